Context: an optimization exercise on an open-source flow, tuned for small area, a short achievable clock period and few clock cycles per item. The choices shown serve that exercise and are no tape-out recipe. Where RTL was checked, it was by simulation tests only, not by an equivalence proof against the original. Order is by start time. A run may have started before the one above it ended, and the first run may already hold edits. The series may have gaps, and a smaller design here may also do less where the tests do not look. Function not checked in runs 3 and 5: the RTL went through the layout flow alone.

==> design/flow/design.v <==
package md5_pkg;
  typedef struct packed {
    logic [31:0] data_word;
    logic [2:0]  valid_bytes;
    logic        last_word;
  } md5_in_t;
  typedef struct packed {
    logic [31:0] digest_word;
    logic [1:0]  word_index;
    logic        digest_last;
  } md5_out_t;
  typedef struct packed {
    logic [31:0] data_word;
    logic [2:0]  nbytes;
    logic        last;
  } md5_item_t;
  typedef struct packed {
    logic      vld;
    md5_item_t item;
  } md5_qhead_t;
  typedef enum logic [5:0] {
    S_IDLE = 6'b000001,
    S_BYTE = 6'b000010,
    S_LOAD = 6'b000100,
    S_COMP = 6'b001000,
    S_ADD  = 6'b010000,
    S_OUT  = 6'b100000
  } md5_state_t;
  typedef enum logic [3:0] {
    SRC_DATA  = 4'b0001,
    SRC_PAD80 = 4'b0010,
    SRC_ZERO  = 4'b0100,
    SRC_LEN   = 4'b1000
  } md5_src_t;
  localparam logic [1:0] PH_F = 2'd0;
  localparam logic [1:0] PH_G = 2'd1;
  localparam logic [1:0] PH_H = 2'd2;
  localparam logic [2:0] MAX_BYTES = 3'd4;
  localparam logic [7:0] PAD_BYTE  = 8'h80;
  localparam logic [5:0] LEN_POS   = 6'd56;
  localparam logic [127:0] MD5_IV = {
    32'h10325476, 32'h98badcfe, 32'hefcdab89, 32'h67452301
  };
endpackage
module md5_front (
  input  logic                clk,
  input  logic                rst_n,
  input  md5_pkg::md5_in_t    in_data,
  input  logic                in_push,
  output logic                in_full,
  output md5_pkg::md5_qhead_t head_o,
  input  logic                pop_i
);
  md5_pkg::md5_item_t q0_r, q1_r;
  logic       wr_r, wr_nxt;
  logic       rd_r, rd_nxt;
  logic [1:0] cnt_r, cnt_nxt;
  logic       wr_en;
  logic       rd_en;
  md5_pkg::md5_item_t item;
  assign item = {in_data.data_word,
                 (in_data.valid_bytes > md5_pkg::MAX_BYTES) ? md5_pkg::MAX_BYTES
                                                            : in_data.valid_bytes,
                 in_data.last_word};
  assign in_full     = (cnt_r == 2'd2);
  assign wr_en       = in_push && !in_full;
  assign rd_en       = pop_i && (cnt_r != 2'd0);
  assign head_o.vld  = (cnt_r != 2'd0);
  assign head_o.item = rd_r ? q1_r : q0_r;
  always_comb begin
    wr_nxt  = wr_r ^ wr_en;
    rd_nxt  = rd_r ^ rd_en;
    cnt_nxt = cnt_r;
    if (wr_en && !rd_en) begin
      cnt_nxt = cnt_r + 2'd1;
    end else if (!wr_en && rd_en) begin
      cnt_nxt = cnt_r - 2'd1;
    end
  end
  always_ff @(posedge clk) begin
    if (!rst_n) begin
      wr_r  <= 1'b0;
      rd_r  <= 1'b0;
      cnt_r <= 2'd0;
    end else begin
      wr_r  <= wr_nxt;
      rd_r  <= rd_nxt;
      cnt_r <= cnt_nxt;
    end
  end
  always_ff @(posedge clk) begin
    if (wr_en && !wr_r) begin
      q0_r <= item;
    end
    if (wr_en && wr_r) begin
      q1_r <= item;
    end
  end
endmodule
module md5_core (
  input  logic                clk,
  input  logic                rst_n,
  input  md5_pkg::md5_qhead_t head_i,
  output logic                pop_o,
  output md5_pkg::md5_out_t   out_data,
  output logic                out_empty,
  input  logic                out_pop
);
  md5_pkg::md5_state_t state_r, state_nxt;
  md5_pkg::md5_src_t   src_r, src_nxt;
  logic [31:0] word_r;
  logic [2:0]  nb_r;
  logic        last_r;
  logic [2:0]  idx_r, idx_nxt;
  logic [5:0]  pos_r, pos_nxt;
  logic [63:0] blen_r, blen_nxt;
  logic [5:0]  step_r, step_nxt;
  logic [1:0]  oidx_r, oidx_nxt;
  logic [31:0] buf_r [16];
  logic [3:0][31:0] chain_r, chain_nxt;
  logic [31:0] a_r, b_r, c_r, d_r;
  logic [31:0] a_nxt, b_nxt, c_nxt, d_nxt;
  logic [31:0] pre_r, pre_nxt;
  logic        item_ld;
  logic        put;
  logic [7:0]  pbyte;
  logic [5:0]  nstep;
  logic [31:0] f;
  logic [31:0] t;
  logic [31:0] b_step;
  logic [4:0]  rot_s;
  logic [63:0] rot_dbl;
  logic [31:0] kc;
  logic [3:0]  midx;
  always_comb begin
    case (step_r[5:4])
      md5_pkg::PH_F: f = (b_r & c_r) | (~b_r & d_r);
      md5_pkg::PH_G: f = (b_r & d_r) | (c_r & ~d_r);
      md5_pkg::PH_H: f = b_r ^ c_r ^ d_r;
      default:       f = c_r ^ (b_r | ~d_r);
    endcase
    t = f + a_r + pre_r;
  end
  assign nstep   = (state_r == md5_pkg::S_LOAD) ? 6'd0 : step_r + 6'd1;
  assign pre_nxt = buf_r[midx] + kc;
  always_comb begin
    case ({step_r[5:4], step_r[1:0]})
      4'd0:  rot_s = 5'd7;
      4'd1:  rot_s = 5'd12;
      4'd2:  rot_s = 5'd17;
      4'd3:  rot_s = 5'd22;
      4'd4:  rot_s = 5'd5;
      4'd5:  rot_s = 5'd9;
      4'd6:  rot_s = 5'd14;
      4'd7:  rot_s = 5'd20;
      4'd8:  rot_s = 5'd4;
      4'd9:  rot_s = 5'd11;
      4'd10: rot_s = 5'd16;
      4'd11: rot_s = 5'd23;
      4'd12: rot_s = 5'd6;
      4'd13: rot_s = 5'd10;
      4'd14: rot_s = 5'd15;
      default: rot_s = 5'd21;
    endcase
    rot_dbl = {t, t} << rot_s;
  end
  assign b_step = b_r + rot_dbl[63:32];
  always_comb begin
    case (nstep[5:4])
      2'd0:    midx = nstep[3:0];
      2'd1:    midx = nstep[3:0] * 4'd5 + 4'd1;
      2'd2:    midx = nstep[3:0] * 4'd3 + 4'd5;
      default: midx = nstep[3:0] * 4'd7;
    endcase
  end
  always_comb begin
    case (nstep)
      6'd0:  kc = 32'hd76aa478;
      6'd1:  kc = 32'he8c7b756;
      6'd2:  kc = 32'h242070db;
      6'd3:  kc = 32'hc1bdceee;
      6'd4:  kc = 32'hf57c0faf;
      6'd5:  kc = 32'h4787c62a;
      6'd6:  kc = 32'ha8304613;
      6'd7:  kc = 32'hfd469501;
      6'd8:  kc = 32'h698098d8;
      6'd9:  kc = 32'h8b44f7af;
      6'd10: kc = 32'hffff5bb1;
      6'd11: kc = 32'h895cd7be;
      6'd12: kc = 32'h6b901122;
      6'd13: kc = 32'hfd987193;
      6'd14: kc = 32'ha679438e;
      6'd15: kc = 32'h49b40821;
      6'd16: kc = 32'hf61e2562;
      6'd17: kc = 32'hc040b340;
      6'd18: kc = 32'h265e5a51;
      6'd19: kc = 32'he9b6c7aa;
      6'd20: kc = 32'hd62f105d;
      6'd21: kc = 32'h02441453;
      6'd22: kc = 32'hd8a1e681;
      6'd23: kc = 32'he7d3fbc8;
      6'd24: kc = 32'h21e1cde6;
      6'd25: kc = 32'hc33707d6;
      6'd26: kc = 32'hf4d50d87;
      6'd27: kc = 32'h455a14ed;
      6'd28: kc = 32'ha9e3e905;
      6'd29: kc = 32'hfcefa3f8;
      6'd30: kc = 32'h676f02d9;
      6'd31: kc = 32'h8d2a4c8a;
      6'd32: kc = 32'hfffa3942;
      6'd33: kc = 32'h8771f681;
      6'd34: kc = 32'h6d9d6122;
      6'd35: kc = 32'hfde5380c;
      6'd36: kc = 32'ha4beea44;
      6'd37: kc = 32'h4bdecfa9;
      6'd38: kc = 32'hf6bb4b60;
      6'd39: kc = 32'hbebfbc70;
      6'd40: kc = 32'h289b7ec6;
      6'd41: kc = 32'heaa127fa;
      6'd42: kc = 32'hd4ef3085;
      6'd43: kc = 32'h04881d05;
      6'd44: kc = 32'hd9d4d039;
      6'd45: kc = 32'he6db99e5;
      6'd46: kc = 32'h1fa27cf8;
      6'd47: kc = 32'hc4ac5665;
      6'd48: kc = 32'hf4292244;
      6'd49: kc = 32'h432aff97;
      6'd50: kc = 32'hab9423a7;
      6'd51: kc = 32'hfc93a039;
      6'd52: kc = 32'h655b59c3;
      6'd53: kc = 32'h8f0ccc92;
      6'd54: kc = 32'hffeff47d;
      6'd55: kc = 32'h85845dd1;
      6'd56: kc = 32'h6fa87e4f;
      6'd57: kc = 32'hfe2ce6e0;
      6'd58: kc = 32'ha3014314;
      6'd59: kc = 32'h4e0811a1;
      6'd60: kc = 32'hf7537e82;
      6'd61: kc = 32'hbd3af235;
      6'd62: kc = 32'h2ad7d2bb;
      default: kc = 32'heb86d391;
    endcase
  end
  always_comb begin
    state_nxt = state_r;
    src_nxt   = src_r;
    idx_nxt   = idx_r;
    pos_nxt   = pos_r;
    blen_nxt  = blen_r;
    step_nxt  = step_r;
    oidx_nxt  = oidx_r;
    chain_nxt = chain_r;
    a_nxt     = a_r;
    b_nxt     = b_r;
    c_nxt     = c_r;
    d_nxt     = d_r;
    pop_o     = 1'b0;
    item_ld   = 1'b0;
    put       = 1'b0;
    pbyte     = 8'h00;
    case (state_r)
      md5_pkg::S_IDLE: begin
        if (head_i.vld) begin
          pop_o     = 1'b1;
          item_ld   = 1'b1;
          idx_nxt   = 3'd0;
          src_nxt   = md5_pkg::SRC_DATA;
          state_nxt = md5_pkg::S_BYTE;
        end
      end
      md5_pkg::S_BYTE: begin
        case (src_r)
          md5_pkg::SRC_DATA: begin
            if (idx_r < nb_r) begin
              put      = 1'b1;
              pbyte    = word_r[{idx_r[1:0], 3'b000} +: 8];
              idx_nxt  = idx_r + 3'd1;
              blen_nxt = blen_r + 64'd8;
            end
            if (idx_nxt >= nb_r) begin
              if (last_r) begin
                src_nxt = md5_pkg::SRC_PAD80;
              end else begin
                state_nxt = md5_pkg::S_IDLE;
              end
            end
          end
          md5_pkg::SRC_PAD80: begin
            put     = 1'b1;
            pbyte   = md5_pkg::PAD_BYTE;
            src_nxt = md5_pkg::SRC_ZERO;
          end
          md5_pkg::SRC_ZERO: begin
            if (pos_r == md5_pkg::LEN_POS) begin
              src_nxt = md5_pkg::SRC_LEN;
            end else begin
              put = 1'b1;
            end
          end
          md5_pkg::SRC_LEN: begin
            put   = 1'b1;
            pbyte = blen_r[{pos_r[2:0], 3'b000} +: 8];
          end
          default: ;
        endcase
        if (put) begin
          pos_nxt = pos_r + 6'd1;
          if (&pos_r) begin
            state_nxt = md5_pkg::S_LOAD;
          end
        end
      end
      md5_pkg::S_LOAD: begin
        a_nxt     = chain_r[0];
        b_nxt     = chain_r[1];
        c_nxt     = chain_r[2];
        d_nxt     = chain_r[3];
        step_nxt  = 6'd0;
        state_nxt = md5_pkg::S_COMP;
      end
      md5_pkg::S_COMP: begin
        a_nxt    = d_r;
        d_nxt    = c_r;
        c_nxt    = b_r;
        b_nxt    = b_step;
        step_nxt = step_r + 6'd1;
        if (&step_r) begin
          state_nxt = md5_pkg::S_ADD;
        end
      end
      md5_pkg::S_ADD: begin
        chain_nxt[0] = chain_r[0] + a_r;
        chain_nxt[1] = chain_r[1] + b_r;
        chain_nxt[2] = chain_r[2] + c_r;
        chain_nxt[3] = chain_r[3] + d_r;
        state_nxt    = (src_r == md5_pkg::SRC_LEN) ? md5_pkg::S_OUT : md5_pkg::S_BYTE;
      end
      md5_pkg::S_OUT: begin
        if (out_pop) begin
          oidx_nxt = oidx_r + 2'd1;
          if (&oidx_r) begin
            chain_nxt = md5_pkg::MD5_IV;
            blen_nxt  = 64'd0;
            state_nxt = md5_pkg::S_IDLE;
          end
        end
      end
      default: state_nxt = md5_pkg::S_IDLE;
    endcase
  end
  always_ff @(posedge clk) begin
    if (!rst_n) begin
      state_r <= md5_pkg::S_IDLE;
      src_r   <= md5_pkg::SRC_DATA;
      idx_r   <= 3'd0;
      pos_r   <= 6'd0;
      blen_r  <= 64'd0;
      step_r  <= 6'd0;
      oidx_r  <= 2'd0;
      chain_r <= md5_pkg::MD5_IV;
    end else begin
      state_r <= state_nxt;
      src_r   <= src_nxt;
      idx_r   <= idx_nxt;
      pos_r   <= pos_nxt;
      blen_r  <= blen_nxt;
      step_r  <= step_nxt;
      oidx_r  <= oidx_nxt;
      chain_r <= chain_nxt;
    end
  end
  always_ff @(posedge clk) begin
    a_r   <= a_nxt;
    b_r   <= b_nxt;
    c_r   <= c_nxt;
    d_r   <= d_nxt;
    pre_r <= pre_nxt;
    if (item_ld) begin
      word_r <= head_i.item.data_word;
      nb_r   <= head_i.item.nbytes;
      last_r <= head_i.item.last;
    end
    if (put) begin
      buf_r[pos_r[5:2]][{pos_r[1:0], 3'b000} +: 8] <= pbyte;
    end
  end
  assign out_empty            = (state_r != md5_pkg::S_OUT);
  assign out_data.digest_word = chain_r[oidx_r];
  assign out_data.word_index  = oidx_r;
  assign out_data.digest_last = &oidx_r;
endmodule
module md5_hash_engine_top (
  input  logic                clk,
  input  logic                rst_n,
  input  md5_pkg::md5_in_t    in_data,
  input  logic                in_push,
  output logic                in_full,
  output md5_pkg::md5_out_t   out_data,
  output logic                out_empty,
  input  logic                out_pop
);
  md5_pkg::md5_qhead_t head;
  logic                pop;
  md5_front u_front (
    .clk     (clk),
    .rst_n   (rst_n),
    .in_data (in_data),
    .in_push (in_push),
    .in_full (in_full),
    .head_o  (head),
    .pop_i   (pop)
  );
  md5_core u_core (
    .clk       (clk),
    .rst_n     (rst_n),
    .head_i    (head),
    .pop_o     (pop),
    .out_data  (out_data),
    .out_empty (out_empty),
    .out_pop   (out_pop)
  );
endmodule
==> design/flow/run.sh <==
#!/bin/bash
# synth_recipe.tcl (not shown) runs the flow's synth.tcl, then flattens the netlist and writes it again
# the make line also repeats each setting of config.mk as NAME=value (left out here)
make -C /OpenROAD-flow-scripts/flow DESIGN_CONFIG=/design/flow/config.mk WORK_HOME=/design/flow/orfs CLKGATE_MAP_FILE= SYNTH_SCRIPT=/design/flow/synth_recipe.tcl finish
==> design/flow/config.mk <==
export PLATFORM = sky130hd
export DESIGN_NAME = md5_hash_engine_top
export DESIGN_NICKNAME = md5_hash_engine_top
export VERILOG_FILES = /design/flow/design.v
export SDC_FILE = /design/flow/constraint.sdc
export NUM_CORES = 4
export LEC_CHECK = 0
export CAP_MARGIN = 20
export CORE_MARGIN = 2
export CORE_UTILIZATION = 40
export SLEW_MARGIN = 20
==> design/flow/constraint.sdc <==
create_clock -name core_clock -period 11.0 [get_ports {clk}]
set_input_delay 2.2000 -clock core_clock [delete_from_list [all_inputs] [get_ports {clk}]]
set_output_delay 2.2000 -clock core_clock [all_outputs]
set_load 0.01 [all_outputs]
==> results_dict.tcl, run 1 <==
set metrics [dict create \
    pin_count_of_the_biggest_net_entering_global_routing 95 \
    layout.nets 6436 \
    post_cts_buffers 0 \
    grt_pass1_vias 45500 \
    detailed_routing_iterations_pass_1 6 \
    yosysSeqAreaShare 0.464 \
    worst-setup-path-type "flip-flop to flip-flop" \
    num_rows 141 \
    worst_hold_startpoint "u_core.chain_r[3]" \
    detail_route.iter0.violations 4988 \
    cts.htree.levels 3 \
    drc 0 \
    dp_worst_setup_slack_ns 1.17 \
    initial_antenna_violation_count 5 \
    vias_per_cell 5.94 \
    max_cap_viols 0 \
    grt.total_usage 0.246 \
    cts.clk_slew.worst_paths_ns 0.06 \
    startpoint_types "flip-flop" \
    nFillCells 13900 \
    syn2layout_area_growth_pct 10.8 \
    worst_skew_ns 0.0957 \
    outcome "no timing/DRC/antenna violations" \
    drt_wl_total_mm 193 \
    worst-slew-pin-transition_ns 1.14 \
    placeableCoreArea_um2 148000 \
    cts_inserted_buffers 108 \
    fp.dieW_um 390 \
    grt_setup_unrepaired "false" \
    async_sr_flop_fraction 0 \
    final_ws_setup_ns 1.06 \
    clkLatencyLatePin_ns 0.76 \
    post_synth_instance_area_um2 59400 \
    reg2reg_from "u_core.step_r[5]" \
    worstPathRequired_ns 11.59 \
    synth.distinct_cells 97 \
    mappedNetlistNets 6496 \
    hold_class "flip-flop to flip-flop" \
    floorplan.die_area_um2 152000 \
    timing.setup.tns_ns 0 \
    layout.cells.most_common_list "1124 x sky130_fd_sc_hd__nand2_1, 748 x sky130_fd_sc_hd__edfxtp_1, 442 x sky130_fd_sc_hd__nor2_1" \
    share_of_final_layout_standard_cells_stronger_than_drive_strength_1 0.0778 \
    drtAntennaViolNets 0 \
    syn-instance-count 6149 \
    fmax_mhz 101 \
    layout.cells.most_common "sky130_fd_sc_hd__nand2_1" \
    synth-seq-cells 1005 \
    synth-main-ff-cell "sky130_fd_sc_hd__edfxtp_1" \
    cts.sink_count 1005 \
    worst_slew_margin_rel 0.234 \
    vias 48200 \
    place.gp.congestion 0.961 \
    arrival_time_at_the_worst_endpoint_ns 10.53 \
    worst_path_largest_cell_delay_ns 0.81 \
    synth_area_per_cell_um2 9.67 \
    die_height_um 390 \
    synth_enable_flop_cells 748 \
    critical_path_peak_fanout 34 \
    wire_per_inst_um 23.8 \
    post_cts.resized_instances 0 \
    final_min_period_over_clock_period 0.904 \
    start_util 0.403 \
    cts_tree "built" \
    place.port_buffers 76 \
    boundaryPins 77 \
    cts_hold_repair.buffers 0 \
    worst_path_max_delay_cell "sky130_fd_sc_hd__nor2b_4" \
    setup.worst_path.start "u_core.step_r[5]" \
    total_half_perimeter_wirelength_after_legalization_and_detailed_placement_mm 135 \
    timing.final.setup_violations 0 \
    finalMaxSlewViolations 0 \
    timing_hold_violations_final 0 \
    synth_warnings 2 \
    post-route-min-period_ns 9.94 \
    globalRoute.totalOverflow 0 \
    root_buffer "sky130_fd_sc_hd__clkbuf_16" \
    setup.worst_path.end_class "flip-flop" \
    global_route_wire_length_before_repair_mm 287 \
    max-clock-path-buffers 3 \
]
-- metal layers --
| layer | share of wire | vias up | global-route usage |
|---|---|---|---|
| met5 | 0 | - | 0 |
| met4 | 0.036 | 0 | 0.0882 |
| met3 | 0.063 | 304 | 0.0311 |
| met2 | 0.47 | 1756 | 0.400 |
| met1 | 0.43 | 23700 | 0.337 |
| li1 | - | 22400 | - |
-- state kept, by name (all words and copies together), names as in the netlist, 3 cells and up --
register	count
u_core.blen_r	61
u_front.q1_r	36
u_core.a_r	32
u_core.pre_r	32
u_core.pos_r	6
u_core.word_r	32
u_core.buf_r	512
u_core.chain_r	128
u_core.nb_r	3
u_core.state_r	6
u_core.idx_r	3
u_core.rot_s	5
u_core.src_r	4
u_core.c_r	32
u_core.d_r	32
u_front.q0_r	36
u_core.b_r	32
u_core.step_r	6
-- critical path: cells and delay by family (launching register included) --
family / cells / cell delay [ns]
compound gates: 14 / 4.38
xor+xnor: 1 / 0.09
fa+ha+maj: 3 / 1.06
buf+inv: 2 / 0.24
flops: 1 / 0.58
mux: 4 / 1.45
simple gates: 5 / 2.03
-- area by class of cell --
cell class	count	area [um2]	share of cell area
Antenna cell	3	7.51	0.000114
Inverter	250	945	0.0143
Tap cell	1930	2410	0.0367
Clock inverter	57	546	0.00828
Multi-Input combinational cell	4553	29800	0.452
Sequential cell	1005	27600	0.419
Timing Repair Buffer	171	1510	0.0230
Clock buffer	145	3030	0.0460
-- cell usage after synthesis (all sizes together), types with 42 or more instances --
master / instances / share of area
a211oi: 47 / 0.0061
nor3: 83 / 0.0072
o211ai: 49 / 0.0063
nand2: 1131 / 0.071
dfxtp: 257 / 0.087
and3: 99 / 0.011
mux4: 69 / 0.026
nor2: 467 / 0.029
a31oi: 96 / 0.010
ha: 266 / 0.056
xnor2: 140 / 0.021
mux2: 68 / 0.013
a22oi: 42 / 0.0053
o22ai: 77 / 0.0081
mux2i: 92 / 0.015
a21o: 86 / 0.011
o21ai: 290 / 0.024
edfxtp: 748 / 0.38
xor2: 140 / 0.021
nand3: 224 / 0.019
buf: 56 / 0.0037
clkbuf: 285 / 0.018
a311oi: 102 / 0.015
o21a: 63 / 0.0080
o221ai: 44 / 0.0065
inv: 245 / 0.015
a21oi: 358 / 0.030
-- cell families after synthesis --
logic type	after synthesis	synth area share
buffers and inverters	591	0.0375
AOI/OAI and AO/OA	1460	0.162
muxes	229	0.0546
adders and majority gates	337	0.0748
xor gates and xnor gates	280	0.0413
and+or+nand+nor	2247	0.165
DFF	1005	0.464
-- through the flow --
stage	util	std cells	hold WS, ns	instance area [um2]
2_1_floorplan	-	6149	0.454	59400
3_3_place_gp	0.421	7906	0.472	62200
3_5_place_dp	0.421	7907	0.484	62200
4_1_cts	0.445	8109	0.493	65800
5_1_grt	0.446	8111	0.520	65800
6_report	0.446	8114	0.493	65900
-- final timing paths --
kind / end / slack (ns) / cells after the start
hold / removal: u_core.chain_r[3] / 0.49 / 2
setup reg to reg: u_core.b_r[31] / 1.06 / 29
setup / recovery: u_core.b_r[31] / 1.06 / 29
hold reg to reg: u_core.chain_r[3] / 0.49 / 2
Testbench counts, summed over its fixed seeds: cycles 122,626, bytes 43,719.
Power of run 1 is not shown: the default activity estimate is doubtful for this run.
==> run 2: changes to the inputs <==
==> design/flow/design.v (replaced) <==
package md5_pkg;
  typedef struct packed {
    logic [31:0] data_word;
    logic [2:0]  valid_bytes;
    logic        last_word;
  } md5_in_t;
  typedef struct packed {
    logic [31:0] digest_word;
    logic [1:0]  word_index;
    logic        digest_last;
  } md5_out_t;
  localparam logic [127:0] MD5_IV = {
    32'h10325476, 32'h98badcfe, 32'hefcdab89, 32'h67452301
  };
endpackage
module md5_front (
  input  logic                clk,
  input  logic                rst_n,
  input  md5_pkg::md5_in_t    in_data,
  input  logic                in_push,
  output logic                in_full,
  output logic                wvalid_o,
  output logic [31:0]         wdata_o,
  output logic                wend_o,
  input  logic                wready_i,
  input  logic [3:0]          wptr_i
);
  localparam logic [1:0] P_DATA = 2'd0;
  localparam logic [1:0] P_PADW = 2'd1;
  localparam logic [1:0] P_ZERO = 2'd2;
  localparam logic [1:0] P_LEN1 = 2'd3;
  logic        ir_v;
  logic [31:0] ir_word;
  logic [2:0]  ir_vb;
  logic        ir_last;
  logic [1:0]  pst_r, pst_nxt;
  logic [1:0]  lc_r, lc_nxt;
  logic [23:0] lo_r, lo_nxt;
  logic [60:0] blen_r, blen_nxt;
  logic [2:0]  nb;
  logic [2:0]  tot;
  logic [23:0] lo_m;
  logic [39:0] ext;
  logic [63:0] comb;
  logic        take;
  logic        consume;
  assign nb  = ir_vb[2] ? 3'd4 : ir_vb;
  assign tot = {1'b0, lc_r} + nb;
  always_comb begin
    case (lc_r)
      2'd0:    lo_m = 24'h0;
      2'd1:    lo_m = {16'h0, lo_r[7:0]};
      2'd2:    lo_m = {8'h0, lo_r[15:0]};
      default: lo_m = lo_r;
    endcase
    case (nb)
      3'd0:    ext = {32'h0, 8'h80};
      3'd1:    ext = {24'h0, 8'h80, ir_word[7:0]};
      3'd2:    ext = {16'h0, 8'h80, ir_word[15:0]};
      3'd3:    ext = {8'h0, 8'h80, ir_word[23:0]};
      default: ext = {8'h80, ir_word};
    endcase
    if (!(ir_last && !tot[2])) begin
      ext[{nb, 3'b000} +: 8] = 8'h00;
    end
    case (lc_r)
      2'd0:    comb = {24'h0, ext};
      2'd1:    comb = {16'h0, ext, 8'h0} | {40'h0, lo_m};
      2'd2:    comb = {8'h0, ext, 16'h0} | {40'h0, lo_m};
      default: comb = {ext, 24'h0} | {40'h0, lo_m};
    endcase
  end
  always_comb begin
    pst_nxt  = pst_r;
    lc_nxt   = lc_r;
    lo_nxt   = lo_r;
    blen_nxt = blen_r;
    wvalid_o = 1'b0;
    wdata_o  = comb[31:0];
    wend_o   = 1'b0;
    consume  = 1'b0;
    case (pst_r)
      P_DATA: begin
        if (ir_v) begin
          wvalid_o = tot[2] | ir_last;
          consume  = wready_i | !(tot[2] | ir_last);
          if (consume) begin
            blen_nxt = blen_r + {58'h0, nb};
            if (tot[2]) begin
              lc_nxt = tot[1:0];
              lo_nxt = comb[55:32];
            end else begin
              lc_nxt = tot[1:0];
              lo_nxt = comb[23:0];
            end
            if (ir_last) begin
              pst_nxt = tot[2] ? P_PADW : P_ZERO;
            end
          end
        end
      end
      P_PADW: begin
        wvalid_o = 1'b1;
        wdata_o  = {8'h0, lo_m} | ({24'h0, 8'h80} << {lc_r, 3'b000});
        if (wready_i) begin
          pst_nxt = P_ZERO;
          lc_nxt  = 2'd0;
        end
      end
      P_ZERO: begin
        wvalid_o = 1'b1;
        wdata_o  = (wptr_i == 4'd14) ? {blen_r[28:0], 3'b000} : 32'h0;
        if (wready_i) begin
          lc_nxt = 2'd0;
          if (wptr_i == 4'd14) begin
            pst_nxt = P_LEN1;
          end
        end
      end
      default: begin
        wvalid_o = 1'b1;
        wdata_o  = blen_r[60:29];
        wend_o   = 1'b1;
        if (wready_i) begin
          pst_nxt  = P_DATA;
          blen_nxt = 61'h0;
        end
      end
    endcase
  end
  assign in_full = ir_v && !consume;
  assign take    = in_push && !in_full;
  always_ff @(posedge clk) begin
    if (!rst_n) begin
      ir_v   <= 1'b0;
      pst_r  <= P_DATA;
      lc_r   <= 2'd0;
      blen_r <= 61'h0;
    end else begin
      ir_v   <= take | (ir_v & !consume);
      pst_r  <= pst_nxt;
      lc_r   <= lc_nxt;
      blen_r <= blen_nxt;
    end
  end
  always_ff @(posedge clk) begin
    lo_r <= lo_nxt;
    if (take) begin
      ir_word <= in_data.data_word;
      ir_vb   <= in_data.valid_bytes;
      ir_last <= in_data.last_word;
    end
  end
endmodule
module md5_core (
  input  logic                clk,
  input  logic                rst_n,
  input  logic                wvalid_i,
  input  logic [31:0]         wdata_i,
  input  logic                wend_i,
  output logic                wready_o,
  output logic [3:0]          wptr_o,
  output md5_pkg::md5_out_t   out_data,
  output logic                out_empty,
  input  logic                out_pop
);
  localparam logic [1:0] C_IDLE  = 2'd0;
  localparam logic [1:0] C_START = 2'd1;
  localparam logic [1:0] C_COMP  = 2'd2;
  localparam logic [1:0] C_ADD   = 2'd3;
  logic [31:0] buf_r [16];
  logic [3:0]  wptr_r;
  logic        wpar_r;
  logic        rdy_r;
  logic        rdy_last_r;
  logic [3:0]  wslot;
  logic        wr;
  logic [1:0]  st_r, st_nxt;
  logic [5:0]  step_r;
  logic        rpar_r;
  logic        cur_last_r;
  logic [31:0] a_r, b_r, c_r, d_r;
  logic [31:0] xr_r;
  logic [3:0][31:0] chain_r;
  logic        ovld_r;
  logic [1:0]  oidx_r;
  logic [5:0]  nstep;
  logic [3:0]  midx;
  logic [3:0]  rslot;
  logic [31:0] kc;
  logic [31:0] f;
  logic [31:0] t;
  logic [4:0]  rot_s;
  logic [63:0] rot_dbl;
  logic [31:0] b_step;
  logic [31:0] sum0, sum1, sum2, sum3;
  logic        start;
  logic        add_go;
  assign wptr_o   = wptr_r;
  assign wready_o = !rdy_r &&
                    ((st_r == C_IDLE) || (st_r == C_ADD) ||
                     ((st_r == C_COMP) && ({1'b0, step_r} >= (7'd47 + {3'b000, wptr_r}))));
  assign wr    = wvalid_i && wready_o;
  assign wslot = wpar_r ? (wptr_r * 4'd7) : wptr_r;
  always_ff @(posedge clk) begin
    if (wr) begin
      buf_r[wslot] <= wdata_i;
    end
  end
  always_comb begin
    case (step_r[5:4])
      2'd0:    f = (b_r & c_r) | (~b_r & d_r);
      2'd1:    f = (b_r & d_r) | (c_r & ~d_r);
      2'd2:    f = b_r ^ c_r ^ d_r;
      default: f = c_r ^ (b_r | ~d_r);
    endcase
    t = f + xr_r;
  end
  always_comb begin
    case ({step_r[5:4], step_r[1:0]})
      4'd0:  rot_s = 5'd7;
      4'd1:  rot_s = 5'd12;
      4'd2:  rot_s = 5'd17;
      4'd3:  rot_s = 5'd22;
      4'd4:  rot_s = 5'd5;
      4'd5:  rot_s = 5'd9;
      4'd6:  rot_s = 5'd14;
      4'd7:  rot_s = 5'd20;
      4'd8:  rot_s = 5'd4;
      4'd9:  rot_s = 5'd11;
      4'd10: rot_s = 5'd16;
      4'd11: rot_s = 5'd23;
      4'd12: rot_s = 5'd6;
      4'd13: rot_s = 5'd10;
      4'd14: rot_s = 5'd15;
      default: rot_s = 5'd21;
    endcase
    rot_dbl = {t, t} << rot_s;
  end
  assign b_step = b_r + rot_dbl[63:32];
  assign nstep = (st_r == C_COMP) ? step_r + 6'd1 : 6'd0;
  always_comb begin
    case (nstep[5:4])
      2'd0:    midx = nstep[3:0];
      2'd1:    midx = nstep[3:0] * 4'd5 + 4'd1;
      2'd2:    midx = nstep[3:0] * 4'd3 + 4'd5;
      default: midx = nstep[3:0] * 4'd7;
    endcase
    rslot = rpar_r ? (midx * 4'd7) : midx;
  end
  always_comb begin
    case (nstep)
      6'd0: kc = 32'hd76aa478;
      6'd1: kc = 32'he8c7b756;
      6'd2: kc = 32'h242070db;
      6'd3: kc = 32'hc1bdceee;
      6'd4: kc = 32'hf57c0faf;
      6'd5: kc = 32'h4787c62a;
      6'd6: kc = 32'ha8304613;
      6'd7: kc = 32'hfd469501;
      6'd8: kc = 32'h698098d8;
      6'd9: kc = 32'h8b44f7af;
      6'd10: kc = 32'hffff5bb1;
      6'd11: kc = 32'h895cd7be;
      6'd12: kc = 32'h6b901122;
      6'd13: kc = 32'hfd987193;
      6'd14: kc = 32'ha679438e;
      6'd15: kc = 32'h49b40821;
      6'd16: kc = 32'hf61e2562;
      6'd17: kc = 32'hc040b340;
      6'd18: kc = 32'h265e5a51;
      6'd19: kc = 32'he9b6c7aa;
      6'd20: kc = 32'hd62f105d;
      6'd21: kc = 32'h02441453;
      6'd22: kc = 32'hd8a1e681;
      6'd23: kc = 32'he7d3fbc8;
      6'd24: kc = 32'h21e1cde6;
      6'd25: kc = 32'hc33707d6;
      6'd26: kc = 32'hf4d50d87;
      6'd27: kc = 32'h455a14ed;
      6'd28: kc = 32'ha9e3e905;
      6'd29: kc = 32'hfcefa3f8;
      6'd30: kc = 32'h676f02d9;
      6'd31: kc = 32'h8d2a4c8a;
      6'd32: kc = 32'hfffa3942;
      6'd33: kc = 32'h8771f681;
      6'd34: kc = 32'h6d9d6122;
      6'd35: kc = 32'hfde5380c;
      6'd36: kc = 32'ha4beea44;
      6'd37: kc = 32'h4bdecfa9;
      6'd38: kc = 32'hf6bb4b60;
      6'd39: kc = 32'hbebfbc70;
      6'd40: kc = 32'h289b7ec6;
      6'd41: kc = 32'heaa127fa;
      6'd42: kc = 32'hd4ef3085;
      6'd43: kc = 32'h04881d05;
      6'd44: kc = 32'hd9d4d039;
      6'd45: kc = 32'he6db99e5;
      6'd46: kc = 32'h1fa27cf8;
      6'd47: kc = 32'hc4ac5665;
      6'd48: kc = 32'hf4292244;
      6'd49: kc = 32'h432aff97;
      6'd50: kc = 32'hab9423a7;
      6'd51: kc = 32'hfc93a039;
      6'd52: kc = 32'h655b59c3;
      6'd53: kc = 32'h8f0ccc92;
      6'd54: kc = 32'hffeff47d;
      6'd55: kc = 32'h85845dd1;
      6'd56: kc = 32'h6fa87e4f;
      6'd57: kc = 32'hfe2ce6e0;
      6'd58: kc = 32'ha3014314;
      6'd59: kc = 32'h4e0811a1;
      6'd60: kc = 32'hf7537e82;
      6'd61: kc = 32'hbd3af235;
      6'd62: kc = 32'h2ad7d2bb;
      default: kc = 32'heb86d391;
    endcase
  end
  assign sum0 = chain_r[0] + a_r;
  assign sum1 = chain_r[1] + b_r;
  assign sum2 = chain_r[2] + c_r;
  assign sum3 = chain_r[3] + d_r;
  assign add_go = (st_r == C_ADD) && !ovld_r;
  assign start  = rdy_r && ((st_r == C_IDLE) || add_go);
  always_comb begin
    st_nxt = st_r;
    case (st_r)
      C_IDLE:  if (start) st_nxt = C_START;
      C_START: st_nxt = C_COMP;
      C_COMP:  if (&step_r) st_nxt = C_ADD;
      default: if (add_go) st_nxt = start ? C_START : C_IDLE;
    endcase
  end
  always_ff @(posedge clk) begin
    if (!rst_n) begin
      wptr_r     <= 4'd0;
      wpar_r     <= 1'b0;
      rdy_r      <= 1'b0;
      st_r       <= C_IDLE;
      ovld_r     <= 1'b0;
      oidx_r     <= 2'd0;
      chain_r    <= md5_pkg::MD5_IV;
      a_r        <= md5_pkg::MD5_IV[31:0];
      b_r        <= md5_pkg::MD5_IV[63:32];
      c_r        <= md5_pkg::MD5_IV[95:64];
      d_r        <= md5_pkg::MD5_IV[127:96];
    end else begin
      st_r <= st_nxt;
      if (wr) begin
        wptr_r <= wptr_r + 4'd1;
        if (&wptr_r) begin
          rdy_r      <= 1'b1;
          rdy_last_r <= wend_i;
          wpar_r     <= !wpar_r;
        end
      end
      if (start) begin
        rdy_r      <= 1'b0;
        rpar_r     <= !wpar_r;
        cur_last_r <= rdy_last_r;
      end
      if (st_r == C_COMP) begin
        a_r <= d_r;
        b_r <= b_step;
        c_r <= b_r;
        d_r <= c_r;
      end
      if (add_go) begin
        chain_r <= {sum3, sum2, sum1, sum0};
        ovld_r  <= cur_last_r;
        oidx_r  <= 2'd0;
        if (cur_last_r) begin
          a_r <= md5_pkg::MD5_IV[31:0];
          b_r <= md5_pkg::MD5_IV[63:32];
          c_r <= md5_pkg::MD5_IV[95:64];
          d_r <= md5_pkg::MD5_IV[127:96];
        end else begin
          a_r <= sum0;
          b_r <= sum1;
          c_r <= sum2;
          d_r <= sum3;
        end
      end
      if (ovld_r && out_pop) begin
        oidx_r <= oidx_r + 2'd1;
        if (&oidx_r) begin
          ovld_r  <= 1'b0;
          chain_r <= md5_pkg::MD5_IV;
        end
      end
    end
  end
  always_ff @(posedge clk) begin
    step_r <= (st_r == C_COMP) ? step_r + 6'd1 : 6'd0;
    xr_r   <= ((st_r == C_COMP) ? d_r : a_r) + kc + buf_r[rslot];
  end
  assign out_empty            = !ovld_r;
  assign out_data.digest_word = chain_r[oidx_r];
  assign out_data.word_index  = oidx_r;
  assign out_data.digest_last = &oidx_r;
endmodule
module md5_hash_engine_top (
  input  logic                clk,
  input  logic                rst_n,
  input  md5_pkg::md5_in_t    in_data,
  input  logic                in_push,
  output logic                in_full,
  output md5_pkg::md5_out_t   out_data,
  output logic                out_empty,
  input  logic                out_pop
);
  logic        wvalid;
  logic        wready;
  logic [31:0] wdata;
  logic        wend;
  logic [3:0]  wptr;
  md5_front u_front (
    .clk     (clk),
    .rst_n   (rst_n),
    .in_data (in_data),
    .in_push (in_push),
    .in_full (in_full),
    .wvalid_o(wvalid),
    .wdata_o (wdata),
    .wend_o  (wend),
    .wready_i(wready),
    .wptr_i  (wptr)
  );
  md5_core u_core (
    .clk       (clk),
    .rst_n     (rst_n),
    .wvalid_i  (wvalid),
    .wdata_i   (wdata),
    .wend_i    (wend),
    .wready_o  (wready),
    .wptr_o    (wptr),
    .out_data  (out_data),
    .out_empty (out_empty),
    .out_pop   (out_pop)
  );
endmodule
==> run 2 against run 1 <==
  * Still clean on timing, DRC and antenna
  * Global-route usage is 0.27 points higher
  * Critical endpoint is now u_core.xr_r[28]
  * Wire length is 2.8% lower
  * Via count is 5.2% lower
  * Synthesized area is 2.8% lower
  * Highest routed layer is now met5
  * Core utilization is 0.28 points higher
  * Worst setup slack better by 0.68 ns
  * Critical path depth is 2 higher
  * Non-clock buffer count is 11 higher
  * Sequential share of layout area is 3.4 points lower
  * Die area is 2.7% lower
==> results_dict.tcl, run 2 <==
set metrics [dict create \
    share_of_final_layout_standard_cells_stronger_than_drive_strength_1 0.111 \
    cts_inserted_buffers 100 \
    worstSetupPathDepth 31 \
    globalRoute.totalOverflow 0 \
    antenna_fix_cells 0 \
    crit_end "u_core.xr_r[28]" \
    arrival_time_at_the_worst_endpoint_ns 9.86 \
    dp_worst_setup_slack_ns 1.91 \
    grt_setup_unrepaired "false" \
    place.gp.congestion 0.949 \
    hold_ws_ns 0.431 \
    cts.sink_count 951 \
    synth-seq-cells 951 \
    place.port_buffers 76 \
    nFillCells 13400 \
    pin_count_of_the_biggest_net_entering_global_routing 122 \
    layout.nets 5989 \
    layout.cells.most_common_list "581 x sky130_fd_sc_hd__nand2_1, 575 x sky130_fd_sc_hd__edfxtp_1, 495 x sky130_fd_sc_hd__a21oi_1" \
    synthMostInstantiatedCell "sky130_fd_sc_hd__nand2_1" \
    hold_class "flip-flop to flip-flop" \
    critical_path_peak_fanout 24 \
    syn-instance-count 5627 \
    setup.worst_path.end_class "flip-flop" \
    synth_area_per_cell_um2 10.3 \
    wire_per_inst_um 24.7 \
    worst_slew_margin_rel 0.229 \
    synth.distinct_cells 101 \
    start_util 0.403 \
    synth_top_area_share 0.299 \
    timing.final.setup_violations 0 \
    path_delay_family "adder cells" \
    vias 45700 \
    cts_hold_repair.buffers 0 \
    worst_path_largest_cell_delay_ns 0.64 \
    async_sr_flop_fraction 0 \
    worst_path_max_delay_cell "sky130_fd_sc_hd__dfxtp_1" \
    root_buffer "sky130_fd_sc_hd__clkbuf_16" \
    timing.setup.tns_ns 0 \
    mappedNetlistNets 6007 \
    netlist_top_cells_count "583 x sky130_fd_sc_hd__nand2_1, 575 x sky130_fd_sc_hd__edfxtp_1, 504 x sky130_fd_sc_hd__a21oi_1" \
    ff2ff_setup_slack_ns 1.73 \
    total_half_perimeter_wirelength_after_legalization_and_detailed_placement_mm 131 \
    cp_num_buf_inv 6 \
    worstPathRequired_ns 11.59 \
    startpoint_types "flip-flop" \
    synth-main-ff-cell "sky130_fd_sc_hd__edfxtp_1" \
    outcome "no timing/DRC/antenna violations" \
    grt_pass1_vias 43500 \
    finalMaxSlewViolations 0 \
    yosys-top-cells-area "sky130_fd_sc_hd__edfxtp_1 30%, sky130_fd_sc_hd__dfxtp_1 13%, sky130_fd_sc_hd__mux4_2 8.4%" \
    layout.cells.most_common "sky130_fd_sc_hd__nand2_1" \
    max-clock-path-buffers 3 \
    worst_skew_ns 0.0800 \
    postPlaceCellArea_um2 60900 \
    r2r.worst_path.cells 31 \
    reg2reg_from "u_core.step_r[0]" \
    synth_enable_flop_cells 575 \
    syn2layout_area_growth_pct 11.4 \
    post_cts_buffers 0 \
    initial_antenna_violation_count 1 \
    drtAntennaViolNets 0 \
    setup.worst_path.start "u_core.step_r[0]" \
    worst-setup-path-type "flip-flop to flip-flop" \
    die_height_um 384 \
    boundaryPins 77 \
    vias_per_cell 6.01 \
    final_area_um2 64400 \
    post_synth_instance_area_um2 57800 \
    largest_reg_flops 512 \
    max_cap_viols 0 \
    placeableCoreArea_um2 143000 \
    post_cts.resized_instances 0 \
    fmax_mhz 108 \
    synth_warnings 2 \
    floorplan.die_area_um2 148000 \
    drt_wl_total_mm 187 \
    detailed_routing_iterations_pass_1 6 \
    final_min_period_over_clock_period 0.843 \
    cts.clk_slew.worst_paths_ns 0.07 \
    timing_hold_violations_final 0 \
    global_route_wire_length_before_repair_mm 280 \
    detail_route.iter0.violations 4643 \
    regToRegEndpoint "u_core.xr_r[28]" \
    post-route-min-period_ns 9.27 \
    grt.total_usage 0.249 \
    cts_tree "built" \
    yosys.area.top_type "sky130_fd_sc_hd__edfxtp_1" \
    final_ws_setup_ns 1.73 \
    worst-slew-pin-transition_ns 1.16 \
    yosysSeqAreaShare 0.429 \
    fp.dieW_um 384 \
    num_rows 139 \
    cts.htree.levels 3 \
    drc 0 \
    clkLatencyLatePin_ns 0.77 \
]
## run 2: cell types whose count changed after synthesis, sizes merged, moves of 53 or more
cell    previous run  this run
dfxtp            257       376
o21ai            290       368
mux4              69       215
a21oi            358       504
clkbuf           285       228
nor2             467       390
xnor2            140       219
edfxtp           748       575
nand3            224       104
a311oi           102        10
xor2             140        68
and3              99        46
mux2i             92       147
nand2           1131       583
## run 2: cell type report
| cell class | count | area (um2) | share of cell area |
|---|---|---|---|
| Timing Repair Buffer | 182 | 1600 | 0.0249 |
| Clock inverter | 47 | 646 | 0.0100 |
| Clock buffer | 141 | 2800 | 0.0434 |
| Multi-Input combinational cell | 4156 | 31300 | 0.487 |
| Sequential cell | 951 | 24800 | 0.385 |
| Tap cell | 1903 | 2380 | 0.0370 |
| Inverter | 218 | 818 | 0.0127 |
## run 2: kinds of logic (layout without fill, tap and decap cells)
logic type,after synthesis,after routing,share of synthesized area
adders and majority gates,340,340,0.0797
and+or+nand+nor,1551,1551,0.123
muxes,409,409,0.118
buffers and inverters,520,588,0.0344
AOI/OAI and AO/OA,1567,1567,0.171
DFF,951,951,0.429
xor gates and xnor gates,289,289,0.0443
## run 2: metal layers
metal,up-vias,share of wire,GRT usage
li1,21000,-,-
met2,1721,0.48,0.418
met3,313,0.061,0.0308
met4,2,0.033,0.0814
met5,-,0.000069,0
met1,22600,0.42,0.332
## run 2: through the flow
| step | utilization | cells |
|---|---|---|
| 3_5_place_dp | 0.424 | 7410 |
| 3_3_place_gp | 0.424 | 7410 |
| 4_1_cts | 0.448 | 7598 |
| 5_1_grt | 0.449 | 7598 |
| 6_report | 0.449 | 7598 |
| 2_1_floorplan | - | 5627 |
## run 2: worst register-to-register path: cells and delay by family (launching register included)
family | cells | cell delay, ns
fa+ha+maj | 7 | 2.72
buf+inv | 6 | 0.91
flops | 1 | 0.64
xor+xnor | 4 | 0.88
mux | 1 | 0.37
simple gates | 5 | 1.05
compound gates | 8 | 2.55
## run 2: worst min path at each step
stage                      start           endpoint  slack [ns]  depth (start not counted)
2_1_floorplan  u_core.rdy_last_r  u_core.cur_last_r        0.40                          0
5_1_grt        u_core.rdy_last_r  u_core.cur_last_r        0.44                          0
3_5_place_dp   u_core.rdy_last_r  u_core.cur_last_r        0.41                          0
3_3_place_gp   u_core.rdy_last_r  u_core.cur_last_r        0.40                          0
4_1_cts        u_core.rdy_last_r  u_core.cur_last_r        0.43                          0
6_report       u_core.rdy_last_r  u_core.cur_last_r        0.43                          0
Testbench counts for the RTL of run 2, summed over its fixed seeds: cycles 55,910, bytes 43,719.
Power of run 2 is not shown: the default activity estimate is doubtful for this run.
==> run 3: changes to the inputs <==
--- a/design/flow/design.v
+++ b/design/flow/design.v
@@ -167,7 +167,10 @@
   localparam logic [1:0] C_IDLE  = 2'd0;
   localparam logic [1:0] C_START = 2'd1;
   localparam logic [1:0] C_COMP  = 2'd2;
-  localparam logic [1:0] C_ADD   = 2'd3;
+  localparam logic [31:0] IV_A = 32'h67452301;
+  localparam logic [31:0] IV_B = 32'hefcdab89;
+  localparam logic [31:0] IV_C = 32'h98badcfe;
+  localparam logic [31:0] IV_D = 32'h10325476;
   logic [31:0] buf_r [16];
   logic [3:0]  wptr_r;
   logic        wpar_r;
@@ -184,22 +187,29 @@
   logic [3:0][31:0] chain_r;
   logic        ovld_r;
   logic [1:0]  oidx_r;
-  logic [5:0]  nstep;
-  logic [3:0]  midx;
+  logic        comp;
+  logic        fin;
+  logic        hold;
+  logic        adv;
+  logic        start;
+  logic [3:0]  slot_n;
   logic [3:0]  rslot;
+  logic [31:0] kc_n;
   logic [31:0] kc;
   logic [31:0] f;
   logic [31:0] t;
   logic [4:0]  rot_s;
   logic [63:0] rot_dbl;
+  logic [31:0] bsel;
   logic [31:0] b_step;
-  logic [31:0] sum0, sum1, sum2, sum3;
-  logic        start;
-  logic        add_go;
+  logic [31:0] csel;
+  logic [31:0] s1;
+  logic [31:0] s2;
+  logic [31:0] xa;
   assign wptr_o   = wptr_r;
   assign wready_o = !rdy_r &&
-                    ((st_r == C_IDLE) || (st_r == C_ADD) ||
-                     ((st_r == C_COMP) && ({1'b0, step_r} >= (7'd47 + {3'b000, wptr_r}))));
+                    ((st_r == C_IDLE) ||
+                     (comp && ({1'b0, step_r} >= (7'd47 + {3'b000, wptr_r}))));
   assign wr    = wvalid_i && wready_o;
   assign wslot = wpar_r ? (wptr_r * 4'd7) : wptr_r;
   always_ff @(posedge clk) begin
@@ -207,6 +217,10 @@
       buf_r[wslot] <= wdata_i;
     end
   end
+  assign comp = (st_r == C_COMP);
+  assign fin  = comp && (&step_r);
+  assign hold = comp && (step_r == 6'd46) && ovld_r;
+  assign adv  = comp && !hold;
   always_comb begin
     case (step_r[5:4])
       2'd0:    f = (b_r & c_r) | (~b_r & d_r);
@@ -237,98 +251,233 @@
     endcase
     rot_dbl = {t, t} << rot_s;
   end
-  assign b_step = b_r + rot_dbl[63:32];
-  assign nstep = (st_r == C_COMP) ? step_r + 6'd1 : 6'd0;
   always_comb begin
-    case (nstep[5:4])
-      2'd0:    midx = nstep[3:0];
-      2'd1:    midx = nstep[3:0] * 4'd5 + 4'd1;
-      2'd2:    midx = nstep[3:0] * 4'd3 + 4'd5;
-      default: midx = nstep[3:0] * 4'd7;
-    endcase
-    rslot = rpar_r ? (midx * 4'd7) : midx;
-  end
-  always_comb begin
-    case (nstep)
-      6'd0: kc = 32'hd76aa478;
-      6'd1: kc = 32'he8c7b756;
-      6'd2: kc = 32'h242070db;
-      6'd3: kc = 32'hc1bdceee;
-      6'd4: kc = 32'hf57c0faf;
-      6'd5: kc = 32'h4787c62a;
-      6'd6: kc = 32'ha8304613;
-      6'd7: kc = 32'hfd469501;
-      6'd8: kc = 32'h698098d8;
-      6'd9: kc = 32'h8b44f7af;
-      6'd10: kc = 32'hffff5bb1;
-      6'd11: kc = 32'h895cd7be;
-      6'd12: kc = 32'h6b901122;
-      6'd13: kc = 32'hfd987193;
-      6'd14: kc = 32'ha679438e;
-      6'd15: kc = 32'h49b40821;
-      6'd16: kc = 32'hf61e2562;
-      6'd17: kc = 32'hc040b340;
-      6'd18: kc = 32'h265e5a51;
-      6'd19: kc = 32'he9b6c7aa;
-      6'd20: kc = 32'hd62f105d;
-      6'd21: kc = 32'h02441453;
-      6'd22: kc = 32'hd8a1e681;
-      6'd23: kc = 32'he7d3fbc8;
-      6'd24: kc = 32'h21e1cde6;
-      6'd25: kc = 32'hc33707d6;
-      6'd26: kc = 32'hf4d50d87;
-      6'd27: kc = 32'h455a14ed;
-      6'd28: kc = 32'ha9e3e905;
-      6'd29: kc = 32'hfcefa3f8;
-      6'd30: kc = 32'h676f02d9;
-      6'd31: kc = 32'h8d2a4c8a;
-      6'd32: kc = 32'hfffa3942;
-      6'd33: kc = 32'h8771f681;
-      6'd34: kc = 32'h6d9d6122;
-      6'd35: kc = 32'hfde5380c;
-      6'd36: kc = 32'ha4beea44;
-      6'd37: kc = 32'h4bdecfa9;
-      6'd38: kc = 32'hf6bb4b60;
-      6'd39: kc = 32'hbebfbc70;
-      6'd40: kc = 32'h289b7ec6;
-      6'd41: kc = 32'heaa127fa;
-      6'd42: kc = 32'hd4ef3085;
-      6'd43: kc = 32'h04881d05;
-      6'd44: kc = 32'hd9d4d039;
-      6'd45: kc = 32'he6db99e5;
-      6'd46: kc = 32'h1fa27cf8;
-      6'd47: kc = 32'hc4ac5665;
-      6'd48: kc = 32'hf4292244;
-      6'd49: kc = 32'h432aff97;
-      6'd50: kc = 32'hab9423a7;
-      6'd51: kc = 32'hfc93a039;
-      6'd52: kc = 32'h655b59c3;
-      6'd53: kc = 32'h8f0ccc92;
-      6'd54: kc = 32'hffeff47d;
-      6'd55: kc = 32'h85845dd1;
-      6'd56: kc = 32'h6fa87e4f;
-      6'd57: kc = 32'hfe2ce6e0;
-      6'd58: kc = 32'ha3014314;
-      6'd59: kc = 32'h4e0811a1;
-      6'd60: kc = 32'hf7537e82;
-      6'd61: kc = 32'hbd3af235;
-      6'd62: kc = 32'h2ad7d2bb;
-      default: kc = 32'heb86d391;
-    endcase
-  end
-  assign sum0 = chain_r[0] + a_r;
-  assign sum1 = chain_r[1] + b_r;
-  assign sum2 = chain_r[2] + c_r;
-  assign sum3 = chain_r[3] + d_r;
-  assign add_go = (st_r == C_ADD) && !ovld_r;
-  assign start  = rdy_r && ((st_r == C_IDLE) || add_go);
+    case (step_r[1:0])
+      2'd1:    csel = chain_r[0];
+      2'd2:    csel = chain_r[3];
+      default: csel = chain_r[2];
+    endcase
+  end
+  assign s1 = csel + b_r;
+  assign s2 = chain_r[1] + b_r;
+  assign bsel   = (&step_r) ? s2 : b_r;
+  assign b_step = bsel + rot_dbl[63:32];
+  always_comb begin
+    case ({rpar_r, step_r})
+      7'd0: slot_n = 4'd1;
+      7'd1: slot_n = 4'd2;
+      7'd2: slot_n = 4'd3;
+      7'd3: slot_n = 4'd4;
+      7'd4: slot_n = 4'd5;
+      7'd5: slot_n = 4'd6;
+      7'd6: slot_n = 4'd7;
+      7'd7: slot_n = 4'd8;
+      7'd8: slot_n = 4'd9;
+      7'd9: slot_n = 4'd10;
+      7'd10: slot_n = 4'd11;
+      7'd11: slot_n = 4'd12;
+      7'd12: slot_n = 4'd13;
+      7'd13: slot_n = 4'd14;
+      7'd14: slot_n = 4'd15;
+      7'd15: slot_n = 4'd1;
+      7'd16: slot_n = 4'd6;
+      7'd17: slot_n = 4'd11;
+      7'd18: slot_n = 4'd0;
+      7'd19: slot_n = 4'd5;
+      7'd20: slot_n = 4'd10;
+      7'd21: slot_n = 4'd15;
+      7'd22: slot_n = 4'd4;
+      7'd23: slot_n = 4'd9;
+      7'd24: slot_n = 4'd14;
+      7'd25: slot_n = 4'd3;
+      7'd26: slot_n = 4'd8;
+      7'd27: slot_n = 4'd13;
+      7'd28: slot_n = 4'd2;
+      7'd29: slot_n = 4'd7;
+      7'd30: slot_n = 4'd12;
+      7'd31: slot_n = 4'd5;
+      7'd32: slot_n = 4'd8;
+      7'd33: slot_n = 4'd11;
+      7'd34: slot_n = 4'd14;
+      7'd35: slot_n = 4'd1;
+      7'd36: slot_n = 4'd4;
+      7'd37: slot_n = 4'd7;
+      7'd38: slot_n = 4'd10;
+      7'd39: slot_n = 4'd13;
+      7'd40: slot_n = 4'd0;
+      7'd41: slot_n = 4'd3;
+      7'd42: slot_n = 4'd6;
+      7'd43: slot_n = 4'd9;
+      7'd44: slot_n = 4'd12;
+      7'd45: slot_n = 4'd15;
+      7'd46: slot_n = 4'd2;
+      7'd47: slot_n = 4'd0;
+      7'd48: slot_n = 4'd7;
+      7'd49: slot_n = 4'd14;
+      7'd50: slot_n = 4'd5;
+      7'd51: slot_n = 4'd12;
+      7'd52: slot_n = 4'd3;
+      7'd53: slot_n = 4'd10;
+      7'd54: slot_n = 4'd1;
+      7'd55: slot_n = 4'd8;
+      7'd56: slot_n = 4'd15;
+      7'd57: slot_n = 4'd6;
+      7'd58: slot_n = 4'd13;
+      7'd59: slot_n = 4'd4;
+      7'd60: slot_n = 4'd11;
+      7'd61: slot_n = 4'd2;
+      7'd62: slot_n = 4'd9;
+      7'd63: slot_n = 4'd0;
+      7'd64: slot_n = 4'd7;
+      7'd65: slot_n = 4'd14;
+      7'd66: slot_n = 4'd5;
+      7'd67: slot_n = 4'd12;
+      7'd68: slot_n = 4'd3;
+      7'd69: slot_n = 4'd10;
+      7'd70: slot_n = 4'd1;
+      7'd71: slot_n = 4'd8;
+      7'd72: slot_n = 4'd15;
+      7'd73: slot_n = 4'd6;
+      7'd74: slot_n = 4'd13;
+      7'd75: slot_n = 4'd4;
+      7'd76: slot_n = 4'd11;
+      7'd77: slot_n = 4'd2;
+      7'd78: slot_n = 4'd9;
+      7'd79: slot_n = 4'd7;
+      7'd80: slot_n = 4'd10;
+      7'd81: slot_n = 4'd13;
+      7'd82: slot_n = 4'd0;
+      7'd83: slot_n = 4'd3;
+      7'd84: slot_n = 4'd6;
+      7'd85: slot_n = 4'd9;
+      7'd86: slot_n = 4'd12;
+      7'd87: slot_n = 4'd15;
+      7'd88: slot_n = 4'd2;
+      7'd89: slot_n = 4'd5;
+      7'd90: slot_n = 4'd8;
+      7'd91: slot_n = 4'd11;
+      7'd92: slot_n = 4'd14;
+      7'd93: slot_n = 4'd1;
+      7'd94: slot_n = 4'd4;
+      7'd95: slot_n = 4'd3;
+      7'd96: slot_n = 4'd8;
+      7'd97: slot_n = 4'd13;
+      7'd98: slot_n = 4'd2;
+      7'd99: slot_n = 4'd7;
+      7'd100: slot_n = 4'd12;
+      7'd101: slot_n = 4'd1;
+      7'd102: slot_n = 4'd6;
+      7'd103: slot_n = 4'd11;
+      7'd104: slot_n = 4'd0;
+      7'd105: slot_n = 4'd5;
+      7'd106: slot_n = 4'd10;
+      7'd107: slot_n = 4'd15;
+      7'd108: slot_n = 4'd4;
+      7'd109: slot_n = 4'd9;
+      7'd110: slot_n = 4'd14;
+      7'd111: slot_n = 4'd0;
+      7'd112: slot_n = 4'd1;
+      7'd113: slot_n = 4'd2;
+      7'd114: slot_n = 4'd3;
+      7'd115: slot_n = 4'd4;
+      7'd116: slot_n = 4'd5;
+      7'd117: slot_n = 4'd6;
+      7'd118: slot_n = 4'd7;
+      7'd119: slot_n = 4'd8;
+      7'd120: slot_n = 4'd9;
+      7'd121: slot_n = 4'd10;
+      7'd122: slot_n = 4'd11;
+      7'd123: slot_n = 4'd12;
+      7'd124: slot_n = 4'd13;
+      7'd125: slot_n = 4'd14;
+      7'd126: slot_n = 4'd15;
+      default: slot_n = 4'd0;
+    endcase
+    case (step_r)
+      6'd0: kc_n = 32'he8c7b756;
+      6'd1: kc_n = 32'h242070db;
+      6'd2: kc_n = 32'hc1bdceee;
+      6'd3: kc_n = 32'hf57c0faf;
+      6'd4: kc_n = 32'h4787c62a;
+      6'd5: kc_n = 32'ha8304613;
+      6'd6: kc_n = 32'hfd469501;
+      6'd7: kc_n = 32'h698098d8;
+      6'd8: kc_n = 32'h8b44f7af;
+      6'd9: kc_n = 32'hffff5bb1;
+      6'd10: kc_n = 32'h895cd7be;
+      6'd11: kc_n = 32'h6b901122;
+      6'd12: kc_n = 32'hfd987193;
+      6'd13: kc_n = 32'ha679438e;
+      6'd14: kc_n = 32'h49b40821;
+      6'd15: kc_n = 32'hf61e2562;
+      6'd16: kc_n = 32'hc040b340;
+      6'd17: kc_n = 32'h265e5a51;
+      6'd18: kc_n = 32'he9b6c7aa;
+      6'd19: kc_n = 32'hd62f105d;
+      6'd20: kc_n = 32'h02441453;
+      6'd21: kc_n = 32'hd8a1e681;
+      6'd22: kc_n = 32'he7d3fbc8;
+      6'd23: kc_n = 32'h21e1cde6;
+      6'd24: kc_n = 32'hc33707d6;
+      6'd25: kc_n = 32'hf4d50d87;
+      6'd26: kc_n = 32'h455a14ed;
+      6'd27: kc_n = 32'ha9e3e905;
+      6'd28: kc_n = 32'hfcefa3f8;
+      6'd29: kc_n = 32'h676f02d9;
+      6'd30: kc_n = 32'h8d2a4c8a;
+      6'd31: kc_n = 32'hfffa3942;
+      6'd32: kc_n = 32'h8771f681;
+      6'd33: kc_n = 32'h6d9d6122;
+      6'd34: kc_n = 32'hfde5380c;
+      6'd35: kc_n = 32'ha4beea44;
+      6'd36: kc_n = 32'h4bdecfa9;
+      6'd37: kc_n = 32'hf6bb4b60;
+      6'd38: kc_n = 32'hbebfbc70;
+      6'd39: kc_n = 32'h289b7ec6;
+      6'd40: kc_n = 32'heaa127fa;
+      6'd41: kc_n = 32'hd4ef3085;
+      6'd42: kc_n = 32'h04881d05;
+      6'd43: kc_n = 32'hd9d4d039;
+      6'd44: kc_n = 32'he6db99e5;
+      6'd45: kc_n = 32'h1fa27cf8;
+      6'd46: kc_n = 32'hc4ac5665;
+      6'd47: kc_n = 32'hf4292244;
+      6'd48: kc_n = 32'h432aff97;
+      6'd49: kc_n = 32'hab9423a7;
+      6'd50: kc_n = 32'hfc93a039;
+      6'd51: kc_n = 32'h655b59c3;
+      6'd52: kc_n = 32'h8f0ccc92;
+      6'd53: kc_n = 32'hffeff47d;
+      6'd54: kc_n = 32'h85845dd1;
+      6'd55: kc_n = 32'h6fa87e4f;
+      6'd56: kc_n = 32'hfe2ce6e0;
+      6'd57: kc_n = 32'ha3014314;
+      6'd58: kc_n = 32'h4e0811a1;
+      6'd59: kc_n = 32'hf7537e82;
+      6'd60: kc_n = 32'hbd3af235;
+      6'd61: kc_n = 32'h2ad7d2bb;
+      6'd62: kc_n = 32'heb86d391;
+      default: kc_n = 32'hd76aa478;
+    endcase
+  end
+  assign rslot = comp ? slot_n : 4'd0;
+  assign kc    = comp ? kc_n : 32'hd76aa478;
+  always_comb begin
+    if (st_r == C_START) begin
+      xa = a_r;
+    end else if (fin) begin
+      xa = cur_last_r ? IV_A : chain_r[0];
+    end else begin
+      xa = d_r;
+    end
+  end
+  assign start = rdy_r && ((st_r == C_IDLE) || fin);
   always_comb begin
     st_nxt = st_r;
     case (st_r)
       C_IDLE:  if (start) st_nxt = C_START;
       C_START: st_nxt = C_COMP;
-      C_COMP:  if (&step_r) st_nxt = C_ADD;
-      default: if (add_go) st_nxt = start ? C_START : C_IDLE;
+      default: if (fin && !start) st_nxt = C_IDLE;
     endcase
   end
   always_ff @(posedge clk) begin
@@ -340,12 +489,14 @@
       ovld_r     <= 1'b0;
       oidx_r     <= 2'd0;
       chain_r    <= md5_pkg::MD5_IV;
-      a_r        <= md5_pkg::MD5_IV[31:0];
-      b_r        <= md5_pkg::MD5_IV[63:32];
-      c_r        <= md5_pkg::MD5_IV[95:64];
-      d_r        <= md5_pkg::MD5_IV[127:96];
+      a_r        <= IV_A;
+      b_r        <= IV_B;
+      c_r        <= IV_C;
+      d_r        <= IV_D;
     end else begin
-      st_r <= st_nxt;
+      if (!hold) begin
+        st_r <= st_nxt;
+      end
       if (wr) begin
         wptr_r <= wptr_r + 4'd1;
         if (&wptr_r) begin
@@ -359,26 +510,34 @@
         rpar_r     <= !wpar_r;
         cur_last_r <= rdy_last_r;
       end
-      if (st_r == C_COMP) begin
-        a_r <= d_r;
-        b_r <= b_step;
-        c_r <= b_r;
-        d_r <= c_r;
-      end
-      if (add_go) begin
-        chain_r <= {sum3, sum2, sum1, sum0};
-        ovld_r  <= cur_last_r;
-        oidx_r  <= 2'd0;
-        if (cur_last_r) begin
-          a_r <= md5_pkg::MD5_IV[31:0];
-          b_r <= md5_pkg::MD5_IV[63:32];
-          c_r <= md5_pkg::MD5_IV[95:64];
-          d_r <= md5_pkg::MD5_IV[127:96];
+      if (adv) begin
+        if (step_r == 6'd61) begin
+          chain_r[0] <= s1;
+        end
+        if (step_r == 6'd62) begin
+          chain_r[3] <= s1;
+        end
+        if (fin) begin
+          chain_r[2] <= s1;
+          chain_r[1] <= b_step;
+          ovld_r     <= cur_last_r;
+          oidx_r     <= 2'd0;
+        end
+        if (fin && cur_last_r) begin
+          a_r <= IV_A;
+          b_r <= IV_B;
+          c_r <= IV_C;
+          d_r <= IV_D;
+        end else if (fin) begin
+          a_r <= chain_r[0];
+          b_r <= b_step;
+          c_r <= s1;
+          d_r <= chain_r[3];
         end else begin
-          a_r <= sum0;
-          b_r <= sum1;
-          c_r <= sum2;
-          d_r <= sum3;
+          a_r <= d_r;
+          b_r <= b_step;
+          c_r <= b_r;
+          d_r <= c_r;
         end
       end
       if (ovld_r && out_pop) begin
@@ -391,8 +550,10 @@
     end
   end
   always_ff @(posedge clk) begin
-    step_r <= (st_r == C_COMP) ? step_r + 6'd1 : 6'd0;
-    xr_r   <= ((st_r == C_COMP) ? d_r : a_r) + kc + buf_r[rslot];
+    if (!hold) begin
+      step_r <= comp ? step_r + 6'd1 : 6'd0;
+      xr_r   <= xa + kc + buf_r[rslot];
+    end
   end
   assign out_empty            = !ovld_r;
   assign out_data.digest_word = chain_r[oidx_r];
==> run 3 against run 2 <==
  * Worst setup slack better by 0.39 ns
  * Register-to-register slack better by 0.39 ns
  * Largest cell class unchanged
  * Synthesized area is 0.30% lower
  * Count of clock-buffer cells in the layout is 3 higher
  * Final area is 0.31% lower
  * Clock skew is 0.031 ns higher
  * Still clean on timing, DRC and antenna
  * Core utilization is 0.084 points lower
  * Hold slack worse by 0.013 ns
  * Non-clock buffer count is 28 higher
  * Critical path depth is 1 higher
  * First-iteration DRC count is 5.5% higher
  * Synthesized cell count is 11% higher
==> results_dict.tcl, run 3 <==
set metrics [dict create \
    share_of_final_layout_standard_cells_stronger_than_drive_strength_1 0.0761 \
    multi_input_comb_area_um2 30000 \
    worst_path_most_repeated_cell "sky130_fd_sc_hd__a21oi_1" \
    outcome "no timing/DRC/antenna violations" \
    timing_hold_violations_final 0 \
    worst_hold_path.num_cells 0 \
    setup.worst_path.start "u_core.step_r[5]" \
    cts_hold_repair.buffers 0 \
    post_synth_instance_area_um2 57600 \
    r2r.worst_path.cells 32 \
    drc 0 \
    floorplan.die_area_um2 147000 \
    setup.worst_path.end_class "flip-flop" \
    post-route-min-period_ns 8.88 \
    synth_warnings 2 \
    grt_setup_unrepaired "false" \
    synth-adder-area-share 0.0607 \
    timing.final.setup_violations 0 \
    post_synth_mux_area_share 0.0378 \
    initial_antenna_violation_count 2 \
    finalMaxSlewViolations 0 \
    pin_count_of_the_biggest_net_entering_global_routing 117 \
    worstPathRequired_ns 11.58 \
    post_synth_xor_area_fraction 0.0432 \
    place.gp.congestion 0.978 \
    die_height_um 384 \
    grt.total_usage 0.262 \
    synth-main-ff-cell "sky130_fd_sc_hd__edfxtp_1" \
    worst-slew-pin-transition_ns 1.16 \
    mappedNetlistNets 6534 \
    vias_per_cell 5.98 \
    drtAntennaViolNets 0 \
    cts_inserted_buffers 109 \
    layout.cells.most_common_list "838 x sky130_fd_sc_hd__nand2_1, 613 x sky130_fd_sc_hd__edfxtp_1, 593 x sky130_fd_sc_hd__a21oi_1" \
    synth_enable_flop_cells 613 \
    worst_hold_path.endpoint "u_core.cur_last_r" \
    synth-seq-cells 983 \
    synthMostInstantiatedCell "sky130_fd_sc_hd__nand2_1" \
    timing.setup.tns_ns 0 \
    startpoint_types "flip-flop" \
    yosys-top-cells-area "sky130_fd_sc_hd__edfxtp_1 32%, sky130_fd_sc_hd__dfxtp_1 13%, sky130_fd_sc_hd__nand2_1 5.5%" \
    synth_top_area_share 0.319 \
    synth_area_per_cell_um2 9.24 \
    worst_path_largest_cell_delay_ns 0.77 \
    globalRoute.totalOverflow 0 \
    syn-instance-count 6238 \
    boundaryPins 77 \
    max-clock-path-buffers 3 \
    cts.clk_slew.worst_paths_ns 0.06 \
    detail_route.iter0.violations 4897 \
    yosys.area_share.simple 0.157 \
    yosys.area.top_type "sky130_fd_sc_hd__edfxtp_1" \
    max_cap_viols 0 \
    place.port_buffers 76 \
    global_route_wire_length_before_repair_mm 294 \
    nFillCells 13700 \
    grt_pass1_vias 45900 \
    layout.cells.most_common "sky130_fd_sc_hd__nand2_1" \
    num_rows 139 \
    post_cts_buffers 0 \
    worst_slew_margin_rel 0.226 \
    synth-compound-area-share 0.216 \
    yosysSeqAreaShare 0.448 \
    fp.dieW_um 384 \
    total_half_perimeter_wirelength_after_legalization_and_detailed_placement_mm 132 \
    cts_tree "built" \
    hold_class "flip-flop to flip-flop" \
    cts.htree.levels 3 \
    synth.distinct_cells 92 \
    worst_hold_startpoint "u_core.rdy_last_r" \
    worst-setup-path-type "flip-flop to flip-flop" \
    combinational_family_with_the_most_area_after_synthesis "compound AO/OA/AOI/OAI gates" \
    cts.sink_count 983 \
    largest_reg_flops 512 \
    regToRegEndpoint "u_core.b_r[24]" \
    netlist_top_cells_count "844 x sky130_fd_sc_hd__nand2_1, 613 x sky130_fd_sc_hd__edfxtp_1, 601 x sky130_fd_sc_hd__a21oi_1" \
    start_util 0.402 \
    critical_path_peak_fanout 58 \
    regArea_um2 25800 \
    ff2ff_setup_slack_ns 2.12 \
    vias 48500 \
    final_area_um2 64200 \
    post_cts.resized_instances 0 \
    drt_wl_total_mm 197 \
    placeableCoreArea_um2 143000 \
    async_sr_flop_fraction 0 \
    reg2reg_from "u_core.step_r[5]" \
    fmax_mhz 113 \
    layout.nets 6408 \
    syn2layout_area_growth_pct 11.4 \
    worst_skew_ns 0.111 \
    worst_path_max_delay_cell "sky130_fd_sc_hd__edfxtp_1" \
    clkLatencyLatePin_ns 0.77 \
    final_min_period_over_clock_period 0.807 \
    postPlaceCellArea_um2 60500 \
    root_buffer "sky130_fd_sc_hd__clkbuf_16" \
    detailed_routing_iterations_pass_1 8 \
    arrival_time_at_the_worst_endpoint_ns 9.46 \
    wire_per_inst_um 24.3 \
]
-- run 3: layer usage --
metal,GRT usage,wire (um),vias up
met5,0,13,-
met4,0.0962,7600,2
met3,0.0369,12500,378
met2,0.431,92500,1838
met1,0.350,84100,23600
li1,-,-,22700
-- run 3: cells by family (layout without fill, tap and decap cells) --
logic type | count (synthesis) | after routing
AND/OR/NAND/NOR | 2015 | 2015
other | 0 | 1
multiplexers | 161 | 161
flip-flops | 983 | 983
XOR/XNOR | 283 | 283
adder cells (fa/ha/maj) | 256 | 256
buffers and inverters | 578 | 546
AO/OA/AOI/OAI | 1962 | 1962
-- run 3: worst max path at each step --
stage	slack, ns	to
after floorplan	3.02	u_core.b_r[24]
after global placement	2.48	u_core.b_r[30]
after detailed placement	2.36	u_core.b_r[30]
after CTS	2.29	u_core.b_r[24]
after global routing	1.67	u_core.b_r[30]
final	2.12	u_core.b_r[24]
-- run 3: final cells by class --
type,instances,share of cell area
Tap cell,1903,0.0371
Inverter,131,0.00766
Sequential cell,983,0.402
Timing Repair Buffer,210,0.0282
Clock buffer,144,0.0466
Clock inverter,61,0.0109
Multi-Input combinational cell,4677,0.467
Antenna cell,1,0.0000390
-- run 3: worst max-delay path: cells and delay by family (launching register included) --
family	cells	cell delay (ns)
AO/OA/AOI/OAI	19	4.52
AND/OR/NAND/NOR	6	1.07
adder cells (fa/ha/maj)	3	1.02
flip-flops	1	0.77
multiplexers	2	0.63
buffers and inverters	1	0.32
XOR/XNOR	1	0.32
-- run 3: through the flow --
stage,cells,setup slack [ns],hold slack [ns],utilization
2_1_floorplan,6238,3.02,0.400,-
3_3_place_gp,7903,2.48,0.402,0.422
3_5_place_dp,7903,2.36,0.405,0.422
4_1_cts,8108,2.29,0.419,0.448
5_1_grt,8109,1.67,0.421,0.448
6_report,8110,2.12,0.418,0.448
Power of run 3 is not shown: the default activity estimate is doubtful for this run.
==> run 4: changes to the inputs <==
--- a/design/flow/design.v
+++ b/design/flow/design.v
@@ -36,7 +36,10 @@
   logic [1:0]  pst_r, pst_nxt;
   logic [1:0]  lc_r, lc_nxt;
   logic [23:0] lo_r, lo_nxt;
-  logic [60:0] blen_r, blen_nxt;
+  logic [28:0] blo_r, blo_nxt;
+  logic [31:0] bhi_r;
+  logic        bcy_r, bcy_nxt;
+  logic        bclr;
   logic [2:0]  nb;
   logic [2:0]  tot;
   logic [23:0] lo_m;
@@ -74,7 +77,9 @@
     pst_nxt  = pst_r;
     lc_nxt   = lc_r;
     lo_nxt   = lo_r;
-    blen_nxt = blen_r;
+    blo_nxt  = blo_r;
+    bcy_nxt  = 1'b0;
+    bclr     = 1'b0;
     wvalid_o = 1'b0;
     wdata_o  = comb[31:0];
     wend_o   = 1'b0;
@@ -85,7 +90,7 @@
           wvalid_o = tot[2] | ir_last;
           consume  = wready_i | !(tot[2] | ir_last);
           if (consume) begin
-            blen_nxt = blen_r + {58'h0, nb};
+            {bcy_nxt, blo_nxt} = {1'b0, blo_r} + {27'h0, nb};
             if (tot[2]) begin
               lc_nxt = tot[1:0];
               lo_nxt = comb[55:32];
@@ -109,7 +114,7 @@
       end
       P_ZERO: begin
         wvalid_o = 1'b1;
-        wdata_o  = (wptr_i == 4'd14) ? {blen_r[28:0], 3'b000} : 32'h0;
+        wdata_o  = (wptr_i == 4'd14) ? {blo_r, 3'b000} : 32'h0;
         if (wready_i) begin
           lc_nxt = 2'd0;
           if (wptr_i == 4'd14) begin
@@ -119,11 +124,11 @@
       end
       default: begin
         wvalid_o = 1'b1;
-        wdata_o  = blen_r[60:29];
+        wdata_o  = bhi_r;
         wend_o   = 1'b1;
         if (wready_i) begin
           pst_nxt  = P_DATA;
-          blen_nxt = 61'h0;
+          bclr     = 1'b1;
         end
       end
     endcase
@@ -135,12 +140,16 @@
       ir_v   <= 1'b0;
       pst_r  <= P_DATA;
       lc_r   <= 2'd0;
-      blen_r <= 61'h0;
+      blo_r  <= 29'h0;
+      bhi_r  <= 32'h0;
+      bcy_r  <= 1'b0;
     end else begin
       ir_v   <= take | (ir_v & !consume);
       pst_r  <= pst_nxt;
       lc_r   <= lc_nxt;
-      blen_r <= blen_nxt;
+      blo_r  <= bclr ? 29'h0 : blo_nxt;
+      bhi_r  <= bclr ? 32'h0 : bhi_r + {31'h0, bcy_r};
+      bcy_r  <= bcy_nxt;
     end
   end
   always_ff @(posedge clk) begin
@@ -182,7 +191,15 @@
   logic [5:0]  step_r;
   logic        rpar_r;
   logic        cur_last_r;
-  logic [31:0] a_r, b_r, c_r, d_r;
+  logic [31:0] b_r, c_r, d_r;
+  logic        nm_r;
+  logic [5:0]  step_nxt;
+  logic [3:0]  grp_r;
+  logic [1:0]  rg_r;
+  logic [1:0]  rj_r;
+  logic [31:0] m1, m2;
+  logic [31:0] rg0, rg1, rg2, rg3;
+  logic [31:0] rot;
   logic [31:0] xr_r;
   logic [3:0][31:0] chain_r;
   logic        ovld_r;
@@ -193,13 +210,15 @@
   logic        adv;
   logic        start;
   logic [3:0]  slot_n;
-  logic [3:0]  rslot;
+  logic [3:0]  rslot_r;
+  logic        rpar_nxt;
+  logic        wok_r, wok_nxt;
+  logic        rdy_nxt;
+  logic [3:0]  wptr_nxt;
   logic [31:0] kc_n;
   logic [31:0] kc;
   logic [31:0] f;
   logic [31:0] t;
-  logic [4:0]  rot_s;
-  logic [63:0] rot_dbl;
   logic [31:0] bsel;
   logic [31:0] b_step;
   logic [31:0] csel;
@@ -207,9 +226,12 @@
   logic [31:0] s2;
   logic [31:0] xa;
   assign wptr_o   = wptr_r;
-  assign wready_o = !rdy_r &&
-                    ((st_r == C_IDLE) ||
-                     (comp && ({1'b0, step_r} >= (7'd47 + {3'b000, wptr_r}))));
+  assign wready_o = wok_r;
+  assign wptr_nxt = wr ? wptr_r + 4'd1 : wptr_r;
+  assign rdy_nxt  = start ? 1'b0 : ((wr && (&wptr_r)) ? 1'b1 : rdy_r);
+  assign wok_nxt  = !rdy_nxt &&
+                    ((st_nxt == C_IDLE) ||
+                     ((st_nxt == C_COMP) && ({1'b0, step_nxt} >= (7'd47 + {3'b000, wptr_nxt}))));
   assign wr    = wvalid_i && wready_o;
   assign wslot = wpar_r ? (wptr_r * 4'd7) : wptr_r;
   always_ff @(posedge clk) begin
@@ -222,48 +244,59 @@
   assign hold = comp && (step_r == 6'd46) && ovld_r;
   assign adv  = comp && !hold;
   always_comb begin
-    case (step_r[5:4])
-      2'd0:    f = (b_r & c_r) | (~b_r & d_r);
-      2'd1:    f = (b_r & d_r) | (c_r & ~d_r);
-      2'd2:    f = b_r ^ c_r ^ d_r;
-      default: f = c_r ^ (b_r | ~d_r);
-    endcase
+    m1 = ({32{grp_r[0]}} & (c_r ^ d_r)) | ({32{grp_r[2]}}) |
+         ({32{grp_r[1] | grp_r[3]}} & d_r);
+    m2 = ({32{grp_r[0]}} & d_r) | ({32{grp_r[1]}} & c_r & ~d_r) |
+         ({32{grp_r[2]}} & (c_r ^ d_r)) | ({32{grp_r[3]}} & ~(c_r ^ d_r));
+    f = (b_r & m1) ^ m2;
     t = f + xr_r;
   end
   always_comb begin
-    case ({step_r[5:4], step_r[1:0]})
-      4'd0:  rot_s = 5'd7;
-      4'd1:  rot_s = 5'd12;
-      4'd2:  rot_s = 5'd17;
-      4'd3:  rot_s = 5'd22;
-      4'd4:  rot_s = 5'd5;
-      4'd5:  rot_s = 5'd9;
-      4'd6:  rot_s = 5'd14;
-      4'd7:  rot_s = 5'd20;
-      4'd8:  rot_s = 5'd4;
-      4'd9:  rot_s = 5'd11;
-      4'd10: rot_s = 5'd16;
-      4'd11: rot_s = 5'd23;
-      4'd12: rot_s = 5'd6;
-      4'd13: rot_s = 5'd10;
-      4'd14: rot_s = 5'd15;
-      default: rot_s = 5'd21;
+    case (rj_r)
+      2'd0: rg0 = {t[24:0], t[31:25]};
+      2'd1: rg0 = {t[19:0], t[31:20]};
+      2'd2: rg0 = {t[14:0], t[31:15]};
+      default: rg0 = {t[9:0], t[31:10]};
+    endcase
+    case (rj_r)
+      2'd0: rg1 = {t[26:0], t[31:27]};
+      2'd1: rg1 = {t[22:0], t[31:23]};
+      2'd2: rg1 = {t[17:0], t[31:18]};
+      default: rg1 = {t[11:0], t[31:12]};
+    endcase
+    case (rj_r)
+      2'd0: rg2 = {t[27:0], t[31:28]};
+      2'd1: rg2 = {t[20:0], t[31:21]};
+      2'd2: rg2 = {t[15:0], t[31:16]};
+      default: rg2 = {t[8:0], t[31:9]};
+    endcase
+    case (rj_r)
+      2'd0: rg3 = {t[25:0], t[31:26]};
+      2'd1: rg3 = {t[21:0], t[31:22]};
+      2'd2: rg3 = {t[16:0], t[31:17]};
+      default: rg3 = {t[10:0], t[31:11]};
+    endcase
+    case (rg_r)
+      2'd0:    rot = rg0;
+      2'd1:    rot = rg1;
+      2'd2:    rot = rg2;
+      default: rot = rg3;
     endcase
-    rot_dbl = {t, t} << rot_s;
   end
   always_comb begin
     case (step_r[1:0])
-      2'd1:    csel = chain_r[0];
-      2'd2:    csel = chain_r[3];
-      default: csel = chain_r[2];
+      2'd1:    csel = nm_r ? IV_A : chain_r[0];
+      2'd2:    csel = nm_r ? IV_D : chain_r[3];
+      default: csel = nm_r ? IV_C : chain_r[2];
     endcase
   end
   assign s1 = csel + b_r;
-  assign s2 = chain_r[1] + b_r;
+  assign s2 = (nm_r ? IV_B : chain_r[1]) + b_r;
   assign bsel   = (&step_r) ? s2 : b_r;
-  assign b_step = bsel + rot_dbl[63:32];
+  assign b_step = bsel + rot;
+  assign rpar_nxt = start ? !wpar_r : rpar_r;
   always_comb begin
-    case ({rpar_r, step_r})
+    case ({rpar_nxt, step_nxt})
       7'd0: slot_n = 4'd1;
       7'd1: slot_n = 4'd2;
       7'd2: slot_n = 4'd3;
@@ -460,11 +493,10 @@
       default: kc_n = 32'hd76aa478;
     endcase
   end
-  assign rslot = comp ? slot_n : 4'd0;
   assign kc    = comp ? kc_n : 32'hd76aa478;
   always_comb begin
     if (st_r == C_START) begin
-      xa = a_r;
+      xa = nm_r ? IV_A : chain_r[0];
     end else if (fin) begin
       xa = cur_last_r ? IV_A : chain_r[0];
     end else begin
@@ -483,17 +515,18 @@
   always_ff @(posedge clk) begin
     if (!rst_n) begin
       wptr_r     <= 4'd0;
+      wok_r      <= 1'b1;
       wpar_r     <= 1'b0;
       rdy_r      <= 1'b0;
       st_r       <= C_IDLE;
       ovld_r     <= 1'b0;
       oidx_r     <= 2'd0;
-      chain_r    <= md5_pkg::MD5_IV;
-      a_r        <= IV_A;
+ nm_r       <= 1'b1;
       b_r        <= IV_B;
       c_r        <= IV_C;
       d_r        <= IV_D;
     end else begin
+      wok_r <= wok_nxt;
       if (!hold) begin
         st_r <= st_nxt;
       end
@@ -523,18 +556,18 @@
           ovld_r     <= cur_last_r;
           oidx_r     <= 2'd0;
         end
+        if (fin) begin
+          nm_r <= cur_last_r;
+        end
         if (fin && cur_last_r) begin
-          a_r <= IV_A;
           b_r <= IV_B;
           c_r <= IV_C;
           d_r <= IV_D;
         end else if (fin) begin
-          a_r <= chain_r[0];
           b_r <= b_step;
           c_r <= s1;
           d_r <= chain_r[3];
         end else begin
-          a_r <= d_r;
           b_r <= b_step;
           c_r <= b_r;
           d_r <= c_r;
@@ -544,15 +577,19 @@
         oidx_r <= oidx_r + 2'd1;
         if (&oidx_r) begin
           ovld_r  <= 1'b0;
-          chain_r <= md5_pkg::MD5_IV;
         end
       end
     end
   end
+  assign step_nxt = hold ? step_r : (comp ? step_r + 6'd1 : 6'd0);
   always_ff @(posedge clk) begin
+    step_r <= step_nxt;
+    grp_r  <= 4'b0001 << step_nxt[5:4];
+    rg_r   <= step_nxt[5:4];
+    rj_r   <= step_nxt[1:0];
+    rslot_r <= (st_nxt == C_COMP) ? slot_n : 4'd0;
     if (!hold) begin
-      step_r <= comp ? step_r + 6'd1 : 6'd0;
-      xr_r   <= xa + kc + buf_r[rslot];
+      xr_r   <= xa + kc + buf_r[rslot_r];
     end
   end
   assign out_empty            = !ovld_r;
--- a/design/flow/config.mk
+++ b/design/flow/config.mk
@@ -7,5 +7,6 @@
 export LEC_CHECK = 0
 export CAP_MARGIN = 20
 export CORE_MARGIN = 2
-export CORE_UTILIZATION = 40
+export CORE_UTILIZATION = 50
+export SETUP_SLACK_MARGIN = 5
 export SLEW_MARGIN = 20
==> run 4 against run 3 <==
  * Register-to-register slack improved by 2.1 ns
  * Clock skew decreased by 0.080 ns
  * Flip-flop and latch count is 26 lower
  * Sequential share of layout area grew 0.87 points
  * First-iteration DRC count rose by 12%
  * Hold slack hardly changed
  * Still clean
  * Count of clock-buffer cells in the layout shrank 9
==> results_dict.tcl, run 4 <==
set metrics [dict create \
    outcome "no timing/DRC/antenna violations" \
    root_buffer "sky130_fd_sc_hd__clkbuf_16" \
    critical_path_peak_fanout 6 \
    multi_input_comb_area_um2 28800 \
    worstPathRequired_ns 11.63 \
    num_rows 121 \
    final_core_util 0.593 \
    async_sr_flop_fraction 0 \
    grt_pass1_vias 41800 \
    floorplan.die_area_um2 113000 \
    layout.cells.most_common_list "735 x sky130_fd_sc_hd__edfxtp_1, 479 x sky130_fd_sc_hd__nand2_1, 374 x sky130_fd_sc_hd__nor2_1" \
    worst_slew_margin_rel 0.269 \
    pin_count_of_the_biggest_net_entering_global_routing 76 \
    placeableCoreArea_um2 109000 \
    nFillCells 8935 \
    worst_path_largest_cell_delay_ns 0.41 \
    synth_area_per_cell_um2 10.8 \
    hold_class "flip-flop to flip-flop" \
    global_route_wire_length_before_repair_mm 281 \
    cts.clk_slew.worst_paths_ns 0.06 \
    detailed_routing_iterations_pass_1 6 \
    regArea_um2 26600 \
    hold_ws_ns 0.419 \
    synth_top_area_share 0.401 \
    layout.nets 5526 \
    grt.total_usage 0.336 \
    netlist_top_cells_count "735 x sky130_fd_sc_hd__edfxtp_1, 489 x sky130_fd_sc_hd__nand2_1, 415 x sky130_fd_sc_hd__nor2_1" \
    yosys.area.top_type "sky130_fd_sc_hd__edfxtp_1" \
    layout.cells.most_common "sky130_fd_sc_hd__edfxtp_1" \
    syn2layout_area_growth_pct 17.3 \
    die_height_um 336 \
    drt_wl_total_mm 193 \
    start_util 0.505 \
    wire_per_inst_um 28.7 \
    drc 0 \
    synth-seq-cells 957 \
    path_delay_family "compound AO/OA/AOI/OAI gates" \
    fp.dieW_um 336 \
    syn-instance-count 5112 \
    fmax_mhz 147 \
    place.port_buffers 76 \
    startpoint_types "flip-flop" \
    largest_reg_flops 512 \
    drtAntennaViolNets 0 \
    total_half_perimeter_wirelength_after_legalization_and_detailed_placement_mm 128 \
    timing.setup.tns_ns 0 \
    post_synth_instance_area_um2 55100 \
    worst_path_most_repeated_cell "sky130_fd_sc_hd__buf_12" \
    synth-main-ff-cell "sky130_fd_sc_hd__edfxtp_1" \
    worst_skew_ns 0.0308 \
    timing_hold_violations_final 0 \
    final_area_um2 64600 \
    share_of_final_layout_standard_cells_stronger_than_drive_strength_1 0.194 \
    synth.distinct_cells 87 \
    yosysSeqAreaShare 0.481 \
    timing.final.setup_violations 0 \
    postPlaceCellArea_um2 57600 \
    synth_enable_flop_cells 735 \
    final_min_period_over_clock_period 0.619 \
    mappedNetlistNets 5403 \
    synth_warnings 2 \
    boundaryPins 77 \
    yosys-top-cells-area "sky130_fd_sc_hd__edfxtp_1 40%, sky130_fd_sc_hd__mux4_2 8.3%, sky130_fd_sc_hd__dfxtp_1 8.1%" \
    cts_tree "built" \
    synthMostInstantiatedCell "sky130_fd_sc_hd__edfxtp_1" \
    grt_setup_unrepaired "true" \
    initial_antenna_violation_count 5 \
    max-clock-path-buffers 3 \
    antenna_fix_cells 0 \
    worst-setup-path-type "flip-flop to flip-flop" \
    vias_per_cell 6.58 \
    cp_num_buf_inv 5 \
    cts.htree.levels 3 \
    detail_route.iter0.violations 5466 \
    max_cap_viols 0 \
    globalRoute.totalOverflow 0 \
    worst-slew-pin-transition_ns 1.09 \
    vias 44400 \
    cts.sink_count 957 \
    post-route-min-period_ns 6.81 \
    worst_path_max_delay_cell "sky130_fd_sc_hd__ha_2" \
    clkLatencyLatePin_ns 0.71 \
    place.gp.congestion 0.993 \
    setup.worst_path.end_class "flip-flop" \
    arrival_time_at_the_worst_endpoint_ns 7.45 \
    cts_inserted_buffers 101 \
    finalMaxSlewViolations 0 \
]
run 4: cell count changes in the layout (fill, tap and decap cells not counted), sizes merged, moves of 61 or more:
cell and delta:
a311oi -63, a31oi -61, and2 -108, edfxtp +122
a211oi -168, dfxtp -148, mux4 +162, nand2 -354
a21oi -186, buf +122, mux2i -66, nor2 -94
run 4: cell type report:
cell class | instances | area share
Sequential cell | 957 | 0.411
Multi-Input combinational cell | 3691 | 0.445
Inverter | 141 | 0.00827
Clock inverter | 57 | 0.0117
Tap cell | 1414 | 0.0274
Clock buffer | 135 | 0.0447
Timing Repair Buffer | 343 | 0.0515
run 4: kinds of logic after synthesis:
group / count (synthesis) / share of synthesized area
adder cells (fa/ha/maj): 251 / 0.0623
flip-flops: 957 / 0.481
AND/OR/NAND/NOR: 1478 / 0.123
buffers and inverters: 466 / 0.0320
XOR/XNOR: 236 / 0.0379
multiplexers: 257 / 0.0936
AO/OA/AOI/OAI: 1467 / 0.170
run 4: worst paths after layout:
path	startpoint	endpoint	slack, ns	cells after the start
setup / recovery	u_core.grp_r[2]	u_core.b_r[31]	4.19	35
hold / removal	u_core.rdy_last_r	u_core.cur_last_r	0.42	0
hold reg to reg	u_core.rdy_last_r	u_core.cur_last_r	0.42	0
setup reg to reg	u_core.grp_r[2]	u_core.b_r[31]	4.19	35
run 4: repair_timing:
action                                  CTS  global route
endpoints found under the setup margin   87            70
pin swaps                               103           135
hold buffers                              0             0
resized for setup                       223           197
setup buffers                            89            50
gates cloned                              8             6
run 4: worst register-to-register path, delay by kind of cell, from the launching register on:
family	cells	cell delay, ns
buffers and inverters	5	0.74
adder cells (fa/ha/maj)	2	0.72
AND/OR/NAND/NOR	9	1.45
AO/OA/AOI/OAI	16	2.80
flip-flops	1	0.38
XOR/XNOR	3	0.69
run 4: layer usage:
metal | GRT usage | vias to the layer above | part of all wire
li1 | - | 19600 | -
met1 | 0.460 | 22000 | 0.41
met2 | 0.523 | 2285 | 0.45
met3 | 0.0554 | 488 | 0.084
met4 | 0.163 | 4 | 0.057
met5 | 0 | - | 0.00014
run 4: per-stage QoR:
stage	setup slack, ns	std cells
after CTS	4.22	6681
after detailed placement	2.84	6392
after global placement	3.03	6391
final	4.19	6738
after global routing	3.88	6738
after floorplan	4.80	5112
Testbench counts for the RTL of run 4, summed over its fixed seeds: cycles 54,546, bytes 43,719.
Power of run 4 is not shown: the default activity estimate is doubtful for this run.
==> run 5: changes to the inputs <==
--- a/design/flow/design.v
+++ b/design/flow/design.v
@@ -29,7 +29,6 @@
   localparam logic [1:0] P_PADW = 2'd1;
   localparam logic [1:0] P_ZERO = 2'd2;
   localparam logic [1:0] P_LEN1 = 2'd3;
-  logic        ir_v;
   logic [31:0] ir_word;
   logic [2:0]  ir_vb;
   logic        ir_last;
@@ -46,7 +45,6 @@
   logic [39:0] ext;
   logic [63:0] comb;
   logic        take;
-  logic        consume;
   assign nb  = ir_vb[2] ? 3'd4 : ir_vb;
   assign tot = {1'b0, lc_r} + nb;
   always_comb begin
@@ -83,13 +81,11 @@
     wvalid_o = 1'b0;
     wdata_o  = comb[31:0];
     wend_o   = 1'b0;
-    consume  = 1'b0;
     case (pst_r)
       P_DATA: begin
-        if (ir_v) begin
-          wvalid_o = tot[2] | ir_last;
-          consume  = wready_i | !(tot[2] | ir_last);
-          if (consume) begin
+        begin
+          wvalid_o = take & (tot[2] | ir_last);
+          if (take) begin
             {bcy_nxt, blo_nxt} = {1'b0, blo_r} + {27'h0, nb};
             if (tot[2]) begin
               lc_nxt = tot[1:0];
@@ -133,18 +129,19 @@
       end
     endcase
   end
-  assign in_full = ir_v && !consume;
+  assign ir_word = in_data.data_word;
+  assign ir_vb   = in_data.valid_bytes;
+  assign ir_last = in_data.last_word;
+  assign in_full = !((pst_r == P_DATA) && wready_i);
   assign take    = in_push && !in_full;
   always_ff @(posedge clk) begin
     if (!rst_n) begin
-      ir_v   <= 1'b0;
       pst_r  <= P_DATA;
       lc_r   <= 2'd0;
       blo_r  <= 29'h0;
       bhi_r  <= 32'h0;
       bcy_r  <= 1'b0;
     end else begin
-      ir_v   <= take | (ir_v & !consume);
       pst_r  <= pst_nxt;
       lc_r   <= lc_nxt;
       blo_r  <= bclr ? 29'h0 : blo_nxt;
@@ -154,11 +151,6 @@
   end
   always_ff @(posedge clk) begin
     lo_r <= lo_nxt;
-    if (take) begin
-      ir_word <= in_data.data_word;
-      ir_vb   <= in_data.valid_bytes;
-      ir_last <= in_data.last_word;
-    end
   end
 endmodule
 module md5_core (
@@ -194,7 +186,9 @@
   logic [31:0] b_r, c_r, d_r;
   logic        nm_r;
   logic [5:0]  step_nxt;
-  logic [3:0]  grp_r;
+  logic [3:0]  grp_nx;
+  logic [31:0] m1_r, m2_r;
+  logic [31:0] b_nx, c_nx, d_nx;
   logic [1:0]  rg_r;
   logic [1:0]  rj_r;
   logic [31:0] m1, m2;
@@ -206,7 +200,7 @@
   logic [1:0]  oidx_r;
   logic        comp;
   logic        fin;
-  logic        hold;
+  logic        abort;
   logic        adv;
   logic        start;
   logic [3:0]  slot_n;
@@ -228,7 +222,7 @@
   assign wptr_o   = wptr_r;
   assign wready_o = wok_r;
   assign wptr_nxt = wr ? wptr_r + 4'd1 : wptr_r;
-  assign rdy_nxt  = start ? 1'b0 : ((wr && (&wptr_r)) ? 1'b1 : rdy_r);
+  assign rdy_nxt  = start ? 1'b0 : ((abort || (wr && (&wptr_r))) ? 1'b1 : rdy_r);
   assign wok_nxt  = !rdy_nxt &&
                     ((st_nxt == C_IDLE) ||
                      ((st_nxt == C_COMP) && ({1'b0, step_nxt} >= (7'd47 + {3'b000, wptr_nxt}))));
@@ -241,17 +235,37 @@
   end
   assign comp = (st_r == C_COMP);
   assign fin  = comp && (&step_r);
-  assign hold = comp && (step_r == 6'd46) && ovld_r;
-  assign adv  = comp && !hold;
+  assign abort = comp && (step_r == 6'd46) && ovld_r;
+  assign adv   = comp;
+  assign grp_nx = 4'b0001 << step_nxt[5:4];
   always_comb begin
-    m1 = ({32{grp_r[0]}} & (c_r ^ d_r)) | ({32{grp_r[2]}}) |
-         ({32{grp_r[1] | grp_r[3]}} & d_r);
-    m2 = ({32{grp_r[0]}} & d_r) | ({32{grp_r[1]}} & c_r & ~d_r) |
-         ({32{grp_r[2]}} & (c_r ^ d_r)) | ({32{grp_r[3]}} & ~(c_r ^ d_r));
-    f = (b_r & m1) ^ m2;
+    m1 = ({32{grp_nx[0]}} & (c_nx ^ d_nx)) | ({32{grp_nx[2]}}) |
+         ({32{grp_nx[1] | grp_nx[3]}} & d_nx);
+    m2 = ({32{grp_nx[0]}} & d_nx) | ({32{grp_nx[1]}} & c_nx & ~d_nx) |
+         ({32{grp_nx[2]}} & (c_nx ^ d_nx)) | ({32{grp_nx[3]}} & ~(c_nx ^ d_nx));
+    f = (b_r & m1_r) ^ m2_r;
     t = f + xr_r;
   end
   always_comb begin
+    if (comp && !(fin && cur_last_r)) begin
+      b_nx = b_step;
+    end else if (comp || nm_r) begin
+      b_nx = IV_B;
+    end else begin
+      b_nx = chain_r[1];
+    end
+    if (fin) begin
+      c_nx = cur_last_r ? IV_C : s1;
+      d_nx = cur_last_r ? IV_D : chain_r[3];
+    end else if (comp) begin
+      c_nx = b_r;
+      d_nx = c_r;
+    end else begin
+      c_nx = nm_r ? IV_C : chain_r[2];
+      d_nx = nm_r ? IV_D : chain_r[3];
+    end
+  end
+  always_comb begin
     case (rj_r)
       2'd0: rg0 = {t[24:0], t[31:25]};
       2'd1: rg0 = {t[19:0], t[31:20]};
@@ -509,7 +523,7 @@
     case (st_r)
       C_IDLE:  if (start) st_nxt = C_START;
       C_START: st_nxt = C_COMP;
-      default: if (fin && !start) st_nxt = C_IDLE;
+      default: if ((fin && !start) || abort) st_nxt = C_IDLE;
     endcase
   end
   always_ff @(posedge clk) begin
@@ -521,15 +535,10 @@
       st_r       <= C_IDLE;
       ovld_r     <= 1'b0;
       oidx_r     <= 2'd0;
- nm_r       <= 1'b1;
-      b_r        <= IV_B;
-      c_r        <= IV_C;
-      d_r        <= IV_D;
+      nm_r       <= 1'b1;
     end else begin
       wok_r <= wok_nxt;
-      if (!hold) begin
-        st_r <= st_nxt;
-      end
+      st_r <= st_nxt;
       if (wr) begin
         wptr_r <= wptr_r + 4'd1;
         if (&wptr_r) begin
@@ -538,6 +547,9 @@
           wpar_r     <= !wpar_r;
         end
       end
+      if (abort) begin
+        rdy_r      <= 1'b1;
+      end
       if (start) begin
         rdy_r      <= 1'b0;
         rpar_r     <= !wpar_r;
@@ -559,19 +571,6 @@
         if (fin) begin
           nm_r <= cur_last_r;
         end
-        if (fin && cur_last_r) begin
-          b_r <= IV_B;
-          c_r <= IV_C;
-          d_r <= IV_D;
-        end else if (fin) begin
-          b_r <= b_step;
-          c_r <= s1;
-          d_r <= chain_r[3];
-        end else begin
-          b_r <= b_step;
-          c_r <= b_r;
-          d_r <= c_r;
-        end
       end
       if (ovld_r && out_pop) begin
         oidx_r <= oidx_r + 2'd1;
@@ -581,16 +580,18 @@
       end
     end
   end
-  assign step_nxt = hold ? step_r : (comp ? step_r + 6'd1 : 6'd0);
+  assign step_nxt = (comp && !abort) ? step_r + 6'd1 : 6'd0;
   always_ff @(posedge clk) begin
     step_r <= step_nxt;
-    grp_r  <= 4'b0001 << step_nxt[5:4];
     rg_r   <= step_nxt[5:4];
     rj_r   <= step_nxt[1:0];
     rslot_r <= (st_nxt == C_COMP) ? slot_n : 4'd0;
-    if (!hold) begin
-      xr_r   <= xa + kc + buf_r[rslot_r];
-    end
+    b_r    <= b_nx;
+    c_r    <= c_nx;
+    d_r    <= d_nx;
+    m1_r   <= m1;
+    m2_r   <= m2;
+    xr_r   <= xa + kc + buf_r[rslot_r];
   end
   assign out_empty            = !ovld_r;
   assign out_data.digest_word = chain_r[oidx_r];
==> run 5 against run 4 <==
  * Still clean
  * Core utilization down 0.88 points
  * Worst setup slack better by 0.44 ns
  * Count of clock-buffer cells in the layout up 24
  * Die area up 1.4%
  * Cell count up 3.5%
  * Critical path type unchanged
  * Critical endpoint is now u_core.chain_r[60]
  * Highest routed layer is now met4
==> results_dict.tcl, run 5 <==
set metrics [dict create \
    outcome "no timing/DRC/antenna violations" \
    hold_class "flip-flop to flip-flop" \
    wire_per_inst_um 28.8 \
    drt_wl_total_mm 201 \
    die_height_um 338 \
    clkLatencyLatePin_ns 0.73 \
    arrival_time_at_the_worst_endpoint_ns 6.91 \
    cts.htree.levels 3 \
    detailed_routing_iterations_pass_1 8 \
    initial_antenna_violation_count 2 \
    final_min_period_over_clock_period 0.580 \
    ff2ff_setup_slack_ns 4.62 \
    yosys.area.top_type "sky130_fd_sc_hd__edfxtp_1" \
    synth.distinct_cells 98 \
    synth_enable_flop_cells 667 \
    start_util 0.504 \
    reg2reg_from "u_core.b_r[6]" \
    worstPathRequired_ns 11.54 \
    root_buffer "sky130_fd_sc_hd__clkbuf_16" \
    worst_path_max_delay_cell "sky130_fd_sc_hd__a2111o_1" \
    timing_hold_violations_final 0 \
    yosysSeqAreaShare 0.471 \
    grt_setup_unrepaired "true" \
    boundaryPins 77 \
    setup.worst_path.end_class "flip-flop" \
    placeableCoreArea_um2 111000 \
    netlist_top_cells_count "667 x sky130_fd_sc_hd__edfxtp_1, 517 x sky130_fd_sc_hd__nand2_1, 448 x sky130_fd_sc_hd__a21oi_1" \
    detail_route.iter0.violations 5638 \
    max_cap_viols 0 \
    globalRoute.totalOverflow 0 \
    total_half_perimeter_wirelength_after_legalization_and_detailed_placement_mm 135 \
    cts.clk_slew.worst_paths_ns 0.06 \
    final_ws_setup_ns 4.62 \
    startpoint_types "flip-flop" \
    worst_slew_margin_rel 0.259 \
    synth_area_per_cell_um2 10.5 \
    mappedNetlistNets 5609 \
    synthMostInstantiatedCell "sky130_fd_sc_hd__edfxtp_1" \
    worst_path_largest_cell_delay_ns 0.46 \
    place.port_buffers 76 \
    post_synth_instance_area_um2 55900 \
    grt_pass1_vias 43300 \
    drc 0 \
    timing.setup.tns_ns 0 \
    placed_cells_incl_taps 6675 \
    worst_hold_path.num_cells 0 \
    vias 45400 \
    largest_reg_flops 512 \
    drtAntennaViolNets 0 \
    place.gp.congestion 1.04 \
    r2r.worst_path.cells 29 \
    regToRegEndpoint "u_core.chain_r[60]" \
    worst_skew_ns 0.0491 \
    synth_warnings 2 \
    cts.sink_count 980 \
    layout.cells.most_common_list "667 x sky130_fd_sc_hd__edfxtp_1, 496 x sky130_fd_sc_hd__nand2_1, 402 x sky130_fd_sc_hd__a21oi_1" \
    worst_hold_startpoint "u_core.rdy_last_r" \
    num_rows 122 \
    yosys-top-cells-area "sky130_fd_sc_hd__edfxtp_1 36%, sky130_fd_sc_hd__dfxtp_1 11%, sky130_fd_sc_hd__mux4_2 7.8%" \
    post-route-min-period_ns 6.38 \
    vias_per_cell 6.52 \
    grt.total_usage 0.342 \
    hold_ws_ns 0.456 \
    syn-instance-count 5319 \
    worst-setup-path-type "flip-flop to flip-flop" \
    fmax_mhz 157 \
    finalMaxSlewViolations 0 \
    fp.dieW_um 338 \
    layout.cells.most_common "sky130_fd_sc_hd__edfxtp_1" \
    share_of_final_layout_standard_cells_stronger_than_drive_strength_1 0.169 \
    nFillCells 9344 \
    timing.final.setup_violations 0 \
    synth_top_area_share 0.359 \
    floorplan.die_area_um2 114000 \
    regArea_um2 26400 \
    worst_hold_path.endpoint "u_core.cur_last_r" \
    max-clock-path-buffers 3 \
    critical_path_peak_fanout 5 \
    cts_tree "built" \
    multi_input_comb_area_um2 29500 \
    global_route_wire_length_before_repair_mm 293 \
    layout.nets 5680 \
    pin_count_of_the_biggest_net_entering_global_routing 83 \
    final-instance-count-excl-fill 6975 \
    synth-main-ff-cell "sky130_fd_sc_hd__edfxtp_1" \
    async_sr_flop_fraction 0 \
    dp_worst_setup_slack_ns 3.23 \
    syn2layout_area_growth_pct 15.9 \
    cts_inserted_buffers 108 \
    worst-slew-pin-transition_ns 1.11 \
    synth-seq-cells 980 \
]
run 5: metal layers:
metal,up-vias,share of wire,global-route usage
li1,20100,-,-
met1,22400,0.39,0.448
met2,2330,0.46,0.549
met3,576,0.083,0.0531
met4,0,0.065,0.184
met5,-,0,0
run 5: logic make-up (layout without fill, tap and decap cells):
kind of cell,count (synthesis),count (layout),share of synthesized area
multiplexers,231,231,0.0850
XOR/XNOR,281,281,0.0444
other,0,1,0
AND/OR/NAND/NOR,1501,1502,0.122
flip-flops,980,980,0.471
adder cells (fa/ha/maj),250,250,0.0612
buffers and inverters,533,699,0.0364
AO/OA/AOI/OAI,1543,1543,0.180
run 5: layout make-up:
cell class,count,share of cell area
tap,1488,0.0288
timing repair buffer,287,0.0398
clock buffer,159,0.0474
inverter,206,0.0121
clock inverter,47,0.00936
multi-input combinational,3807,0.455
sequential,980,0.407
antenna,1,0.0000387
run 5: worst max-delay path, delay by kind of cell (launching register included):
kind            cells  cell delay [ns]
buf+inv             2             0.20
simple gates        5             0.94
fa+ha+maj           3             0.88
compound gates     17             3.16
xor+xnor            1             0.32
flops               1             0.38
mux                 1             0.31
run 5: what timing repair did:
item	4_1_cts	5_1_grt
cloned	1	2
pin swaps	106	87
hold buffers	0	0
endpoints found under the setup margin	987	386
resized for setup	268	97
setup buffers	60	30
run 5: worst max-delay path by stage:
stage                  start                   end  slack (ns)  cells after the start
2_1_floorplan     in_data[3]    u_core.buf_r[2][0]        4.65                     13
3_3_place_gp      in_data[3]  u_core.buf_r[12][30]        3.29                     18
3_5_place_dp      in_data[3]   u_core.buf_r[4][24]        3.23                     18
4_1_cts        u_core.b_r[0]        u_core.b_r[30]        4.66                     31
5_1_grt        u_core.b_r[0]        u_core.b_r[24]        4.49                     32
6_report       u_core.b_r[6]    u_core.chain_r[60]        4.62                     29
run 5: through the flow:
stage / util / cell area (um2)
global placement: 0.527 / 58400
CTS: 0.578 / 64000
global route: 0.584 / 64700
finish: 0.584 / 64700
floorplan: - / 55900
detailed placement: 0.527 / 58400
Power of run 5 is not shown: the default activity estimate is doubtful for this run.
==> run 6: changes to the inputs <==
--- a/design/flow/design.v
+++ b/design/flow/design.v
@@ -166,7 +166,6 @@
   input  logic                out_pop
 );
   localparam logic [1:0] C_IDLE  = 2'd0;
-  localparam logic [1:0] C_START = 2'd1;
   localparam logic [1:0] C_COMP  = 2'd2;
   localparam logic [31:0] IV_A = 32'h67452301;
   localparam logic [31:0] IV_B = 32'hefcdab89;
@@ -203,6 +202,7 @@
   logic        abort;
   logic        adv;
   logic        start;
+  logic        blk_done;
   logic [3:0]  slot_n;
   logic [3:0]  rslot_r;
   logic        rpar_nxt;
@@ -222,7 +222,7 @@
   assign wptr_o   = wptr_r;
   assign wready_o = wok_r;
   assign wptr_nxt = wr ? wptr_r + 4'd1 : wptr_r;
-  assign rdy_nxt  = start ? 1'b0 : ((abort || (wr && (&wptr_r))) ? 1'b1 : rdy_r);
+  assign rdy_nxt  = start ? 1'b0 : ((abort || blk_done) ? 1'b1 : rdy_r);
   assign wok_nxt  = !rdy_nxt &&
                     ((st_nxt == C_IDLE) ||
                      ((st_nxt == C_COMP) && ({1'b0, step_nxt} >= (7'd47 + {3'b000, wptr_nxt}))));
@@ -308,7 +308,7 @@
   assign s2 = (nm_r ? IV_B : chain_r[1]) + b_r;
   assign bsel   = (&step_r) ? s2 : b_r;
   assign b_step = bsel + rot;
-  assign rpar_nxt = start ? !wpar_r : rpar_r;
+  assign rpar_nxt = start ? (rdy_r ? !wpar_r : wpar_r) : rpar_r;
   always_comb begin
     case ({rpar_nxt, step_nxt})
       7'd0: slot_n = 4'd1;
@@ -509,7 +509,7 @@
   end
   assign kc    = comp ? kc_n : 32'hd76aa478;
   always_comb begin
-    if (st_r == C_START) begin
+    if (st_r == C_IDLE) begin
       xa = nm_r ? IV_A : chain_r[0];
     end else if (fin) begin
       xa = cur_last_r ? IV_A : chain_r[0];
@@ -517,12 +517,12 @@
       xa = d_r;
     end
   end
-  assign start = rdy_r && ((st_r == C_IDLE) || fin);
+  assign blk_done = wr && (&wptr_r);
+  assign start    = (rdy_r || blk_done) && ((st_r == C_IDLE) || fin);
   always_comb begin
     st_nxt = st_r;
     case (st_r)
-      C_IDLE:  if (start) st_nxt = C_START;
-      C_START: st_nxt = C_COMP;
+      C_IDLE:  if (start) st_nxt = C_COMP;
       default: if ((fin && !start) || abort) st_nxt = C_IDLE;
     endcase
   end
@@ -552,8 +552,8 @@
       end
       if (start) begin
         rdy_r      <= 1'b0;
-        rpar_r     <= !wpar_r;
-        cur_last_r <= rdy_last_r;
+        rpar_r     <= rdy_r ? !wpar_r : wpar_r;
+        cur_last_r <= rdy_r ? rdy_last_r : wend_i;
       end
       if (adv) begin
         if (step_r == 6'd61) begin
--- a/design/flow/config.mk
+++ b/design/flow/config.mk
@@ -8,5 +8,6 @@
 export CAP_MARGIN = 20
 export CORE_MARGIN = 2
 export CORE_UTILIZATION = 50
+export CTS_BUF_LIST = sky130_fd_sc_hd__clkbuf_4 sky130_fd_sc_hd__clkbuf_8
 export SETUP_SLACK_MARGIN = 5
 export SLEW_MARGIN = 20
==> run 6 against run 5 <==
  * Global-route usage rose by 0.44 points
  * Critical path type unchanged
  * Flip-flop and latch count stayed put
  * Via count rose by 1.4%
  * Sequential share of layout area grew 0.70 points
  * Cell count rose by 0.22%
  * Wire length decreased by 0.19%
  * Register-to-register slack worse by 0.25 ns
  * Synthesized cell count decreased by 1.3%
  * Die area decreased by 0.97%
  * Synthesized area is 0.98% lower
  * Worst setup slack worse by 0.25 ns
  * Critical path depth is 1 higher
==> results_dict.tcl, run 6 <==
set metrics [dict create \
    syn2layout_area_growth_pct 14.9 \
    async_sr_flop_fraction 0 \
    outcome "no timing/DRC/antenna violations" \
    post_synth_instance_area_um2 55300 \
    timing.setup.tns_ns 0 \
    yosys.area.top_type "sky130_fd_sc_hd__edfxtp_1" \
    worst_path_max_delay_cell "sky130_fd_sc_hd__ha_1" \
    final-instance-count-excl-fill 6990 \
    vias 46100 \
    largest_reg_flops 512 \
    share_of_final_layout_standard_cells_stronger_than_drive_strength_1 0.181 \
    final_min_period_over_clock_period 0.603 \
    yosys-top-cells-area "sky130_fd_sc_hd__edfxtp_1 36%, sky130_fd_sc_hd__dfxtp_1 11%, sky130_fd_sc_hd__mux4_2 7.9%" \
    worst-slew-pin-transition_ns 1.22 \
    setup.worst_path.end_class "flip-flop" \
    cp_num_buf_inv 2 \
    total_length_of_routed_met3_wires_mm 22.4 \
    synth_warnings 2 \
    max-clock-path-buffers 3 \
    cts.sink_count 980 \
    path_delay_family "compound AO/OA/AOI/OAI gates" \
    start_util 0.502 \
    clkLatencyLatePin_ns 0.87 \
    detailed_routing_iterations_pass_1 7 \
    worst_skew_ns 0.0610 \
    synth-main-ff-cell "sky130_fd_sc_hd__edfxtp_1" \
    layout.cells.most_common "sky130_fd_sc_hd__edfxtp_1" \
    fmax_mhz 151 \
    synth-seq-cells 980 \
    layout.cells.most_common_list "667 x sky130_fd_sc_hd__edfxtp_1, 519 x sky130_fd_sc_hd__nand2_1, 372 x sky130_fd_sc_hd__a21oi_1" \
    worst_slew_margin_rel 0.183 \
    drtAntennaViolNets 0 \
    synth_enable_flop_cells 667 \
    cts.htree.levels 4 \
    initial_antenna_violation_count 15 \
    boundaryPins 77 \
    placeableCoreArea_um2 110000 \
    worst_path_largest_cell_delay_ns 0.48 \
    root_buffer "sky130_fd_sc_hd__clkbuf_8" \
    num_rows 122 \
    globalRoute.totalOverflow 0 \
    timing.final.setup_violations 0 \
    syn-instance-count 5248 \
    place.gp.congestion 1.01 \
    worst-setup-path-type "flip-flop to flip-flop" \
    max_cap_viols 0 \
    vias_per_cell 6.59 \
    layout.nets 5647 \
    critical_path_peak_fanout 5 \
    nFillCells 9499 \
    floorplan.die_area_um2 113000 \
    cts_inserted_buffers 168 \
    synth_top_area_share 0.362 \
    post-route-min-period_ns 6.63 \
    fp.dieW_um 337 \
    drc 0 \
    drt_wl_total_mm 201 \
    wire_per_inst_um 28.7 \
    place.port_buffers 76 \
    wl_met2_mm 84.8 \
    startpoint_types "flip-flop" \
    detail_route.wirelength.met1_mm 85.2 \
    hold_class "flip-flop to flip-flop" \
    synth.distinct_cells 90 \
    global_route_wire_length_before_repair_mm 288 \
    pin_count_of_the_biggest_net_entering_global_routing 129 \
    timing_hold_violations_final 0 \
    total_half_perimeter_wirelength_after_legalization_and_detailed_placement_mm 135 \
    cts_tree "built" \
    die_height_um 337 \
    grt.total_usage 0.347 \
    netlist_top_cells_count "667 x sky130_fd_sc_hd__edfxtp_1, 529 x sky130_fd_sc_hd__nand2_1, 416 x sky130_fd_sc_hd__a21oi_1" \
    placed_cells_incl_taps 6611 \
    topRoutingLayerUsed "met5" \
    mappedNetlistNets 5537 \
    detail_route.iter0.violations 6472 \
    worstPathRequired_ns 11.75 \
    arrival_time_at_the_worst_endpoint_ns 7.38 \
    yosysSeqAreaShare 0.475 \
    synth_area_per_cell_um2 10.5 \
    grt_setup_unrepaired "true" \
    cts.clk_slew.worst_paths_ns 0.07 \
    grt_pass1_vias 42700 \
    finalMaxSlewViolations 0 \
    synthMostInstantiatedCell "sky130_fd_sc_hd__edfxtp_1" \
    ff2ff_setup_slack_ns 4.37 \
]
==> run 6: cell count changes after synthesis, sizes merged, moves of 15 or more <==
cell | before | now
a21oi | 452 | 422
a21o | 94 | 72
nor3 | 91 | 72
o21ai | 321 | 367
nand3 | 157 | 188
a221oi | 35 | 52
nor2 | 410 | 381
a211oi | 52 | 67
==> run 6: logic make-up (layout without fill, tap and decap cells) <==
kind of cell	after synthesis	after routing	share of synthesized area
buf+inv	517	768	0.0354
compound gates	1564	1564	0.184
flops	980	980	0.475
simple gates	1459	1459	0.119
fa+ha+maj	249	249	0.0616
other cells	0	2	0
mux	215	215	0.0829
xor+xnor	264	265	0.0420
==> run 6: what timing repair did <==
item | 4_1_cts | 5_1_grt
hold buffers | 0 | 0
endpoints found under the setup margin | 985 | 672
gates cloned | 1 | 2
resized for setup | 151 | 139
setup buffers | 43 | 17
pin swaps | 55 | 63
==> run 6: per-stage QoR <==
stage	setup slack, ns	hold slack, ns	cell area (um2)	utilization
final	4.37	0.469	63600	0.577
after global routing	4.21	0.505	63600	0.577
after CTS	4.34	0.469	62600	0.568
after detailed placement	3.15	0.460	57900	0.526
after global placement	3.18	0.455	57900	0.526
after floorplan	4.71	0.440	55400	-
==> run 6: final timing paths <==
kind / startpoint / end / cells after the start
worst max-delay path: u_core.b_r[0] / u_core.b_r[31] / 30
worst min-delay path: u_front.bhi_r[7] / u_front.bhi_r[7] / 2
worst max register to register: u_core.b_r[0] / u_core.b_r[31] / 30
worst min register to register: u_front.bhi_r[7] / u_front.bhi_r[7] / 2
==> run 6: layout make-up <==
class | instances | area, um2 | share of cell area
multi-input cells | 3752 | 28700 | 0.452
flip-flops and latches | 980 | 26300 | 0.414
clock buffers | 260 | 3140 | 0.0494
repair buffers | 261 | 2300 | 0.0362
well taps | 1488 | 1860 | 0.0293
inverters | 195 | 742 | 0.0117
clock inverters | 52 | 440 | 0.00693
diodes | 2 | 5.00 | 0.0000787
==> run 6: worst register-to-register path: cells and delay by family, from the launching register on <==
family	cells	cell delay, ns
compound gates	15	2.95
simple gates	7	1.23
fa+ha+maj	3	1.05
xor+xnor	3	0.54
buf+inv	2	0.42
flops	1	0.33
==> run 6: layer usage <==
layer	GRT usage	vias up
met4	0.130	16
met5	0	-
li1	-	20100
met2	0.498	2749
met1	0.506	22700
met3	0.0859	509
Testbench counts for the RTL of run 6, summed over its fixed seeds: cycles 54,209, bytes 43,719.
Power of run 6 is not shown: the default activity estimate is doubtful for this run.
==> run 7: changes to the inputs <==
--- a/design/flow/config.mk
+++ b/design/flow/config.mk
@@ -7,7 +7,7 @@
 export LEC_CHECK = 0
 export CAP_MARGIN = 20
 export CORE_MARGIN = 2
-export CORE_UTILIZATION = 50
+export CORE_UTILIZATION = 60
 export CTS_BUF_LIST = sky130_fd_sc_hd__clkbuf_4 sky130_fd_sc_hd__clkbuf_8
 export SETUP_SLACK_MARGIN = 5
 export SLEW_MARGIN = 20
==> run 7 against run 6 <==
  * Wire length up 0.97%
  * Hold slack better by 0.011 ns
  * Final area increased by 0.29%
  * Still clean
==> results_dict.tcl, run 7 <==
set metrics [dict create \
    outcome "no timing/DRC/antenna violations" \
    boundaryPins 77 \
    synth_top_area_share 0.362 \
    pin_count_of_the_biggest_net_entering_global_routing 80 \
    synth_enable_flop_cells 667 \
    worst-slew-pin-transition_ns 1.14 \
    setup.worst_path.end_class "flip-flop" \
    wl_met2_mm 81.8 \
    max-clock-path-buffers 3 \
    cts_tree "built" \
    critical_path_peak_fanout 4 \
    syn2layout_area_growth_pct 15.2 \
    place.port_buffers 76 \
    multi_input_comb_area_um2 29000 \
    synth_area_per_cell_um2 10.5 \
    initial_antenna_violation_count 22 \
    cts.clk_slew.worst_paths_ns 0.06 \
    vias 47500 \
    floorplan.die_area_um2 94600 \
    globalRoute.totalOverflow 0 \
    wire_per_inst_um 30.1 \
    async_sr_flop_fraction 0 \
    regToRegEndpoint "u_core.b_r[31]" \
    max_cap_viols 0 \
    worst-setup-path-type "flip-flop to flip-flop" \
    hold_class "flip-flop to flip-flop" \
    root_buffer "sky130_fd_sc_hd__clkbuf_8" \
    post-route-min-period_ns 6.64 \
    total_half_perimeter_wirelength_after_legalization_and_detailed_placement_mm 135 \
    largest_reg_flops 512 \
    share_of_final_layout_standard_cells_stronger_than_drive_strength_1 0.191 \
    detail_route.iter0.violations 8327 \
    topRoutingLayerUsed "met5" \
    cts_hold_repair.buffers 0 \
    layout.nets 5693 \
    layout.cells.most_common_list "667 x sky130_fd_sc_hd__edfxtp_1, 518 x sky130_fd_sc_hd__nand2_1, 375 x sky130_fd_sc_hd__a21oi_1" \
    synth.distinct_cells 90 \
    start_util 0.604 \
    cts_inserted_buffers 163 \
    setup.worst_path.start "u_core.b_r[6]" \
    cts.sink_count 980 \
    regArea_um2 26300 \
    syn-instance-count 5248 \
    detailed_routing_iterations_pass_1 9 \
    worst_skew_ns 0.0710 \
    timing_hold_violations_final 0 \
    clkLatencyLatePin_ns 0.90 \
    final_area_um2 63700 \
    synth_warnings 2 \
    worst_slew_margin_rel 0.240 \
    fp.dieW_um 308 \
    die_height_um 308 \
    synth-main-ff-cell "sky130_fd_sc_hd__edfxtp_1" \
    num_rows 111 \
    synth-seq-cells 980 \
    timing.final.setup_violations 0 \
    final-instance-count-excl-fill 6730 \
    total_length_of_routed_met3_wires_mm 31.0 \
    arrival_time_at_the_worst_endpoint_ns 7.38 \
    worst_hold_path.num_cells 2 \
    grt_pass1_vias 43900 \
    final_min_period_over_clock_period 0.604 \
    synthMostInstantiatedCell "sky130_fd_sc_hd__edfxtp_1" \
    worstPathRequired_ns 11.74 \
    r2r.worst_path.cells 26 \
    drtAntennaViolNets 0 \
    detail_route.wirelength.met1_mm 78.8 \
    crit_end "u_core.b_r[31]" \
    yosys.area.top_type "sky130_fd_sc_hd__edfxtp_1" \
    grt.total_usage 0.421 \
    netlist_top_cells_count "667 x sky130_fd_sc_hd__edfxtp_1, 529 x sky130_fd_sc_hd__nand2_1, 416 x sky130_fd_sc_hd__a21oi_1" \
    post_synth_instance_area_um2 55300 \
    global_route_wire_length_before_repair_mm 292 \
    grt_setup_unrepaired "true" \
    nFillCells 6731 \
    placeableCoreArea_um2 91500 \
    fmax_mhz 151 \
    place.gp.congestion 1.03 \
    startpoint_types "flip-flop" \
    finalMaxSlewViolations 0 \
    reg2reg_from "u_core.b_r[6]" \
    yosys-top-cells-area "sky130_fd_sc_hd__edfxtp_1 36%, sky130_fd_sc_hd__dfxtp_1 11%, sky130_fd_sc_hd__mux4_2 7.9%" \
    postPlaceCellArea_um2 57600 \
    drc 0 \
    drt_wl_total_mm 203 \
    placed_cells_incl_taps 6319 \
    timing.setup.tns_ns 0 \
    layout.cells.most_common "sky130_fd_sc_hd__edfxtp_1" \
    mappedNetlistNets 5537 \
    ff2ff_setup_slack_ns 4.36 \
    cts.htree.levels 4 \
    yosysSeqAreaShare 0.475 \
    vias_per_cell 7.05 \
]
run 7: worst min path at each step:
stage	startpoint	slack (ns)	endpoint
after floorplan	u_front.blo_r[28]	0.44	u_front.bcy_r
after global placement	u_front.bhi_r[7]	0.45	u_front.bhi_r[7]
after detailed placement	u_front.bhi_r[7]	0.47	u_front.bhi_r[7]
after CTS	u_front.bhi_r[7]	0.48	u_front.bhi_r[7]
after global routing	u_front.blo_r[28]	0.50	u_front.bcy_r
final	u_front.bhi_r[7]	0.48	u_front.bhi_r[7]
run 7: critical path: stages (launching register included):
cell                       delay, ns
sky130_fd_sc_hd__dfxtp_1        0.48
sky130_fd_sc_hd__nand2_1        0.15
sky130_fd_sc_hd__xnor2_2        0.21
sky130_fd_sc_hd__ha_1           0.37
sky130_fd_sc_hd__nand2_1        0.06
sky130_fd_sc_hd__o21ai_0        0.29
sky130_fd_sc_hd__nand3_1        0.20
sky130_fd_sc_hd__nand2_1        0.17
sky130_fd_sc_hd__a21oi_1        0.10
sky130_fd_sc_hd__xnor2_1        0.69
sky130_fd_sc_hd__nand2_1        0.24
sky130_fd_sc_hd__a21oi_1        0.34
sky130_fd_sc_hd__mux2i_1        0.14
sky130_fd_sc_hd__a21oi_1        0.61
sky130_fd_sc_hd__ha_1           0.42
sky130_fd_sc_hd__nand3_1        0.12
sky130_fd_sc_hd__nor2_1         0.07
sky130_fd_sc_hd__and3_1         0.24
sky130_fd_sc_hd__o211ai_1       0.17
sky130_fd_sc_hd__nand3_4        0.15
sky130_fd_sc_hd__a21oi_4        0.19
sky130_fd_sc_hd__o21ai_2        0.11
sky130_fd_sc_hd__a31o_4         0.27
sky130_fd_sc_hd__a31oi_4        0.12
sky130_fd_sc_hd__xnor3_1        0.27
sky130_fd_sc_hd__xnor2_2        0.15
sky130_fd_sc_hd__o22a_1         0.16
run 7: repair_timing:
| item | 4_1_cts | 5_1_grt |
|---|---|---|
| cloned | 2 | 1 |
| pin swaps | 63 | 63 |
| resized for setup | 199 | 117 |
| setup endpoints to repair | 1095 | 287 |
| setup buffers | 65 | 34 |
run 7: cell type report:
| class | instances | area share |
|---|---|---|
| diodes | 5 | 0.000196 |
| clock buffers | 242 | 0.0464 |
| clock inverters | 58 | 0.00771 |
| inverters | 195 | 0.0117 |
| multi-input cells | 3751 | 0.454 |
| flip-flops and latches | 980 | 0.413 |
| well taps | 1186 | 0.0233 |
| repair buffers | 312 | 0.0431 |
| repair inverters | 1 | 0.0000785 |
run 7: cells by family after synthesis:
logic type,share of synthesized area
buf+inv,0.0354
fa+ha+maj,0.0616
flops,0.475
mux,0.0829
xor+xnor,0.0420
compound gates,0.184
simple gates,0.119
run 7: metal layers:
layer,vias to the layer above,track usage
met5,-,0
met4,28,0.192
met3,722,0.147
met2,3531,0.575
met1,23000,0.602
li1,20200,-
run 7: metrics by stage:
stage	util	hold slack [ns]	setup slack, ns
6_report	0.696	0.480	4.36
5_1_grt	0.696	0.503	4.17
4_1_cts	0.685	0.476	4.44
3_5_place_dp	0.629	0.469	2.75
3_3_place_gp	0.629	0.452	2.76
2_1_floorplan	-	0.440	4.71
Power of run 7 is not shown: the default activity estimate is doubtful for this run.
==> run 8: changes to the inputs <==
==> design/flow/config.mk (replaced) <==
export PLATFORM = sky130hd
export DESIGN_NAME = md5_hash_engine_top
export DESIGN_NICKNAME = md5_hash_engine_top
export VERILOG_FILES = /design/flow/design.v
export SDC_FILE = /design/flow/constraint.sdc
export NUM_CORES = 4
export LEC_CHECK = 0
export CAP_MARGIN = 5
export CORE_MARGIN = 2
export CORE_UTILIZATION = 50
export CTS_BUF_LIST = sky130_fd_sc_hd__clkbuf_4 sky130_fd_sc_hd__clkbuf_8
export SETUP_SLACK_MARGIN = 5
export SLEW_MARGIN = 5
==> run 8 against run 7 <==
  * Sequential share of layout area is 0.15 points higher
  * Via count is 2.9% lower
  * Die area increased by 20%
  * Fmax shrank 1.3%
  * Count of clock-buffer cells in the layout is 1 higher
  * Synthesized cell count did not move
==> results_dict.tcl, run 8 <==
set metrics [dict create \
    post-route-min-period_ns 6.73 \
    startpoint_types "flip-flop" \
    yosys-top-cells-area "sky130_fd_sc_hd__edfxtp_1 36%, sky130_fd_sc_hd__dfxtp_1 11%, sky130_fd_sc_hd__mux4_2 7.9%" \
    hold_class "flip-flop to flip-flop" \
    floorplan.die_area_um2 113000 \
    globalRoute.totalOverflow 0 \
    worstPathRequired_ns 11.73 \
    cts.clk_slew.worst_paths_ns 0.06 \
    cts.htree.levels 4 \
    synth_area_per_cell_um2 10.5 \
    async_sr_flop_fraction 0 \
    dp_worst_setup_slack_ns 3.09 \
    vias_per_cell 6.59 \
    num_rows 122 \
    cts_inserted_buffers 168 \
    timing_hold_violations_final 0 \
    cp_num_buf_inv 4 \
    synth.distinct_cells 90 \
    worst_path_max_delay_cell "sky130_fd_sc_hd__fa_2" \
    netlist_top_cells_count "667 x sky130_fd_sc_hd__edfxtp_1, 529 x sky130_fd_sc_hd__nand2_1, 416 x sky130_fd_sc_hd__a21oi_1" \
    place.port_buffers 76 \
    yosysSeqAreaShare 0.475 \
    layout.nets 5650 \
    final_ws_setup_ns 4.27 \
    outcome "no timing/DRC/antenna violations" \
    final_min_period_over_clock_period 0.611 \
    layout.cells.most_common_list "667 x sky130_fd_sc_hd__edfxtp_1, 518 x sky130_fd_sc_hd__nand2_1, 370 x sky130_fd_sc_hd__a21oi_1" \
    grt.total_usage 0.347 \
    place.gp.congestion 1.01 \
    largest_reg_flops 512 \
    worst_path_most_repeated_cell "sky130_fd_sc_hd__a21oi_4" \
    timing.final.setup_violations 0 \
    detail_route.wirelength.met1_mm 84.4 \
    worst-setup-path-type "flip-flop to flip-flop" \
    critical_path_peak_fanout 4 \
    topRoutingLayerUsed "met5" \
    total_length_of_routed_met3_wires_mm 22.8 \
    worst_path_largest_cell_delay_ns 0.36 \
    cts.sink_count 980 \
    syn2layout_area_growth_pct 14.8 \
    synth_enable_flop_cells 667 \
    synth_top_area_share 0.362 \
    boundaryPins 77 \
    grt_pass1_vias 42900 \
    detailed_routing_iterations_pass_1 6 \
    synth-main-ff-cell "sky130_fd_sc_hd__edfxtp_1" \
    arrival_time_at_the_worst_endpoint_ns 7.46 \
    synthMostInstantiatedCell "sky130_fd_sc_hd__edfxtp_1" \
    start_util 0.502 \
    path_delay_family "compound AO/OA/AOI/OAI gates" \
    syn-instance-count 5248 \
    placeableCoreArea_um2 110000 \
    pin_count_of_the_biggest_net_entering_global_routing 129 \
    final_core_util 0.576 \
    global_route_wire_length_before_repair_mm 289 \
    die_height_um 337 \
    hold_ws_ns 0.476 \
    initial_antenna_violation_count 11 \
    worst-slew-pin-transition_ns 1.30 \
    clkLatencyLatePin_ns 0.87 \
    root_buffer "sky130_fd_sc_hd__clkbuf_8" \
    max-clock-path-buffers 3 \
    setup.worst_path.end_class "flip-flop" \
    mappedNetlistNets 5537 \
    cts_tree "built" \
    drtAntennaViolNets 0 \
    fp.dieW_um 337 \
    synth_warnings 2 \
    worst_skew_ns 0.0541 \
    wl_met2_mm 85.7 \
    timing.setup.tns_ns 0 \
    layout.cells.most_common "sky130_fd_sc_hd__edfxtp_1" \
    max_cap_viols 0 \
    detail_route.iter0.violations 6692 \
    vias 46100 \
    grt_setup_unrepaired "true" \
    share_of_final_layout_standard_cells_stronger_than_drive_strength_1 0.180 \
    total_half_perimeter_wirelength_after_legalization_and_detailed_placement_mm 135 \
    wire_per_inst_um 28.7 \
    post_synth_instance_area_um2 55300 \
    synth-seq-cells 980 \
    finalMaxSlewViolations 0 \
    drc 0 \
    worst_slew_margin_rel 0.134 \
    yosys.area.top_type "sky130_fd_sc_hd__edfxtp_1" \
    fmax_mhz 149 \
    drt_wl_total_mm 201 \
]
run 8: cell type report:
type | instances | area, um2
Multi-Input combinational cell | 3751 | 28800
Clock buffer | 243 | 2970
Timing Repair Buffer | 265 | 2350
Tap cell | 1488 | 1860
Fill cell | 9543 | 46700
Sequential cell | 980 | 26300
Antenna cell | 4 | 10.0
Clock inverter | 67 | 487
Inverter | 195 | 741
run 8: final timing paths:
path                                  startpoint                to  slack (ns)  cells past startpoint
worst max-delay path               u_core.b_r[0]    u_core.b_r[31]        4.27                     33
worst min register to register  u_front.bhi_r[7]  u_front.bhi_r[7]        0.48                      2
worst min-delay path            u_front.bhi_r[7]  u_front.bhi_r[7]        0.48                      2
worst max register to register     u_core.b_r[0]    u_core.b_r[31]        4.27                     33
run 8: stage by stage:
step,cells,area (um2)
global route,6991,63500
finish,6993,63500
CTS,6969,62500
detailed placement,6610,57900
floorplan,5248,55400
global placement,6610,57900
run 8: timing repair:
action                     in CTS  in global routing
hold buffers                    0                  0
pin swaps                      57                 64
gates cloned                    0                  1
setup endpoints to repair    1030                630
setup buffers                  49                 19
resized for setup             159                154
run 8: routing by layer:
layer | GRT usage | vias up
met3 | 0.0810 | 480
met1 | 0.508 | 22700
li1 | - | 20100
met2 | 0.500 | 2828
met5 | 0 | -
met4 | 0.132 | 14
run 8: kinds of logic after synthesis:
| logic type | share of synthesized area |
|---|---|
| simple gates | 0.119 |
| flops | 0.475 |
| mux | 0.0829 |
| xor+xnor | 0.0420 |
| fa+ha+maj | 0.0616 |
| compound gates | 0.184 |
| buf+inv | 0.0354 |
run 8: worst min-delay path, delay by kind of cell (launching register included):
kind	cells	cell delay, ns
flops	1	0.32
simple gates	1	0.06
compound gates	1	0.05
Power of run 8 is not shown: the default activity estimate is doubtful for this run.
==> run 9: changes to the inputs <==
--- a/design/flow/config.mk
+++ b/design/flow/config.mk
@@ -5,9 +5,10 @@
 export SDC_FILE = /design/flow/constraint.sdc
 export NUM_CORES = 4
 export LEC_CHECK = 0
-export CAP_MARGIN = 5
+export CAP_MARGIN = 20
 export CORE_MARGIN = 2
 export CORE_UTILIZATION = 50
 export CTS_BUF_LIST = sky130_fd_sc_hd__clkbuf_4 sky130_fd_sc_hd__clkbuf_8
+export PLACE_DENSITY = 0.7
 export SETUP_SLACK_MARGIN = 5
-export SLEW_MARGIN = 5
+export SLEW_MARGIN = 20
==> run 9 against run 8 <==
  * Non-clock buffer count grew 23
  * Critical path type unchanged
  * Flip-flop and latch count unchanged
  * Die area stayed put
  * First-iteration DRC count up 3.0%
  * Global-route usage decreased by 0.14 points
  * Register-to-register slack better by 0.09 ns
  * Via count grew 1.8%
  * Wire length is 0.35% lower
  * Count of clock-buffer cells in the layout is 11 lower
==> results_dict.tcl, run 9 <==
set metrics [dict create \
    synth.distinct_cells 90 \
    clkLatencyLatePin_ns 0.87 \
    die_height_um 337 \
    timing.final.setup_violations 0 \
    pin_count_of_the_biggest_net_entering_global_routing 77 \
    gr_busiest_metal "met2" \
    synthMostInstantiatedCell "sky130_fd_sc_hd__edfxtp_1" \
    detailed_routing_iterations_pass_1 9 \
    fp.dieW_um 337 \
    drtAntennaViolNets 0 \
    cts_hold_repair.buffers 0 \
    yosys.area.top_type "sky130_fd_sc_hd__edfxtp_1" \
    mappedNetlistNets 5537 \
    worst_skew_ns 0.0553 \
    post-route-min-period_ns 6.64 \
    timing_hold_violations_final 0 \
    groute.layer.met3.usage 0.0874 \
    worst_path_max_delay_cell "sky130_fd_sc_hd__a221oi_4" \
    cp_num_buf_inv 4 \
    largest_reg_flops 512 \
    floorplan.die_area_um2 113000 \
    start_util 0.502 \
    drt_wl_total_mm 200 \
    setup.worst_path.end_class "flip-flop" \
    synth_enable_flop_cells 667 \
    globalRouteMet1Util 0.490 \
    max_cap_viols 0 \
    synth-seq-cells 980 \
    grt_setup_unrepaired "true" \
    met2_track_usage_gr 0.502 \
    finalMaxSlewViolations 0 \
    path_delay_family "compound AO/OA/AOI/OAI gates" \
    share_of_final_layout_standard_cells_stronger_than_drive_strength_1 0.187 \
    netlist_top_cells_count "667 x sky130_fd_sc_hd__edfxtp_1, 529 x sky130_fd_sc_hd__nand2_1, 416 x sky130_fd_sc_hd__a21oi_1" \
    arrival_time_at_the_worst_endpoint_ns 7.37 \
    worst-slew-pin-transition_ns 1.28 \
    place.gp.congestion 1.02 \
    global_route_wire_length_before_repair_mm 290 \
    hold_class "flip-flop to flip-flop" \
    synth-main-ff-cell "sky130_fd_sc_hd__edfxtp_1" \
    fmax_mhz 151 \
    wire_per_inst_um 28.6 \
    max-clock-path-buffers 3 \
    layout.nets 5667 \
    synth_top_area_share 0.362 \
    root_buffer "sky130_fd_sc_hd__clkbuf_8" \
    grt.total_usage 0.346 \
    syn-instance-count 5248 \
    yosys-top-cells-area "sky130_fd_sc_hd__edfxtp_1 36%, sky130_fd_sc_hd__dfxtp_1 11%, sky130_fd_sc_hd__mux4_2 7.9%" \
    drc 0 \
    worst_slew_margin_rel 0.142 \
    post_synth_instance_area_um2 55300 \
    placeableCoreArea_um2 110000 \
    worstPathRequired_ns 11.72 \
    layout.cells.most_common_list "667 x sky130_fd_sc_hd__edfxtp_1, 519 x sky130_fd_sc_hd__nand2_1, 374 x sky130_fd_sc_hd__a21oi_1" \
    outcome "no timing/DRC/antenna violations" \
    total_half_perimeter_wirelength_after_legalization_and_detailed_placement_mm 134 \
    num_rows 122 \
    yosysSeqAreaShare 0.475 \
    place.port_buffers 76 \
    globalRoute.totalOverflow 0 \
    syn2layout_area_growth_pct 15.4 \
    boundaryPins 77 \
    async_sr_flop_fraction 0 \
    detail_route.iter0.violations 6890 \
    timing.setup.tns_ns 0 \
    reg2reg_from "u_core.b_r[14]" \
    cts_tree "built" \
    cts.sink_count 980 \
    grt_pass1_vias 43900 \
    synth_area_per_cell_um2 10.5 \
    startpoint_types "flip-flop" \
    worst_hold_startpoint "u_front.bhi_r[7]" \
    vias 46900 \
    worst-setup-path-type "flip-flop to flip-flop" \
    synth_warnings 2 \
    cts.htree.levels 4 \
    critical_path_peak_fanout 7 \
    worst_path_largest_cell_delay_ns 0.35 \
    cts_inserted_buffers 160 \
    final_min_period_over_clock_period 0.604 \
    layout.cells.most_common "sky130_fd_sc_hd__edfxtp_1" \
    initial_antenna_violation_count 8 \
    setup.worst_path.start "u_core.b_r[14]" \
    cts.clk_slew.worst_paths_ns 0.06 \
    vias_per_cell 6.70 \
]
-- run 9: cell counts after synthesis --
No cell type changed its count.
-- run 9: metrics by stage --
step	hold WS, ns	worst slack [ns]	util	instance area, um2	cells
6_report	0.469	4.36	0.579	63800	7006
5_1_grt	0.502	4.21	0.579	63800	7004
4_1_cts	0.469	4.42	0.570	62800	6971
3_5_place_dp	0.461	2.95	0.525	57900	6609
3_3_place_gp	0.454	2.89	0.525	57900	6606
2_1_floorplan	0.440	4.71	-	55400	5248
-- run 9: cell type report --
cell class	count	area, um2
Clock buffer	232	2890
Fill cell	9147	46400
Timing Repair Buffer	288	2570
Multi-Input combinational cell	3752	28900
Tap cell	1488	1860
Sequential cell	980	26300
Timing Repair inverter	1	5.00
Antenna cell	3	7.51
Inverter	195	744
Clock inverter	67	526
-- run 9: worst register-to-register path, delay by kind of cell, from the launching register on --
kind	cells	cell delay, ns
simple gates	1	0.12
buf+inv	4	0.73
fa+ha+maj	2	0.58
flops	1	0.31
xor+xnor	3	0.51
compound gates	18	3.99
mux	1	0.28
-- run 9: metal layers --
metal  share of wire  up-vias
li1                -    20100
met1            0.40    22700
met2            0.43     3430
met3            0.13      615
met4           0.049        8
met5         0.00027        -
-- run 9: cells by family after synthesis --
logic type	synth area share
DFF	0.475
muxes	0.0829
and+or+nand+nor	0.119
xor gates and xnor gates	0.0420
buffers and inverters	0.0354
adders and majority gates	0.0616
AOI/OAI and AO/OA	0.184
-- run 9: repair_timing --
item	CTS	global route
endpoints found under the setup margin	1126	562
pin swaps	59	67
setup buffers	62	29
cloned	1	1
gates resized for setup	193	143
-- run 9: path summary, 6_finish.rpt --
path / endpoint / slack [ns] / cells past startpoint
setup / recovery: u_core.b_r[28] / 4.36 / 29
hold / removal: u_front.bhi_r[7] / 0.47 / 2
hold reg to reg: u_front.bhi_r[7] / 0.47 / 2
setup reg to reg: u_core.b_r[28] / 4.36 / 29
Power of run 9 is not shown: the default activity estimate is doubtful for this run.
==> run 10: changes to the inputs <==
--- a/design/flow/design.v
+++ b/design/flow/design.v
@@ -187,7 +187,8 @@
   logic [5:0]  step_nxt;
   logic [3:0]  grp_nx;
   logic [31:0] m1_r, m2_r;
-  logic [31:0] b_nx, c_nx, d_nx;
+  logic [31:0] c_nx, d_nx;
+  logic [31:0] binit;
   logic [1:0]  rg_r;
   logic [1:0]  rj_r;
   logic [31:0] m1, m2;
@@ -246,17 +247,11 @@
     f = (b_r & m1_r) ^ m2_r;
     t = f + xr_r;
   end
+  assign binit = nm_r ? IV_B : chain_r[1];
   always_comb begin
-    if (comp && !(fin && cur_last_r)) begin
-      b_nx = b_step;
-    end else if (comp || nm_r) begin
-      b_nx = IV_B;
-    end else begin
-      b_nx = chain_r[1];
-    end
     if (fin) begin
-      c_nx = cur_last_r ? IV_C : s1;
-      d_nx = cur_last_r ? IV_D : chain_r[3];
+      c_nx = s1;
+      d_nx = chain_r[3];
     end else if (comp) begin
       c_nx = b_r;
       d_nx = c_r;
@@ -306,7 +301,7 @@
   end
   assign s1 = csel + b_r;
   assign s2 = (nm_r ? IV_B : chain_r[1]) + b_r;
-  assign bsel   = (&step_r) ? s2 : b_r;
+  assign bsel   = !comp ? binit : ((&step_r) ? s2 : b_r);
   assign b_step = bsel + rot;
   assign rpar_nxt = start ? (rdy_r ? !wpar_r : wpar_r) : rpar_r;
   always_comb begin
@@ -512,13 +507,13 @@
     if (st_r == C_IDLE) begin
       xa = nm_r ? IV_A : chain_r[0];
     end else if (fin) begin
-      xa = cur_last_r ? IV_A : chain_r[0];
+      xa = chain_r[0];
     end else begin
       xa = d_r;
     end
   end
   assign blk_done = wr && (&wptr_r);
-  assign start    = (rdy_r || blk_done) && ((st_r == C_IDLE) || fin);
+  assign start    = (rdy_r || blk_done) && ((st_r == C_IDLE) || (fin && !cur_last_r));
   always_comb begin
     st_nxt = st_r;
     case (st_r)
@@ -586,12 +581,12 @@
     rg_r   <= step_nxt[5:4];
     rj_r   <= step_nxt[1:0];
     rslot_r <= (st_nxt == C_COMP) ? slot_n : 4'd0;
-    b_r    <= b_nx;
+    b_r    <= b_step;
     c_r    <= c_nx;
     d_r    <= d_nx;
-    m1_r   <= m1;
-    m2_r   <= m2;
-    xr_r   <= xa + kc + buf_r[rslot_r];
+    m1_r   <= (st_nxt == C_COMP) ? m1 : 32'h0;
+    m2_r   <= (st_nxt == C_COMP) ? m2 : 32'h0;
+    xr_r   <= (st_nxt == C_COMP) ? xa + kc + buf_r[rslot_r] : 32'h0;
   end
   assign out_empty            = !ovld_r;
   assign out_data.digest_word = chain_r[oidx_r];
--- a/design/flow/config.mk
+++ b/design/flow/config.mk
@@ -9,6 +9,5 @@
 export CORE_MARGIN = 2
 export CORE_UTILIZATION = 50
 export CTS_BUF_LIST = sky130_fd_sc_hd__clkbuf_4 sky130_fd_sc_hd__clkbuf_8
-export PLACE_DENSITY = 0.7
 export SETUP_SLACK_MARGIN = 5
 export SLEW_MARGIN = 20
==> run 10 against run 9 <==
  * Still clean
  * Non-clock buffer count increased by 8
  * Critical path depth unchanged
  * Final area increased by 1.7%
  * Flip-flop and latch count unchanged
  * Synthesized cell count increased by 3.4%
  * Via count increased by 0.25%
  * Register-to-register slack improved by 0.23 ns
  * Critical path type unchanged
  * Critical endpoint is now u_core.chain_r[62]
  * Highest routed layer unchanged
==> results_dict.tcl, run 10 <==
set metrics [dict create \
    final_area_um2 64900 \
    cts_inserted_buffers 164 \
    worst_path_most_repeated_cell "sky130_fd_sc_hd__buf_4" \
    place.gp.congestion 1.04 \
    synthMostInstantiatedCell "sky130_fd_sc_hd__edfxtp_1" \
    timing.final.setup_violations 0 \
    drtAntennaViolNets 0 \
    async_sr_flop_fraction 0 \
    place.port_buffers 76 \
    worst_skew_ns 0.0753 \
    yosys.area_share.simple 0.122 \
    mappedNetlistNets 5716 \
    initial_antenna_violation_count 3 \
    drt_wl_total_mm 212 \
    drc 0 \
    layout.cells.most_common "sky130_fd_sc_hd__edfxtp_1" \
    grt_setup_unrepaired "true" \
    worstPathRequired_ns 11.59 \
    netlist_top_cells_count "667 x sky130_fd_sc_hd__edfxtp_1, 573 x sky130_fd_sc_hd__nand2_1, 475 x sky130_fd_sc_hd__nor2_1" \
    cts.sink_count 980 \
    synth-main-ff-cell "sky130_fd_sc_hd__edfxtp_1" \
    floorplan.die_area_um2 115000 \
    timing.setup.tns_ns 0 \
    clkLatencyLatePin_ns 0.89 \
    finalMaxSlewViolations 0 \
    worst-slew-pin-transition_ns 1.23 \
    root_buffer "sky130_fd_sc_hd__clkbuf_8" \
    post_synth_instance_area_um2 55900 \
    cts.clk_slew.worst_paths_ns 0.07 \
    max-clock-path-buffers 3 \
    yosys-top-cells-area "sky130_fd_sc_hd__edfxtp_1 36%, sky130_fd_sc_hd__dfxtp_1 11%, sky130_fd_sc_hd__mux4_2 7.9%" \
    synth_enable_flop_cells 667 \
    yosysSeqAreaShare 0.470 \
    vias 47000 \
    detail_route.iter0.violations 6705 \
    cts_tree "built" \
    timing_hold_violations_final 0 \
    setup.worst_path.end_class "flip-flop" \
    die_height_um 338 \
    layout.nets 5838 \
    cp_num_buf_inv 4 \
    grt.total_usage 0.359 \
    yosys.area.top_type "sky130_fd_sc_hd__edfxtp_1" \
    wire_per_inst_um 29.5 \
    cts_hold_repair.buffers 0 \
    final-instance-count-excl-fill 7174 \
    worst-setup-path-type "flip-flop to flip-flop" \
    global_route_wire_length_before_repair_mm 304 \
    placeableCoreArea_um2 111000 \
    synth-adder-area-share 0.0612 \
    syn-instance-count 5426 \
    syn2layout_area_growth_pct 16.1 \
    layout.cells.most_common_list "667 x sky130_fd_sc_hd__edfxtp_1, 560 x sky130_fd_sc_hd__nand2_1, 446 x sky130_fd_sc_hd__nor2_1" \
    setup.worst_path.start "u_core.b_r[1]" \
    hold_class "flip-flop to flip-flop" \
    globalRoute.totalOverflow 0 \
    synth_top_area_share 0.358 \
    synth_warnings 2 \
    worst_path_max_delay_cell "sky130_fd_sc_hd__mux4_2" \
    cts.htree.levels 4 \
    synth-seq-cells 980 \
    worst_slew_margin_rel 0.179 \
    placed_cells_incl_taps 6774 \
    startpoint_types "flip-flop" \
    arrival_time_at_the_worst_endpoint_ns 6.99 \
    grt_pass1_vias 44200 \
    num_rows 122 \
    fp.dieW_um 338 \
    post_synth_xor_area_fraction 0.0399 \
    vias_per_cell 6.55 \
    worst_hold_startpoint "u_front.blo_r[2]" \
    final_min_period_over_clock_period 0.583 \
    post_synth_mux_area_share 0.0852 \
    synth-compound-area-share 0.182 \
    boundaryPins 77 \
    worst_path_largest_cell_delay_ns 0.55 \
    post-route-min-period_ns 6.41 \
    start_util 0.504 \
    outcome "no timing/DRC/antenna violations" \
    synth.distinct_cells 93 \
    detailed_routing_iterations_pass_1 8 \
    combinational_family_with_the_most_area_after_synthesis "compound AO/OA/AOI/OAI gates" \
    reg2reg_from "u_core.b_r[1]" \
    total_half_perimeter_wirelength_after_legalization_and_detailed_placement_mm 141 \
    max_cap_viols 0 \
    postPlaceCellArea_um2 58500 \
    largest_reg_flops 512 \
    fmax_mhz 156 \
    pin_count_of_the_biggest_net_entering_global_routing 119 \
    path_delay_family "compound AO/OA/AOI/OAI gates" \
    synth_area_per_cell_um2 10.3 \
    critical_path_peak_fanout 4 \
    share_of_final_layout_standard_cells_stronger_than_drive_strength_1 0.189 \
]
[run 10: cell count changes after synthesis, sizes merged, moves of 20 or more]
cell | previous run | this run
nand2 | 529 | 573
inv | 191 | 228
o22a | 26 | 6
and3 | 49 | 22
nor2 | 381 | 477
a31oi | 83 | 114
a22o | 33 | 8
nand3 | 188 | 143
a21oi | 422 | 447
[run 10: layout make-up]
class	instances	area [um2]
Fill cell	9359	45900
Multi-Input combinational cell	3871	29500
Sequential cell	980	26400
Clock buffer	230	2830
Timing Repair Buffer	296	2750
Tap cell	1488	1860
Inverter	235	895
Clock inverter	72	659
Antenna cell	2	5.00
[run 10: worst paths after layout]
check	cells after the start	slack, ns	end
worst max-delay path	29	4.59	u_core.chain_r[62]
worst min-delay path	2	0.49	u_front.blo_r[2]
worst max register to register	29	4.59	u_core.chain_r[62]
worst min register to register	2	0.49	u_front.blo_r[2]
[run 10: repair_timing]
action	4_1_cts	5_1_grt
endpoints found under the setup margin	1084	611
gates resized for setup	296	91
cloned	3	4
pin swaps	104	65
hold endpoints to repair	0	0
setup buffers	58	31
[run 10: tightest hold or removal path: cells and delay by family (launching register included)]
kind,cells,cell delay [ns]
DFF,1,0.34
and+or+nand+nor,1,0.06
AOI/OAI and AO/OA,1,0.05
[run 10: cell families (layout without fill, tap and decap cells)]
| family | after synthesis | count (layout) |
|---|---|---|
| fa+ha+maj | 250 | 250 |
| other cells | 0 | 2 |
| xor+xnor | 252 | 252 |
| flops | 980 | 980 |
| mux | 231 | 231 |
| compound gates | 1584 | 1584 |
| buf+inv | 576 | 833 |
| simple gates | 1553 | 1554 |
[run 10: stage by stage]
stage,worst slack (ns),utilization,hold slack (ns)
after floorplan,4.68,-,0.432
after global routing,4.42,0.586,0.508
after global placement,3.00,0.528,0.468
final,4.59,0.586,0.494
after CTS,4.73,0.578,0.483
after detailed placement,2.89,0.528,0.473
[run 10: layer usage]
layer	GRT usage	share of wire	wire length [um]
met1	0.469	0.39	81800
met2	0.543	0.44	93600
met3	0.0732	0.097	20500
met4	0.233	0.074	15700
met5	0	0.00013	28
Testbench counts for the RTL of run 10, summed over its fixed seeds: cycles 54,447, bytes 43,719.
Power of run 10 is not shown: the default activity estimate is doubtful for this run.
==> run 11: changes to the inputs <==
--- a/design/flow/config.mk
+++ b/design/flow/config.mk
@@ -11,3 +11,4 @@
 export CTS_BUF_LIST = sky130_fd_sc_hd__clkbuf_4 sky130_fd_sc_hd__clkbuf_8
 export SETUP_SLACK_MARGIN = 5
 export SLEW_MARGIN = 20
+export TNS_END_PERCENT = 10
==> run 11 against run 10 <==
  * Sequential share of layout area increased by 0.23 points
  * Wire length about the same
  * Core utilization decreased by 0.37 points
  * Largest cell class unchanged
==> results_dict.tcl, run 11 <==
set metrics [dict create \
    outcome "no timing/DRC/antenna violations" \
    worst-setup-path-type "flip-flop to flip-flop" \
    post_synth_instance_area_um2 55900 \
    syn-instance-count 5426 \
    worst_path_max_delay_cell "sky130_fd_sc_hd__o41a_1" \
    synth-seq-cells 980 \
    fmax_mhz 150 \
    timing.final.setup_violations 0 \
    synth_top_area_share 0.358 \
    reg2reg_from "u_core.m1_r[0]" \
    max_cap_viols 0 \
    place.gp.congestion 1.02 \
    cts_inserted_buffers 166 \
    synth-main-ff-cell "sky130_fd_sc_hd__edfxtp_1" \
    async_sr_flop_fraction 0 \
    cts_tree "built" \
    boundaryPins 77 \
    arrival_time_at_the_worst_endpoint_ns 7.22 \
    layout.cells.most_common "sky130_fd_sc_hd__edfxtp_1" \
    grt_pass1_vias 44100 \
    startpoint_types "flip-flop" \
    cts.clk_slew.worst_paths_ns 0.06 \
    drc 0 \
    worst_slew_margin_rel 0.229 \
    timing.setup.tns_ns 0 \
    netlist_top_cells_count "667 x sky130_fd_sc_hd__edfxtp_1, 573 x sky130_fd_sc_hd__nand2_1, 475 x sky130_fd_sc_hd__nor2_1" \
    drtAntennaViolNets 0 \
    synthMostInstantiatedCell "sky130_fd_sc_hd__edfxtp_1" \
    worst_path_largest_cell_delay_ns 0.40 \
    syn2layout_area_growth_pct 15.4 \
    cts.htree.levels 4 \
    setup.worst_path.end_class "flip-flop" \
    cts.sink_count 980 \
    vias_per_cell 6.51 \
    initial_antenna_violation_count 6 \
    share_of_final_layout_standard_cells_stronger_than_drive_strength_1 0.186 \
    synth_enable_flop_cells 667 \
    yosysSeqAreaShare 0.470 \
    critical_path_peak_fanout 4 \
    final_min_period_over_clock_period 0.606 \
    yosys-top-cells-area "sky130_fd_sc_hd__edfxtp_1 36%, sky130_fd_sc_hd__dfxtp_1 11%, sky130_fd_sc_hd__mux4_2 7.9%" \
    start_util 0.504 \
    global_route_wire_length_before_repair_mm 301 \
    hold_class "flip-flop to flip-flop" \
    place.port_buffers 76 \
    globalRoute.totalOverflow 0 \
    clkLatencyLatePin_ns 0.88 \
    grt.total_usage 0.357 \
    total_half_perimeter_wirelength_after_legalization_and_detailed_placement_mm 140 \
    worst-slew-pin-transition_ns 1.15 \
    max-clock-path-buffers 3 \
    synth.distinct_cells 93 \
    nFillCells 9527 \
    floorplan.die_area_um2 115000 \
    yosys.area.top_type "sky130_fd_sc_hd__edfxtp_1" \
    fp.dieW_um 338 \
    layout.nets 5847 \
    worst_hold_startpoint "u_front.bhi_r[12]" \
    drt_wl_total_mm 211 \
    regArea_um2 26300 \
    cp_num_buf_inv 1 \
    num_rows 122 \
    synth_area_per_cell_um2 10.3 \
    die_height_um 338 \
    mappedNetlistNets 5716 \
    pin_count_of_the_biggest_net_entering_global_routing 86 \
    post-route-min-period_ns 6.66 \
    root_buffer "sky130_fd_sc_hd__clkbuf_8" \
    multi_input_comb_area_um2 29200 \
    synth_warnings 2 \
    wire_per_inst_um 29.4 \
    detailed_routing_iterations_pass_1 7 \
    layout.cells.most_common_list "667 x sky130_fd_sc_hd__edfxtp_1, 562 x sky130_fd_sc_hd__nand2_1, 446 x sky130_fd_sc_hd__nor2_1" \
    path_delay_family "compound AO/OA/AOI/OAI gates" \
    placeableCoreArea_um2 111000 \
    largest_reg_flops 512 \
    detail_route.iter0.violations 6429 \
    ff2ff_setup_slack_ns 4.34 \
    worstPathRequired_ns 11.56 \
    r2r.worst_path.cells 30 \
    timing_hold_violations_final 0 \
    worst_hold_path.num_cells 2 \
    finalMaxSlewViolations 0 \
    worst_skew_ns 0.0638 \
    grt_setup_unrepaired "true" \
    vias 46800 \
    worst_hold_path.endpoint "u_front.bhi_r[12]" \
    regToRegEndpoint "u_core.chain_r[63]" \
]
[run 11: kinds of logic after synthesis]
logic type,after synthesis,synth area share
AND/OR/NAND/NOR,1553,0.122
XOR/XNOR,252,0.0399
flip-flops,980,0.470
buffers and inverters,576,0.0391
multiplexers,231,0.0852
AO/OA/AOI/OAI,1584,0.182
adder cells (fa/ha/maj),250,0.0612
[run 11: through the flow]
step	hold WS, ns	util	std cells	worst slack, ns	area [um2]
after floorplan	0.432	-	5426	4.68	55900
after CTS	0.497	0.573	7136	4.44	63500
final	0.496	0.582	7193	4.34	64500
after global placement	0.465	0.527	6770	2.80	58400
after global routing	0.516	0.582	7190	4.24	64500
after detailed placement	0.466	0.527	6770	2.85	58400
[run 11: final cells by class]
cell class,instances,area share
Multi-Input combinational cell,3872,0.452
Sequential cell,980,0.409
Clock buffer,235,0.0446
Timing Repair Buffer,302,0.0405
Tap cell,1488,0.0289
Inverter,235,0.0139
Clock inverter,76,0.0111
Antenna cell,5,0.000194
[run 11: worst max-delay path by stage]
stage | endpoint | slack [ns] | from | cells after the start
floorplan | u_core.buf_r[2][0] | 4.68 | in_data[3] | 13
global placement | u_core.buf_r[10][13] | 2.80 | in_data[3] | 17
detailed placement | u_core.buf_r[12][12] | 2.85 | in_data[3] | 17
CTS | u_core.chain_r[63] | 4.44 | u_core.b_r[0] | 30
global route | u_core.chain_r[63] | 4.24 | u_core.b_r[0] | 30
finish | u_core.chain_r[63] | 4.34 | u_core.m1_r[0] | 30
[run 11: routing by layer]
metal / vias up / wire (um) / global-route usage
met2: 2762 / 96000 / 0.561
met3: 665 / 20700 / 0.0674
met1: 22800 / 79400 / 0.457
li1: 20600 / - / -
met5: - / 41 / 0
met4: 6 / 15300 / 0.223
[run 11: worst reg2reg max path, delay by kind of cell (launching register included)]
family,cells,cell delay [ns]
buffers and inverters,1,0.04
xor gates and xnor gates,4,0.68
and+or+nand+nor,7,0.93
adders and majority gates,3,0.87
AOI/OAI and AO/OA,15,3.53
DFF,1,0.33
[run 11: timing repair]
item / 4_1_cts / 5_1_grt
endpoints found under the setup margin: 1101 / 575
gates resized for setup: 197 / 113
cloned: 0 / 2
pin swaps: 69 / 83
hold buffers: 0 / 0
setup buffers: 55 / 49
Power of run 11 is not shown: the default activity estimate is doubtful for this run.
==> run 12: changes to the inputs <==
--- a/design/flow/design.v
+++ b/design/flow/design.v
@@ -189,8 +189,8 @@
   logic [31:0] m1_r, m2_r;
   logic [31:0] c_nx, d_nx;
   logic [31:0] binit;
-  logic [1:0]  rg_r;
-  logic [1:0]  rj_r;
+  logic [4:0]  rs_r;
+  logic [63:0] rot_dbl;
   logic [31:0] m1, m2;
   logic [31:0] rg0, rg1, rg2, rg3;
   logic [31:0] rot;
@@ -261,36 +261,8 @@
     end
   end
   always_comb begin
-    case (rj_r)
-      2'd0: rg0 = {t[24:0], t[31:25]};
-      2'd1: rg0 = {t[19:0], t[31:20]};
-      2'd2: rg0 = {t[14:0], t[31:15]};
-      default: rg0 = {t[9:0], t[31:10]};
-    endcase
-    case (rj_r)
-      2'd0: rg1 = {t[26:0], t[31:27]};
-      2'd1: rg1 = {t[22:0], t[31:23]};
-      2'd2: rg1 = {t[17:0], t[31:18]};
-      default: rg1 = {t[11:0], t[31:12]};
-    endcase
-    case (rj_r)
-      2'd0: rg2 = {t[27:0], t[31:28]};
-      2'd1: rg2 = {t[20:0], t[31:21]};
-      2'd2: rg2 = {t[15:0], t[31:16]};
-      default: rg2 = {t[8:0], t[31:9]};
-    endcase
-    case (rj_r)
-      2'd0: rg3 = {t[25:0], t[31:26]};
-      2'd1: rg3 = {t[21:0], t[31:22]};
-      2'd2: rg3 = {t[16:0], t[31:17]};
-      default: rg3 = {t[10:0], t[31:11]};
-    endcase
-    case (rg_r)
-      2'd0:    rot = rg0;
-      2'd1:    rot = rg1;
-      2'd2:    rot = rg2;
-      default: rot = rg3;
-    endcase
+    rot_dbl = {t, t} << rs_r;
+    rot = rot_dbl[63:32];
   end
   always_comb begin
     case (step_r[1:0])
@@ -578,8 +550,24 @@
   assign step_nxt = (comp && !abort) ? step_r + 6'd1 : 6'd0;
   always_ff @(posedge clk) begin
     step_r <= step_nxt;
-    rg_r   <= step_nxt[5:4];
-    rj_r   <= step_nxt[1:0];
+    case ({step_nxt[5:4], step_nxt[1:0]})
+      4'd0:  rs_r <= 5'd7;
+      4'd1:  rs_r <= 5'd12;
+      4'd2:  rs_r <= 5'd17;
+      4'd3:  rs_r <= 5'd22;
+      4'd4:  rs_r <= 5'd5;
+      4'd5:  rs_r <= 5'd9;
+      4'd6:  rs_r <= 5'd14;
+      4'd7:  rs_r <= 5'd20;
+      4'd8:  rs_r <= 5'd4;
+      4'd9:  rs_r <= 5'd11;
+      4'd10: rs_r <= 5'd16;
+      4'd11: rs_r <= 5'd23;
+      4'd12: rs_r <= 5'd6;
+      4'd13: rs_r <= 5'd10;
+      4'd14: rs_r <= 5'd15;
+      default: rs_r <= 5'd21;
+    endcase
     rslot_r <= (st_nxt == C_COMP) ? slot_n : 4'd0;
     b_r    <= b_step;
     c_r    <= c_nx;
--- a/design/flow/config.mk
+++ b/design/flow/config.mk
@@ -11,4 +11,3 @@
 export CTS_BUF_LIST = sky130_fd_sc_hd__clkbuf_4 sky130_fd_sc_hd__clkbuf_8
 export SETUP_SLACK_MARGIN = 5
 export SLEW_MARGIN = 20
-export TNS_END_PERCENT = 10
==> run 12 against run 11 <==
  * Non-clock buffer count fell by 59
  * Count of clock-buffer cells in the layout rose by 17
  * Die area fell by 1.4%
  * Critical path type unchanged
  * Cell count fell by 4.7%
  * Synthesized cell count fell by 5.4%
  * Final area fell by 2.3%
  * Flip-flop and latch count rose by 5
  * Global-route usage fell by 2.8 points
==> results_dict.tcl, run 12 <==
set metrics [dict create \
    outcome "no timing/DRC/antenna violations" \
    hold_class "flip-flop to flip-flop" \
    ff2ff_setup_slack_ns 4.38 \
    drc 0 \
    worst_skew_ns 0.0647 \
    final_min_period_over_clock_period 0.601 \
    synth_warnings 2 \
    worst_slew_margin_rel 0.249 \
    die_height_um 336 \
    worst_path_largest_cell_delay_ns 0.41 \
    largest_reg_flops 512 \
    yosysSeqAreaShare 0.479 \
    cts_hold_repair.buffers 0 \
    grt.total_usage 0.329 \
    synthMostInstantiatedCell "sky130_fd_sc_hd__edfxtp_1" \
    detail_route.iter0.violations 6136 \
    topRoutingLayerUsed "met5" \
    syn2layout_area_growth_pct 14.3 \
    total_half_perimeter_wirelength_after_legalization_and_detailed_placement_mm 126 \
    layout.nets 5526 \
    fmax_mhz 151 \
    cts_inserted_buffers 168 \
    worst-slew-pin-transition_ns 1.11 \
    nFillCells 9276 \
    floorplan.die_area_um2 113000 \
    globalRoute.totalOverflow 0 \
    synth_top_area_share 0.363 \
    yosys.area.top_type "sky130_fd_sc_hd__edfxtp_1" \
    pin_count_of_the_biggest_net_entering_global_routing 128 \
    layout.cells.most_common_list "667 x sky130_fd_sc_hd__edfxtp_1, 449 x sky130_fd_sc_hd__nand2_1, 396 x sky130_fd_sc_hd__nor2_1" \
    clkLatencyLatePin_ns 0.91 \
    r2r.worst_path.cells 29 \
    cts_tree "built" \
    vias_per_cell 6.50 \
    cts.sink_count 985 \
    boundaryPins 77 \
    place.gp.congestion 0.996 \
    synth-seq-cells 985 \
    synth_area_per_cell_um2 10.7 \
    worst_hold_path.num_cells 2 \
    wl_met2_mm 80.4 \
    place.port_buffers 76 \
    initial_antenna_violation_count 4 \
    startpoint_types "flip-flop" \
    vias 44600 \
    drt_wl_total_mm 188 \
    critical_path_peak_fanout 3 \
    start_util 0.505 \
    arrival_time_at_the_worst_endpoint_ns 7.22 \
    cts.clk_slew.worst_paths_ns 0.06 \
    synth.distinct_cells 89 \
    drtAntennaViolNets 0 \
    grt_pass1_vias 41600 \
    timing.setup.tns_ns 0 \
    share_of_final_layout_standard_cells_stronger_than_drive_strength_1 0.186 \
    max-clock-path-buffers 3 \
    placeableCoreArea_um2 109000 \
    timing.final.setup_violations 0 \
    mappedNetlistNets 5425 \
    reg2reg_from "u_core.b_r[0]" \
    worstPathRequired_ns 11.61 \
    yosys-top-cells-area "sky130_fd_sc_hd__edfxtp_1 36%, sky130_fd_sc_hd__dfxtp_1 12%, sky130_fd_sc_hd__mux4_2 8.4%" \
    setup.worst_path.end_class "flip-flop" \
    async_sr_flop_fraction 0 \
    netlist_top_cells_count "667 x sky130_fd_sc_hd__edfxtp_1, 458 x sky130_fd_sc_hd__nand2_1, 437 x sky130_fd_sc_hd__a21oi_1" \
    synth-main-ff-cell "sky130_fd_sc_hd__edfxtp_1" \
    global_route_wire_length_before_repair_mm 275 \
    wire_per_inst_um 27.4 \
    synth_enable_flop_cells 667 \
    post_synth_instance_area_um2 55100 \
    timing_hold_violations_final 0 \
    total_length_of_routed_met3_wires_mm 19.2 \
    max_cap_viols 0 \
    detail_route.wirelength.met1_mm 81.7 \
    root_buffer "sky130_fd_sc_hd__clkbuf_8" \
    grt_setup_unrepaired "true" \
    fp.dieW_um 336 \
    syn-instance-count 5132 \
    layout.cells.most_common "sky130_fd_sc_hd__edfxtp_1" \
    worst_hold_path.endpoint "u_core.oidx_r[1]" \
    worst_path_max_delay_cell "sky130_fd_sc_hd__a211oi_1" \
    cts.htree.levels 4 \
    detailed_routing_iterations_pass_1 9 \
    regToRegEndpoint "u_core.chain_r[60]" \
    worst-setup-path-type "flip-flop to flip-flop" \
    post-route-min-period_ns 6.62 \
    finalMaxSlewViolations 0 \
    worst_hold_startpoint "u_core.oidx_r[1]" \
    num_rows 121 \
]
## run 12: cell types whose count changed in the layout (fill, tap and decap cells not counted), moves of 29 or more
cell / before / now
sky130_fd_sc_hd__a31oi_1: 106 / 72
sky130_fd_sc_hd__buf_4: 206 / 149
sky130_fd_sc_hd__inv_1: 221 / 176
sky130_fd_sc_hd__mux2i_1: 25 / 54
sky130_fd_sc_hd__nand2_1: 562 / 449
sky130_fd_sc_hd__nor2_1: 446 / 396
sky130_fd_sc_hd__o21ai_0: 329 / 290
## run 12: metrics by stage
stage                      util  hold slack, ns  instance area (um2)  setup WS [ns]  instances
after global routing      0.577           0.505                63000           4.23       6855
after CTS                 0.570           0.496                62200           4.55       6829
final                     0.577           0.492                63000           4.38       6856
after global placement    0.529           0.469                57700           3.23       6479
after detailed placement  0.529           0.487                57700           3.07       6479
after floorplan               -           0.440                55200           4.66       5132
## run 12: worst max path at each step
stage                                    end  cells past startpoint     startpoint  slack (ns)
after detailed placement     u_core.m2_r[24]                     16     in_data[3]        3.07
after global placement       u_core.m2_r[24]                     16     in_data[3]        3.23
after floorplan           u_core.buf_r[1][0]                     11     in_data[3]        4.66
after global routing      u_core.chain_r[60]                     29  u_core.b_r[0]        4.23
final                     u_core.chain_r[60]                     29  u_core.b_r[0]        4.38
after CTS                 u_core.chain_r[60]                     28  u_core.b_r[0]        4.55
## run 12: layout make-up
| type | instances | area (um2) | area share |
|---|---|---|---|
| Multi-Input combinational cell | 3653 | 28400 | 0.451 |
| Sequential cell | 985 | 26500 | 0.420 |
| Clock buffer | 252 | 3030 | 0.0481 |
| Timing Repair Buffer | 243 | 2150 | 0.0341 |
| Tap cell | 1476 | 1850 | 0.0293 |
| Inverter | 182 | 687 | 0.0109 |
| Clock inverter | 61 | 428 | 0.00679 |
| Antenna cell | 4 | 10.0 | 0.000159 |
## run 12: cells by family (layout without fill, tap and decap cells)
family / count (synthesis) / count (layout) / synth area share
buffers and inverters: 497 / 738 / 0.0340
other: 0 / 4 / 0
adder cells (fa/ha/maj): 253 / 253 / 0.0627
multiplexers: 304 / 304 / 0.104
AND/OR/NAND/NOR: 1404 / 1407 / 0.115
AO/OA/AOI/OAI: 1431 / 1431 / 0.165
flip-flops: 985 / 985 / 0.479
XOR/XNOR: 258 / 258 / 0.0410
## run 12: per-layer routing
metal	vias to the layer above	global-route usage
met3	438	0.0645
met1	22000	0.494
met4	2	0.114
met5	-	0
li1	19600	-
met2	2532	0.474
## run 12: worst max-delay path, delay by kind of cell, from the launching register on
kind,cells,cell delay (ns)
AO/OA/AOI/OAI,12,2.74
adder cells (fa/ha/maj),3,0.95
buffers and inverters,2,0.30
flip-flops,1,0.36
AND/OR/NAND/NOR,5,0.61
XOR/XNOR,3,0.35
multiplexers,4,0.98
## run 12: repair_timing
action | 4_1_cts | 5_1_grt
gates cloned | 3 | 0
gates resized for setup | 154 | 115
pin swaps | 57 | 42
endpoints found under the hold margin | 0 | 0
setup buffers | 34 | 22
setup endpoints to repair | 1000 | 344
Testbench counts for the RTL of run 12, summed over its fixed seeds: cycles 54,447, bytes 43,719.
Power of run 12 is not shown: the default activity estimate is doubtful for this run.
==> run 13: changes to the inputs <==
--- a/design/flow/config.mk
+++ b/design/flow/config.mk
@@ -7,7 +7,7 @@
 export LEC_CHECK = 0
 export CAP_MARGIN = 20
 export CORE_MARGIN = 2
-export CORE_UTILIZATION = 50
+export CORE_UTILIZATION = 55
 export CTS_BUF_LIST = sky130_fd_sc_hd__clkbuf_4 sky130_fd_sc_hd__clkbuf_8
 export SETUP_SLACK_MARGIN = 5
 export SLEW_MARGIN = 20
==> run 13 against run 12 <==
  * Count of clock-buffer cells in the layout is 9 lower
  * Fmax is 1.2% higher
  * Die area is 9.0% lower
  * Non-clock buffer count is 21 higher
  * Via count is 0.46% higher
  * Still clean
  * Sequential share of layout area is 0.12 points lower
  * Hold slack better by 0.0046 ns
  * Global-route usage is 3.8 points higher
  * Register-to-register slack better by 0.08 ns
==> results_dict.tcl, run 13 <==
set metrics [dict create \
    reg2reg_from "u_core.b_r[24]" \
    global_route_wire_length_before_repair_mm 278 \
    worst_skew_ns 0.0526 \
    synth_warnings 2 \
    floorplan.die_area_um2 103000 \
    worst_hold_path.num_cells 2 \
    setup.worst_path.end_class "flip-flop" \
    placeableCoreArea_um2 99700 \
    layout.nets 5546 \
    timing_hold_violations_final 0 \
    place.gp.congestion 1.00 \
    largest_reg_flops 512 \
    share_of_final_layout_standard_cells_stronger_than_drive_strength_1 0.193 \
    ff2ff_setup_slack_ns 4.47 \
    post-route-min-period_ns 6.53 \
    vias 44800 \
    die_height_um 321 \
    synth_area_per_cell_um2 10.7 \
    finalMaxSlewViolations 0 \
    worst-slew-pin-transition_ns 1.14 \
    post_synth_instance_area_um2 55100 \
    clkLatencyLatePin_ns 0.90 \
    fp.dieW_um 321 \
    synth.distinct_cells 89 \
    max-clock-path-buffers 3 \
    yosys.area.top_type "sky130_fd_sc_hd__edfxtp_1" \
    arrival_time_at_the_worst_endpoint_ns 7.16 \
    syn2layout_area_growth_pct 14.7 \
    cts_tree "built" \
    vias_per_cell 6.69 \
    synthMostInstantiatedCell "sky130_fd_sc_hd__edfxtp_1" \
    cts.clk_slew.worst_paths_ns 0.07 \
    globalRouteMet1Util 0.552 \
    start_util 0.553 \
    layout.cells.most_common "sky130_fd_sc_hd__edfxtp_1" \
    drt_wl_total_mm 191 \
    yosys-top-cells-area "sky130_fd_sc_hd__edfxtp_1 36%, sky130_fd_sc_hd__dfxtp_1 12%, sky130_fd_sc_hd__mux4_2 8.4%" \
    outcome "no timing/DRC/antenna violations" \
    detailed_routing_iterations_pass_1 10 \
    worst_hold_path.endpoint "u_front.bhi_r[21]" \
    cts_inserted_buffers 168 \
    worst_hold_startpoint "u_front.bhi_r[21]" \
    grt.total_usage 0.367 \
    synth-seq-cells 985 \
    globalRoute.totalOverflow 0 \
    cts.sink_count 985 \
    boundaryPins 77 \
    grt_setup_unrepaired "true" \
    mappedNetlistNets 5425 \
    timing.setup.tns_ns 0 \
    synth-main-ff-cell "sky130_fd_sc_hd__edfxtp_1" \
    total_half_perimeter_wirelength_after_legalization_and_detailed_placement_mm 127 \
    netlist_top_cells_count "667 x sky130_fd_sc_hd__edfxtp_1, 458 x sky130_fd_sc_hd__nand2_1, 437 x sky130_fd_sc_hd__a21oi_1" \
    final_min_period_over_clock_period 0.594 \
    worst-setup-path-type "flip-flop to flip-flop" \
    timing.final.setup_violations 0 \
    pin_count_of_the_biggest_net_entering_global_routing 116 \
    worstPathRequired_ns 11.63 \
    syn-instance-count 5132 \
    cts.htree.levels 4 \
    num_rows 116 \
    max_cap_viols 0 \
    groute.layer.met3.usage 0.0840 \
    gr_busiest_metal "met1" \
    drtAntennaViolNets 0 \
    root_buffer "sky130_fd_sc_hd__clkbuf_8" \
    cts_hold_repair.buffers 0 \
    regToRegEndpoint "u_core.chain_r[61]" \
    hold_class "flip-flop to flip-flop" \
    async_sr_flop_fraction 0 \
    r2r.worst_path.cells 31 \
    worst_path_largest_cell_delay_ns 0.39 \
    worst_path_most_repeated_cell "sky130_fd_sc_hd__a21oi_2" \
    synth_top_area_share 0.363 \
    critical_path_peak_fanout 8 \
    layout.cells.most_common_list "667 x sky130_fd_sc_hd__edfxtp_1, 447 x sky130_fd_sc_hd__nand2_1, 396 x sky130_fd_sc_hd__nor2_1" \
    grt_pass1_vias 42000 \
    place.port_buffers 76 \
    drc 0 \
    met2_track_usage_gr 0.523 \
    initial_antenna_violation_count 6 \
    wire_per_inst_um 28.5 \
    fmax_mhz 153 \
    yosysSeqAreaShare 0.479 \
    worst_path_max_delay_cell "sky130_fd_sc_hd__dfxtp_4" \
    startpoint_types "flip-flop" \
    detail_route.iter0.violations 6255 \
    worst_slew_margin_rel 0.237 \
    synth_enable_flop_cells 667 \
]
[run 13: cell counts after synthesis]
Identical to the previous run, type by type.
[run 13: through the flow]
| stage | util | std cells | hold slack, ns | instance area, um2 | setup WS, ns |
|---|---|---|---|---|---|
| after detailed placement | 0.577 | 6300 | 0.485 | 57500 | 2.89 |
| final | 0.634 | 6694 | 0.496 | 63200 | 4.47 |
| after global placement | 0.577 | 6299 | 0.472 | 57500 | 3.04 |
| after CTS | 0.627 | 6660 | 0.494 | 62500 | 4.72 |
| after global routing | 0.634 | 6694 | 0.514 | 63200 | 4.25 |
| after floorplan | - | 5132 | 0.440 | 55200 | 4.66 |
[run 13: timing repair]
| action | in CTS | in global routing |
|---|---|---|
| pin swaps | 69 | 43 |
| endpoints found under the setup margin | 1064 | 514 |
| cloned | 2 | 0 |
| setup buffers | 47 | 32 |
| hold endpoints to repair | 0 | 0 |
| resized for setup | 201 | 102 |
[run 13: how the worst max path moves through the flow]
| stage | slack (ns) | depth (start not counted) | start | endpoint |
|---|---|---|---|---|
| 6_report | 4.47 | 31 | u_core.b_r[24] | u_core.chain_r[61] |
| 5_1_grt | 4.25 | 32 | u_core.b_r[0] | u_core.chain_r[61] |
| 4_1_cts | 4.72 | 27 | u_core.b_r[8] | u_core.chain_r[63] |
| 3_5_place_dp | 2.89 | 17 | in_data[3] | u_core.m2_r[23] |
| 3_3_place_gp | 3.04 | 17 | in_data[3] | u_core.m2_r[23] |
| 2_1_floorplan | 4.66 | 11 | in_data[3] | u_core.buf_r[1][0] |
[run 13: area by class of cell]
cell class | instances | area (um2)
antenna | 2 | 5.00
clock buffer | 243 | 2930
clock inverter | 68 | 631
fill | 8027 | 36500
inverter | 182 | 691
multi-input combinational | 3652 | 28600
sequential | 985 | 26500
tap | 1298 | 1620
timing repair buffer | 264 | 2300
[run 13: cells by family after synthesis]
| logic type | count (synthesis) | synth area share |
|---|---|---|
| compound gates | 1431 | 0.165 |
| simple gates | 1404 | 0.115 |
| flops | 985 | 0.479 |
| buf+inv | 497 | 0.0340 |
| mux | 304 | 0.104 |
| xor+xnor | 258 | 0.0410 |
| fa+ha+maj | 253 | 0.0627 |
[run 13: worst max-delay path: cells and delay by family (launching register included)]
kind / cells / cell delay, ns
XOR/XNOR: 3 / 0.60
buffers and inverters: 3 / 0.49
adder cells (fa/ha/maj): 2 / 0.57
AND/OR/NAND/NOR: 5 / 0.76
flip-flops: 1 / 0.39
AO/OA/AOI/OAI: 16 / 3.19
multiplexers: 2 / 0.28
[run 13: routing by layer]
metal  vias to the layer above  wire [um]  share of wire
met5                         -         59        0.00031
met4                        10       6560          0.034
met3                       435      21700           0.11
met2                      2564      80800           0.42
met1                     22200      82000           0.43
li1                      19600          -              -
Power of run 13 is not shown: the default activity estimate is doubtful for this run.
==> run 14: changes to the inputs <==
--- a/design/flow/design.v
+++ b/design/flow/design.v
@@ -189,8 +189,8 @@
   logic [31:0] m1_r, m2_r;
   logic [31:0] c_nx, d_nx;
   logic [31:0] binit;
-  logic [4:0]  rs_r;
-  logic [63:0] rot_dbl;
+  logic [1:0]  rg_r;
+  logic [1:0]  rj_r;
   logic [31:0] m1, m2;
   logic [31:0] rg0, rg1, rg2, rg3;
   logic [31:0] rot;
@@ -261,8 +261,36 @@
     end
   end
   always_comb begin
-    rot_dbl = {t, t} << rs_r;
-    rot = rot_dbl[63:32];
+    case (rj_r)
+      2'd0: rg0 = {t[24:0], t[31:25]};
+      2'd1: rg0 = {t[19:0], t[31:20]};
+      2'd2: rg0 = {t[14:0], t[31:15]};
+      default: rg0 = {t[9:0], t[31:10]};
+    endcase
+    case (rj_r)
+      2'd0: rg1 = {t[26:0], t[31:27]};
+      2'd1: rg1 = {t[22:0], t[31:23]};
+      2'd2: rg1 = {t[17:0], t[31:18]};
+      default: rg1 = {t[11:0], t[31:12]};
+    endcase
+    case (rj_r)
+      2'd0: rg2 = {t[27:0], t[31:28]};
+      2'd1: rg2 = {t[20:0], t[31:21]};
+      2'd2: rg2 = {t[15:0], t[31:16]};
+      default: rg2 = {t[8:0], t[31:9]};
+    endcase
+    case (rj_r)
+      2'd0: rg3 = {t[25:0], t[31:26]};
+      2'd1: rg3 = {t[21:0], t[31:22]};
+      2'd2: rg3 = {t[16:0], t[31:17]};
+      default: rg3 = {t[10:0], t[31:11]};
+    endcase
+    case (rg_r)
+      2'd0:    rot = rg0;
+      2'd1:    rot = rg1;
+      2'd2:    rot = rg2;
+      default: rot = rg3;
+    endcase
   end
   always_comb begin
     case (step_r[1:0])
@@ -550,24 +578,8 @@
   assign step_nxt = (comp && !abort) ? step_r + 6'd1 : 6'd0;
   always_ff @(posedge clk) begin
     step_r <= step_nxt;
-    case ({step_nxt[5:4], step_nxt[1:0]})
-      4'd0:  rs_r <= 5'd7;
-      4'd1:  rs_r <= 5'd12;
-      4'd2:  rs_r <= 5'd17;
-      4'd3:  rs_r <= 5'd22;
-      4'd4:  rs_r <= 5'd5;
-      4'd5:  rs_r <= 5'd9;
-      4'd6:  rs_r <= 5'd14;
-      4'd7:  rs_r <= 5'd20;
-      4'd8:  rs_r <= 5'd4;
-      4'd9:  rs_r <= 5'd11;
-      4'd10: rs_r <= 5'd16;
-      4'd11: rs_r <= 5'd23;
-      4'd12: rs_r <= 5'd6;
-      4'd13: rs_r <= 5'd10;
-      4'd14: rs_r <= 5'd15;
-      default: rs_r <= 5'd21;
-    endcase
+    rg_r   <= step_nxt[5:4];
+    rj_r   <= step_nxt[1:0];
     rslot_r <= (st_nxt == C_COMP) ? slot_n : 4'd0;
     b_r    <= b_step;
     c_r    <= c_nx;
==> run 14 against run 13 <==
  * Sequential share of layout area down 1.1 points
  * Critical path depth is 1 lower
  * Clock skew increased by 0.029 ns
  * Global-route usage increased by 3.0 points
  * Non-clock buffer count up 62
  * Final area is 2.2% higher
  * Critical path type unchanged
==> results_dict.tcl, run 14 <==
set metrics [dict create \
    outcome "no timing/DRC/antenna violations" \
    synthMostInstantiatedCell "sky130_fd_sc_hd__edfxtp_1" \
    gr_busiest_metal "met2" \
    share_of_final_layout_standard_cells_stronger_than_drive_strength_1 0.186 \
    start_util 0.557 \
    initial_antenna_violation_count 6 \
    drt_wl_total_mm 209 \
    worst_hold_startpoint "u_core.oidx_r[0]" \
    synth_top_area_share 0.358 \
    worst_path_max_delay_cell "sky130_fd_sc_hd__o41a_1" \
    cts.clk_slew.worst_paths_ns 0.07 \
    worst-setup-path-type "flip-flop to flip-flop" \
    r2r.worst_path.cells 30 \
    regToRegEndpoint "u_core.chain_r[58]" \
    fp.dieW_um 323 \
    dp_worst_setup_slack_ns 2.80 \
    synth-seq-cells 980 \
    max_cap_viols 0 \
    root_buffer "sky130_fd_sc_hd__clkbuf_8" \
    final_ws_setup_ns 4.51 \
    hold_class "flip-flop to flip-flop" \
    global_route_wire_length_before_repair_mm 299 \
    final_core_util 0.643 \
    post-route-min-period_ns 6.49 \
    largest_reg_flops 512 \
    timing.setup.tns_ns 0 \
    boundaryPins 77 \
    drtAntennaViolNets 0 \
    place.gp.congestion 1.04 \
    layout.nets 5875 \
    critical_path_peak_fanout 5 \
    arrival_time_at_the_worst_endpoint_ns 7.11 \
    cts_hold_repair.buffers 0 \
    cts_inserted_buffers 167 \
    grt.total_usage 0.397 \
    synth_warnings 2 \
    post_synth_instance_area_um2 55900 \
    synth_area_per_cell_um2 10.3 \
    grt_setup_unrepaired "true" \
    syn-instance-count 5426 \
    groute.layer.met3.usage 0.103 \
    netlist_top_cells_count "667 x sky130_fd_sc_hd__edfxtp_1, 573 x sky130_fd_sc_hd__nand2_1, 475 x sky130_fd_sc_hd__nor2_1" \
    yosys.area.top_type "sky130_fd_sc_hd__edfxtp_1" \
    layout.cells.most_common_list "667 x sky130_fd_sc_hd__edfxtp_1, 564 x sky130_fd_sc_hd__nand2_1, 446 x sky130_fd_sc_hd__nor2_1" \
    detail_route.iter0.violations 6972 \
    setup.worst_path.end_class "flip-flop" \
    detailed_routing_iterations_pass_1 10 \
    mappedNetlistNets 5716 \
    worst_hold_path.endpoint "u_core.oidx_r[0]" \
    async_sr_flop_fraction 0 \
    globalRouteMet1Util 0.516 \
    startpoint_types "flip-flop" \
    yosysSeqAreaShare 0.470 \
    reg2reg_from "u_core.b_r[0]" \
    finalMaxSlewViolations 0 \
    vias 47100 \
    total_half_perimeter_wirelength_after_legalization_and_detailed_placement_mm 140 \
    place.port_buffers 76 \
    placeableCoreArea_um2 100000 \
    worst_path_largest_cell_delay_ns 0.47 \
    worst_slew_margin_rel 0.195 \
    final_min_period_over_clock_period 0.590 \
    worst-slew-pin-transition_ns 1.20 \
    layout.cells.most_common "sky130_fd_sc_hd__edfxtp_1" \
    synth-main-ff-cell "sky130_fd_sc_hd__edfxtp_1" \
    timing_hold_violations_final 0 \
    synth_enable_flop_cells 667 \
    floorplan.die_area_um2 104000 \
    worstPathRequired_ns 11.62 \
    globalRoute.totalOverflow 0 \
    drc 0 \
    cts.sink_count 980 \
    ff2ff_setup_slack_ns 4.51 \
    vias_per_cell 6.65 \
    grt_pass1_vias 44000 \
    syn2layout_area_growth_pct 15.6 \
    worst_path_most_repeated_cell "sky130_fd_sc_hd__buf_4" \
    cts_tree "built" \
    clkLatencyLatePin_ns 0.92 \
    timing.final.setup_violations 0 \
    met2_track_usage_gr 0.588 \
    cts.htree.levels 4 \
    num_rows 116 \
    yosys-top-cells-area "sky130_fd_sc_hd__edfxtp_1 36%, sky130_fd_sc_hd__dfxtp_1 11%, sky130_fd_sc_hd__mux4_2 7.9%" \
    fmax_mhz 154 \
    pin_count_of_the_biggest_net_entering_global_routing 105 \
    wire_per_inst_um 29.6 \
    die_height_um 323 \
    max-clock-path-buffers 3 \
    worst_hold_path.num_cells 2 \
    synth.distinct_cells 93 \
    worst_skew_ns 0.0814 \
]
[run 14: changes by cell type after synthesis, sizes merged, moves of 23 or more]
cell,before,now
inv,181,228
mux2i,63,29
a31oi,80,114
nor2,426,477
o21ai,311,361
nand2,458,573
mux2,30,7
[run 14: worst max-delay path, delay by kind of cell, from the launching register on]
family / cells / cell delay [ns]
compound gates: 18 / 3.85
fa+ha+maj: 3 / 0.81
buf+inv: 4 / 0.54
simple gates: 4 / 0.46
flops: 1 / 0.35
xor+xnor: 1 / 0.18
[run 14: logic make-up (layout without fill, tap and decap cells)]
logic type | after synthesis | count (layout) | synth area share
AO/OA/AOI/OAI | 1584 | 1585 | 0.182
AND/OR/NAND/NOR | 1553 | 1557 | 0.122
flip-flops | 980 | 980 | 0.470
buffers and inverters | 576 | 863 | 0.0391
XOR/XNOR | 252 | 252 | 0.0399
adder cells (fa/ha/maj) | 250 | 250 | 0.0612
multiplexers | 231 | 231 | 0.0852
other | 0 | 4 | 0
[run 14: layout make-up]
cell class	instances	area (um2)
Fill cell	8151	35800
Clock buffer	232	2890
Clock inverter	70	633
Timing Repair Buffer	326	3000
Inverter	235	898
Tap cell	1357	1700
Antenna cell	4	10.0
Sequential cell	980	26400
Multi-Input combinational cell	3875	29100
[run 14: layer usage]
layer,wire (um),vias up
li1,-,20600
met3,22700,718
met2,90900,3004
met1,79500,22700
met4,16000,4
met5,26,-
[run 14: worst max path at each step]
stage                   from                    to  slack [ns]
4_1_cts        u_core.b_r[0]    u_core.chain_r[62]        4.64
6_report       u_core.b_r[0]    u_core.chain_r[58]        4.51
3_5_place_dp      in_data[3]  u_core.buf_r[14][16]        2.80
5_1_grt        u_core.b_r[0]    u_core.chain_r[58]        4.38
3_3_place_gp      in_data[3]  u_core.buf_r[13][20]        2.65
2_1_floorplan     in_data[3]    u_core.buf_r[2][0]        4.68
[run 14: metrics by stage]
stage	area, um2	instances	hold WS, ns
floorplan	55900	5426	0.432
global placement	58300	6645	0.454
detailed placement	58300	6648	0.464
CTS	63400	7017	0.473
global route	64600	7076	0.495
finish	64600	7079	0.483
[run 14: timing repair]
action / 4_1_cts / 5_1_grt
endpoints found under the setup margin: 1133 / 568
endpoints found under the hold margin: 0 / 0
gates resized for setup: 196 / 125
pin swaps: 90 / 91
setup buffers: 62 / 56
cloned: 5 / 2
Testbench counts for the RTL of run 14, summed over its fixed seeds: cycles 54,447, bytes 43,719.
Power of run 14 is not shown: the default activity estimate is doubtful for this run.
==> run 15: changes to the inputs <==
--- a/design/flow/design.v
+++ b/design/flow/design.v
@@ -189,8 +189,8 @@
   logic [31:0] m1_r, m2_r;
   logic [31:0] c_nx, d_nx;
   logic [31:0] binit;
-  logic [1:0]  rg_r;
-  logic [1:0]  rj_r;
+  logic [4:0]  rs_r;
+  logic [63:0] rot_dbl;
   logic [31:0] m1, m2;
   logic [31:0] rg0, rg1, rg2, rg3;
   logic [31:0] rot;
@@ -261,36 +261,8 @@
     end
   end
   always_comb begin
-    case (rj_r)
-      2'd0: rg0 = {t[24:0], t[31:25]};
-      2'd1: rg0 = {t[19:0], t[31:20]};
-      2'd2: rg0 = {t[14:0], t[31:15]};
-      default: rg0 = {t[9:0], t[31:10]};
-    endcase
-    case (rj_r)
-      2'd0: rg1 = {t[26:0], t[31:27]};
-      2'd1: rg1 = {t[22:0], t[31:23]};
-      2'd2: rg1 = {t[17:0], t[31:18]};
-      default: rg1 = {t[11:0], t[31:12]};
-    endcase
-    case (rj_r)
-      2'd0: rg2 = {t[27:0], t[31:28]};
-      2'd1: rg2 = {t[20:0], t[31:21]};
-      2'd2: rg2 = {t[15:0], t[31:16]};
-      default: rg2 = {t[8:0], t[31:9]};
-    endcase
-    case (rj_r)
-      2'd0: rg3 = {t[25:0], t[31:26]};
-      2'd1: rg3 = {t[21:0], t[31:22]};
-      2'd2: rg3 = {t[16:0], t[31:17]};
-      default: rg3 = {t[10:0], t[31:11]};
-    endcase
-    case (rg_r)
-      2'd0:    rot = rg0;
-      2'd1:    rot = rg1;
-      2'd2:    rot = rg2;
-      default: rot = rg3;
-    endcase
+    rot_dbl = {t, t} << rs_r;
+    rot = rot_dbl[63:32];
   end
   always_comb begin
     case (step_r[1:0])
@@ -578,8 +550,24 @@
   assign step_nxt = (comp && !abort) ? step_r + 6'd1 : 6'd0;
   always_ff @(posedge clk) begin
     step_r <= step_nxt;
-    rg_r   <= step_nxt[5:4];
-    rj_r   <= step_nxt[1:0];
+    case ({step_nxt[5:4], step_nxt[1:0]})
+      4'd0:  rs_r <= 5'd7;
+      4'd1:  rs_r <= 5'd12;
+      4'd2:  rs_r <= 5'd17;
+      4'd3:  rs_r <= 5'd22;
+      4'd4:  rs_r <= 5'd5;
+      4'd5:  rs_r <= 5'd9;
+      4'd6:  rs_r <= 5'd14;
+      4'd7:  rs_r <= 5'd20;
+      4'd8:  rs_r <= 5'd4;
+      4'd9:  rs_r <= 5'd11;
+      4'd10: rs_r <= 5'd16;
+      4'd11: rs_r <= 5'd23;
+      4'd12: rs_r <= 5'd6;
+      4'd13: rs_r <= 5'd10;
+      4'd14: rs_r <= 5'd15;
+      default: rs_r <= 5'd21;
+    endcase
     rslot_r <= (st_nxt == C_COMP) ? slot_n : 4'd0;
     b_r    <= b_step;
     c_r    <= c_nx;
--- a/design/flow/config.mk
+++ b/design/flow/config.mk
@@ -7,7 +7,7 @@
 export LEC_CHECK = 0
 export CAP_MARGIN = 20
 export CORE_MARGIN = 2
-export CORE_UTILIZATION = 55
+export CORE_UTILIZATION = 60
 export CTS_BUF_LIST = sky130_fd_sc_hd__clkbuf_4 sky130_fd_sc_hd__clkbuf_8
 export SETUP_SLACK_MARGIN = 5
 export SLEW_MARGIN = 20
==> run 15 against run 14 <==
  * Still clean
  * Core utilization is 4.6 points higher
  * Via count is 4.1% lower
  * Register-to-register slack worse by 0.05 ns
  * Clock skew is 0.014 ns lower
  * Non-clock buffer count is 46 lower
  * Wire length is 11% lower
  * Global-route usage is 0.70 points lower
  * Flip-flop and latch count is 5 higher
  * Largest cell class unchanged
  * Highest routed layer unchanged
==> results_dict.tcl, run 15 <==
set metrics [dict create \
    placeableCoreArea_um2 91400 \
    layout.cells.most_common "sky130_fd_sc_hd__edfxtp_1" \
    final_min_period_over_clock_period 0.595 \
    root_buffer "sky130_fd_sc_hd__clkbuf_8" \
    worst_path_max_delay_cell "sky130_fd_sc_hd__mux4_1" \
    wire_per_inst_um 28.4 \
    synthMostInstantiatedCell "sky130_fd_sc_hd__edfxtp_1" \
    arrival_time_at_the_worst_endpoint_ns 7.15 \
    die_height_um 307 \
    global_route_wire_length_before_repair_mm 272 \
    max-clock-path-buffers 3 \
    timing.final.setup_violations 0 \
    initial_antenna_violation_count 6 \
    detail_route.iter0.violations 6824 \
    async_sr_flop_fraction 0 \
    multi_input_comb_area_um2 28500 \
    timing_hold_violations_final 0 \
    syn2layout_area_growth_pct 14.2 \
    worst-setup-path-type "flip-flop to flip-flop" \
    synth_top_area_share 0.363 \
    post-route-min-period_ns 6.54 \
    hold_class "flip-flop to flip-flop" \
    cts_inserted_buffers 162 \
    globalRoute.totalOverflow 0 \
    boundaryPins 77 \
    clkLatencyLatePin_ns 0.91 \
    start_util 0.603 \
    max_cap_viols 0 \
    detailed_routing_iterations_pass_1 8 \
    share_of_final_layout_standard_cells_stronger_than_drive_strength_1 0.191 \
    fmax_mhz 153 \
    worstPathRequired_ns 11.61 \
    cts.sink_count 985 \
    regArea_um2 26500 \
    floorplan.die_area_um2 94300 \
    synth-main-ff-cell "sky130_fd_sc_hd__edfxtp_1" \
    setup.worst_path.end_class "flip-flop" \
    yosysSeqAreaShare 0.479 \
    synth_enable_flop_cells 667 \
    place.gp.congestion 1.01 \
    layout.nets 5556 \
    final-instance-count-excl-fill 6594 \
    syn-instance-count 5132 \
    synth-seq-cells 985 \
    synth_warnings 2 \
    placed_cells_incl_taps 6192 \
    vias_per_cell 6.85 \
    total_half_perimeter_wirelength_after_legalization_and_detailed_placement_mm 124 \
    largest_reg_flops 512 \
    critical_path_peak_fanout 5 \
    worst_path_most_repeated_cell "sky130_fd_sc_hd__buf_4" \
    worst_slew_margin_rel 0.203 \
    yosys.area.top_type "sky130_fd_sc_hd__edfxtp_1" \
    yosys-top-cells-area "sky130_fd_sc_hd__edfxtp_1 36%, sky130_fd_sc_hd__dfxtp_1 12%, sky130_fd_sc_hd__mux4_2 8.4%" \
    synth_area_per_cell_um2 10.7 \
    cts.htree.levels 4 \
    pin_count_of_the_biggest_net_entering_global_routing 87 \
    num_rows 111 \
    worst_skew_ns 0.0675 \
    layout.cells.most_common_list "667 x sky130_fd_sc_hd__edfxtp_1, 446 x sky130_fd_sc_hd__nand2_1, 399 x sky130_fd_sc_hd__nor2_1" \
    fp.dieW_um 307 \
    drt_wl_total_mm 187 \
    drc 0 \
    finalMaxSlewViolations 0 \
    grt_pass1_vias 42200 \
    mappedNetlistNets 5425 \
    cts.clk_slew.worst_paths_ns 0.06 \
    timing.setup.tns_ns 0 \
    drtAntennaViolNets 0 \
    synth.distinct_cells 89 \
    place.port_buffers 76 \
    grt_setup_unrepaired "true" \
    nFillCells 6884 \
    startpoint_types "flip-flop" \
    vias 45200 \
    worst_path_largest_cell_delay_ns 0.58 \
    cts_tree "built" \
    grt.total_usage 0.390 \
    cts_hold_repair.buffers 0 \
    netlist_top_cells_count "667 x sky130_fd_sc_hd__edfxtp_1, 458 x sky130_fd_sc_hd__nand2_1, 437 x sky130_fd_sc_hd__a21oi_1" \
    outcome "no timing/DRC/antenna violations" \
    worst-slew-pin-transition_ns 1.16 \
    post_synth_instance_area_um2 55100 \
]
run 15: changes by cell type after synthesis, moves of 17 or more:
cell / previous run / this run
sky130_fd_sc_hd__mux2_2: 6 / 29
sky130_fd_sc_hd__a21o_1: 84 / 64
sky130_fd_sc_hd__o21ai_0: 343 / 306
sky130_fd_sc_hd__a31oi_1: 112 / 80
sky130_fd_sc_hd__a22oi_1: 78 / 61
sky130_fd_sc_hd__inv_1: 226 / 178
sky130_fd_sc_hd__clkbuf_1: 270 / 249
sky130_fd_sc_hd__mux2i_1: 29 / 63
sky130_fd_sc_hd__o211ai_1: 47 / 27
sky130_fd_sc_hd__nand2_1: 573 / 458
sky130_fd_sc_hd__nor2_1: 475 / 426
run 15: logic make-up (layout without fill, tap and decap cells):
logic type / after synthesis / in the layout / synth area share
simple gates: 1404 / 1406 / 0.115
flops: 985 / 985 / 0.479
fa+ha+maj: 253 / 253 / 0.0627
other cells: 0 / 9 / 0
compound gates: 1431 / 1431 / 0.165
xor+xnor: 258 / 258 / 0.0410
mux: 304 / 304 / 0.104
buf+inv: 497 / 762 / 0.0340
run 15: per-stage QoR:
step	hold slack, ns	setup slack (ns)	cell area [um2]	utilization
after floorplan	0.440	4.66	55200	-
after global placement	0.470	2.92	57400	0.628
after detailed placement	0.484	2.81	57400	0.628
after CTS	0.494	4.71	62300	0.681
after global routing	0.521	4.28	63000	0.689
final	0.488	4.46	63000	0.689
run 15: metal layers:
layer	track usage	up-vias	share of wire
li1	-	19600	-
met1	0.573	22100	0.41
met2	0.562	2950	0.43
met3	0.0995	463	0.13
met4	0.136	2	0.038
met5	0	-	0.000064
run 15: timing repair:
item	4_1_cts	5_1_grt
resized for setup	205	91
pin swaps	91	14
setup endpoints to repair	1047	345
hold endpoints to repair	0	0
gates cloned	2	1
setup buffers	63	27
run 15: path summary, 6_finish.rpt:
check / from / endpoint / slack [ns] / depth (start not counted)
max: u_core.b_r[0] / u_core.chain_r[62] / 4.46 / 28
min: u_front.blo_r[28] / u_front.bcy_r / 0.49 / 2
max reg2reg: u_core.b_r[0] / u_core.chain_r[62] / 4.46 / 28
min reg2reg: u_front.blo_r[28] / u_front.bcy_r / 0.49 / 2
run 15: area by class of cell:
cell class | count | share of cell area
well taps | 1186 | 0.0236
diodes | 9 | 0.000358
clock buffers | 235 | 0.0451
clock inverters | 65 | 0.00916
repair buffers | 280 | 0.0386
inverters | 182 | 0.0110
flip-flops and latches | 985 | 0.420
multi-input cells | 3652 | 0.452
run 15: critical path: cells and delay by family, from the launching register on:
kind,cells,cell delay [ns]
AOI/OAI and AO/OA,10,1.89
muxes,3,1.17
buffers and inverters,3,0.36
and+or+nand+nor,7,1.21
xor gates and xnor gates,2,0.30
adders and majority gates,3,1.00
DFF,1,0.34
Testbench counts for the RTL of run 15, summed over its fixed seeds: cycles 54,447, bytes 43,719.
Power of run 15 is not shown: the default activity estimate is doubtful for this run.

## separate check: timing with driven ports
How much do the figures lean on ideal ports? The routed layouts below were timed once more, with nothing changed but the port constraints.
Step 1 (the two cells are an assumption about what drives the block):
set clk [get_ports {clk}]
set_driving_cell -lib_cell sky130_fd_sc_hd__clkbuf_16 $clk
set_driving_cell -lib_cell sky130_fd_sc_hd__buf_2 [delete_from_list [all_inputs] $clk]
Step 2 times the ports against the registers' clock, not the clock port: input delays grow and output delays shrink by t, the midpoint of the rising clock arrivals with the driver on.
Slacks: ideal ports / drivers / drivers and shift; pairs: ideal ports / drivers.
| run | shift t [ns] | slack for setup (ns) | worst setup path after step 2 | worst slew at a driven data input, ns | cell pins on the clock port's net |
|---|---|---|---|---|---|
| run 1 | 0.797 | 1.056 / 1.056 / 1.056 | register to register | 0.06 | 1 |
| run 2 | 0.813 | 1.732 / 1.732 / 1.732 | register to register | 0.06 | 1 |
| run 3 | 0.804 | 2.123 / 2.123 / 2.123 | register to register | 0.08 | 1 |
| run 4 | 0.770 | 4.186 / 4.186 / 4.186 | register to register | 0.04 | 1 |
| run 5 | 0.780 | 4.623 / 4.623 / 4.527 | input to register | 0.08 | 1 |
| run 6 | 0.910 | 4.371 / 4.371 / 4.229 | input to register | 0.08 | 1 |
| run 7 | 0.925 | 4.359 / 4.359 / 4.299 | input to register | 0.05 | 1 |
| run 8 | 0.919 | 4.274 / 4.274 / 4.144 | input to register | 0.07 | 1 |
| run 9 | 0.913 | 4.360 / 4.360 / 4.270 | input to register | 0.04 | 1 |
| run 10 | 0.920 | 4.591 / 4.591 / 4.287 | input to register | 0.05 | 1 |
| run 11 | 0.920 | 4.336 / 4.336 / 4.106 | input to register | 0.06 | 1 |
| run 12 | 0.950 | 4.384 / 4.384 / 4.162 | input to register | 0.07 | 1 |
| run 13 | 0.949 | 4.466 / 4.466 / 4.137 | input to register | 0.06 | 1 |
| run 14 | 0.943 | 4.511 / 4.511 / 4.325 | input to register | 0.05 | 1 |
| run 15 | 0.944 | 4.459 / 4.459 / 4.253 | input to register | 0.05 | 1 |
After both steps every run listed still meets setup and hold. For run 13, which loses most, drivers alone change the setup slack by 0.000 ns; drivers and shift together by -0.329 ns.
